Context: an optimization exercise on an open-source flow, tuned for small area, a short achievable clock period and few clock cycles. The choices shown serve that exercise and are no tape-out recipe. Where RTL was checked, it was by simulation tests only, not by an equivalence proof against the original. Runs are listed by start time; runs that overlapped did not see each other's results, and the first one shown may already differ from the original design. Some runs may be left out. An edit can pass the tests and still lose a function that they never use. Only the layout flow was run in runs 2 to 5 and 8; the RTL was not checked for function there. No activity file was given, so power comes from the tool's default toggle rates.

`flow/run.sh`:
```
#!/bin/bash
# synth_recipe.tcl (not shown) runs the flow's synth.tcl, then flattens the netlist and writes it again
# the make line also repeats each setting of config.mk as NAME=value (left out here)
make -C /OpenROAD-flow-scripts/flow DESIGN_CONFIG=/design/flow/config.mk WORK_HOME=/design/flow/orfs CLKGATE_MAP_FILE= SYNTH_SCRIPT=/design/flow/synth_recipe.tcl finish
```
`flow/config.mk`:
```
export PLATFORM = sky130hd
export DESIGN_NAME = fc_layer_top
export DESIGN_NICKNAME = fc_layer_top
export VERILOG_FILES = /design/flow/design.v
export SDC_FILE = /design/flow/constraint.sdc
export NUM_CORES = 4
export LEC_CHECK = 0
export CAP_MARGIN = 20
export CORE_MARGIN = 2
export CORE_UTILIZATION = 40
export SLEW_MARGIN = 20
```
`flow/constraint.sdc`:
```
create_clock -name core_clock -period 10.0 [get_ports {clk}]
set_input_delay 2.0000 -clock core_clock [delete_from_list [all_inputs] [get_ports {clk}]]
set_output_delay 2.0000 -clock core_clock [all_outputs]
set_load 0.01 [all_outputs]
```
`flow/design.v`:
```
package fc_pkg;
	localparam int DATA_W = 32;
	localparam int LANE_W = 16;
	localparam int ADDR_W = 12;
	localparam int NUM_WEIGHT_MEMS = 2;
	localparam int NUM_LANES       = 2 * NUM_WEIGHT_MEMS;
	localparam int MAC_LATENCY = 2;
	typedef logic [DATA_W-1:0] word_t;
	typedef logic signed [LANE_W-1:0] lane_t;
	typedef logic [ADDR_W-1:0] addr_t;
	typedef logic [ADDR_W:0] cnt_t;
	typedef logic signed [DATA_W-1:0] acc_t;
	typedef enum logic [1:0] {
		SEQ_IDLE = 2'b00,
		SEQ_RUN  = 2'b01,
		SEQ_DONE = 2'b10
	} seq_state_t;
endpackage
`timescale 1ns/100ps
module fc_mac_lane (
	input  logic          clk,
	input  logic          reset_n,
	input  logic          i_run,
	input  logic          i_valid,
	input  fc_pkg::lane_t i_node,
	input  fc_pkg::lane_t i_wgt,
	output fc_pkg::acc_t  o_result,
	output logic          o_valid
);
	logic [fc_pkg::MAC_LATENCY-1:0] vld_pipe;
	fc_pkg::acc_t                   prod;
	fc_pkg::acc_t                   acc;
	always_ff @(posedge clk) begin
		if (i_valid) begin
			prod <= fc_pkg::acc_t'(i_node) * fc_pkg::acc_t'(i_wgt);
		end
	end
	always_ff @(posedge clk or negedge reset_n) begin
		if (!reset_n) begin
			vld_pipe <= '0;
		end else if (i_run) begin
			vld_pipe <= '0;
		end else begin
			vld_pipe <= {vld_pipe[fc_pkg::MAC_LATENCY-2:0], i_valid};
		end
	end
	always_ff @(posedge clk or negedge reset_n) begin
		if (!reset_n) begin
			acc <= '0;
		end else if (i_run) begin
			acc <= '0;
		end else if (vld_pipe[0]) begin
			acc <= acc + prod;
		end
	end
	assign o_result = acc;
	assign o_valid  = vld_pipe[fc_pkg::MAC_LATENCY-1];
endmodule
`timescale 1ns/100ps
module fc_sequencer (
	input  logic          clk,
	input  logic          reset_n,
	input  logic          i_run,
	input  fc_pkg::cnt_t  i_num_cnt,
	input  logic          i_lanes_valid,
	output logic          o_idle,
	output logic          o_read,
	output logic          o_write,
	output logic          o_done,
	output logic          o_rd_valid,
	output logic          o_mem_ce,
	output fc_pkg::addr_t o_mem_addr
);
	fc_pkg::seq_state_t rd_state;
	fc_pkg::seq_state_t rd_state_nxt;
	fc_pkg::seq_state_t wr_state;
	fc_pkg::seq_state_t wr_state_nxt;
	fc_pkg::cnt_t       num_cnt;
	fc_pkg::addr_t      last_addr;
	fc_pkg::addr_t      rd_cnt;
	fc_pkg::addr_t      wr_cnt;
	logic       start;
	logic       rd_last;
	logic       wr_last;
	logic       rd_valid;
	assign o_idle = (rd_state == fc_pkg::SEQ_IDLE) && (wr_state == fc_pkg::SEQ_IDLE);
	assign start  = i_run && o_idle;
	assign o_read  = (rd_state == fc_pkg::SEQ_RUN);
	assign o_write = (wr_state == fc_pkg::SEQ_RUN);
	assign o_done  = (wr_state == fc_pkg::SEQ_DONE);
	always_ff @(posedge clk or negedge reset_n) begin
		if (!reset_n) begin
			rd_state <= fc_pkg::SEQ_IDLE;
			wr_state <= fc_pkg::SEQ_IDLE;
		end else begin
			rd_state <= rd_state_nxt;
			wr_state <= wr_state_nxt;
		end
	end
	always_comb begin
		rd_state_nxt = rd_state;
		case (rd_state)
			fc_pkg::SEQ_IDLE: begin
				if (start) begin
					rd_state_nxt = fc_pkg::SEQ_RUN;
				end
			end
			fc_pkg::SEQ_RUN: begin
				if (rd_last) begin
					rd_state_nxt = fc_pkg::SEQ_DONE;
				end
			end
			fc_pkg::SEQ_DONE: begin
				rd_state_nxt = fc_pkg::SEQ_IDLE;
			end
			default: begin
				rd_state_nxt = fc_pkg::SEQ_IDLE;
			end
		endcase
	end
	always_comb begin
		wr_state_nxt = wr_state;
		case (wr_state)
			fc_pkg::SEQ_IDLE: begin
				if (start) begin
					wr_state_nxt = fc_pkg::SEQ_RUN;
				end
			end
			fc_pkg::SEQ_RUN: begin
				if (wr_last) begin
					wr_state_nxt = fc_pkg::SEQ_DONE;
				end
			end
			fc_pkg::SEQ_DONE: begin
				wr_state_nxt = fc_pkg::SEQ_IDLE;
			end
			default: begin
				wr_state_nxt = fc_pkg::SEQ_IDLE;
			end
		endcase
	end
	always_ff @(posedge clk or negedge reset_n) begin
		if (!reset_n) begin
			num_cnt <= '0;
		end else if (start) begin
			num_cnt <= i_num_cnt;
		end
	end
	assign last_addr = fc_pkg::addr_t'(num_cnt - fc_pkg::cnt_t'(1));
	assign rd_last = o_read && (rd_cnt == last_addr);
	assign wr_last = o_write && i_lanes_valid && (wr_cnt == last_addr);
	always_ff @(posedge clk or negedge reset_n) begin
		if (!reset_n) begin
			rd_cnt <= '0;
		end else if (rd_last) begin
			rd_cnt <= '0;
		end else if (o_read) begin
			rd_cnt <= rd_cnt + fc_pkg::addr_t'(1);
		end
	end
	always_ff @(posedge clk or negedge reset_n) begin
		if (!reset_n) begin
			wr_cnt <= '0;
		end else if (wr_last) begin
			wr_cnt <= '0;
		end else if (o_write && i_lanes_valid) begin
			wr_cnt <= wr_cnt + fc_pkg::addr_t'(1);
		end
	end
	always_ff @(posedge clk or negedge reset_n) begin
		if (!reset_n) begin
			rd_valid <= 1'b0;
		end else begin
			rd_valid <= o_read;
		end
	end
	assign o_rd_valid = rd_valid;
	assign o_mem_ce   = o_read;
	assign o_mem_addr = rd_cnt;
endmodule
`timescale 1ns/100ps
module fc_layer_top (
	input  logic          clk,
	input  logic          reset_n,
	input  logic          i_run,
	input  fc_pkg::cnt_t  i_num_cnt,
	output logic          o_idle,
	output logic          o_read,
	output logic          o_write,
	output logic          o_done,
	output fc_pkg::addr_t o_mem_addr,
	output logic          o_mem_ce,
	input  fc_pkg::word_t i_node_q,
	input  fc_pkg::word_t i_wgt0_q,
	input  fc_pkg::word_t i_wgt1_q,
	output fc_pkg::acc_t  o_result_0,
	output fc_pkg::acc_t  o_result_1,
	output fc_pkg::acc_t  o_result_2,
	output fc_pkg::acc_t  o_result_3
);
	fc_pkg::word_t                wgt_q [fc_pkg::NUM_WEIGHT_MEMS];
	fc_pkg::acc_t                 lane_result [fc_pkg::NUM_LANES];
	logic [fc_pkg::NUM_LANES-1:0] lane_valid;
	logic                 rd_valid;
	logic                 lane_start;
	logic                 all_valid;
	assign wgt_q[0] = i_wgt0_q;
	assign wgt_q[1] = i_wgt1_q;
	assign lane_start = i_run & o_idle;
	assign all_valid = &lane_valid;
	fc_sequencer u_seq (
		.clk           (clk),
		.reset_n       (reset_n),
		.i_run         (i_run),
		.i_num_cnt     (i_num_cnt),
		.i_lanes_valid (all_valid),
		.o_idle        (o_idle),
		.o_read        (o_read),
		.o_write       (o_write),
		.o_done        (o_done),
		.o_rd_valid    (rd_valid),
		.o_mem_ce      (o_mem_ce),
		.o_mem_addr    (o_mem_addr)
	);
	for (genvar g = 0; g < fc_pkg::NUM_LANES; g++) begin : g_lane
		fc_pkg::lane_t node_op;
		fc_pkg::lane_t wgt_op;
		assign node_op = i_node_q[fc_pkg::LANE_W*(2 - g%2) - 1 -: fc_pkg::LANE_W];
		assign wgt_op  = wgt_q[g/2][fc_pkg::LANE_W*(2 - g%2) - 1 -: fc_pkg::LANE_W];
		fc_mac_lane u_lane (
			.clk      (clk),
			.reset_n  (reset_n),
			.i_run    (lane_start),
			.i_valid  (rd_valid),
			.i_node   (node_op),
			.i_wgt    (wgt_op),
			.o_result (lane_result[g]),
			.o_valid  (lane_valid[g])
		);
	end
	assign o_result_0 = lane_result[0];
	assign o_result_1 = lane_result[1];
	assign o_result_2 = lane_result[2];
	assign o_result_3 = lane_result[3];
endmodule
```
==> results_dict.tcl, run 1 <==
set metrics [dict create \
    synthCells 6000 \
    finalNetCount 7780 \
    slew_violations 0 \
    fmax_mhz 114 \
    nFillCells 13602 \
    start_util 0.403 \
    hold_violations 0 \
    critPathKind "input port to flop" \
    cp_max_fo 16 \
    rows 137 \
    initialDrtViolationCount 2032 \
    dp_slack_ns 0.702 \
    cts.repair.resized 0 \
    required_ns 10.31 \
    wl_met3_um 9610 \
    period_share 0.880 \
    min_period_ns 8.80 \
    yosysWarnings 6 \
    drc_errors 0 \
    relSlewSlack 0.251 \
    syn_area_sq_um 56300 \
    gp_congestion 0.871 \
    fin_ws_ns 1.20 \
    synth_cell_type_count 78 \
    async_flop_share 0.572 \
    io_pins 257 \
    outcome "timing/DRC/antenna clean" \
    synth_top_area_frac 0.374 \
    wl_met2_um 67100 \
    totalNegativeSetupSlack_ns 0 \
    cts.clk_slew.worst_paths_ns 0.06 \
    synth_commonest_cells "1215 x inv_1, 1052 x fa_1, 632 x nand2_1, 512 x and2_1, 455 x ha_1" \
    ant_nets 0 \
    tightestPinTransition_ns 1.12 \
    via_count 40677 \
    via_per_inst 5.04 \
    design_area_sq_um 62200 \
    synth_area_leaders "fa_1 37%, ha_1 10%, inv_1 8.1%" \
    placed_area_sq_um 61100 \
    grt_usage 0.207 \
    portBuffers 255 \
    grt_max_degree 72 \
    cts_tree "built" \
    area.sequential_sq_um 8130 \
    grt-ovfl-total 0 \
    finClkSkew_ns 0.0299 \
    clk_path_buf_depth 3 \
    drive_gt1_frac 0.0270 \
    worstPathArrival_ns 9.12 \
    yosys.area.top_type "fa_1" \
    htreeDepth 2 \
    design.die.area_sq_um 144000 \
    antenna_found_initial 3 \
    ys_ff_latch 299 \
    synth_flop_cell "dfrtp_1" \
    post_drt_wl_per_cell_um 17.7 \
    die-width_um 379 \
    multi_input_area_sq_um 42800 \
    ctsHoldBuffers 0 \
    cp-end-kind "flop" \
    rsz0062_at_grt "no" \
    insertion_delay_ns 0.58 \
    highest_layer "met5" \
    grt_pass1_wl_um 237000 \
    dpl.hpwl_um 117000 \
    grt_pass1_vias 43891 \
    ys_seq_area_frac 0.144 \
    areaGrowthSynthToFinish_pct 10.4 \
    die_h_um 379 \
    cap_viol_max_count 0 \
    cts_root_buf "clkbuf_16" \
    wirelength_um 143000 \
    cts_setup_buffers 0 \
    firstDrtPassIters 5 \
    hold_class "flop to flop" \
    avgSynthCellArea_sq_um 9.39 \
    cts_buffers 35 \
    cp-start-kind "input port" \
    wirelength_met1_um 63000 \
    clock-sinks 299 \
    core-area_sq_um 140000 \
    synth-edff-count 128 \
    setup_viol 0 \
    post-synth-top-count-cell "inv_1" \
]
[cell usage in the layout, fill, tap and decap left out, types with 26 or more instances in the layout]
| cell type | synthesis | routed |
|---|---|---|
| nor3_1 | 63 | 63 |
| dfrtp_1 | 171 | 169 |
| o21ai_0 | 119 | 119 |
| nand2_1 | 632 | 631 |
| clkdlybuf4s50_1 | 0 | 254 |
| nand2b_1 | 48 | 48 |
| a21o_1 | 124 | 124 |
| ha_1 | 455 | 455 |
| nor2_1 | 258 | 258 |
| nand3_1 | 47 | 47 |
| buf_4 | 1 | 86 |
| edfxtp_1 | 128 | 128 |
| clkbuf_16 | 0 | 35 |
| o21bai_1 | 36 | 36 |
| xor2_1 | 77 | 77 |
| inv_1 | 1215 | 1214 |
| a31oi_1 | 26 | 26 |
| a21oi_1 | 222 | 222 |
| and2_1 | 512 | 511 |
| mux2i_1 | 73 | 73 |
| fa_1 | 1052 | 1052 |
| nor2b_1 | 31 | 31 |
| and3_1 | 34 | 34 |
| xnor2_1 | 187 | 187 |
[critical path, cell delays in order]
cell             delay [ns]
clkdlybuf4s50_1        1.00
buf_4                  0.33
buf_4                  0.17
nand2_1                0.07
fa_1                   0.52
inv_1                  0.05
fa_1                   0.48
fa_1                   0.58
fa_1                   0.44
fa_1                   0.49
inv_1                  0.05
fa_1                   0.47
inv_1                  0.04
ha_1                   0.35
a21o_1                 0.20
a21o_1                 0.17
a21oi_1                0.19
o21ai_0                0.12
a2bb2oi_1              0.33
a21oi_1                0.18
a221oi_1               0.29
buf_4                  0.19
o211ai_1               0.09
a31oi_1                0.21
xnor2_1                0.08
[flip-flops by register name, indices dropped and copies added (netlist names)]
signal and cells:
u_seq.rd_valid 1, g_lane.u_lane.vld_pipe 2, u_seq.rd_state 2, g_lane.u_lane.acc 128, u_seq.wr_cnt 12, g_lane.u_lane.prod 128, u_seq.rd_cnt 12, u_seq.wr_state 2
u_seq.num_cnt 12
[cells by family (layout without fill, tap and decap cells)]
logic type / after synthesis / after routing / share of synthesized area
XOR/XNOR: 264 / 264 / 0.0410
multiplexers: 74 / 74 / 0.0132
AND/OR/NAND/NOR: 1716 / 1716 / 0.150
flip-flops: 299 / 299 / 0.144
other: 0 / 1 / 0
AO/OA/AOI/OAI: 707 / 707 / 0.0808
adder cells (fa/ha/maj): 1507 / 1507 / 0.475
buffers and inverters: 1433 / 1621 / 0.0958
[worst paths after layout]
| check | endpoint | slack [ns] | from | cells after the start |
|---|---|---|---|---|
| max | g_lane[2].u_lane.prod[30] | 1.20 | i_node_q[22] | 25 |
| min | u_seq.num_cnt[11] | 0.53 | u_seq.num_cnt[11] | 2 |
| max reg2reg | g_lane[3].u_lane.acc[30] | 6.40 | g_lane[3].u_lane.acc[0] | 13 |
| min reg2reg | u_seq.num_cnt[11] | 0.53 | u_seq.num_cnt[11] | 2 |
| max in group asynchronous | u_seq.rd_valid | 7.23 | reset_n | 2 |
| min in group asynchronous | g_lane[2].u_lane.acc[4] | 1.38 | reset_n | 1 |
[cell type report]
type | count | share of cell area
Antenna cell | 1 | 0.0000402
Clock buffer | 47 | 0.0154
Clock inverter | 17 | 0.00281
Inverter | 1215 | 0.0733
Multi-Input combinational cell | 4268 | 0.688
Sequential cell | 299 | 0.131
Tap cell | 1876 | 0.0377
Timing Repair Buffer | 342 | 0.0518
[stage by stage]
step                      std cells  hold WS, ns   util
after detailed placement       8000        0.496  0.437
final                          8065        0.527  0.445
after global routing           8064        0.545  0.445
after CTS                      8064        0.528  0.445
after floorplan                6000        0.462      -
after global placement         8000        0.502  0.437
[routing by layer]
metal,up-vias,global-route usage
met5,-,0
met3,172,0.0469
li1,18932,-
met1,20703,0.277
met4,2,0.0443
met2,868,0.344
Testbench counts, summed over its fixed seeds: cycles 17,461.
Power of run 1 is not shown: default switching activity piles up to over one toggle a cycle in this logic, so the estimate is an artifact.
==> run 2, diff against run 1 <==
==> flow/design.v (replaced) <==
package fc_pkg;
	localparam int DATA_W = 32;
	localparam int LANE_W = 16;
	localparam int ADDR_W = 12;
	localparam int NUM_WEIGHT_MEMS = 2;
	localparam int NUM_LANES       = 2 * NUM_WEIGHT_MEMS;
	localparam int NUM_DIGITS = LANE_W / 2;
	localparam logic [DATA_W-1:0] BOOTH_K = 32'hAAAB_0000;
	typedef logic [DATA_W-1:0] word_t;
	typedef logic signed [LANE_W-1:0] lane_t;
	typedef logic [ADDR_W-1:0] addr_t;
	typedef logic [ADDR_W:0] cnt_t;
	typedef logic signed [DATA_W-1:0] acc_t;
	typedef logic [NUM_DIGITS-1:0] digit_t;
endpackage
`timescale 1ns/100ps
module fc_booth_enc (
	input  fc_pkg::lane_t  i_m,
	output fc_pkg::digit_t o_one,
	output fc_pkg::digit_t o_two,
	output fc_pkg::digit_t o_neg
);
	logic [fc_pkg::LANE_W:0] m_ext;
	assign m_ext = {i_m, 1'b0};
	for (genvar j = 0; j < fc_pkg::NUM_DIGITS; j++) begin : g_dig
		logic b0, b1, b2;
		assign b0 = m_ext[2*j];
		assign b1 = m_ext[2*j+1];
		assign b2 = m_ext[2*j+2];
		assign o_one[j] = b1 ^ b0;
		assign o_two[j] = (b2 & ~b1 & ~b0) | (~b2 & b1 & b0);
		assign o_neg[j] = b2;
	end
endmodule
module fc_fa (
	input  logic a,
	input  logic b,
	input  logic c,
	output logic s,
	output logic co
);
	assign s  = a ^ b ^ c;
	assign co = (a & b) | (a & c) | (b & c);
endmodule
module fc_ha (
	input  logic a,
	input  logic b,
	output logic s,
	output logic co
);
	assign s  = a ^ b;
	assign co = a & b;
endmodule
module fc_mac_lane (
	input  logic           clk,
	input  logic           reset_n,
	input  logic           i_clr,
	input  fc_pkg::digit_t i_one,
	input  fc_pkg::digit_t i_two,
	input  fc_pkg::digit_t i_neg,
	input  fc_pkg::lane_t  i_wgt,
	output fc_pkg::acc_t   o_result
);
	localparam int W  = fc_pkg::DATA_W;
	localparam int LW = fc_pkg::LANE_W;
	logic pp_1, pp_2, pp_3, pp_4, pp_5, pp_6, pp_7, pp_8, pp_9, pp_10, pp_11, pp_12, pp_13, pp_14, pp_15, pp_16, pp_17, pp_18, pp_19, pp_20, pp_21, pp_22, pp_23, pp_24, pp_25, pp_26, pp_27, pp_28, pp_29, pp_30, pp_31, pp_32, pp_33, pp_34, pp_35, pp_36, pp_37, pp_38, pp_39, pp_40, pp_41, pp_42, pp_43, pp_44, pp_45, pp_46, pp_47, pp_48, pp_49, pp_50, pp_51, pp_52, pp_53, pp_54, pp_55, pp_56, pp_57, pp_58, pp_59, pp_60, pp_61, pp_62, pp_63, pp_64, pp_65, pp_66, pp_67, pp_68, pp_69, pp_70, pp_71, pp_72, pp_73, pp_74, pp_75, pp_76, pp_77, pp_78, pp_79, pp_80, pp_81, pp_82, pp_83, pp_84, pp_85, pp_86, pp_87, pp_88, pp_89, pp_90, pp_91, pp_92, pp_93, pp_94, pp_95, pp_96, pp_97, pp_98, pp_99, pp_100, pp_101, pp_102, pp_103, pp_104, pp_105, pp_106, pp_107, pp_108, pp_109, pp_110, pp_111, pp_112, pp_113, pp_114, pp_115, pp_116, pp_117, pp_118, pp_119, pp_120, pp_121, pp_122, pp_123, pp_124, pp_125, pp_126, pp_127, pp_128, pp_129, pp_130, pp_131, pp_132, pp_133, pp_134, pp_135, pp_136, ts_137, tc_138, ts_139, tc_140, ts_141, tc_142, ts_143, tc_144, ts_145, tc_146, ts_147, tc_148, ts_149, tc_150, ts_151, tc_152, ts_153, tc_154, ts_155, tc_156, ts_157, tc_158, ts_159, tc_160, ts_161, tc_162, ts_163, tc_164, ts_165, tc_166, ts_167, tc_168, ts_169, tc_170, ts_171, tc_172, ts_173, tc_174, ts_175, tc_176, ts_177, tc_178, ts_179, tc_180, ts_181, tc_182, ts_183, tc_184, ts_185, tc_186, ts_187, tc_188, ts_189, tc_190, ts_191, tc_192, ts_193, tc_194, ts_195, tc_196, ts_197, tc_198, ts_199, tc_200, ts_201, tc_202, ts_203, tc_204, ts_205, tc_206, ts_207, tc_208, ts_209, tc_210, ts_211, tc_212, ts_213, tc_214, ts_215, tc_216, ts_217, tc_218, ts_219, tc_220, ts_221, tc_222, ts_223, tc_224, ts_225, tc_226, ts_227, tc_228, ts_229, tc_230, ts_231, tc_232, ts_233, tc_234, ts_235, tc_236, ts_237, tc_238, ts_239, tc_240, ts_241, tc_242, ts_243, tc_244, ts_245, tc_246, ts_247, tc_248, ts_249, tc_250, ts_251, tc_252, ts_253, tc_254, ts_255, tc_256, ts_257, tc_258, ts_259, tc_260, ts_261, tc_262, ts_263, tc_264, ts_265, tc_266, ts_267, tc_268, ts_269, tc_270, ts_271, tc_272, ts_273, tc_274, ts_275, tc_276, ts_277, tc_278, ts_279, tc_280, ts_281, tc_282, ts_283, tc_284, ts_285, tc_286, ts_287, tc_288, ts_289, tc_290, ts_291, tc_292, ts_293, tc_294, ts_295, tc_296, ts_297, tc_298, ts_299, tc_300, ts_301, tc_302, ts_303, tc_304, ts_305, tc_306, ts_307, tc_308, ts_309, tc_310, ts_311, tc_312, ts_313, tc_314, ts_315, tc_316, ts_317, tc_318, ts_319, tc_320, ts_321, tc_322, ts_323, tc_324, ts_325, tc_326, ts_327, tc_328, ts_329, tc_330, ts_331, tc_332, ts_333, tc_334, ts_335, tc_336, ts_337, tc_338, ts_339, tc_340, ts_341, tc_342, ts_343, tc_344, ts_345, tc_346, ts_347, tc_348, ts_349, tc_350, ts_351, tc_352, ts_353, tc_354, ts_355, tc_356, ts_357, tc_358, ts_359, tc_360;
	logic [LW+1:0] x_ext;
	assign x_ext = {i_wgt[LW-1], i_wgt, 1'b0};
	assign pp_1 = ((i_one[0] & x_ext[1]) | (i_two[0] & x_ext[0])) ^ i_neg[0];
	assign pp_2 = ((i_one[0] & x_ext[2]) | (i_two[0] & x_ext[1])) ^ i_neg[0];
	assign pp_3 = ((i_one[0] & x_ext[3]) | (i_two[0] & x_ext[2])) ^ i_neg[0];
	assign pp_4 = ((i_one[0] & x_ext[4]) | (i_two[0] & x_ext[3])) ^ i_neg[0];
	assign pp_5 = ((i_one[0] & x_ext[5]) | (i_two[0] & x_ext[4])) ^ i_neg[0];
	assign pp_6 = ((i_one[0] & x_ext[6]) | (i_two[0] & x_ext[5])) ^ i_neg[0];
	assign pp_7 = ((i_one[0] & x_ext[7]) | (i_two[0] & x_ext[6])) ^ i_neg[0];
	assign pp_8 = ((i_one[0] & x_ext[8]) | (i_two[0] & x_ext[7])) ^ i_neg[0];
	assign pp_9 = ((i_one[0] & x_ext[9]) | (i_two[0] & x_ext[8])) ^ i_neg[0];
	assign pp_10 = ((i_one[0] & x_ext[10]) | (i_two[0] & x_ext[9])) ^ i_neg[0];
	assign pp_11 = ((i_one[0] & x_ext[11]) | (i_two[0] & x_ext[10])) ^ i_neg[0];
	assign pp_12 = ((i_one[0] & x_ext[12]) | (i_two[0] & x_ext[11])) ^ i_neg[0];
	assign pp_13 = ((i_one[0] & x_ext[13]) | (i_two[0] & x_ext[12])) ^ i_neg[0];
	assign pp_14 = ((i_one[0] & x_ext[14]) | (i_two[0] & x_ext[13])) ^ i_neg[0];
	assign pp_15 = ((i_one[0] & x_ext[15]) | (i_two[0] & x_ext[14])) ^ i_neg[0];
	assign pp_16 = ((i_one[0] & x_ext[16]) | (i_two[0] & x_ext[15])) ^ i_neg[0];
	assign pp_17 = ~(((i_one[0] & x_ext[17]) | (i_two[0] & x_ext[16])) ^ i_neg[0]);
	assign pp_18 = ((i_one[1] & x_ext[1]) | (i_two[1] & x_ext[0])) ^ i_neg[1];
	assign pp_19 = ((i_one[1] & x_ext[2]) | (i_two[1] & x_ext[1])) ^ i_neg[1];
	assign pp_20 = ((i_one[1] & x_ext[3]) | (i_two[1] & x_ext[2])) ^ i_neg[1];
	assign pp_21 = ((i_one[1] & x_ext[4]) | (i_two[1] & x_ext[3])) ^ i_neg[1];
	assign pp_22 = ((i_one[1] & x_ext[5]) | (i_two[1] & x_ext[4])) ^ i_neg[1];
	assign pp_23 = ((i_one[1] & x_ext[6]) | (i_two[1] & x_ext[5])) ^ i_neg[1];
	assign pp_24 = ((i_one[1] & x_ext[7]) | (i_two[1] & x_ext[6])) ^ i_neg[1];
	assign pp_25 = ((i_one[1] & x_ext[8]) | (i_two[1] & x_ext[7])) ^ i_neg[1];
	assign pp_26 = ((i_one[1] & x_ext[9]) | (i_two[1] & x_ext[8])) ^ i_neg[1];
	assign pp_27 = ((i_one[1] & x_ext[10]) | (i_two[1] & x_ext[9])) ^ i_neg[1];
	assign pp_28 = ((i_one[1] & x_ext[11]) | (i_two[1] & x_ext[10])) ^ i_neg[1];
	assign pp_29 = ((i_one[1] & x_ext[12]) | (i_two[1] & x_ext[11])) ^ i_neg[1];
	assign pp_30 = ((i_one[1] & x_ext[13]) | (i_two[1] & x_ext[12])) ^ i_neg[1];
	assign pp_31 = ((i_one[1] & x_ext[14]) | (i_two[1] & x_ext[13])) ^ i_neg[1];
	assign pp_32 = ((i_one[1] & x_ext[15]) | (i_two[1] & x_ext[14])) ^ i_neg[1];
	assign pp_33 = ((i_one[1] & x_ext[16]) | (i_two[1] & x_ext[15])) ^ i_neg[1];
	assign pp_34 = ~(((i_one[1] & x_ext[17]) | (i_two[1] & x_ext[16])) ^ i_neg[1]);
	assign pp_35 = ((i_one[2] & x_ext[1]) | (i_two[2] & x_ext[0])) ^ i_neg[2];
	assign pp_36 = ((i_one[2] & x_ext[2]) | (i_two[2] & x_ext[1])) ^ i_neg[2];
	assign pp_37 = ((i_one[2] & x_ext[3]) | (i_two[2] & x_ext[2])) ^ i_neg[2];
	assign pp_38 = ((i_one[2] & x_ext[4]) | (i_two[2] & x_ext[3])) ^ i_neg[2];
	assign pp_39 = ((i_one[2] & x_ext[5]) | (i_two[2] & x_ext[4])) ^ i_neg[2];
	assign pp_40 = ((i_one[2] & x_ext[6]) | (i_two[2] & x_ext[5])) ^ i_neg[2];
	assign pp_41 = ((i_one[2] & x_ext[7]) | (i_two[2] & x_ext[6])) ^ i_neg[2];
	assign pp_42 = ((i_one[2] & x_ext[8]) | (i_two[2] & x_ext[7])) ^ i_neg[2];
	assign pp_43 = ((i_one[2] & x_ext[9]) | (i_two[2] & x_ext[8])) ^ i_neg[2];
	assign pp_44 = ((i_one[2] & x_ext[10]) | (i_two[2] & x_ext[9])) ^ i_neg[2];
	assign pp_45 = ((i_one[2] & x_ext[11]) | (i_two[2] & x_ext[10])) ^ i_neg[2];
	assign pp_46 = ((i_one[2] & x_ext[12]) | (i_two[2] & x_ext[11])) ^ i_neg[2];
	assign pp_47 = ((i_one[2] & x_ext[13]) | (i_two[2] & x_ext[12])) ^ i_neg[2];
	assign pp_48 = ((i_one[2] & x_ext[14]) | (i_two[2] & x_ext[13])) ^ i_neg[2];
	assign pp_49 = ((i_one[2] & x_ext[15]) | (i_two[2] & x_ext[14])) ^ i_neg[2];
	assign pp_50 = ((i_one[2] & x_ext[16]) | (i_two[2] & x_ext[15])) ^ i_neg[2];
	assign pp_51 = ~(((i_one[2] & x_ext[17]) | (i_two[2] & x_ext[16])) ^ i_neg[2]);
	assign pp_52 = ((i_one[3] & x_ext[1]) | (i_two[3] & x_ext[0])) ^ i_neg[3];
	assign pp_53 = ((i_one[3] & x_ext[2]) | (i_two[3] & x_ext[1])) ^ i_neg[3];
	assign pp_54 = ((i_one[3] & x_ext[3]) | (i_two[3] & x_ext[2])) ^ i_neg[3];
	assign pp_55 = ((i_one[3] & x_ext[4]) | (i_two[3] & x_ext[3])) ^ i_neg[3];
	assign pp_56 = ((i_one[3] & x_ext[5]) | (i_two[3] & x_ext[4])) ^ i_neg[3];
	assign pp_57 = ((i_one[3] & x_ext[6]) | (i_two[3] & x_ext[5])) ^ i_neg[3];
	assign pp_58 = ((i_one[3] & x_ext[7]) | (i_two[3] & x_ext[6])) ^ i_neg[3];
	assign pp_59 = ((i_one[3] & x_ext[8]) | (i_two[3] & x_ext[7])) ^ i_neg[3];
	assign pp_60 = ((i_one[3] & x_ext[9]) | (i_two[3] & x_ext[8])) ^ i_neg[3];
	assign pp_61 = ((i_one[3] & x_ext[10]) | (i_two[3] & x_ext[9])) ^ i_neg[3];
	assign pp_62 = ((i_one[3] & x_ext[11]) | (i_two[3] & x_ext[10])) ^ i_neg[3];
	assign pp_63 = ((i_one[3] & x_ext[12]) | (i_two[3] & x_ext[11])) ^ i_neg[3];
	assign pp_64 = ((i_one[3] & x_ext[13]) | (i_two[3] & x_ext[12])) ^ i_neg[3];
	assign pp_65 = ((i_one[3] & x_ext[14]) | (i_two[3] & x_ext[13])) ^ i_neg[3];
	assign pp_66 = ((i_one[3] & x_ext[15]) | (i_two[3] & x_ext[14])) ^ i_neg[3];
	assign pp_67 = ((i_one[3] & x_ext[16]) | (i_two[3] & x_ext[15])) ^ i_neg[3];
	assign pp_68 = ~(((i_one[3] & x_ext[17]) | (i_two[3] & x_ext[16])) ^ i_neg[3]);
	assign pp_69 = ((i_one[4] & x_ext[1]) | (i_two[4] & x_ext[0])) ^ i_neg[4];
	assign pp_70 = ((i_one[4] & x_ext[2]) | (i_two[4] & x_ext[1])) ^ i_neg[4];
	assign pp_71 = ((i_one[4] & x_ext[3]) | (i_two[4] & x_ext[2])) ^ i_neg[4];
	assign pp_72 = ((i_one[4] & x_ext[4]) | (i_two[4] & x_ext[3])) ^ i_neg[4];
	assign pp_73 = ((i_one[4] & x_ext[5]) | (i_two[4] & x_ext[4])) ^ i_neg[4];
	assign pp_74 = ((i_one[4] & x_ext[6]) | (i_two[4] & x_ext[5])) ^ i_neg[4];
	assign pp_75 = ((i_one[4] & x_ext[7]) | (i_two[4] & x_ext[6])) ^ i_neg[4];
	assign pp_76 = ((i_one[4] & x_ext[8]) | (i_two[4] & x_ext[7])) ^ i_neg[4];
	assign pp_77 = ((i_one[4] & x_ext[9]) | (i_two[4] & x_ext[8])) ^ i_neg[4];
	assign pp_78 = ((i_one[4] & x_ext[10]) | (i_two[4] & x_ext[9])) ^ i_neg[4];
	assign pp_79 = ((i_one[4] & x_ext[11]) | (i_two[4] & x_ext[10])) ^ i_neg[4];
	assign pp_80 = ((i_one[4] & x_ext[12]) | (i_two[4] & x_ext[11])) ^ i_neg[4];
	assign pp_81 = ((i_one[4] & x_ext[13]) | (i_two[4] & x_ext[12])) ^ i_neg[4];
	assign pp_82 = ((i_one[4] & x_ext[14]) | (i_two[4] & x_ext[13])) ^ i_neg[4];
	assign pp_83 = ((i_one[4] & x_ext[15]) | (i_two[4] & x_ext[14])) ^ i_neg[4];
	assign pp_84 = ((i_one[4] & x_ext[16]) | (i_two[4] & x_ext[15])) ^ i_neg[4];
	assign pp_85 = ~(((i_one[4] & x_ext[17]) | (i_two[4] & x_ext[16])) ^ i_neg[4]);
	assign pp_86 = ((i_one[5] & x_ext[1]) | (i_two[5] & x_ext[0])) ^ i_neg[5];
	assign pp_87 = ((i_one[5] & x_ext[2]) | (i_two[5] & x_ext[1])) ^ i_neg[5];
	assign pp_88 = ((i_one[5] & x_ext[3]) | (i_two[5] & x_ext[2])) ^ i_neg[5];
	assign pp_89 = ((i_one[5] & x_ext[4]) | (i_two[5] & x_ext[3])) ^ i_neg[5];
	assign pp_90 = ((i_one[5] & x_ext[5]) | (i_two[5] & x_ext[4])) ^ i_neg[5];
	assign pp_91 = ((i_one[5] & x_ext[6]) | (i_two[5] & x_ext[5])) ^ i_neg[5];
	assign pp_92 = ((i_one[5] & x_ext[7]) | (i_two[5] & x_ext[6])) ^ i_neg[5];
	assign pp_93 = ((i_one[5] & x_ext[8]) | (i_two[5] & x_ext[7])) ^ i_neg[5];
	assign pp_94 = ((i_one[5] & x_ext[9]) | (i_two[5] & x_ext[8])) ^ i_neg[5];
	assign pp_95 = ((i_one[5] & x_ext[10]) | (i_two[5] & x_ext[9])) ^ i_neg[5];
	assign pp_96 = ((i_one[5] & x_ext[11]) | (i_two[5] & x_ext[10])) ^ i_neg[5];
	assign pp_97 = ((i_one[5] & x_ext[12]) | (i_two[5] & x_ext[11])) ^ i_neg[5];
	assign pp_98 = ((i_one[5] & x_ext[13]) | (i_two[5] & x_ext[12])) ^ i_neg[5];
	assign pp_99 = ((i_one[5] & x_ext[14]) | (i_two[5] & x_ext[13])) ^ i_neg[5];
	assign pp_100 = ((i_one[5] & x_ext[15]) | (i_two[5] & x_ext[14])) ^ i_neg[5];
	assign pp_101 = ((i_one[5] & x_ext[16]) | (i_two[5] & x_ext[15])) ^ i_neg[5];
	assign pp_102 = ~(((i_one[5] & x_ext[17]) | (i_two[5] & x_ext[16])) ^ i_neg[5]);
	assign pp_103 = ((i_one[6] & x_ext[1]) | (i_two[6] & x_ext[0])) ^ i_neg[6];
	assign pp_104 = ((i_one[6] & x_ext[2]) | (i_two[6] & x_ext[1])) ^ i_neg[6];
	assign pp_105 = ((i_one[6] & x_ext[3]) | (i_two[6] & x_ext[2])) ^ i_neg[6];
	assign pp_106 = ((i_one[6] & x_ext[4]) | (i_two[6] & x_ext[3])) ^ i_neg[6];
	assign pp_107 = ((i_one[6] & x_ext[5]) | (i_two[6] & x_ext[4])) ^ i_neg[6];
	assign pp_108 = ((i_one[6] & x_ext[6]) | (i_two[6] & x_ext[5])) ^ i_neg[6];
	assign pp_109 = ((i_one[6] & x_ext[7]) | (i_two[6] & x_ext[6])) ^ i_neg[6];
	assign pp_110 = ((i_one[6] & x_ext[8]) | (i_two[6] & x_ext[7])) ^ i_neg[6];
	assign pp_111 = ((i_one[6] & x_ext[9]) | (i_two[6] & x_ext[8])) ^ i_neg[6];
	assign pp_112 = ((i_one[6] & x_ext[10]) | (i_two[6] & x_ext[9])) ^ i_neg[6];
	assign pp_113 = ((i_one[6] & x_ext[11]) | (i_two[6] & x_ext[10])) ^ i_neg[6];
	assign pp_114 = ((i_one[6] & x_ext[12]) | (i_two[6] & x_ext[11])) ^ i_neg[6];
	assign pp_115 = ((i_one[6] & x_ext[13]) | (i_two[6] & x_ext[12])) ^ i_neg[6];
	assign pp_116 = ((i_one[6] & x_ext[14]) | (i_two[6] & x_ext[13])) ^ i_neg[6];
	assign pp_117 = ((i_one[6] & x_ext[15]) | (i_two[6] & x_ext[14])) ^ i_neg[6];
	assign pp_118 = ((i_one[6] & x_ext[16]) | (i_two[6] & x_ext[15])) ^ i_neg[6];
	assign pp_119 = ~(((i_one[6] & x_ext[17]) | (i_two[6] & x_ext[16])) ^ i_neg[6]);
	assign pp_120 = ((i_one[7] & x_ext[1]) | (i_two[7] & x_ext[0])) ^ i_neg[7];
	assign pp_121 = ((i_one[7] & x_ext[2]) | (i_two[7] & x_ext[1])) ^ i_neg[7];
	assign pp_122 = ((i_one[7] & x_ext[3]) | (i_two[7] & x_ext[2])) ^ i_neg[7];
	assign pp_123 = ((i_one[7] & x_ext[4]) | (i_two[7] & x_ext[3])) ^ i_neg[7];
	assign pp_124 = ((i_one[7] & x_ext[5]) | (i_two[7] & x_ext[4])) ^ i_neg[7];
	assign pp_125 = ((i_one[7] & x_ext[6]) | (i_two[7] & x_ext[5])) ^ i_neg[7];
	assign pp_126 = ((i_one[7] & x_ext[7]) | (i_two[7] & x_ext[6])) ^ i_neg[7];
	assign pp_127 = ((i_one[7] & x_ext[8]) | (i_two[7] & x_ext[7])) ^ i_neg[7];
	assign pp_128 = ((i_one[7] & x_ext[9]) | (i_two[7] & x_ext[8])) ^ i_neg[7];
	assign pp_129 = ((i_one[7] & x_ext[10]) | (i_two[7] & x_ext[9])) ^ i_neg[7];
	assign pp_130 = ((i_one[7] & x_ext[11]) | (i_two[7] & x_ext[10])) ^ i_neg[7];
	assign pp_131 = ((i_one[7] & x_ext[12]) | (i_two[7] & x_ext[11])) ^ i_neg[7];
	assign pp_132 = ((i_one[7] & x_ext[13]) | (i_two[7] & x_ext[12])) ^ i_neg[7];
	assign pp_133 = ((i_one[7] & x_ext[14]) | (i_two[7] & x_ext[13])) ^ i_neg[7];
	assign pp_134 = ((i_one[7] & x_ext[15]) | (i_two[7] & x_ext[14])) ^ i_neg[7];
	assign pp_135 = ((i_one[7] & x_ext[16]) | (i_two[7] & x_ext[15])) ^ i_neg[7];
	assign pp_136 = ~(((i_one[7] & x_ext[17]) | (i_two[7] & x_ext[16])) ^ i_neg[7]);
	fc_ha u_ts_137 (.a(i_neg[1]), .b(pp_3), .s(ts_137), .co(tc_138));
	fc_ha u_ts_139 (.a(pp_4), .b(pp_19), .s(ts_139), .co(tc_140));
	fc_fa u_ts_141 (.a(i_neg[2]), .b(pp_5), .c(pp_20), .s(ts_141), .co(tc_142));
	fc_ha u_ts_143 (.a(pp_35), .b(tc_140), .s(ts_143), .co(tc_144));
	fc_fa u_ts_145 (.a(pp_6), .b(pp_21), .c(pp_36), .s(ts_145), .co(tc_146));
	fc_ha u_ts_147 (.a(tc_142), .b(tc_144), .s(ts_147), .co(tc_148));
	fc_fa u_ts_149 (.a(i_neg[3]), .b(pp_7), .c(pp_22), .s(ts_149), .co(tc_150));
	fc_fa u_ts_151 (.a(pp_37), .b(pp_52), .c(tc_146), .s(ts_151), .co(tc_152));
	fc_ha u_ts_153 (.a(ts_149), .b(tc_148), .s(ts_153), .co(tc_154));
	fc_fa u_ts_155 (.a(pp_8), .b(pp_23), .c(pp_38), .s(ts_155), .co(tc_156));
	fc_fa u_ts_157 (.a(pp_53), .b(tc_150), .c(ts_155), .s(ts_157), .co(tc_158));
	fc_ha u_ts_159 (.a(tc_152), .b(tc_154), .s(ts_159), .co(tc_160));
	fc_fa u_ts_161 (.a(i_neg[4]), .b(pp_9), .c(pp_24), .s(ts_161), .co(tc_162));
	fc_fa u_ts_163 (.a(pp_39), .b(pp_54), .c(pp_69), .s(ts_163), .co(tc_164));
	fc_fa u_ts_165 (.a(tc_156), .b(ts_161), .c(ts_163), .s(ts_165), .co(tc_166));
	fc_ha u_ts_167 (.a(tc_158), .b(ts_165), .s(ts_167), .co(tc_168));
	fc_fa u_ts_169 (.a(pp_10), .b(pp_25), .c(pp_40), .s(ts_169), .co(tc_170));
	fc_fa u_ts_171 (.a(pp_55), .b(pp_70), .c(tc_162), .s(ts_171), .co(tc_172));
	fc_fa u_ts_173 (.a(tc_164), .b(ts_169), .c(tc_166), .s(ts_173), .co(tc_174));
	fc_ha u_ts_175 (.a(ts_171), .b(tc_168), .s(ts_175), .co(tc_176));
	fc_fa u_ts_177 (.a(i_neg[5]), .b(pp_11), .c(pp_26), .s(ts_177), .co(tc_178));
	fc_fa u_ts_179 (.a(pp_41), .b(pp_56), .c(pp_71), .s(ts_179), .co(tc_180));
	fc_fa u_ts_181 (.a(pp_86), .b(tc_170), .c(ts_177), .s(ts_181), .co(tc_182));
	fc_fa u_ts_183 (.a(ts_179), .b(tc_172), .c(ts_181), .s(ts_183), .co(tc_184));
	fc_ha u_ts_185 (.a(tc_174), .b(tc_176), .s(ts_185), .co(tc_186));
	fc_fa u_ts_187 (.a(pp_12), .b(pp_27), .c(pp_42), .s(ts_187), .co(tc_188));
	fc_fa u_ts_189 (.a(pp_57), .b(pp_72), .c(pp_87), .s(ts_189), .co(tc_190));
	fc_fa u_ts_191 (.a(tc_178), .b(tc_180), .c(ts_187), .s(ts_191), .co(tc_192));
	fc_fa u_ts_193 (.a(ts_189), .b(tc_182), .c(ts_191), .s(ts_193), .co(tc_194));
	fc_ha u_ts_195 (.a(tc_184), .b(ts_193), .s(ts_195), .co(tc_196));
	fc_fa u_ts_197 (.a(i_neg[6]), .b(pp_13), .c(pp_28), .s(ts_197), .co(tc_198));
	fc_fa u_ts_199 (.a(pp_43), .b(pp_58), .c(pp_73), .s(ts_199), .co(tc_200));
	fc_fa u_ts_201 (.a(pp_88), .b(pp_103), .c(tc_188), .s(ts_201), .co(tc_202));
	fc_fa u_ts_203 (.a(tc_190), .b(ts_197), .c(ts_199), .s(ts_203), .co(tc_204));
	fc_fa u_ts_205 (.a(tc_192), .b(ts_201), .c(ts_203), .s(ts_205), .co(tc_206));
	fc_ha u_ts_207 (.a(tc_194), .b(ts_205), .s(ts_207), .co(tc_208));
	fc_fa u_ts_209 (.a(pp_14), .b(pp_29), .c(pp_44), .s(ts_209), .co(tc_210));
	fc_fa u_ts_211 (.a(pp_59), .b(pp_74), .c(pp_89), .s(ts_211), .co(tc_212));
	fc_fa u_ts_213 (.a(pp_104), .b(tc_198), .c(tc_200), .s(ts_213), .co(tc_214));
	fc_fa u_ts_215 (.a(ts_209), .b(ts_211), .c(tc_202), .s(ts_215), .co(tc_216));
	fc_fa u_ts_217 (.a(tc_204), .b(ts_213), .c(ts_215), .s(ts_217), .co(tc_218));
	fc_ha u_ts_219 (.a(tc_206), .b(tc_208), .s(ts_219), .co(tc_220));
	fc_fa u_ts_221 (.a(i_neg[7]), .b(pp_15), .c(pp_30), .s(ts_221), .co(tc_222));
	fc_fa u_ts_223 (.a(pp_45), .b(pp_60), .c(pp_75), .s(ts_223), .co(tc_224));
	fc_fa u_ts_225 (.a(pp_90), .b(pp_105), .c(pp_120), .s(ts_225), .co(tc_226));
	fc_fa u_ts_227 (.a(tc_210), .b(tc_212), .c(ts_221), .s(ts_227), .co(tc_228));
	fc_fa u_ts_229 (.a(ts_223), .b(ts_225), .c(tc_214), .s(ts_229), .co(tc_230));
	fc_fa u_ts_231 (.a(ts_227), .b(tc_216), .c(ts_229), .s(ts_231), .co(tc_232));
	fc_ha u_ts_233 (.a(tc_218), .b(ts_231), .s(ts_233), .co(tc_234));
	fc_fa u_ts_235 (.a(pp_16), .b(pp_31), .c(pp_46), .s(ts_235), .co(tc_236));
	fc_fa u_ts_237 (.a(pp_61), .b(pp_76), .c(pp_91), .s(ts_237), .co(tc_238));
	fc_fa u_ts_239 (.a(pp_106), .b(pp_121), .c(tc_222), .s(ts_239), .co(tc_240));
	fc_fa u_ts_241 (.a(tc_224), .b(tc_226), .c(ts_235), .s(ts_241), .co(tc_242));
	fc_fa u_ts_243 (.a(ts_237), .b(tc_228), .c(ts_239), .s(ts_243), .co(tc_244));
	fc_fa u_ts_245 (.a(ts_241), .b(tc_230), .c(ts_243), .s(ts_245), .co(tc_246));
	fc_ha u_ts_247 (.a(tc_232), .b(ts_245), .s(ts_247), .co(tc_248));
	assign ts_249 = 1'b1 ^ pp_17 ^ pp_32;
	assign tc_250 = (1'b1 & pp_17) | (1'b1 & pp_32) | (pp_17 & pp_32);
	fc_fa u_ts_251 (.a(pp_47), .b(pp_62), .c(pp_77), .s(ts_251), .co(tc_252));
	fc_fa u_ts_253 (.a(pp_92), .b(pp_107), .c(pp_122), .s(ts_253), .co(tc_254));
	fc_fa u_ts_255 (.a(tc_236), .b(tc_238), .c(ts_249), .s(ts_255), .co(tc_256));
	fc_fa u_ts_257 (.a(ts_251), .b(ts_253), .c(tc_240), .s(ts_257), .co(tc_258));
	fc_fa u_ts_259 (.a(tc_242), .b(ts_255), .c(tc_244), .s(ts_259), .co(tc_260));
	fc_fa u_ts_261 (.a(ts_257), .b(tc_246), .c(ts_259), .s(ts_261), .co(tc_262));
	assign ts_263 = 1'b1 ^ pp_33 ^ pp_48;
	assign tc_264 = (1'b1 & pp_33) | (1'b1 & pp_48) | (pp_33 & pp_48);
	fc_fa u_ts_265 (.a(pp_63), .b(pp_78), .c(pp_93), .s(ts_265), .co(tc_266));
	fc_fa u_ts_267 (.a(pp_108), .b(pp_123), .c(tc_250), .s(ts_267), .co(tc_268));
	fc_fa u_ts_269 (.a(tc_252), .b(tc_254), .c(ts_263), .s(ts_269), .co(tc_270));
	fc_fa u_ts_271 (.a(ts_265), .b(tc_256), .c(ts_267), .s(ts_271), .co(tc_272));
	fc_fa u_ts_273 (.a(ts_269), .b(tc_258), .c(ts_271), .s(ts_273), .co(tc_274));
	fc_ha u_ts_275 (.a(tc_260), .b(ts_273), .s(ts_275), .co(tc_276));
	fc_fa u_ts_277 (.a(pp_34), .b(pp_49), .c(pp_64), .s(ts_277), .co(tc_278));
	fc_fa u_ts_279 (.a(pp_79), .b(pp_94), .c(pp_109), .s(ts_279), .co(tc_280));
	fc_fa u_ts_281 (.a(pp_124), .b(tc_264), .c(tc_266), .s(ts_281), .co(tc_282));
	fc_fa u_ts_283 (.a(ts_277), .b(ts_279), .c(tc_268), .s(ts_283), .co(tc_284));
	fc_fa u_ts_285 (.a(tc_270), .b(ts_281), .c(tc_272), .s(ts_285), .co(tc_286));
	fc_fa u_ts_287 (.a(ts_283), .b(tc_274), .c(ts_285), .s(ts_287), .co(tc_288));
	assign ts_289 = 1'b1 ^ pp_50 ^ pp_65;
	assign tc_290 = (1'b1 & pp_50) | (1'b1 & pp_65) | (pp_50 & pp_65);
	fc_fa u_ts_291 (.a(pp_80), .b(pp_95), .c(pp_110), .s(ts_291), .co(tc_292));
	fc_fa u_ts_293 (.a(pp_125), .b(tc_278), .c(tc_280), .s(ts_293), .co(tc_294));
	fc_fa u_ts_295 (.a(ts_289), .b(ts_291), .c(tc_282), .s(ts_295), .co(tc_296));
	fc_fa u_ts_297 (.a(ts_293), .b(tc_284), .c(ts_295), .s(ts_297), .co(tc_298));
	fc_ha u_ts_299 (.a(tc_286), .b(ts_297), .s(ts_299), .co(tc_300));
	fc_fa u_ts_301 (.a(pp_51), .b(pp_66), .c(pp_81), .s(ts_301), .co(tc_302));
	fc_fa u_ts_303 (.a(pp_96), .b(pp_111), .c(pp_126), .s(ts_303), .co(tc_304));
	fc_fa u_ts_305 (.a(tc_290), .b(tc_292), .c(ts_301), .s(ts_305), .co(tc_306));
	fc_fa u_ts_307 (.a(ts_303), .b(tc_294), .c(ts_305), .s(ts_307), .co(tc_308));
	fc_fa u_ts_309 (.a(tc_296), .b(ts_307), .c(tc_298), .s(ts_309), .co(tc_310));
	assign ts_311 = 1'b1 ^ pp_67 ^ pp_82;
	assign tc_312 = (1'b1 & pp_67) | (1'b1 & pp_82) | (pp_67 & pp_82);
	fc_fa u_ts_313 (.a(pp_97), .b(pp_112), .c(pp_127), .s(ts_313), .co(tc_314));
	fc_fa u_ts_315 (.a(tc_302), .b(tc_304), .c(ts_311), .s(ts_315), .co(tc_316));
	fc_fa u_ts_317 (.a(ts_313), .b(tc_306), .c(ts_315), .s(ts_317), .co(tc_318));
	fc_ha u_ts_319 (.a(tc_308), .b(ts_317), .s(ts_319), .co(tc_320));
	fc_fa u_ts_321 (.a(pp_68), .b(pp_83), .c(pp_98), .s(ts_321), .co(tc_322));
	fc_fa u_ts_323 (.a(pp_113), .b(pp_128), .c(tc_312), .s(ts_323), .co(tc_324));
	fc_fa u_ts_325 (.a(tc_314), .b(ts_321), .c(tc_316), .s(ts_325), .co(tc_326));
	fc_fa u_ts_327 (.a(ts_323), .b(tc_318), .c(ts_325), .s(ts_327), .co(tc_328));
	assign ts_329 = 1'b1 ^ pp_84 ^ pp_99;
	assign tc_330 = (1'b1 & pp_84) | (1'b1 & pp_99) | (pp_84 & pp_99);
	fc_fa u_ts_331 (.a(pp_114), .b(pp_129), .c(tc_322), .s(ts_331), .co(tc_332));
	fc_fa u_ts_333 (.a(ts_329), .b(tc_324), .c(ts_331), .s(ts_333), .co(tc_334));
	fc_ha u_ts_335 (.a(tc_326), .b(ts_333), .s(ts_335), .co(tc_336));
	fc_fa u_ts_337 (.a(pp_85), .b(pp_100), .c(pp_115), .s(ts_337), .co(tc_338));
	fc_fa u_ts_339 (.a(pp_130), .b(tc_330), .c(ts_337), .s(ts_339), .co(tc_340));
	fc_fa u_ts_341 (.a(tc_332), .b(ts_339), .c(tc_334), .s(ts_341), .co(tc_342));
	assign ts_343 = 1'b1 ^ pp_101 ^ pp_116;
	assign tc_344 = (1'b1 & pp_101) | (1'b1 & pp_116) | (pp_101 & pp_116);
	fc_fa u_ts_345 (.a(pp_131), .b(tc_338), .c(ts_343), .s(ts_345), .co(tc_346));
	fc_ha u_ts_347 (.a(tc_340), .b(ts_345), .s(ts_347), .co(tc_348));
	fc_fa u_ts_349 (.a(pp_102), .b(pp_117), .c(pp_132), .s(ts_349), .co(tc_350));
	fc_fa u_ts_351 (.a(tc_344), .b(ts_349), .c(tc_346), .s(ts_351), .co(tc_352));
	assign ts_353 = 1'b1 ^ pp_118 ^ pp_133;
	assign tc_354 = (1'b1 & pp_118) | (1'b1 & pp_133) | (pp_118 & pp_133);
	fc_ha u_ts_355 (.a(tc_350), .b(ts_353), .s(ts_355), .co(tc_356));
	fc_fa u_ts_357 (.a(pp_119), .b(pp_134), .c(tc_354), .s(ts_357), .co(tc_358));
	assign ts_359 = 1'b1 ^ pp_135;
	assign tc_360 = 1'b1 & pp_135;
	logic p0_0, p1_0, p0_1, p0_2, p1_2, p0_3, p1_3, p0_4, p1_4, p0_5, p1_5, p0_6, p1_6, p0_7, p1_7, p0_8, p1_8, p0_9, p1_9, p0_10, p1_10, p0_11, p1_11, p0_12, p1_12, p0_13, p1_13, p0_14, p1_14, p0_15, p1_15, p0_16, p1_16, p0_17, p1_17, p0_18, p1_18, p0_19, p1_19, p0_20, p1_20, p0_21, p1_21, p0_22, p1_22, p0_23, p1_23, p0_24, p1_24, p0_25, p1_25, p0_26, p1_26, p0_27, p1_27, p0_28, p1_28, p0_29, p1_29, p0_30, p1_30;
	always_ff @(posedge clk) begin
		p0_0 <= pp_1;
		p1_0 <= i_neg[0];
		p0_1 <= pp_2;
		p0_2 <= pp_18;
		p1_2 <= ts_137;
		p0_3 <= tc_138;
		p1_3 <= ts_139;
		p0_4 <= ts_141;
		p1_4 <= ts_143;
		p0_5 <= ts_145;
		p1_5 <= ts_147;
		p0_6 <= ts_151;
		p1_6 <= ts_153;
		p0_7 <= ts_157;
		p1_7 <= ts_159;
		p0_8 <= tc_160;
		p1_8 <= ts_167;
		p0_9 <= ts_173;
		p1_9 <= ts_175;
		p0_10 <= ts_183;
		p1_10 <= ts_185;
		p0_11 <= tc_186;
		p1_11 <= ts_195;
		p0_12 <= tc_196;
		p1_12 <= ts_207;
		p0_13 <= ts_217;
		p1_13 <= ts_219;
		p0_14 <= tc_220;
		p1_14 <= ts_233;
		p0_15 <= tc_234;
		p1_15 <= ts_247;
		p0_16 <= tc_248;
		p1_16 <= ts_261;
		p0_17 <= tc_262;
		p1_17 <= ts_275;
		p0_18 <= tc_276;
		p1_18 <= ts_287;
		p0_19 <= tc_288;
		p1_19 <= ts_299;
		p0_20 <= tc_300;
		p1_20 <= ts_309;
		p0_21 <= tc_310;
		p1_21 <= ts_319;
		p0_22 <= tc_320;
		p1_22 <= ts_327;
		p0_23 <= tc_328;
		p1_23 <= ts_335;
		p0_24 <= tc_336;
		p1_24 <= ts_341;
		p0_25 <= tc_342;
		p1_25 <= ts_347;
		p0_26 <= tc_348;
		p1_26 <= ts_351;
		p0_27 <= tc_352;
		p1_27 <= ts_355;
		p0_28 <= tc_356;
		p1_28 <= ts_357;
		p0_29 <= tc_358;
		p1_29 <= ts_359;
		p0_30 <= pp_136;
		p1_30 <= tc_360;
	end
	fc_pkg::acc_t acc;
	logic [W-1:0] acc_nxt;
	logic us_361, uc_362, us_363, uc_364, us_365, uc_366, us_367, uc_368, us_369, uc_370, us_371, uc_372, us_373, uc_374, us_375, uc_376, us_377, uc_378, us_379, uc_380, us_381, uc_382, us_383, uc_384, us_385, uc_386, us_387, uc_388, us_389, uc_390, us_391, uc_392, us_393, uc_394, us_395, uc_396, us_397, uc_398, us_399, uc_400, us_401, uc_402, us_403, uc_404, us_405, uc_406, us_407, uc_408, us_409, uc_410, us_411, uc_412, us_413, uc_414, us_415, uc_416, us_417, uc_418, us_419, uc_420, us_421, uc_422, us_423, g_424, p_425, g_426, p_427, g_428, p_429, g_430, p_431, g_432, p_433, g_434, p_435, g_436, p_437, g_438, p_439, g_440, p_441, g_442, p_443, g_444, p_445, g_446, p_447, g_448, p_449, g_450, p_451, g_452, p_453, g_454, p_455, g_456, p_457, g_458, p_459, g_460, p_461, g_462, p_463, g_464, p_465, g_466, p_467, g_468, p_469, g_470, p_471, g_472, p_473, g_474, p_475, g_476, p_477, g_478, p_479, g_480, p_481, g_482, p_483, g_484, p_485, G_486, P_487, G_488, P_489, G_490, P_491, G_492, P_493, G_494, P_495, G_496, P_497, G_498, P_499, G_500, P_501, G_502, P_503, G_504, P_505, G_506, P_507, G_508, P_509, G_510, P_511, G_512, P_513, G_514, P_515, G_516, P_517, G_518, P_519, G_520, P_521, G_522, P_523, G_524, P_525, G_526, P_527, G_528, P_529, G_530, P_531, G_532, P_533, G_534, P_535, G_536, P_537, G_538, P_539, G_540, P_541, G_542, P_543, G_544, P_545, G_546, P_547, G_548, P_549, G_550, P_551, G_552, P_553, G_554, P_555, G_556, P_557, G_558, P_559, G_560, P_561, G_562, P_563, G_564, P_565, G_566, P_567, G_568, P_569, G_570, P_571, G_572, P_573, G_574, P_575, G_576, P_577, G_578, P_579, G_580, P_581, G_582, P_583, G_584, P_585, G_586, P_587, G_588, P_589;
	logic [W-1:0] base;
	assign base = acc & {W{~i_clr}};
	fc_ha u_us_361 (.a(base[0]), .b(p0_0), .s(us_361), .co(uc_362));
	fc_ha u_us_363 (.a(base[1]), .b(p0_1), .s(us_363), .co(uc_364));
	fc_fa u_us_365 (.a(base[2]), .b(p0_2), .c(p1_2), .s(us_365), .co(uc_366));
	fc_fa u_us_367 (.a(base[3]), .b(p0_3), .c(p1_3), .s(us_367), .co(uc_368));
	fc_fa u_us_369 (.a(base[4]), .b(p0_4), .c(p1_4), .s(us_369), .co(uc_370));
	fc_fa u_us_371 (.a(base[5]), .b(p0_5), .c(p1_5), .s(us_371), .co(uc_372));
	fc_fa u_us_373 (.a(base[6]), .b(p0_6), .c(p1_6), .s(us_373), .co(uc_374));
	fc_fa u_us_375 (.a(base[7]), .b(p0_7), .c(p1_7), .s(us_375), .co(uc_376));
	fc_fa u_us_377 (.a(base[8]), .b(p0_8), .c(p1_8), .s(us_377), .co(uc_378));
	fc_fa u_us_379 (.a(base[9]), .b(p0_9), .c(p1_9), .s(us_379), .co(uc_380));
	fc_fa u_us_381 (.a(base[10]), .b(p0_10), .c(p1_10), .s(us_381), .co(uc_382));
	fc_fa u_us_383 (.a(base[11]), .b(p0_11), .c(p1_11), .s(us_383), .co(uc_384));
	fc_fa u_us_385 (.a(base[12]), .b(p0_12), .c(p1_12), .s(us_385), .co(uc_386));
	fc_fa u_us_387 (.a(base[13]), .b(p0_13), .c(p1_13), .s(us_387), .co(uc_388));
	fc_fa u_us_389 (.a(base[14]), .b(p0_14), .c(p1_14), .s(us_389), .co(uc_390));
	fc_fa u_us_391 (.a(base[15]), .b(p0_15), .c(p1_15), .s(us_391), .co(uc_392));
	fc_fa u_us_393 (.a(base[16]), .b(p0_16), .c(p1_16), .s(us_393), .co(uc_394));
	fc_fa u_us_395 (.a(base[17]), .b(p0_17), .c(p1_17), .s(us_395), .co(uc_396));
	fc_fa u_us_397 (.a(base[18]), .b(p0_18), .c(p1_18), .s(us_397), .co(uc_398));
	fc_fa u_us_399 (.a(base[19]), .b(p0_19), .c(p1_19), .s(us_399), .co(uc_400));
	fc_fa u_us_401 (.a(base[20]), .b(p0_20), .c(p1_20), .s(us_401), .co(uc_402));
	fc_fa u_us_403 (.a(base[21]), .b(p0_21), .c(p1_21), .s(us_403), .co(uc_404));
	fc_fa u_us_405 (.a(base[22]), .b(p0_22), .c(p1_22), .s(us_405), .co(uc_406));
	fc_fa u_us_407 (.a(base[23]), .b(p0_23), .c(p1_23), .s(us_407), .co(uc_408));
	fc_fa u_us_409 (.a(base[24]), .b(p0_24), .c(p1_24), .s(us_409), .co(uc_410));
	fc_fa u_us_411 (.a(base[25]), .b(p0_25), .c(p1_25), .s(us_411), .co(uc_412));
	fc_fa u_us_413 (.a(base[26]), .b(p0_26), .c(p1_26), .s(us_413), .co(uc_414));
	fc_fa u_us_415 (.a(base[27]), .b(p0_27), .c(p1_27), .s(us_415), .co(uc_416));
	fc_fa u_us_417 (.a(base[28]), .b(p0_28), .c(p1_28), .s(us_417), .co(uc_418));
	fc_fa u_us_419 (.a(base[29]), .b(p0_29), .c(p1_29), .s(us_419), .co(uc_420));
	fc_fa u_us_421 (.a(base[30]), .b(p0_30), .c(p1_30), .s(us_421), .co(uc_422));
	assign us_423 = 1'b1 ^ base[31] ^ uc_422;
	fc_ha u_p_425 (.a(p1_0), .b(us_361), .s(p_425), .co(g_424));
	fc_ha u_p_427 (.a(uc_362), .b(us_363), .s(p_427), .co(g_426));
	fc_ha u_p_429 (.a(uc_364), .b(us_365), .s(p_429), .co(g_428));
	fc_ha u_p_431 (.a(uc_366), .b(us_367), .s(p_431), .co(g_430));
	fc_ha u_p_433 (.a(uc_368), .b(us_369), .s(p_433), .co(g_432));
	fc_ha u_p_435 (.a(uc_370), .b(us_371), .s(p_435), .co(g_434));
	fc_ha u_p_437 (.a(uc_372), .b(us_373), .s(p_437), .co(g_436));
	fc_ha u_p_439 (.a(uc_374), .b(us_375), .s(p_439), .co(g_438));
	fc_ha u_p_441 (.a(uc_376), .b(us_377), .s(p_441), .co(g_440));
	fc_ha u_p_443 (.a(uc_378), .b(us_379), .s(p_443), .co(g_442));
	fc_ha u_p_445 (.a(uc_380), .b(us_381), .s(p_445), .co(g_444));
	fc_ha u_p_447 (.a(uc_382), .b(us_383), .s(p_447), .co(g_446));
	fc_ha u_p_449 (.a(uc_384), .b(us_385), .s(p_449), .co(g_448));
	fc_ha u_p_451 (.a(uc_386), .b(us_387), .s(p_451), .co(g_450));
	fc_ha u_p_453 (.a(uc_388), .b(us_389), .s(p_453), .co(g_452));
	fc_ha u_p_455 (.a(uc_390), .b(us_391), .s(p_455), .co(g_454));
	fc_ha u_p_457 (.a(uc_392), .b(us_393), .s(p_457), .co(g_456));
	fc_ha u_p_459 (.a(uc_394), .b(us_395), .s(p_459), .co(g_458));
	fc_ha u_p_461 (.a(uc_396), .b(us_397), .s(p_461), .co(g_460));
	fc_ha u_p_463 (.a(uc_398), .b(us_399), .s(p_463), .co(g_462));
	fc_ha u_p_465 (.a(uc_400), .b(us_401), .s(p_465), .co(g_464));
	fc_ha u_p_467 (.a(uc_402), .b(us_403), .s(p_467), .co(g_466));
	fc_ha u_p_469 (.a(uc_404), .b(us_405), .s(p_469), .co(g_468));
	fc_ha u_p_471 (.a(uc_406), .b(us_407), .s(p_471), .co(g_470));
	fc_ha u_p_473 (.a(uc_408), .b(us_409), .s(p_473), .co(g_472));
	fc_ha u_p_475 (.a(uc_410), .b(us_411), .s(p_475), .co(g_474));
	fc_ha u_p_477 (.a(uc_412), .b(us_413), .s(p_477), .co(g_476));
	fc_ha u_p_479 (.a(uc_414), .b(us_415), .s(p_479), .co(g_478));
	fc_ha u_p_481 (.a(uc_416), .b(us_417), .s(p_481), .co(g_480));
	fc_ha u_p_483 (.a(uc_418), .b(us_419), .s(p_483), .co(g_482));
	fc_ha u_p_485 (.a(uc_420), .b(us_421), .s(p_485), .co(g_484));
	assign G_486 = g_426 | (p_427 & g_424);
	assign P_487 = p_427 & p_425;
	assign G_488 = g_430 | (p_431 & g_428);
	assign P_489 = p_431 & p_429;
	assign G_490 = g_434 | (p_435 & g_432);
	assign P_491 = p_435 & p_433;
	assign G_492 = g_438 | (p_439 & g_436);
	assign P_493 = p_439 & p_437;
	assign G_494 = g_442 | (p_443 & g_440);
	assign P_495 = p_443 & p_441;
	assign G_496 = g_446 | (p_447 & g_444);
	assign P_497 = p_447 & p_445;
	assign G_498 = g_450 | (p_451 & g_448);
	assign P_499 = p_451 & p_449;
	assign G_500 = g_454 | (p_455 & g_452);
	assign P_501 = p_455 & p_453;
	assign G_502 = g_458 | (p_459 & g_456);
	assign P_503 = p_459 & p_457;
	assign G_504 = g_462 | (p_463 & g_460);
	assign P_505 = p_463 & p_461;
	assign G_506 = g_466 | (p_467 & g_464);
	assign P_507 = p_467 & p_465;
	assign G_508 = g_470 | (p_471 & g_468);
	assign P_509 = p_471 & p_469;
	assign G_510 = g_474 | (p_475 & g_472);
	assign P_511 = p_475 & p_473;
	assign G_512 = g_478 | (p_479 & g_476);
	assign P_513 = p_479 & p_477;
	assign G_514 = g_482 | (p_483 & g_480);
	assign P_515 = p_483 & p_481;
	assign G_516 = G_488 | (P_489 & G_486);
	assign P_517 = P_489 & P_487;
	assign G_518 = G_492 | (P_493 & G_490);
	assign P_519 = P_493 & P_491;
	assign G_520 = G_496 | (P_497 & G_494);
	assign P_521 = P_497 & P_495;
	assign G_522 = G_500 | (P_501 & G_498);
	assign P_523 = P_501 & P_499;
	assign G_524 = G_504 | (P_505 & G_502);
	assign P_525 = P_505 & P_503;
	assign G_526 = G_508 | (P_509 & G_506);
	assign P_527 = P_509 & P_507;
	assign G_528 = G_512 | (P_513 & G_510);
	assign P_529 = P_513 & P_511;
	assign G_530 = G_518 | (P_519 & G_516);
	assign P_531 = P_519 & P_517;
	assign G_532 = G_522 | (P_523 & G_520);
	assign P_533 = P_523 & P_521;
	assign G_534 = G_526 | (P_527 & G_524);
	assign P_535 = P_527 & P_525;
	assign G_536 = G_532 | (P_533 & G_530);
	assign P_537 = P_533 & P_531;
	assign G_538 = G_534 | (P_535 & G_536);
	assign P_539 = P_535 & P_537;
	assign G_540 = G_520 | (P_521 & G_530);
	assign P_541 = P_521 & P_531;
	assign G_542 = G_524 | (P_525 & G_536);
	assign P_543 = P_525 & P_537;
	assign G_544 = G_528 | (P_529 & G_538);
	assign P_545 = P_529 & P_539;
	assign G_546 = G_490 | (P_491 & G_516);
	assign P_547 = P_491 & P_517;
	assign G_548 = G_494 | (P_495 & G_530);
	assign P_549 = P_495 & P_531;
	assign G_550 = G_498 | (P_499 & G_540);
	assign P_551 = P_499 & P_541;
	assign G_552 = G_502 | (P_503 & G_536);
	assign P_553 = P_503 & P_537;
	assign G_554 = G_506 | (P_507 & G_542);
	assign P_555 = P_507 & P_543;
	assign G_556 = G_510 | (P_511 & G_538);
	assign P_557 = P_511 & P_539;
	assign G_558 = G_514 | (P_515 & G_544);
	assign P_559 = P_515 & P_545;
	assign G_560 = g_428 | (p_429 & G_486);
	assign P_561 = p_429 & P_487;
	assign G_562 = g_432 | (p_433 & G_516);
	assign P_563 = p_433 & P_517;
	assign G_564 = g_436 | (p_437 & G_546);
	assign P_565 = p_437 & P_547;
	assign G_566 = g_440 | (p_441 & G_530);
	assign P_567 = p_441 & P_531;
	assign G_568 = g_444 | (p_445 & G_548);
	assign P_569 = p_445 & P_549;
	assign G_570 = g_448 | (p_449 & G_540);
	assign P_571 = p_449 & P_541;
	assign G_572 = g_452 | (p_453 & G_550);
	assign P_573 = p_453 & P_551;
	assign G_574 = g_456 | (p_457 & G_536);
	assign P_575 = p_457 & P_537;
	assign G_576 = g_460 | (p_461 & G_552);
	assign P_577 = p_461 & P_553;
	assign G_578 = g_464 | (p_465 & G_542);
	assign P_579 = p_465 & P_543;
	assign G_580 = g_468 | (p_469 & G_554);
	assign P_581 = p_469 & P_555;
	assign G_582 = g_472 | (p_473 & G_538);
	assign P_583 = p_473 & P_539;
	assign G_584 = g_476 | (p_477 & G_556);
	assign P_585 = p_477 & P_557;
	assign G_586 = g_480 | (p_481 & G_544);
	assign P_587 = p_481 & P_545;
	assign G_588 = g_484 | (p_485 & G_558);
	assign P_589 = p_485 & P_559;
	logic [W-1:0] sum;
	assign sum[0] = p_425;
	assign sum[1] = p_427 ^ g_424;
	assign sum[2] = p_429 ^ G_486;
	assign sum[3] = p_431 ^ G_560;
	assign sum[4] = p_433 ^ G_516;
	assign sum[5] = p_435 ^ G_562;
	assign sum[6] = p_437 ^ G_546;
	assign sum[7] = p_439 ^ G_564;
	assign sum[8] = p_441 ^ G_530;
	assign sum[9] = p_443 ^ G_566;
	assign sum[10] = p_445 ^ G_548;
	assign sum[11] = p_447 ^ G_568;
	assign sum[12] = p_449 ^ G_540;
	assign sum[13] = p_451 ^ G_570;
	assign sum[14] = p_453 ^ G_550;
	assign sum[15] = p_455 ^ G_572;
	assign sum[16] = p_457 ^ G_536;
	assign sum[17] = p_459 ^ G_574;
	assign sum[18] = p_461 ^ G_552;
	assign sum[19] = p_463 ^ G_576;
	assign sum[20] = p_465 ^ G_542;
	assign sum[21] = p_467 ^ G_578;
	assign sum[22] = p_469 ^ G_554;
	assign sum[23] = p_471 ^ G_580;
	assign sum[24] = p_473 ^ G_538;
	assign sum[25] = p_475 ^ G_582;
	assign sum[26] = p_477 ^ G_556;
	assign sum[27] = p_479 ^ G_584;
	assign sum[28] = p_481 ^ G_544;
	assign sum[29] = p_483 ^ G_586;
	assign sum[30] = p_485 ^ G_558;
	assign sum[31] = us_423 ^ G_588;
	assign acc_nxt = sum;
	always_ff @(posedge clk or negedge reset_n) begin
		if (!reset_n) begin
			acc <= '0;
		end else begin
			acc <= acc_nxt;
		end
	end
	assign o_result = acc;
endmodule
`timescale 1ns/100ps
module fc_sequencer (
	input  logic          clk,
	input  logic          reset_n,
	input  logic          i_run,
	input  fc_pkg::cnt_t  i_num_cnt,
	output logic          o_idle,
	output logic          o_read,
	output logic          o_write,
	output logic          o_done,
	output logic          o_rd_valid,
	output logic          o_clr,
	output logic          o_mem_ce,
	output fc_pkg::addr_t o_mem_addr
);
	logic          busy;
	logic          rd_act;
	logic          rd_valid;
	logic          start;
	logic          start_q;
	logic          rd_last;
	logic [2:0]    last_pipe;
	logic          done;
	fc_pkg::addr_t num;
	fc_pkg::addr_t rd_cnt;
	fc_pkg::addr_t rd_nxt;
	assign o_idle = ~busy;
	assign start  = i_run & ~busy;
	always_ff @(posedge clk) begin
		if (start) begin
			num <= fc_pkg::addr_t'(i_num_cnt);
		end
	end
	assign rd_nxt  = rd_cnt + fc_pkg::addr_t'(1);
	assign rd_last = rd_act & (rd_nxt == num);
	always_ff @(posedge clk or negedge reset_n) begin
		if (!reset_n) begin
			busy      <= 1'b0;
			rd_act    <= 1'b0;
			rd_valid  <= 1'b0;
			start_q   <= 1'b0;
			last_pipe <= '0;
			done      <= 1'b0;
			rd_cnt    <= '0;
		end else begin
			busy      <= start | (busy & ~done);
			rd_act    <= start | (rd_act & ~rd_last);
			rd_valid  <= rd_act;
			start_q   <= start;
			last_pipe <= {last_pipe[1:0], rd_last};
			done      <= last_pipe[2];
			if (rd_last) begin
				rd_cnt <= '0;
			end else if (rd_act) begin
				rd_cnt <= rd_nxt;
			end
		end
	end
	assign o_read     = rd_act;
	assign o_mem_ce   = rd_act;
	assign o_mem_addr = rd_cnt;
	assign o_write    = busy & ~done;
	assign o_done     = done;
	assign o_rd_valid = rd_valid;
	assign o_clr      = start_q;
endmodule
`timescale 1ns/100ps
module fc_layer_top (
	input  logic          clk,
	input  logic          reset_n,
	input  logic          i_run,
	input  fc_pkg::cnt_t  i_num_cnt,
	output logic          o_idle,
	output logic          o_read,
	output logic          o_write,
	output logic          o_done,
	output fc_pkg::addr_t o_mem_addr,
	output logic          o_mem_ce,
	input  fc_pkg::word_t i_node_q,
	input  fc_pkg::word_t i_wgt0_q,
	input  fc_pkg::word_t i_wgt1_q,
	output fc_pkg::acc_t  o_result_0,
	output fc_pkg::acc_t  o_result_1,
	output fc_pkg::acc_t  o_result_2,
	output fc_pkg::acc_t  o_result_3
);
	localparam int LW = fc_pkg::LANE_W;
	logic rd_valid;
	logic clr;
	fc_sequencer u_seq (
		.clk        (clk),
		.reset_n    (reset_n),
		.i_run      (i_run),
		.i_num_cnt  (i_num_cnt),
		.o_idle     (o_idle),
		.o_read     (o_read),
		.o_write    (o_write),
		.o_done     (o_done),
		.o_rd_valid (rd_valid),
		.o_clr      (clr),
		.o_mem_ce   (o_mem_ce),
		.o_mem_addr (o_mem_addr)
	);
	fc_pkg::word_t node_r;
	fc_pkg::word_t wgt_r [fc_pkg::NUM_WEIGHT_MEMS];
	always_ff @(posedge clk) begin
		node_r   <= i_node_q & {fc_pkg::DATA_W{rd_valid}};
		wgt_r[0] <= i_wgt0_q;
		wgt_r[1] <= i_wgt1_q;
	end
	fc_pkg::digit_t one [2];
	fc_pkg::digit_t two [2];
	fc_pkg::digit_t neg [2];
	for (genvar h = 0; h < 2; h++) begin : g_enc
		fc_booth_enc u_enc (
			.i_m   (node_r[LW*(2-h)-1 -: LW]),
			.o_one (one[h]),
			.o_two (two[h]),
			.o_neg (neg[h])
		);
	end
	fc_pkg::acc_t lane_result [fc_pkg::NUM_LANES];
	for (genvar g = 0; g < fc_pkg::NUM_LANES; g++) begin : g_lane
		fc_mac_lane u_lane (
			.clk      (clk),
			.reset_n  (reset_n),
			.i_clr    (clr),
			.i_one    (one[g%2]),
			.i_two    (two[g%2]),
			.i_neg    (neg[g%2]),
			.i_wgt    (wgt_r[g/2][LW*(2-g%2)-1 -: LW]),
			.o_result (lane_result[g])
		);
	end
	assign o_result_0 = lane_result[0];
	assign o_result_1 = lane_result[1];
	assign o_result_2 = lane_result[2];
	assign o_result_3 = lane_result[3];
endmodule
--- a/flow/config.mk
+++ b/flow/config.mk
@@ -7,5 +7,7 @@
 export LEC_CHECK = 0
 export CAP_MARGIN = 20
 export CORE_MARGIN = 2
-export CORE_UTILIZATION = 40
+export CORE_UTILIZATION = 55
+export SETUP_SLACK_MARGIN = 5
 export SLEW_MARGIN = 20
+export SYNTH_HIERARCHICAL = 1
==> results_dict.tcl, run 2 <==
set metrics [dict create \
    synth_flop_cell "dfxtp_1" \
    ant_nets 0 \
    initialDrtViolationCount 2106 \
    cts_root_buf "clkbuf_16" \
    design_area_sq_um 43900 \
    synth_area_leaders "fa_1 23%, dfxtp_1 18%, xnor2_1 12%" \
    post_drt_wl_per_cell_um 21.6 \
    fin_ws_ns 5.22 \
    highest_layer "met5" \
    cts_buffers 58 \
    p_total_mw 16.2 \
    async_flop_share 0.296 \
    ys_ff_latch 500 \
    yosys.area.top_type "fa_1" \
    regMostFlops "g_lane.u_lane.acc" \
    antenna_found_initial 2 \
    cts.clk_slew.worst_paths_ns 0.06 \
    core-area_sq_um 69800 \
    start_util 0.554 \
    grt-ovfl-total 0 \
    yosysWarnings 15 \
    design.die.area_sq_um 72400 \
    finClkSkew_ns 0.0225 \
    ir_drop_uv 330 \
    insertion_delay_ns 0.64 \
    rrSetupSlack_ns 5.22 \
    hold_violations 0 \
    fmax_mhz 209 \
    dp_slack_ns 5.08 \
    wl_met3_um 6710 \
    stdcell_count 4484 \
    placedCellCount 4371 \
    grt_max_degree 86 \
    firstDrtPassIters 6 \
    die-width_um 269 \
    grt_usage 0.271 \
    cp-end-kind "flop" \
    synth_top_area_frac 0.234 \
    placed_area_sq_um 41800 \
    via_per_inst 5.89 \
    fin_util 0.628 \
    outcome "timing/DRC/antenna clean" \
    period_share 0.478 \
    clock-sinks 500 \
    synth_cell_type_count 59 \
    dpl.hpwl_um 66800 \
    syn_area_sq_um 38700 \
    drive_gt1_frac 0.0776 \
    ys_seq_area_frac 0.281 \
    cp-start-kind "flop" \
    power_density_nw_per_um2 369 \
    top_regs "g_lane.u_lane.acc: 128 flops, wgt_r: 64 flops, node_r: 32 flops" \
    synth-edff-count 12 \
    totalNegativeSetupSlack_ns 0 \
    portBuffers 255 \
    layout_commonest_cell "xnor2_1" \
    multi_input_area_sq_um 26500 \
    final_cell_mix "535 x xnor2_1, 480 x a22oi_1, 452 x fa_1" \
    io_pins 257 \
    min_period_ns 4.78 \
    gp_congestion 0.841 \
    synth_commonest_cells "535 x xnor2_1, 480 x a22oi_1, 452 x fa_1, 340 x dfxtp_1, 305 x ha_1" \
    grt_pass1_wl_um 158000 \
    wirelength_um 96800 \
    area.sequential_sq_um 10900 \
    rsz0062_at_grt "no" \
    finalNetCount 4362 \
    post-synth-top-count-cell "xnor2_1" \
    holdWs_ns 0.349 \
    htreeDepth 2 \
    power_leakage_nw 17.4 \
    wl_met2_um 46800 \
    synthCells 3459 \
    avgSynthCellArea_sq_um 11.2 \
    worstPathArrival_ns 5.30 \
    required_ns 10.52 \
    areaGrowthSynthToFinish_pct 13.4 \
    grt_pass1_vias 28476 \
    wirelength_met1_um 40500 \
    die_h_um 269 \
    clk_path_buf_depth 3 \
    tightestPinTransition_ns 1.16 \
    largest_reg_flops 128 \
    nFillCells 5606 \
    relSlewSlack 0.222 \
    cp_max_fo 41 \
    hold_class "flop to flop" \
    via_count 26432 \
    rows 97 \
    setup_viol 0 \
    drc_errors 0 \
    cap_viol_max_count 0 \
    slew_violations 0 \
    cts_tree "built" \
    critPathKind "flop to flop" \
]
==> run 2: per-module statistics from Yosys (local to each module, per instance) <==
module,flops+latches,copies in the design,cells,area (sq um)
fc_mac_lane,93,4,608,5650
fc_layer_top,96,1,131,2180
fc_sequencer,32,1,156,1650
fc_booth_enc,0,2,38,264
fc_fa,0,452,1,20.0
fc_ha,0,212,1,12.5
==> run 2: path summary, 6_finish.rpt <==
check                                   startpoint                  endpoint  cells past startpoint
min in group asynchronous                  reset_n  g_lane[2].u_lane.acc[13]                      1
max in group asynchronous                  reset_n             u_seq.start_q                      2
worst min register to register  u_seq.last_pipe[2]                u_seq.done                      0
worst max register to register          node_r[11]    g_lane[3].u_lane.p1_16                     11
worst max-delay path                    node_r[11]    g_lane[3].u_lane.p1_16                     11
worst min-delay path            u_seq.last_pipe[2]                u_seq.done                      0
==> run 2: routing by layer <==
metal | global-route usage | vias up
met1 | 0.365 | 13431
met3 | 0.0469 | 163
li1 | - | 11854
met2 | 0.448 | 982
met5 | 0 | -
met4 | 0.0848 | 2
==> run 2: what timing repair did <==
item / 4_1_cts / 5_1_grt
resized for setup: 0 / 5
hold buffers: 0 / 0
setup buffers: 0 / 0
endpoints found under the setup margin: 0 / 20
==> run 2: report_power, final <==
part | switching [mW] | internal (mW)
Combinational | 5.56 | 4.96
Clock | 0.873 | 1.33
Sequential | 0.446 | 3.01
Total | 6.88 | 9.31
==> run 2: area by class of cell <==
| class | instances | share of cell area |
|---|---|---|
| flip-flops and latches | 500 | 0.249 |
| diodes | 1 | 0.0000571 |
| clock buffers | 85 | 0.0399 |
| clock inverters | 25 | 0.00596 |
| repair buffers | 304 | 0.0673 |
| multi-input cells | 2549 | 0.605 |
| inverters | 80 | 0.00685 |
| well taps | 940 | 0.0268 |
==> run 2: critical path: stages, from the launching register on <==
cell	delay (ns)
dfxtp_2	0.31
buf_4	0.64
nand2b_1	0.19
o21ai_4	0.55
buf_4	0.37
a22oi_1	0.15
xnor2_1	0.19
fa_1	0.42
fa_1	0.46
fa_1	0.49
fa_1	0.40
fa_1	0.45
==> run 2: logic make-up (layout without fill, tap and decap cells) <==
logic type / Yosys count / count (layout) / synth area share
and+or+nand+nor: 442 / 442 / 0.0641
xor gates and xnor gates: 635 / 635 / 0.144
buffers and inverters: 411 / 494 / 0.0433
DFF: 500 / 500 / 0.281
other: 0 / 1 / 0
muxes: 5 / 5 / 0.00133
AOI/OAI and AO/OA: 709 / 710 / 0.133
adders and majority gates: 757 / 757 / 0.333
==> run 3, diff against run 2 <==
==> flow/flow/run.sh (new file) <==
#!/bin/bash
# Standard layout, with timing repair aimed at a shorter period than the clock's:
# the clock, constraints and every other step stay as the standard flow's own layout makes them.
set -euo pipefail
bash standard.sh SETUP_SLACK_MARGIN=6.8 finish > standard.log 2>&1
==> flow/standard.sh (new file) <==
#!/bin/bash
# synth_recipe.tcl (not shown) runs the flow's synth.tcl, then flattens the netlist and writes it again
# the make line also repeats each setting of config.mk as NAME=value (left out here)
make -C /OpenROAD-flow-scripts/flow DESIGN_CONFIG=/design/flow/config.mk WORK_HOME=/design/flow/orfs CLKGATE_MAP_FILE= SYNTH_SCRIPT=/design/flow/synth_recipe.tcl "${@:-finish}"
removed: flow/run.sh
==> results_dict.tcl, run 3 <==
set metrics [dict create \
    portBuffers 255 \
    r2r_start "u_seq.start_q" \
    hold_violations 0 \
    cts_root_buf "clkbuf_16" \
    post-synth-top-count-cell "xnor2_1" \
    area.sequential_sq_um 11000 \
    final_cell_mix "489 x xnor2_1, 378 x a22oi_1, 280 x dfxtp_1" \
    path_cells "buf_12 -> clkbuf_16 -> nor2b_4 -> fa_1 -> ha_1 -> o211ai_1 -> a211oi_2 -> a21oi_2 -> buf_6 -> o21ai_4 -> a31oi_4 -> o31ai_2 -> ha_2 -> nor2_1 -> xnor2_1 -> xnor2_1" \
    fin_ws_ns 6.17 \
    regMostFlops "g_lane.u_lane.acc" \
    grt_max_degree 60 \
    clock-sinks 500 \
    drive_gt1_frac 0.384 \
    finClkSkew_ns 0.0211 \
    start_util 0.554 \
    slew_violations 0 \
    wirelength_um 127000 \
    ys_ff_latch 500 \
    yosysWarnings 15 \
    top_regs "g_lane.u_lane.acc: 128 flops, wgt_r: 64 flops, node_r: 32 flops" \
    fmax_mhz 261 \
    largest_reg_flops 128 \
    async_flop_share 0.296 \
    initialDrtViolationCount 2833 \
    grt_usage 0.342 \
    nFillCells 4561 \
    synth-edff-count 12 \
    via_count 29987 \
    critPathMaxStageDelay_ns 0.50 \
    cp-end-kind "flop" \
    slowest_stage "dfrtp_4" \
    synth_area_leaders "fa_1 23%, dfxtp_1 18%, xnor2_1 12%" \
    areaGrowthSynthToFinish_pct 34.9 \
    antenna_found_initial 4 \
    totalNegativeSetupSlack_ns 0 \
    cts_tree "built" \
    grt_pass1_vias 32765 \
    reg2reg_depth 16 \
    ys_seq_area_frac 0.281 \
    worstPathArrival_ns 4.37 \
    holdPathStages 0 \
    cts.clk_slew.worst_paths_ns 0.07 \
    grt-ovfl-total 0 \
    holdPathEnd "u_seq.last_pipe[1]" \
    avgSynthCellArea_sq_um 11.2 \
    synth_flop_cell "dfxtp_1" \
    die-width_um 269 \
    grt_pass1_wl_um 192000 \
    synth_commonest_cells "535 x xnor2_1, 480 x a22oi_1, 452 x fa_1, 340 x dfxtp_1, 305 x ha_1" \
    synth_top_area_frac 0.234 \
    setup_viol 0 \
    post_drt_wl_per_cell_um 25.8 \
    gp_congestion 0.840 \
    required_ns 10.55 \
    placedCellCount 4355 \
    outcome "timing/DRC/antenna clean" \
    ant_nets 0 \
    p_total_mw 19.2 \
    core-area_sq_um 69800 \
    yosys.area.top_type "fa_1" \
    hold_class "flop to flop" \
    io_pins 257 \
    cts_buffers 56 \
    stdcell_count 4914 \
    critPathKind "flop to flop" \
    min_from "u_seq.last_pipe[0]" \
    rows 97 \
    clk_path_buf_depth 3 \
    power_density_nw_per_um2 367 \
    holdWs_ns 0.351 \
    relSlewSlack 0.404 \
    design.die.area_sq_um 72400 \
    period_share 0.383 \
    synthCells 3459 \
    cpMostUsedCell "xnor2_1" \
    insertion_delay_ns 0.64 \
    power_leakage_nw 20.7 \
    cap_viol_max_count 0 \
    dp_slack_ns 5.14 \
    drc_errors 0 \
    ir_drop_uv 331 \
    cp_max_fo 9 \
    dpl.hpwl_um 67700 \
    rsz0062_at_grt "yes" \
    tightestPinTransition_ns 0.893 \
    synth_cell_type_count 59 \
    cp-start-kind "flop" \
    die_h_um 269 \
    htreeDepth 2 \
    min_period_ns 3.83 \
    finalNetCount 4794 \
    r2r_end "g_lane[3].u_lane.acc[31]" \
    rrSetupSlack_ns 6.17 \
    layout_commonest_cell "xnor2_1" \
    firstDrtPassIters 6 \
    syn_area_sq_um 38700 \
    multi_input_area_sq_um 30000 \
    via_per_inst 6.10 \
]
==> run 3: cell count changes in the layout (fill, tap and decap cells not counted), moves of 55 or more <==
| cell | before | now |
|---|---|---|
| buf_12 | 0 | 75 |
| clkdlybuf4s50_1 | 254 | 109 |
| nor2b_2 | 1 | 56 |
| a22oi_1 | 480 | 378 |
| buf_4 | 46 | 239 |
| ha_4 | 0 | 94 |
| a22oi_2 | 0 | 102 |
| nor2b_1 | 128 | 62 |
| ha_1 | 305 | 189 |
| fa_1 | 452 | 258 |
| fa_2 | 0 | 194 |
| buf_2 | 0 | 117 |
| buf_6 | 3 | 134 |
==> run 3: through the flow <==
step / util / cell area [sq um]
global route: 0.747 / 52200
finish: 0.747 / 52200
detailed placement: 0.602 / 42000
global placement: 0.601 / 42000
floorplan: - / 39700
CTS: 0.714 / 49800
==> run 3: power by group <==
group          switching, mW  leakage (nW)  internal [mW]  total [mW]
registers              0.479          4.70           3.02        3.50
logic                   6.75          15.0           6.75        13.5
clock network          0.907         0.931           1.27        2.17
total                   8.13          20.7           11.0        19.2
==> run 3: timing repair <==
item | 4_1_cts | 5_1_grt
endpoints found under the setup margin | 441 | 282
resized for setup | 1189 | 311
hold buffers | 0 | 0
pin swaps | 284 | 225
setup buffers | 326 | 84
cloned | 35 | 7
==> run 3: Yosys stat by module (local to each module, per instance) <==
module | copies in the design | cells | flip-flops and latches
fc_mac_lane | 4 | 608 | 93
fc_ha | 212 | 1 | 0
fc_sequencer | 1 | 156 | 32
fc_booth_enc | 2 | 38 | 0
fc_fa | 452 | 1 | 0
fc_layer_top | 1 | 131 | 96
==> run 3: worst max-delay path by stage <==
stage                        startpoint                       end  cells past startpoint
after floorplan              node_r[17]    g_lane[0].u_lane.p1_16                     10
after global placement       node_r[25]    g_lane[2].u_lane.p1_20                      9
after detailed placement     node_r[25]    g_lane[2].u_lane.p1_16                      9
after CTS                 u_seq.start_q  g_lane[1].u_lane.acc[31]                     16
after global routing      u_seq.start_q  g_lane[3].u_lane.acc[31]                     16
final                     u_seq.start_q  g_lane[3].u_lane.acc[31]                     16
==> run 3: cells by family after synthesis <==
kind of cell / share of synthesized area
compound gates: 0.133
xor+xnor: 0.144
fa+ha+maj: 0.333
buf+inv: 0.0433
flops: 0.281
mux: 0.00133
simple gates: 0.0641
==> run 3: area by class of cell <==
type / instances / share of cell area
repair buffers: 726 / 0.149
inverters: 80 / 0.00576
diodes: 1 / 0.0000480
clock inverters: 30 / 0.00614
multi-input cells: 2561 / 0.575
flip-flops and latches: 500 / 0.211
clock buffers: 76 / 0.0310
well taps: 940 / 0.0225
==> run 3: routing by layer <==
layer,global-route usage,share of wire,up-vias
li1,-,-,12752
met1,0.417,0.36,15153
met2,0.567,0.48,1601
met3,0.0704,0.089,477
met4,0.190,0.066,4
met5,0,0.00018,-
==> run 3: worst max-delay path, delay by kind of cell, from the launching register on <==
family / cells / cell delay, ns
compound gates: 6 / 1.21
buf+inv: 3 / 0.52
xor+xnor: 2 / 0.34
fa+ha+maj: 3 / 0.96
flops: 1 / 0.50
simple gates: 2 / 0.17
==> run 4, diff against run 3 <==
--- a/flow/design.v
+++ b/flow/design.v
@@ -389,40 +389,38 @@
 	fc_pkg::acc_t acc;
 	logic [W-1:0] acc_nxt;
 	logic us_361, uc_362, us_363, uc_364, us_365, uc_366, us_367, uc_368, us_369, uc_370, us_371, uc_372, us_373, uc_374, us_375, uc_376, us_377, uc_378, us_379, uc_380, us_381, uc_382, us_383, uc_384, us_385, uc_386, us_387, uc_388, us_389, uc_390, us_391, uc_392, us_393, uc_394, us_395, uc_396, us_397, uc_398, us_399, uc_400, us_401, uc_402, us_403, uc_404, us_405, uc_406, us_407, uc_408, us_409, uc_410, us_411, uc_412, us_413, uc_414, us_415, uc_416, us_417, uc_418, us_419, uc_420, us_421, uc_422, us_423, g_424, p_425, g_426, p_427, g_428, p_429, g_430, p_431, g_432, p_433, g_434, p_435, g_436, p_437, g_438, p_439, g_440, p_441, g_442, p_443, g_444, p_445, g_446, p_447, g_448, p_449, g_450, p_451, g_452, p_453, g_454, p_455, g_456, p_457, g_458, p_459, g_460, p_461, g_462, p_463, g_464, p_465, g_466, p_467, g_468, p_469, g_470, p_471, g_472, p_473, g_474, p_475, g_476, p_477, g_478, p_479, g_480, p_481, g_482, p_483, g_484, p_485, G_486, P_487, G_488, P_489, G_490, P_491, G_492, P_493, G_494, P_495, G_496, P_497, G_498, P_499, G_500, P_501, G_502, P_503, G_504, P_505, G_506, P_507, G_508, P_509, G_510, P_511, G_512, P_513, G_514, P_515, G_516, P_517, G_518, P_519, G_520, P_521, G_522, P_523, G_524, P_525, G_526, P_527, G_528, P_529, G_530, P_531, G_532, P_533, G_534, P_535, G_536, P_537, G_538, P_539, G_540, P_541, G_542, P_543, G_544, P_545, G_546, P_547, G_548, P_549, G_550, P_551, G_552, P_553, G_554, P_555, G_556, P_557, G_558, P_559, G_560, P_561, G_562, P_563, G_564, P_565, G_566, P_567, G_568, P_569, G_570, P_571, G_572, P_573, G_574, P_575, G_576, P_577, G_578, P_579, G_580, P_581, G_582, P_583, G_584, P_585, G_586, P_587, G_588, P_589;
-	logic [W-1:0] base;
-	assign base = acc & {W{~i_clr}};
-	fc_ha u_us_361 (.a(base[0]), .b(p0_0), .s(us_361), .co(uc_362));
-	fc_ha u_us_363 (.a(base[1]), .b(p0_1), .s(us_363), .co(uc_364));
-	fc_fa u_us_365 (.a(base[2]), .b(p0_2), .c(p1_2), .s(us_365), .co(uc_366));
-	fc_fa u_us_367 (.a(base[3]), .b(p0_3), .c(p1_3), .s(us_367), .co(uc_368));
-	fc_fa u_us_369 (.a(base[4]), .b(p0_4), .c(p1_4), .s(us_369), .co(uc_370));
-	fc_fa u_us_371 (.a(base[5]), .b(p0_5), .c(p1_5), .s(us_371), .co(uc_372));
-	fc_fa u_us_373 (.a(base[6]), .b(p0_6), .c(p1_6), .s(us_373), .co(uc_374));
-	fc_fa u_us_375 (.a(base[7]), .b(p0_7), .c(p1_7), .s(us_375), .co(uc_376));
-	fc_fa u_us_377 (.a(base[8]), .b(p0_8), .c(p1_8), .s(us_377), .co(uc_378));
-	fc_fa u_us_379 (.a(base[9]), .b(p0_9), .c(p1_9), .s(us_379), .co(uc_380));
-	fc_fa u_us_381 (.a(base[10]), .b(p0_10), .c(p1_10), .s(us_381), .co(uc_382));
-	fc_fa u_us_383 (.a(base[11]), .b(p0_11), .c(p1_11), .s(us_383), .co(uc_384));
-	fc_fa u_us_385 (.a(base[12]), .b(p0_12), .c(p1_12), .s(us_385), .co(uc_386));
-	fc_fa u_us_387 (.a(base[13]), .b(p0_13), .c(p1_13), .s(us_387), .co(uc_388));
-	fc_fa u_us_389 (.a(base[14]), .b(p0_14), .c(p1_14), .s(us_389), .co(uc_390));
-	fc_fa u_us_391 (.a(base[15]), .b(p0_15), .c(p1_15), .s(us_391), .co(uc_392));
-	fc_fa u_us_393 (.a(base[16]), .b(p0_16), .c(p1_16), .s(us_393), .co(uc_394));
-	fc_fa u_us_395 (.a(base[17]), .b(p0_17), .c(p1_17), .s(us_395), .co(uc_396));
-	fc_fa u_us_397 (.a(base[18]), .b(p0_18), .c(p1_18), .s(us_397), .co(uc_398));
-	fc_fa u_us_399 (.a(base[19]), .b(p0_19), .c(p1_19), .s(us_399), .co(uc_400));
-	fc_fa u_us_401 (.a(base[20]), .b(p0_20), .c(p1_20), .s(us_401), .co(uc_402));
-	fc_fa u_us_403 (.a(base[21]), .b(p0_21), .c(p1_21), .s(us_403), .co(uc_404));
-	fc_fa u_us_405 (.a(base[22]), .b(p0_22), .c(p1_22), .s(us_405), .co(uc_406));
-	fc_fa u_us_407 (.a(base[23]), .b(p0_23), .c(p1_23), .s(us_407), .co(uc_408));
-	fc_fa u_us_409 (.a(base[24]), .b(p0_24), .c(p1_24), .s(us_409), .co(uc_410));
-	fc_fa u_us_411 (.a(base[25]), .b(p0_25), .c(p1_25), .s(us_411), .co(uc_412));
-	fc_fa u_us_413 (.a(base[26]), .b(p0_26), .c(p1_26), .s(us_413), .co(uc_414));
-	fc_fa u_us_415 (.a(base[27]), .b(p0_27), .c(p1_27), .s(us_415), .co(uc_416));
-	fc_fa u_us_417 (.a(base[28]), .b(p0_28), .c(p1_28), .s(us_417), .co(uc_418));
-	fc_fa u_us_419 (.a(base[29]), .b(p0_29), .c(p1_29), .s(us_419), .co(uc_420));
-	fc_fa u_us_421 (.a(base[30]), .b(p0_30), .c(p1_30), .s(us_421), .co(uc_422));
-	assign us_423 = 1'b1 ^ base[31] ^ uc_422;
+	fc_ha u_us_361 (.a(acc[0]), .b(p0_0), .s(us_361), .co(uc_362));
+	fc_ha u_us_363 (.a(acc[1]), .b(p0_1), .s(us_363), .co(uc_364));
+	fc_fa u_us_365 (.a(acc[2]), .b(p0_2), .c(p1_2), .s(us_365), .co(uc_366));
+	fc_fa u_us_367 (.a(acc[3]), .b(p0_3), .c(p1_3), .s(us_367), .co(uc_368));
+	fc_fa u_us_369 (.a(acc[4]), .b(p0_4), .c(p1_4), .s(us_369), .co(uc_370));
+	fc_fa u_us_371 (.a(acc[5]), .b(p0_5), .c(p1_5), .s(us_371), .co(uc_372));
+	fc_fa u_us_373 (.a(acc[6]), .b(p0_6), .c(p1_6), .s(us_373), .co(uc_374));
+	fc_fa u_us_375 (.a(acc[7]), .b(p0_7), .c(p1_7), .s(us_375), .co(uc_376));
+	fc_fa u_us_377 (.a(acc[8]), .b(p0_8), .c(p1_8), .s(us_377), .co(uc_378));
+	fc_fa u_us_379 (.a(acc[9]), .b(p0_9), .c(p1_9), .s(us_379), .co(uc_380));
+	fc_fa u_us_381 (.a(acc[10]), .b(p0_10), .c(p1_10), .s(us_381), .co(uc_382));
+	fc_fa u_us_383 (.a(acc[11]), .b(p0_11), .c(p1_11), .s(us_383), .co(uc_384));
+	fc_fa u_us_385 (.a(acc[12]), .b(p0_12), .c(p1_12), .s(us_385), .co(uc_386));
+	fc_fa u_us_387 (.a(acc[13]), .b(p0_13), .c(p1_13), .s(us_387), .co(uc_388));
+	fc_fa u_us_389 (.a(acc[14]), .b(p0_14), .c(p1_14), .s(us_389), .co(uc_390));
+	fc_fa u_us_391 (.a(acc[15]), .b(p0_15), .c(p1_15), .s(us_391), .co(uc_392));
+	fc_fa u_us_393 (.a(acc[16]), .b(p0_16), .c(p1_16), .s(us_393), .co(uc_394));
+	fc_fa u_us_395 (.a(acc[17]), .b(p0_17), .c(p1_17), .s(us_395), .co(uc_396));
+	fc_fa u_us_397 (.a(acc[18]), .b(p0_18), .c(p1_18), .s(us_397), .co(uc_398));
+	fc_fa u_us_399 (.a(acc[19]), .b(p0_19), .c(p1_19), .s(us_399), .co(uc_400));
+	fc_fa u_us_401 (.a(acc[20]), .b(p0_20), .c(p1_20), .s(us_401), .co(uc_402));
+	fc_fa u_us_403 (.a(acc[21]), .b(p0_21), .c(p1_21), .s(us_403), .co(uc_404));
+	fc_fa u_us_405 (.a(acc[22]), .b(p0_22), .c(p1_22), .s(us_405), .co(uc_406));
+	fc_fa u_us_407 (.a(acc[23]), .b(p0_23), .c(p1_23), .s(us_407), .co(uc_408));
+	fc_fa u_us_409 (.a(acc[24]), .b(p0_24), .c(p1_24), .s(us_409), .co(uc_410));
+	fc_fa u_us_411 (.a(acc[25]), .b(p0_25), .c(p1_25), .s(us_411), .co(uc_412));
+	fc_fa u_us_413 (.a(acc[26]), .b(p0_26), .c(p1_26), .s(us_413), .co(uc_414));
+	fc_fa u_us_415 (.a(acc[27]), .b(p0_27), .c(p1_27), .s(us_415), .co(uc_416));
+	fc_fa u_us_417 (.a(acc[28]), .b(p0_28), .c(p1_28), .s(us_417), .co(uc_418));
+	fc_fa u_us_419 (.a(acc[29]), .b(p0_29), .c(p1_29), .s(us_419), .co(uc_420));
+	fc_fa u_us_421 (.a(acc[30]), .b(p0_30), .c(p1_30), .s(us_421), .co(uc_422));
+	assign us_423 = 1'b1 ^ acc[31] ^ uc_422;
 	fc_ha u_p_425 (.a(p1_0), .b(us_361), .s(p_425), .co(g_424));
 	fc_ha u_p_427 (.a(uc_362), .b(us_363), .s(p_427), .co(g_426));
 	fc_ha u_p_429 (.a(uc_364), .b(us_365), .s(p_429), .co(g_428));
@@ -591,7 +589,7 @@
 	assign sum[29] = p_483 ^ G_586;
 	assign sum[30] = p_485 ^ G_558;
 	assign sum[31] = us_423 ^ G_588;
-	assign acc_nxt = sum;
+	assign acc_nxt = sum & {W{~i_clr}};
 	always_ff @(posedge clk or negedge reset_n) begin
 		if (!reset_n) begin
 			acc <= '0;
==> results_dict.tcl, run 4 <==
set metrics [dict create \
    synth_commonest_cells "480 x a22oi_1, 475 x xnor2_1, 452 x fa_1, 340 x dfxtp_1, 305 x ha_1" \
    worstPathArrival_ns 4.12 \
    rows 97 \
    async_flop_share 0.296 \
    htreeDepth 2 \
    io_pins 257 \
    synth_cell_type_count 61 \
    synthCells 3455 \
    finalNetCount 4818 \
    placed_area_sq_um 41800 \
    post-synth-top-count-cell "a22oi_1" \
    critPathMaxStageDelay_ns 0.52 \
    via_count 29730 \
    clock-sinks 500 \
    core-area_sq_um 69700 \
    yosysWarnings 15 \
    design_area_sq_um 51300 \
    hold_class "flop to flop" \
    min_period_ns 3.60 \
    cap_viol_max_count 0 \
    grt_max_degree 69 \
    relSlewSlack 0.384 \
    drive_gt1_frac 0.357 \
    avgSynthCellArea_sq_um 11.1 \
    outcome "timing/DRC/antenna clean" \
    grt-busiest-layer "met2" \
    post_drt_wl_per_cell_um 24.4 \
    dpl.hpwl_um 66000 \
    path_delay_family "adder cells" \
    yosys.area.top_type "fa_1" \
    timing.critical_path.buf_inv 3 \
    grt_pass1_vias 31698 \
    synth_area_leaders "fa_1 23%, dfxtp_1 18%, xnor2_1 11%" \
    setup_viol 0 \
    nFillCells 4695 \
    top_regs "g_lane.u_lane.acc: 128 flops, wgt_r: 64 flops, node_r: 32 flops" \
    synth_flop_cell "dfxtp_1" \
    path_cells "buf_6 -> xor2_4 -> buf_6 -> buf_6 -> a22oi_2 -> xnor2_1 -> fa_2 -> fa_2 -> fa_2 -> fa_1 -> fa_2" \
    gp_congestion 0.841 \
    ys_ff_latch 500 \
    grtUsageMet2 0.547 \
    tightestPinTransition_ns 0.925 \
    drc_errors 0 \
    syn_area_sq_um 38500 \
    cp-start-kind "flop" \
    synth_top_area_frac 0.235 \
    clk_path_buf_depth 3 \
    hold_violations 0 \
    portBuffers 255 \
    cts_tree "built" \
    finClkSkew_ns 0.0330 \
    synth-edff-count 12 \
    slew_violations 0 \
    wirelength_um 121000 \
    grt_usage 0.330 \
    fin_util 0.737 \
    cp-end-kind "flop" \
    areaGrowthSynthToFinish_pct 33.3 \
    area.sequential_sq_um 11000 \
    cts.clk_slew.worst_paths_ns 0.06 \
    fmax_mhz 278 \
    final_cell_mix "434 x xnor2_1, 392 x a22oi_1, 314 x buf_4" \
    start_util 0.553 \
    slowest_stage "fa_1" \
    grt-ovfl-total 0 \
    rsz0062_at_grt "yes" \
    multi_input_area_sq_um 29200 \
    met3_usage 0.0676 \
    die_h_um 269 \
    cp_max_fo 6 \
    layout_commonest_cell "xnor2_1" \
    cts_buffers 57 \
    design.die.area_sq_um 72100 \
    via_per_inst 6.02 \
    period_share 0.360 \
    critPathKind "flop to flop" \
    ant_nets 0 \
    totalNegativeSetupSlack_ns 0 \
    regMostFlops "g_lane.u_lane.acc" \
    ys_seq_area_frac 0.282 \
    required_ns 10.52 \
    largest_reg_flops 128 \
    cpMostUsedCell "fa_2" \
    insertion_delay_ns 0.65 \
    antenna_found_initial 5 \
    initialDrtViolationCount 2941 \
    grt_pass1_wl_um 182000 \
    met1_usage 0.406 \
    firstDrtPassIters 10 \
    cts_root_buf "clkbuf_16" \
    die-width_um 269 \
]
==> run 4: changes by cell type after synthesis, sizes merged <==
cell,previous run,this run
nor2,80,140
nor2b,130,70
xnor2,535,475
xor2,100,160
nand3,31,19
a211oi,16,12
a21o,21,25
a21oi,58,54
nand2,82,86
o21ai,87,91
or2,4,8
==> run 4: layout make-up <==
cell class,count,share of cell area
Antenna cell,1,0.0000488
Tap cell,940,0.0229
Clock buffer,87,0.0338
Timing Repair Buffer,757,0.149
Inverter,80,0.00585
Clock inverter,21,0.00468
Multi-Input combinational cell,2553,0.569
Sequential cell,500,0.215
==> run 4: path summary, 6_finish.rpt <==
path | from | endpoint | slack [ns] | cells past startpoint
max | node_r[17] | g_lane[2].u_lane.p1_16 | 6.40 | 11
min | u_seq.last_pipe[1] | u_seq.last_pipe[2] | 0.35 | 0
max reg2reg | node_r[17] | g_lane[2].u_lane.p1_16 | 6.40 | 11
min reg2reg | u_seq.last_pipe[1] | u_seq.last_pipe[2] | 0.35 | 0
max in group asynchronous | reset_n | u_seq.start_q | 7.44 | 2
min in group asynchronous | reset_n | g_lane[2].u_lane.acc[12] | 1.26 | 1
==> run 4: per-module statistics from Yosys, one instance, submodules excluded <==
module | flip-flops and latches | area (sq um) | times used
fc_mac_lane | 93 | 5610 | 4
fc_layer_top | 96 | 2180 | 1
fc_sequencer | 32 | 1650 | 1
fc_booth_enc | 0 | 264 | 2
fc_fa | 0 | 20.0 | 452
fc_ha | 0 | 12.5 | 212
==> run 4: logic make-up (layout without fill, tap and decap cells) <==
family / count (synthesis) / count (layout) / share of synthesized area
adders and majority gates: 757 / 757 / 0.334
AOI/OAI and AO/OA: 709 / 715 / 0.134
xor gates and xnor gates: 635 / 638 / 0.144
DFF: 500 / 500 / 0.282
and+or+nand+nor: 438 / 438 / 0.0604
buffers and inverters: 411 / 945 / 0.0435
muxes: 5 / 5 / 0.00133
other: 0 / 1 / 0
==> run 4: timing repair <==
| action | in CTS | in global routing |
|---|---|---|
| setup buffers | 396 | 54 |
| endpoints found under the hold margin | 0 | 0 |
| hold buffers | 0 | 0 |
| cloned | 29 | 2 |
| setup endpoints to repair | 339 | 210 |
| resized for setup | 1055 | 295 |
| pin swaps | 224 | 240 |
==> run 4: worst register-to-register path: stages, from the launching register on <==
cell	delay, ns
dfxtp_4	0.41
buf_6	0.13
xor2_4	0.21
buf_6	0.14
buf_6	0.12
a22oi_2	0.08
xnor2_1	0.22
fa_2	0.48
fa_2	0.35
fa_2	0.38
fa_1	0.52
fa_2	0.44
==> run 4: metal layers <==
metal  up-vias  share of wire
li1      12759              -
met1     14879           0.37
met4         8          0.064
met2      1589           0.48
met5         -        0.00045
met3       495          0.090
==> run 4: metrics by stage <==
step | cells | hold WS, ns | setup WS, ns
floorplan | 3455 | 0.331 | 6.61
global placement | 4347 | 0.333 | 5.17
detailed placement | 4349 | 0.335 | 5.14
CTS | 4882 | 0.348 | 6.44
global route | 4938 | 0.368 | 6.33
finish | 4939 | 0.347 | 6.40
Power of run 4 is not shown: the default activity estimate is doubtful for this run.
==> run 5, diff against run 4 <==
--- a/flow/design.v
+++ b/flow/design.v
@@ -202,189 +202,181 @@
 	assign pp_134 = ((i_one[7] & x_ext[15]) | (i_two[7] & x_ext[14])) ^ i_neg[7];
 	assign pp_135 = ((i_one[7] & x_ext[16]) | (i_two[7] & x_ext[15])) ^ i_neg[7];
 	assign pp_136 = ~(((i_one[7] & x_ext[17]) | (i_two[7] & x_ext[16])) ^ i_neg[7]);
-	fc_ha u_ts_137 (.a(i_neg[1]), .b(pp_3), .s(ts_137), .co(tc_138));
-	fc_ha u_ts_139 (.a(pp_4), .b(pp_19), .s(ts_139), .co(tc_140));
-	fc_fa u_ts_141 (.a(i_neg[2]), .b(pp_5), .c(pp_20), .s(ts_141), .co(tc_142));
-	fc_ha u_ts_143 (.a(pp_35), .b(tc_140), .s(ts_143), .co(tc_144));
-	fc_fa u_ts_145 (.a(pp_6), .b(pp_21), .c(pp_36), .s(ts_145), .co(tc_146));
-	fc_ha u_ts_147 (.a(tc_142), .b(tc_144), .s(ts_147), .co(tc_148));
-	fc_fa u_ts_149 (.a(i_neg[3]), .b(pp_7), .c(pp_22), .s(ts_149), .co(tc_150));
-	fc_fa u_ts_151 (.a(pp_37), .b(pp_52), .c(tc_146), .s(ts_151), .co(tc_152));
-	fc_ha u_ts_153 (.a(ts_149), .b(tc_148), .s(ts_153), .co(tc_154));
-	fc_fa u_ts_155 (.a(pp_8), .b(pp_23), .c(pp_38), .s(ts_155), .co(tc_156));
-	fc_fa u_ts_157 (.a(pp_53), .b(tc_150), .c(ts_155), .s(ts_157), .co(tc_158));
-	fc_ha u_ts_159 (.a(tc_152), .b(tc_154), .s(ts_159), .co(tc_160));
-	fc_fa u_ts_161 (.a(i_neg[4]), .b(pp_9), .c(pp_24), .s(ts_161), .co(tc_162));
-	fc_fa u_ts_163 (.a(pp_39), .b(pp_54), .c(pp_69), .s(ts_163), .co(tc_164));
-	fc_fa u_ts_165 (.a(tc_156), .b(ts_161), .c(ts_163), .s(ts_165), .co(tc_166));
-	fc_ha u_ts_167 (.a(tc_158), .b(ts_165), .s(ts_167), .co(tc_168));
-	fc_fa u_ts_169 (.a(pp_10), .b(pp_25), .c(pp_40), .s(ts_169), .co(tc_170));
-	fc_fa u_ts_171 (.a(pp_55), .b(pp_70), .c(tc_162), .s(ts_171), .co(tc_172));
-	fc_fa u_ts_173 (.a(tc_164), .b(ts_169), .c(tc_166), .s(ts_173), .co(tc_174));
-	fc_ha u_ts_175 (.a(ts_171), .b(tc_168), .s(ts_175), .co(tc_176));
-	fc_fa u_ts_177 (.a(i_neg[5]), .b(pp_11), .c(pp_26), .s(ts_177), .co(tc_178));
-	fc_fa u_ts_179 (.a(pp_41), .b(pp_56), .c(pp_71), .s(ts_179), .co(tc_180));
-	fc_fa u_ts_181 (.a(pp_86), .b(tc_170), .c(ts_177), .s(ts_181), .co(tc_182));
-	fc_fa u_ts_183 (.a(ts_179), .b(tc_172), .c(ts_181), .s(ts_183), .co(tc_184));
-	fc_ha u_ts_185 (.a(tc_174), .b(tc_176), .s(ts_185), .co(tc_186));
-	fc_fa u_ts_187 (.a(pp_12), .b(pp_27), .c(pp_42), .s(ts_187), .co(tc_188));
-	fc_fa u_ts_189 (.a(pp_57), .b(pp_72), .c(pp_87), .s(ts_189), .co(tc_190));
-	fc_fa u_ts_191 (.a(tc_178), .b(tc_180), .c(ts_187), .s(ts_191), .co(tc_192));
-	fc_fa u_ts_193 (.a(ts_189), .b(tc_182), .c(ts_191), .s(ts_193), .co(tc_194));
-	fc_ha u_ts_195 (.a(tc_184), .b(ts_193), .s(ts_195), .co(tc_196));
-	fc_fa u_ts_197 (.a(i_neg[6]), .b(pp_13), .c(pp_28), .s(ts_197), .co(tc_198));
-	fc_fa u_ts_199 (.a(pp_43), .b(pp_58), .c(pp_73), .s(ts_199), .co(tc_200));
-	fc_fa u_ts_201 (.a(pp_88), .b(pp_103), .c(tc_188), .s(ts_201), .co(tc_202));
-	fc_fa u_ts_203 (.a(tc_190), .b(ts_197), .c(ts_199), .s(ts_203), .co(tc_204));
-	fc_fa u_ts_205 (.a(tc_192), .b(ts_201), .c(ts_203), .s(ts_205), .co(tc_206));
-	fc_ha u_ts_207 (.a(tc_194), .b(ts_205), .s(ts_207), .co(tc_208));
-	fc_fa u_ts_209 (.a(pp_14), .b(pp_29), .c(pp_44), .s(ts_209), .co(tc_210));
-	fc_fa u_ts_211 (.a(pp_59), .b(pp_74), .c(pp_89), .s(ts_211), .co(tc_212));
-	fc_fa u_ts_213 (.a(pp_104), .b(tc_198), .c(tc_200), .s(ts_213), .co(tc_214));
-	fc_fa u_ts_215 (.a(ts_209), .b(ts_211), .c(tc_202), .s(ts_215), .co(tc_216));
-	fc_fa u_ts_217 (.a(tc_204), .b(ts_213), .c(ts_215), .s(ts_217), .co(tc_218));
-	fc_ha u_ts_219 (.a(tc_206), .b(tc_208), .s(ts_219), .co(tc_220));
-	fc_fa u_ts_221 (.a(i_neg[7]), .b(pp_15), .c(pp_30), .s(ts_221), .co(tc_222));
-	fc_fa u_ts_223 (.a(pp_45), .b(pp_60), .c(pp_75), .s(ts_223), .co(tc_224));
-	fc_fa u_ts_225 (.a(pp_90), .b(pp_105), .c(pp_120), .s(ts_225), .co(tc_226));
-	fc_fa u_ts_227 (.a(tc_210), .b(tc_212), .c(ts_221), .s(ts_227), .co(tc_228));
-	fc_fa u_ts_229 (.a(ts_223), .b(ts_225), .c(tc_214), .s(ts_229), .co(tc_230));
-	fc_fa u_ts_231 (.a(ts_227), .b(tc_216), .c(ts_229), .s(ts_231), .co(tc_232));
-	fc_ha u_ts_233 (.a(tc_218), .b(ts_231), .s(ts_233), .co(tc_234));
-	fc_fa u_ts_235 (.a(pp_16), .b(pp_31), .c(pp_46), .s(ts_235), .co(tc_236));
-	fc_fa u_ts_237 (.a(pp_61), .b(pp_76), .c(pp_91), .s(ts_237), .co(tc_238));
-	fc_fa u_ts_239 (.a(pp_106), .b(pp_121), .c(tc_222), .s(ts_239), .co(tc_240));
-	fc_fa u_ts_241 (.a(tc_224), .b(tc_226), .c(ts_235), .s(ts_241), .co(tc_242));
-	fc_fa u_ts_243 (.a(ts_237), .b(tc_228), .c(ts_239), .s(ts_243), .co(tc_244));
-	fc_fa u_ts_245 (.a(ts_241), .b(tc_230), .c(ts_243), .s(ts_245), .co(tc_246));
-	fc_ha u_ts_247 (.a(tc_232), .b(ts_245), .s(ts_247), .co(tc_248));
-	assign ts_249 = 1'b1 ^ pp_17 ^ pp_32;
-	assign tc_250 = (1'b1 & pp_17) | (1'b1 & pp_32) | (pp_17 & pp_32);
-	fc_fa u_ts_251 (.a(pp_47), .b(pp_62), .c(pp_77), .s(ts_251), .co(tc_252));
-	fc_fa u_ts_253 (.a(pp_92), .b(pp_107), .c(pp_122), .s(ts_253), .co(tc_254));
-	fc_fa u_ts_255 (.a(tc_236), .b(tc_238), .c(ts_249), .s(ts_255), .co(tc_256));
-	fc_fa u_ts_257 (.a(ts_251), .b(ts_253), .c(tc_240), .s(ts_257), .co(tc_258));
-	fc_fa u_ts_259 (.a(tc_242), .b(ts_255), .c(tc_244), .s(ts_259), .co(tc_260));
-	fc_fa u_ts_261 (.a(ts_257), .b(tc_246), .c(ts_259), .s(ts_261), .co(tc_262));
-	assign ts_263 = 1'b1 ^ pp_33 ^ pp_48;
-	assign tc_264 = (1'b1 & pp_33) | (1'b1 & pp_48) | (pp_33 & pp_48);
-	fc_fa u_ts_265 (.a(pp_63), .b(pp_78), .c(pp_93), .s(ts_265), .co(tc_266));
-	fc_fa u_ts_267 (.a(pp_108), .b(pp_123), .c(tc_250), .s(ts_267), .co(tc_268));
-	fc_fa u_ts_269 (.a(tc_252), .b(tc_254), .c(ts_263), .s(ts_269), .co(tc_270));
-	fc_fa u_ts_271 (.a(ts_265), .b(tc_256), .c(ts_267), .s(ts_271), .co(tc_272));
-	fc_fa u_ts_273 (.a(ts_269), .b(tc_258), .c(ts_271), .s(ts_273), .co(tc_274));
-	fc_ha u_ts_275 (.a(tc_260), .b(ts_273), .s(ts_275), .co(tc_276));
-	fc_fa u_ts_277 (.a(pp_34), .b(pp_49), .c(pp_64), .s(ts_277), .co(tc_278));
-	fc_fa u_ts_279 (.a(pp_79), .b(pp_94), .c(pp_109), .s(ts_279), .co(tc_280));
-	fc_fa u_ts_281 (.a(pp_124), .b(tc_264), .c(tc_266), .s(ts_281), .co(tc_282));
-	fc_fa u_ts_283 (.a(ts_277), .b(ts_279), .c(tc_268), .s(ts_283), .co(tc_284));
-	fc_fa u_ts_285 (.a(tc_270), .b(ts_281), .c(tc_272), .s(ts_285), .co(tc_286));
-	fc_fa u_ts_287 (.a(ts_283), .b(tc_274), .c(ts_285), .s(ts_287), .co(tc_288));
-	assign ts_289 = 1'b1 ^ pp_50 ^ pp_65;
-	assign tc_290 = (1'b1 & pp_50) | (1'b1 & pp_65) | (pp_50 & pp_65);
-	fc_fa u_ts_291 (.a(pp_80), .b(pp_95), .c(pp_110), .s(ts_291), .co(tc_292));
-	fc_fa u_ts_293 (.a(pp_125), .b(tc_278), .c(tc_280), .s(ts_293), .co(tc_294));
-	fc_fa u_ts_295 (.a(ts_289), .b(ts_291), .c(tc_282), .s(ts_295), .co(tc_296));
-	fc_fa u_ts_297 (.a(ts_293), .b(tc_284), .c(ts_295), .s(ts_297), .co(tc_298));
-	fc_ha u_ts_299 (.a(tc_286), .b(ts_297), .s(ts_299), .co(tc_300));
-	fc_fa u_ts_301 (.a(pp_51), .b(pp_66), .c(pp_81), .s(ts_301), .co(tc_302));
-	fc_fa u_ts_303 (.a(pp_96), .b(pp_111), .c(pp_126), .s(ts_303), .co(tc_304));
-	fc_fa u_ts_305 (.a(tc_290), .b(tc_292), .c(ts_301), .s(ts_305), .co(tc_306));
-	fc_fa u_ts_307 (.a(ts_303), .b(tc_294), .c(ts_305), .s(ts_307), .co(tc_308));
-	fc_fa u_ts_309 (.a(tc_296), .b(ts_307), .c(tc_298), .s(ts_309), .co(tc_310));
-	assign ts_311 = 1'b1 ^ pp_67 ^ pp_82;
-	assign tc_312 = (1'b1 & pp_67) | (1'b1 & pp_82) | (pp_67 & pp_82);
-	fc_fa u_ts_313 (.a(pp_97), .b(pp_112), .c(pp_127), .s(ts_313), .co(tc_314));
-	fc_fa u_ts_315 (.a(tc_302), .b(tc_304), .c(ts_311), .s(ts_315), .co(tc_316));
-	fc_fa u_ts_317 (.a(ts_313), .b(tc_306), .c(ts_315), .s(ts_317), .co(tc_318));
-	fc_ha u_ts_319 (.a(tc_308), .b(ts_317), .s(ts_319), .co(tc_320));
-	fc_fa u_ts_321 (.a(pp_68), .b(pp_83), .c(pp_98), .s(ts_321), .co(tc_322));
-	fc_fa u_ts_323 (.a(pp_113), .b(pp_128), .c(tc_312), .s(ts_323), .co(tc_324));
-	fc_fa u_ts_325 (.a(tc_314), .b(ts_321), .c(tc_316), .s(ts_325), .co(tc_326));
-	fc_fa u_ts_327 (.a(ts_323), .b(tc_318), .c(ts_325), .s(ts_327), .co(tc_328));
-	assign ts_329 = 1'b1 ^ pp_84 ^ pp_99;
-	assign tc_330 = (1'b1 & pp_84) | (1'b1 & pp_99) | (pp_84 & pp_99);
-	fc_fa u_ts_331 (.a(pp_114), .b(pp_129), .c(tc_322), .s(ts_331), .co(tc_332));
-	fc_fa u_ts_333 (.a(ts_329), .b(tc_324), .c(ts_331), .s(ts_333), .co(tc_334));
-	fc_ha u_ts_335 (.a(tc_326), .b(ts_333), .s(ts_335), .co(tc_336));
-	fc_fa u_ts_337 (.a(pp_85), .b(pp_100), .c(pp_115), .s(ts_337), .co(tc_338));
-	fc_fa u_ts_339 (.a(pp_130), .b(tc_330), .c(ts_337), .s(ts_339), .co(tc_340));
-	fc_fa u_ts_341 (.a(tc_332), .b(ts_339), .c(tc_334), .s(ts_341), .co(tc_342));
-	assign ts_343 = 1'b1 ^ pp_101 ^ pp_116;
-	assign tc_344 = (1'b1 & pp_101) | (1'b1 & pp_116) | (pp_101 & pp_116);
-	fc_fa u_ts_345 (.a(pp_131), .b(tc_338), .c(ts_343), .s(ts_345), .co(tc_346));
-	fc_ha u_ts_347 (.a(tc_340), .b(ts_345), .s(ts_347), .co(tc_348));
-	fc_fa u_ts_349 (.a(pp_102), .b(pp_117), .c(pp_132), .s(ts_349), .co(tc_350));
-	fc_fa u_ts_351 (.a(tc_344), .b(ts_349), .c(tc_346), .s(ts_351), .co(tc_352));
-	assign ts_353 = 1'b1 ^ pp_118 ^ pp_133;
-	assign tc_354 = (1'b1 & pp_118) | (1'b1 & pp_133) | (pp_118 & pp_133);
-	fc_ha u_ts_355 (.a(tc_350), .b(ts_353), .s(ts_355), .co(tc_356));
-	fc_fa u_ts_357 (.a(pp_119), .b(pp_134), .c(tc_354), .s(ts_357), .co(tc_358));
-	assign ts_359 = 1'b1 ^ pp_135;
-	assign tc_360 = 1'b1 & pp_135;
+	fc_ha u_ts_137 (.a(i_neg[5]), .b(pp_11), .s(ts_137), .co(tc_138));
+	fc_ha u_ts_139 (.a(pp_12), .b(pp_27), .s(ts_139), .co(tc_140));
+	fc_fa u_ts_141 (.a(i_neg[6]), .b(pp_13), .c(pp_28), .s(ts_141), .co(tc_142));
+	fc_ha u_ts_143 (.a(pp_43), .b(pp_58), .s(ts_143), .co(tc_144));
+	fc_fa u_ts_145 (.a(pp_14), .b(pp_29), .c(pp_44), .s(ts_145), .co(tc_146));
+	fc_ha u_ts_147 (.a(pp_59), .b(pp_74), .s(ts_147), .co(tc_148));
+	fc_fa u_ts_149 (.a(i_neg[7]), .b(pp_15), .c(pp_30), .s(ts_149), .co(tc_150));
+	fc_fa u_ts_151 (.a(pp_45), .b(pp_60), .c(pp_75), .s(ts_151), .co(tc_152));
+	fc_ha u_ts_153 (.a(pp_90), .b(pp_105), .s(ts_153), .co(tc_154));
+	fc_fa u_ts_155 (.a(pp_16), .b(pp_31), .c(pp_46), .s(ts_155), .co(tc_156));
+	fc_fa u_ts_157 (.a(pp_61), .b(pp_76), .c(pp_91), .s(ts_157), .co(tc_158));
+	fc_ha u_ts_159 (.a(pp_106), .b(pp_121), .s(ts_159), .co(tc_160));
+	fc_fa u_ts_161 (.a(1'b1), .b(pp_17), .c(pp_32), .s(ts_161), .co(tc_162));
+	fc_fa u_ts_163 (.a(pp_47), .b(pp_62), .c(pp_77), .s(ts_163), .co(tc_164));
+	fc_fa u_ts_165 (.a(pp_92), .b(pp_107), .c(pp_122), .s(ts_165), .co(tc_166));
+	fc_fa u_ts_167 (.a(1'b1), .b(pp_33), .c(pp_48), .s(ts_167), .co(tc_168));
+	fc_fa u_ts_169 (.a(pp_63), .b(pp_78), .c(pp_93), .s(ts_169), .co(tc_170));
+	fc_ha u_ts_171 (.a(pp_108), .b(pp_123), .s(ts_171), .co(tc_172));
+	fc_fa u_ts_173 (.a(pp_34), .b(pp_49), .c(pp_64), .s(ts_173), .co(tc_174));
+	fc_fa u_ts_175 (.a(pp_79), .b(pp_94), .c(pp_109), .s(ts_175), .co(tc_176));
+	fc_fa u_ts_177 (.a(1'b1), .b(pp_50), .c(pp_65), .s(ts_177), .co(tc_178));
+	fc_ha u_ts_179 (.a(pp_80), .b(pp_95), .s(ts_179), .co(tc_180));
+	fc_fa u_ts_181 (.a(pp_51), .b(pp_66), .c(pp_81), .s(ts_181), .co(tc_182));
+	fc_ha u_ts_183 (.a(1'b1), .b(pp_67), .s(ts_183), .co(tc_184));
+	fc_ha u_ts_185 (.a(i_neg[3]), .b(pp_7), .s(ts_185), .co(tc_186));
+	fc_ha u_ts_187 (.a(pp_8), .b(pp_23), .s(ts_187), .co(tc_188));
+	fc_fa u_ts_189 (.a(i_neg[4]), .b(pp_9), .c(pp_24), .s(ts_189), .co(tc_190));
+	fc_ha u_ts_191 (.a(pp_39), .b(pp_54), .s(ts_191), .co(tc_192));
+	fc_fa u_ts_193 (.a(pp_10), .b(pp_25), .c(pp_40), .s(ts_193), .co(tc_194));
+	fc_ha u_ts_195 (.a(pp_55), .b(pp_70), .s(ts_195), .co(tc_196));
+	fc_fa u_ts_197 (.a(pp_26), .b(pp_41), .c(pp_56), .s(ts_197), .co(tc_198));
+	fc_fa u_ts_199 (.a(pp_71), .b(pp_86), .c(ts_137), .s(ts_199), .co(tc_200));
+	fc_fa u_ts_201 (.a(pp_42), .b(pp_57), .c(pp_72), .s(ts_201), .co(tc_202));
+	fc_fa u_ts_203 (.a(pp_87), .b(tc_138), .c(ts_139), .s(ts_203), .co(tc_204));
+	fc_fa u_ts_205 (.a(pp_73), .b(pp_88), .c(pp_103), .s(ts_205), .co(tc_206));
+	fc_fa u_ts_207 (.a(tc_140), .b(ts_143), .c(ts_141), .s(ts_207), .co(tc_208));
+	fc_fa u_ts_209 (.a(pp_89), .b(pp_104), .c(tc_144), .s(ts_209), .co(tc_210));
+	fc_fa u_ts_211 (.a(ts_147), .b(tc_142), .c(ts_145), .s(ts_211), .co(tc_212));
+	fc_fa u_ts_213 (.a(pp_120), .b(tc_148), .c(ts_153), .s(ts_213), .co(tc_214));
+	fc_fa u_ts_215 (.a(tc_146), .b(ts_149), .c(ts_151), .s(ts_215), .co(tc_216));
+	fc_fa u_ts_217 (.a(tc_154), .b(ts_159), .c(tc_150), .s(ts_217), .co(tc_218));
+	fc_fa u_ts_219 (.a(tc_152), .b(ts_155), .c(ts_157), .s(ts_219), .co(tc_220));
+	fc_fa u_ts_221 (.a(tc_160), .b(tc_156), .c(tc_158), .s(ts_221), .co(tc_222));
+	fc_fa u_ts_223 (.a(ts_161), .b(ts_163), .c(ts_165), .s(ts_223), .co(tc_224));
+	fc_fa u_ts_225 (.a(ts_171), .b(tc_162), .c(tc_164), .s(ts_225), .co(tc_226));
+	fc_fa u_ts_227 (.a(tc_166), .b(ts_167), .c(ts_169), .s(ts_227), .co(tc_228));
+	fc_fa u_ts_229 (.a(pp_124), .b(tc_172), .c(tc_168), .s(ts_229), .co(tc_230));
+	fc_fa u_ts_231 (.a(tc_170), .b(ts_173), .c(ts_175), .s(ts_231), .co(tc_232));
+	fc_fa u_ts_233 (.a(pp_110), .b(pp_125), .c(ts_179), .s(ts_233), .co(tc_234));
+	fc_fa u_ts_235 (.a(tc_174), .b(tc_176), .c(ts_177), .s(ts_235), .co(tc_236));
+	fc_fa u_ts_237 (.a(pp_96), .b(pp_111), .c(pp_126), .s(ts_237), .co(tc_238));
+	fc_fa u_ts_239 (.a(tc_180), .b(tc_178), .c(ts_181), .s(ts_239), .co(tc_240));
+	fc_fa u_ts_241 (.a(pp_82), .b(pp_97), .c(pp_112), .s(ts_241), .co(tc_242));
+	fc_fa u_ts_243 (.a(pp_127), .b(ts_183), .c(tc_182), .s(ts_243), .co(tc_244));
+	fc_fa u_ts_245 (.a(pp_68), .b(pp_83), .c(pp_98), .s(ts_245), .co(tc_246));
+	fc_fa u_ts_247 (.a(pp_113), .b(pp_128), .c(tc_184), .s(ts_247), .co(tc_248));
+	fc_fa u_ts_249 (.a(1'b1), .b(pp_84), .c(pp_99), .s(ts_249), .co(tc_250));
+	fc_ha u_ts_251 (.a(pp_114), .b(pp_129), .s(ts_251), .co(tc_252));
+	fc_fa u_ts_253 (.a(pp_85), .b(pp_100), .c(pp_115), .s(ts_253), .co(tc_254));
+	fc_ha u_ts_255 (.a(1'b1), .b(pp_101), .s(ts_255), .co(tc_256));
+	fc_ha u_ts_257 (.a(i_neg[2]), .b(pp_5), .s(ts_257), .co(tc_258));
+	fc_ha u_ts_259 (.a(pp_6), .b(pp_21), .s(ts_259), .co(tc_260));
+	fc_fa u_ts_261 (.a(pp_22), .b(pp_37), .c(pp_52), .s(ts_261), .co(tc_262));
+	fc_fa u_ts_263 (.a(pp_38), .b(pp_53), .c(tc_186), .s(ts_263), .co(tc_264));
+	fc_fa u_ts_265 (.a(pp_69), .b(tc_188), .c(ts_191), .s(ts_265), .co(tc_266));
+	fc_fa u_ts_267 (.a(tc_192), .b(ts_195), .c(tc_190), .s(ts_267), .co(tc_268));
+	fc_fa u_ts_269 (.a(tc_196), .b(tc_194), .c(ts_197), .s(ts_269), .co(tc_270));
+	fc_fa u_ts_271 (.a(tc_198), .b(ts_201), .c(tc_200), .s(ts_271), .co(tc_272));
+	fc_fa u_ts_273 (.a(tc_202), .b(ts_205), .c(tc_204), .s(ts_273), .co(tc_274));
+	fc_fa u_ts_275 (.a(tc_206), .b(ts_209), .c(tc_208), .s(ts_275), .co(tc_276));
+	fc_fa u_ts_277 (.a(tc_210), .b(ts_213), .c(tc_212), .s(ts_277), .co(tc_278));
+	fc_fa u_ts_279 (.a(tc_214), .b(tc_216), .c(ts_217), .s(ts_279), .co(tc_280));
+	fc_fa u_ts_281 (.a(tc_218), .b(tc_220), .c(ts_221), .s(ts_281), .co(tc_282));
+	fc_fa u_ts_283 (.a(tc_222), .b(tc_224), .c(ts_225), .s(ts_283), .co(tc_284));
+	fc_fa u_ts_285 (.a(tc_226), .b(tc_228), .c(ts_229), .s(ts_285), .co(tc_286));
+	fc_fa u_ts_287 (.a(tc_230), .b(ts_233), .c(tc_232), .s(ts_287), .co(tc_288));
+	fc_fa u_ts_289 (.a(ts_237), .b(tc_234), .c(tc_236), .s(ts_289), .co(tc_290));
+	fc_fa u_ts_291 (.a(tc_238), .b(ts_241), .c(tc_240), .s(ts_291), .co(tc_292));
+	fc_fa u_ts_293 (.a(tc_242), .b(ts_245), .c(ts_247), .s(ts_293), .co(tc_294));
+	fc_fa u_ts_295 (.a(ts_251), .b(tc_246), .c(ts_249), .s(ts_295), .co(tc_296));
+	fc_fa u_ts_297 (.a(pp_130), .b(tc_252), .c(tc_250), .s(ts_297), .co(tc_298));
+	fc_fa u_ts_299 (.a(pp_116), .b(pp_131), .c(ts_255), .s(ts_299), .co(tc_300));
+	fc_fa u_ts_301 (.a(pp_102), .b(pp_117), .c(pp_132), .s(ts_301), .co(tc_302));
+	fc_ha u_ts_303 (.a(1'b1), .b(pp_118), .s(ts_303), .co(tc_304));
+	fc_ha u_ts_305 (.a(i_neg[1]), .b(pp_3), .s(ts_305), .co(tc_306));
+	fc_ha u_ts_307 (.a(pp_4), .b(pp_19), .s(ts_307), .co(tc_308));
+	fc_fa u_ts_309 (.a(pp_20), .b(pp_35), .c(ts_257), .s(ts_309), .co(tc_310));
+	fc_fa u_ts_311 (.a(pp_36), .b(tc_258), .c(ts_259), .s(ts_311), .co(tc_312));
+	fc_fa u_ts_313 (.a(tc_260), .b(ts_185), .c(ts_261), .s(ts_313), .co(tc_314));
+	fc_fa u_ts_315 (.a(ts_187), .b(tc_262), .c(ts_263), .s(ts_315), .co(tc_316));
+	fc_fa u_ts_317 (.a(ts_189), .b(tc_264), .c(ts_265), .s(ts_317), .co(tc_318));
+	fc_fa u_ts_319 (.a(ts_193), .b(tc_266), .c(ts_267), .s(ts_319), .co(tc_320));
+	fc_fa u_ts_321 (.a(tc_268), .b(ts_199), .c(ts_269), .s(ts_321), .co(tc_322));
+	fc_fa u_ts_323 (.a(ts_203), .b(tc_270), .c(ts_271), .s(ts_323), .co(tc_324));
+	fc_fa u_ts_325 (.a(ts_207), .b(tc_272), .c(ts_273), .s(ts_325), .co(tc_326));
+	fc_fa u_ts_327 (.a(ts_211), .b(tc_274), .c(ts_275), .s(ts_327), .co(tc_328));
+	fc_fa u_ts_329 (.a(ts_215), .b(tc_276), .c(ts_277), .s(ts_329), .co(tc_330));
+	fc_fa u_ts_331 (.a(ts_219), .b(tc_278), .c(ts_279), .s(ts_331), .co(tc_332));
+	fc_fa u_ts_333 (.a(ts_223), .b(tc_280), .c(ts_281), .s(ts_333), .co(tc_334));
+	fc_fa u_ts_335 (.a(ts_227), .b(tc_282), .c(ts_283), .s(ts_335), .co(tc_336));
+	fc_fa u_ts_337 (.a(ts_231), .b(tc_284), .c(ts_285), .s(ts_337), .co(tc_338));
+	fc_fa u_ts_339 (.a(ts_235), .b(tc_286), .c(ts_287), .s(ts_339), .co(tc_340));
+	fc_fa u_ts_341 (.a(ts_239), .b(tc_288), .c(ts_289), .s(ts_341), .co(tc_342));
+	fc_fa u_ts_343 (.a(ts_243), .b(tc_290), .c(ts_291), .s(ts_343), .co(tc_344));
+	fc_fa u_ts_345 (.a(tc_244), .b(ts_293), .c(tc_292), .s(ts_345), .co(tc_346));
+	fc_fa u_ts_347 (.a(tc_248), .b(ts_295), .c(tc_294), .s(ts_347), .co(tc_348));
+	fc_fa u_ts_349 (.a(ts_253), .b(tc_296), .c(ts_297), .s(ts_349), .co(tc_350));
+	fc_fa u_ts_351 (.a(tc_254), .b(tc_298), .c(ts_299), .s(ts_351), .co(tc_352));
+	fc_fa u_ts_353 (.a(tc_256), .b(ts_301), .c(tc_300), .s(ts_353), .co(tc_354));
+	fc_fa u_ts_355 (.a(pp_133), .b(ts_303), .c(tc_302), .s(ts_355), .co(tc_356));
+	fc_fa u_ts_357 (.a(pp_119), .b(pp_134), .c(tc_304), .s(ts_357), .co(tc_358));
+	fc_ha u_ts_359 (.a(1'b1), .b(pp_135), .s(ts_359), .co(tc_360));
 	logic p0_0, p1_0, p0_1, p0_2, p1_2, p0_3, p1_3, p0_4, p1_4, p0_5, p1_5, p0_6, p1_6, p0_7, p1_7, p0_8, p1_8, p0_9, p1_9, p0_10, p1_10, p0_11, p1_11, p0_12, p1_12, p0_13, p1_13, p0_14, p1_14, p0_15, p1_15, p0_16, p1_16, p0_17, p1_17, p0_18, p1_18, p0_19, p1_19, p0_20, p1_20, p0_21, p1_21, p0_22, p1_22, p0_23, p1_23, p0_24, p1_24, p0_25, p1_25, p0_26, p1_26, p0_27, p1_27, p0_28, p1_28, p0_29, p1_29, p0_30, p1_30;
 	always_ff @(posedge clk) begin
-		p0_0 <= pp_1;
-		p1_0 <= i_neg[0];
+		p0_0 <= i_neg[0];
+		p1_0 <= pp_1;
 		p0_1 <= pp_2;
 		p0_2 <= pp_18;
-		p1_2 <= ts_137;
-		p0_3 <= tc_138;
-		p1_3 <= ts_139;
-		p0_4 <= ts_141;
-		p1_4 <= ts_143;
-		p0_5 <= ts_145;
-		p1_5 <= ts_147;
-		p0_6 <= ts_151;
-		p1_6 <= ts_153;
-		p0_7 <= ts_157;
-		p1_7 <= ts_159;
-		p0_8 <= tc_160;
-		p1_8 <= ts_167;
-		p0_9 <= ts_173;
-		p1_9 <= ts_175;
-		p0_10 <= ts_183;
-		p1_10 <= ts_185;
-		p0_11 <= tc_186;
-		p1_11 <= ts_195;
-		p0_12 <= tc_196;
-		p1_12 <= ts_207;
-		p0_13 <= ts_217;
-		p1_13 <= ts_219;
-		p0_14 <= tc_220;
-		p1_14 <= ts_233;
-		p0_15 <= tc_234;
-		p1_15 <= ts_247;
-		p0_16 <= tc_248;
-		p1_16 <= ts_261;
-		p0_17 <= tc_262;
-		p1_17 <= ts_275;
-		p0_18 <= tc_276;
-		p1_18 <= ts_287;
-		p0_19 <= tc_288;
-		p1_19 <= ts_299;
-		p0_20 <= tc_300;
-		p1_20 <= ts_309;
-		p0_21 <= tc_310;
-		p1_21 <= ts_319;
-		p0_22 <= tc_320;
-		p1_22 <= ts_327;
-		p0_23 <= tc_328;
-		p1_23 <= ts_335;
-		p0_24 <= tc_336;
-		p1_24 <= ts_341;
-		p0_25 <= tc_342;
-		p1_25 <= ts_347;
-		p0_26 <= tc_348;
-		p1_26 <= ts_351;
-		p0_27 <= tc_352;
+		p1_2 <= ts_305;
+		p0_3 <= tc_306;
+		p1_3 <= ts_307;
+		p0_4 <= tc_308;
+		p1_4 <= ts_309;
+		p0_5 <= tc_310;
+		p1_5 <= ts_311;
+		p0_6 <= tc_312;
+		p1_6 <= ts_313;
+		p0_7 <= tc_314;
+		p1_7 <= ts_315;
+		p0_8 <= tc_316;
+		p1_8 <= ts_317;
+		p0_9 <= tc_318;
+		p1_9 <= ts_319;
+		p0_10 <= tc_320;
+		p1_10 <= ts_321;
+		p0_11 <= tc_322;
+		p1_11 <= ts_323;
+		p0_12 <= tc_324;
+		p1_12 <= ts_325;
+		p0_13 <= tc_326;
+		p1_13 <= ts_327;
+		p0_14 <= tc_328;
+		p1_14 <= ts_329;
+		p0_15 <= tc_330;
+		p1_15 <= ts_331;
+		p0_16 <= tc_332;
+		p1_16 <= ts_333;
+		p0_17 <= tc_334;
+		p1_17 <= ts_335;
+		p0_18 <= tc_336;
+		p1_18 <= ts_337;
+		p0_19 <= tc_338;
+		p1_19 <= ts_339;
+		p0_20 <= tc_340;
+		p1_20 <= ts_341;
+		p0_21 <= tc_342;
+		p1_21 <= ts_343;
+		p0_22 <= tc_344;
+		p1_22 <= ts_345;
+		p0_23 <= tc_346;
+		p1_23 <= ts_347;
+		p0_24 <= tc_348;
+		p1_24 <= ts_349;
+		p0_25 <= tc_350;
+		p1_25 <= ts_351;
+		p0_26 <= tc_352;
+		p1_26 <= ts_353;
+		p0_27 <= tc_354;
 		p1_27 <= ts_355;
 		p0_28 <= tc_356;
 		p1_28 <= ts_357;
 		p0_29 <= tc_358;
 		p1_29 <= ts_359;
-		p0_30 <= pp_136;
-		p1_30 <= tc_360;
+		p0_30 <= tc_360;
+		p1_30 <= pp_136;
 	end
 	fc_pkg::acc_t acc;
 	logic [W-1:0] acc_nxt;
==> results_dict.tcl, run 5 <==
set metrics [dict create \
    ys_ff_latch 500 \
    wirelength_um 124000 \
    async_flop_share 0.296 \
    largest_reg_flops 128 \
    rsz0062_at_grt "yes" \
    syn_area_sq_um 38600 \
    dp_slack_ns 5.32 \
    totalNegativeSetupSlack_ns 0 \
    cp_max_fo 6 \
    cts_buffers 57 \
    ant_nets 0 \
    drc_errors 0 \
    insertion_delay_ns 0.63 \
    slew_violations 0 \
    ys_seq_area_frac 0.282 \
    grt-busiest-layer "met2" \
    yosysWarnings 15 \
    required_ns 10.49 \
    dpl.hpwl_um 67600 \
    antenna_found_initial 0 \
    hold_class "flop to flop" \
    design_area_sq_um 51200 \
    via_per_inst 6.13 \
    critPathKind "flop to flop" \
    met1_usage 0.411 \
    htreeDepth 2 \
    fmax_mhz 284 \
    final_cell_mix "474 x xnor2_1, 389 x a22oi_1, 326 x fa_1" \
    synth_commonest_cells "523 x xnor2_1, 480 x a22oi_1, 480 x fa_1, 340 x dfxtp_1, 281 x ha_1" \
    io_pins 257 \
    finalNetCount 4754 \
    placed_area_sq_um 41800 \
    regMostFlops "g_lane.u_lane.acc" \
    clock-sinks 500 \
    outcome "timing/DRC/antenna clean" \
    clk_path_buf_depth 3 \
    relSlewSlack 0.298 \
    cts_tree "built" \
    die_h_um 269 \
    post_drt_wl_per_cell_um 25.5 \
    synth_area_leaders "fa_1 25%, dfxtp_1 18%, xnor2_1 12%" \
    areaGrowthSynthToFinish_pct 32.7 \
    met3_usage 0.0652 \
    cp-start-kind "flop" \
    core-area_sq_um 69800 \
    firstDrtPassIters 6 \
    cts.clk_slew.worst_paths_ns 0.06 \
    grt_pass1_wl_um 182000 \
    design.die.area_sq_um 72300 \
    avgSynthCellArea_sq_um 11.4 \
    gp_congestion 0.848 \
    diodes 0 \
    worstPathArrival_ns 4.01 \
    ctsHoldBuffers 0 \
    via_count 29834 \
    top_regs "g_lane.u_lane.acc: 128 flops, wgt_r: 64 flops, node_r: 32 flops" \
    cts_root_buf "clkbuf_16" \
    synth_cell_type_count 61 \
    synth_flop_cell "dfxtp_1" \
    setup_viol 0 \
    grt_usage 0.333 \
    portBuffers 255 \
    holdWs_ns 0.355 \
    min_period_ns 3.52 \
    yosys.area.top_type "fa_1" \
    grt-ovfl-total 0 \
    cap_viol_max_count 0 \
    post-synth-top-count-cell "xnor2_1" \
    grt_pass1_vias 31242 \
    drive_gt1_frac 0.341 \
    synthCells 3399 \
    start_util 0.553 \
    period_share 0.352 \
    grtUsageMet2 0.557 \
    fin_ws_ns 6.48 \
    tightestPinTransition_ns 1.05 \
    synth-edff-count 12 \
    die-width_um 269 \
    initialDrtViolationCount 2876 \
    synth_top_area_frac 0.249 \
    grt_max_degree 77 \
    finClkSkew_ns 0.0365 \
    layout_commonest_cell "xnor2_1" \
    cp-end-kind "flop" \
    rows 97 \
    hold_violations 0 \
]
run 5: final cells by class:
type / count / area (sq um)
multi-input combinational: 2589 / 29300
clock inverter: 26 / 238
sequential: 500 / 11000
clock buffer: 78 / 1670
timing repair buffer: 713 / 7760
tap: 940 / 1180
fill: 4808 / 18600
inverter: 20 / 75.1
run 5: kinds of logic after synthesis:
family	Yosys count	share of synthesized area
fa+ha+maj	761	0.340
simple gates	438	0.0606
xor+xnor	635	0.144
buf+inv	347	0.0372
mux	5	0.00133
flops	500	0.282
compound gates	709	0.134
other cells	4	0.000389
run 5: per-stage QoR:
step                      cells   util
final                      4866  0.733
after global routing       4866  0.733
after CTS                  4772  0.692
after detailed placement   4339  0.599
after global placement     4339  0.599
after floorplan            3427      -
run 5: path summary, 6_finish.rpt:
kind | startpoint | endpoint | slack [ns] | depth (start not counted)
max in group asynchronous | reset_n | u_seq.start_q | 7.35 | 2
worst max register to register | node_r[5] | g_lane[1].u_lane.p1_16 | 6.48 | 11
worst min-delay path | u_seq.last_pipe[1] | u_seq.last_pipe[2] | 0.36 | 0
worst max-delay path | node_r[5] | g_lane[1].u_lane.p1_16 | 6.48 | 11
min in group asynchronous | reset_n | g_lane[2].u_lane.acc[6] | 1.28 | 1
worst min register to register | u_seq.last_pipe[1] | u_seq.last_pipe[2] | 0.36 | 0
run 5: critical path, stage by stage, from the launching register on:
cell,delay [ns]
dfxtp_4,0.35
buf_12,0.14
buf_12,0.12
xor2_4,0.29
buf_12,0.17
clkbuf_16,0.14
a22oi_2,0.07
xnor2_2,0.23
fa_2,0.49
fa_2,0.39
fa_2,0.58
fa_2,0.43
run 5: timing repair:
action                                  in CTS  in global routing
setup buffers                              279                 85
pin swaps                                  171                355
endpoints found under the setup margin     340                213
cloned                                      50                  9
gates resized for setup                    964                409
hold endpoints to repair                     0                  0
run 5: metal layers:
layer  part of all wire  routed length (um)
met5                  0                   0
met4              0.067                8360
met3              0.096               11900
met2               0.47               59000
met1               0.36               45000
run 5: modules after synthesis (local to each module, per instance):
module,cells inside,cell area [sq um]
fc_mac_lane,585,5480
fc_layer_top,131,2180
fc_sequencer,156,1650
fc_booth_enc,38,264
fc_fa,1,20.0
fc_ha,1,12.5
Power of run 5 is not shown: the default activity estimate is doubtful for this run.
==> run 6, diff against run 5 <==
--- a/flow/design.v
+++ b/flow/design.v
@@ -694,23 +694,29 @@
 		.o_mem_ce   (o_mem_ce),
 		.o_mem_addr (o_mem_addr)
 	);
-	fc_pkg::word_t node_r;
-	fc_pkg::word_t wgt_r [fc_pkg::NUM_WEIGHT_MEMS];
-	always_ff @(posedge clk) begin
-		node_r   <= i_node_q & {fc_pkg::DATA_W{rd_valid}};
-		wgt_r[0] <= i_wgt0_q;
-		wgt_r[1] <= i_wgt1_q;
-	end
+	fc_pkg::digit_t one_d [2];
+	fc_pkg::digit_t two_d [2];
+	fc_pkg::digit_t neg_d [2];
 	fc_pkg::digit_t one [2];
 	fc_pkg::digit_t two [2];
 	fc_pkg::digit_t neg [2];
+	fc_pkg::word_t  wgt_r [fc_pkg::NUM_WEIGHT_MEMS];
 	for (genvar h = 0; h < 2; h++) begin : g_enc
 		fc_booth_enc u_enc (
-			.i_m   (node_r[LW*(2-h)-1 -: LW]),
-			.o_one (one[h]),
-			.o_two (two[h]),
-			.o_neg (neg[h])
+			.i_m   (i_node_q[LW*(2-h)-1 -: LW]),
+			.o_one (one_d[h]),
+			.o_two (two_d[h]),
+			.o_neg (neg_d[h])
 		);
+		always_ff @(posedge clk) begin
+			one[h] <= one_d[h] & {fc_pkg::NUM_DIGITS{rd_valid}};
+			two[h] <= two_d[h] & {fc_pkg::NUM_DIGITS{rd_valid}};
+			neg[h] <= neg_d[h];
+		end
+	end
+	always_ff @(posedge clk) begin
+		wgt_r[0] <= i_wgt0_q;
+		wgt_r[1] <= i_wgt1_q;
 	end
 	fc_pkg::acc_t lane_result [fc_pkg::NUM_LANES];
 	for (genvar g = 0; g < fc_pkg::NUM_LANES; g++) begin : g_lane
==> flow/flow/run.sh (replaced) <==
#!/bin/bash
# Standard layout, with timing repair aimed at a shorter period than the clock's,
# and plain buffers (rather than delay cells) on the ports. The clock, the
# constraints and every other step stay as the standard flow's own layout makes them.
set -euo pipefail
bash standard.sh SETUP_SLACK_MARGIN=6.8 "BUFFER_PORTS_ARGS=-buffer_cell sky130_fd_sc_hd__buf_2" finish > standard.log 2>&1
==> results_dict.tcl, run 6 <==
set metrics [dict create \
    cts_root_buf "clkbuf_16" \
    cp-end-kind "primary output" \
    worstPathArrival_ns 1.28 \
    design.die.area_sq_um 72900 \
    synth-edff-count 12 \
    clock-sinks 516 \
    synth_flop_cell "dfxtp_1" \
    cts.clk_slew.worst_paths_ns 0.06 \
    finClkSkew_ns 0.0245 \
    dpl.hpwl_um 68300 \
    ant_nets 0 \
    r2r_start "g_lane[0].u_lane.acc[14]" \
    grt-ovfl-total 0 \
    post-synth-top-count-cell "xnor2_1" \
    regMostFlops "g_lane.u_lane.acc" \
    period_share 0.328 \
    largest_reg_flops 128 \
    die-width_um 270 \
    slowest_stage "dfrtp_1" \
    hold_class "flop to flop" \
    setup_viol 0 \
    htreeDepth 2 \
    min_period_ns 3.28 \
    tightestPinTransition_ns 0.865 \
    rsz0062_at_grt "yes" \
    critPathKind "flop to primary output" \
    core-area_sq_um 70000 \
    outcome "timing/DRC/antenna clean" \
    totalNegativeSetupSlack_ns 0 \
    cap_viol_max_count 0 \
    yosysWarnings 21 \
    io_pins 257 \
    grt_max_degree 68 \
    cts_tree "built" \
    avgSynthCellArea_sq_um 11.4 \
    ys_seq_area_frac 0.288 \
    finalNetCount 4517 \
    ys_ff_latch 516 \
    insertion_delay_ns 0.65 \
    holdPathStages 0 \
    async_flop_share 0.287 \
    die_h_um 270 \
    grt_pass1_vias 29593 \
    synthCells 3415 \
    r2r_end "g_lane[0].u_lane.acc[29]" \
    via_per_inst 5.88 \
    yosys.area.top_type "fa_1" \
    holdPathEnd "u_seq.last_pipe[1]" \
    ctsHoldBuffers 0 \
    cp-start-kind "flop" \
    drive_gt1_frac 0.244 \
    start_util 0.555 \
    synth_cell_type_count 61 \
    slew_violations 0 \
    required_ns 8.00 \
    reg2reg_depth 13 \
    path_cells "buf_6 -> buf_6" \
    hold_violations 0 \
    clk_path_buf_depth 3 \
    initialDrtViolationCount 2035 \
    nFillCells 5529 \
    synth_top_area_frac 0.247 \
    cpMostUsedCell "buf_6" \
    grt_usage 0.280 \
    rrSetupSlack_ns 6.81 \
    firstDrtPassIters 5 \
    critPathMaxStageDelay_ns 0.40 \
    layout_commonest_cell "xnor2_1" \
    wirelength_um 103000 \
    gp_congestion 0.844 \
    min_from "u_seq.last_pipe[0]" \
    relSlewSlack 0.423 \
    post_drt_wl_per_cell_um 22.2 \
    synth_area_leaders "fa_1 25%, dfxtp_1 18%, xnor2_1 12%" \
    via_count 27250 \
    synth_commonest_cells "523 x xnor2_1, 480 x a22oi_1, 480 x fa_1, 356 x dfxtp_1, 281 x ha_1" \
    rows 97 \
    grt_pass1_wl_um 163000 \
    cts_buffers 58 \
    areaGrowthSynthToFinish_pct 16.7 \
    fmax_mhz 305 \
    portBuffers 255 \
    syn_area_sq_um 38900 \
    top_regs "g_lane.u_lane.acc: 128 flops, wgt_r: 64 flops" \
    cp_max_fo 2 \
    drc_errors 0 \
    final_cell_mix "523 x xnor2_1, 480 x a22oi_1, 478 x fa_1" \
    antenna_found_initial 5 \
]
[run 6: metrics by stage]
step / setup WS (ns) / area [sq um] / hold WS, ns / util / std cells
final: 6.72 / 45400 / 0.349 / 0.648 / 4636
after global routing: 6.68 / 45400 / 0.366 / 0.648 / 4634
after CTS: 6.71 / 43900 / 0.350 / 0.626 / 4582
after detailed placement: 6.31 / 40500 / 0.336 / 0.578 / 4357
after global placement: 6.32 / 40500 / 0.332 / 0.578 / 4357
after floorplan: 6.84 / 39000 / 0.331 / - / 3443
[run 6: cell families after synthesis]
group,count (synthesis),synth area share
AND/OR/NAND/NOR,438,0.0601
XOR/XNOR,635,0.143
adder cells (fa/ha/maj),761,0.337
other,4,0.000386
multiplexers,5,0.00132
flip-flops,516,0.288
buffers and inverters,347,0.0369
AO/OA/AOI/OAI,709,0.133
[run 6: layout make-up]
class	instances	area, sq um	area share
clock inverters	19	195	0.00430
inverters	20	75.1	0.00165
clock buffers	91	1840	0.0406
flip-flops and latches	516	11400	0.251
diodes	2	5.00	0.000110
repair buffers	468	3480	0.0766
multi-input cells	2580	27200	0.600
well taps	940	1180	0.0259
[run 6: per-layer routing]
layer  part of all wire  track usage
met1               0.40        0.361
met2               0.49        0.475
met3              0.067       0.0515
met4              0.036       0.0963
met5            0.00038            0
[run 6: worst max path at each step]
stage | to | start | depth (start not counted)
after detailed placement | g_lane[0].u_lane.p1_15 | one[0][3] | 7
after CTS | o_write | u_seq.busy | 3
after floorplan | g_lane[0].u_lane.p1_17 | neg[0][4] | 7
final | o_result_0[7] | g_lane[0].u_lane.acc[7] | 2
after global placement | g_lane[2].u_lane.p1_15 | two[0][1] | 6
after global routing | o_write | u_seq.done | 2
[run 6: critical path: cells and delay by family (launching register included)]
family   cells  cell delay (ns)
flops        1             0.40
buf+inv      2             0.24
[run 6: timing repair]
item,CTS,global route
gates resized for setup,182,203
setup buffers,115,52
endpoints found under the setup margin,242,184
cloned,0,0
pin swaps,7,115
[run 6: Yosys stat by module, one instance, submodules excluded]
module	area, sq um	times used	flip-flops and latches	cells inside
fc_layer_top	2500	1	112	147
fc_sequencer	1650	1	32	156
fc_fa	20.0	480	0	1
fc_mac_lane	5480	4	93	585
fc_booth_enc	264	2	0	38
fc_ha	12.5	216	0	1
Testbench counts for the RTL of run 6, summed over its fixed seeds: cycles 17,461.
Power of run 6 is not shown: the default activity estimate is doubtful for this run.
==> run 7, diff against run 6 <==
==> flow/flow/run.sh (replaced) <==
#!/bin/bash
# Standard layout, with timing repair aimed at a shorter period than the clock's,
# and plain buffers (rather than delay cells) on the ports. The clock, the
# constraints and every other step stay as the standard flow's own layout makes them.
set -euo pipefail
bash standard.sh SETUP_SLACK_MARGIN=6.6 "BUFFER_PORTS_ARGS=-buffer_cell sky130_fd_sc_hd__buf_2" finish > standard.log 2>&1
==> results_dict.tcl, run 7 <==
set metrics [dict create \
    outcome "timing/DRC/antenna clean" \
    areaGrowthSynthToFinish_pct 9.85 \
    placed_area_sq_um 40500 \
    final_cell_mix "523 x xnor2_1, 480 x a22oi_1, 480 x fa_1" \
    clock-sinks 516 \
    min_period_ns 3.35 \
    insertion_delay_ns 0.64 \
    relSlewSlack 0.415 \
    rows 97 \
    holdWs_ns 0.347 \
    synth_cell_type_count 61 \
    cts_buffers 58 \
    reg2reg_depth 6 \
    holdPathStages 0 \
    grt_pass1_wl_um 160000 \
    regMostFlops "g_lane.u_lane.acc" \
    clk_path_buf_depth 3 \
    drc_errors 0 \
    start_util 0.555 \
    cp-start-kind "flop" \
    grt_usage 0.276 \
    synth_area_leaders "fa_1 25%, dfxtp_1 18%, xnor2_1 12%" \
    setup_viol 0 \
    initialDrtViolationCount 1912 \
    grt_pass1_vias 29017 \
    slew_violations 0 \
    design.die.area_sq_um 72900 \
    stdcell_count 4473 \
    async_flop_share 0.287 \
    totalNegativeSetupSlack_ns 0 \
    cp-end-kind "flop" \
    cts.clk_slew.worst_paths_ns 0.06 \
    required_ns 10.49 \
    yosys.area.top_type "fa_1" \
    core-area_sq_um 70000 \
    drive_gt1_frac 0.164 \
    io_pins 257 \
    worstPathArrival_ns 3.84 \
    avgSynthCellArea_sq_um 11.4 \
    largest_reg_flops 128 \
    period_share 0.335 \
    design_area_sq_um 42700 \
    placedCellCount 4357 \
    synth_flop_cell "dfxtp_1" \
    dpl.hpwl_um 68300 \
    top_regs "g_lane.u_lane.acc: 128 flops, wgt_r: 64 flops" \
    ys_seq_area_frac 0.288 \
    syn_area_sq_um 38900 \
    via_per_inst 5.93 \
    finalNetCount 4354 \
    cap_viol_max_count 0 \
    antenna_found_initial 5 \
    synth-edff-count 12 \
    critPathKind "flop to flop" \
    hold_violations 0 \
    cp_max_fo 16 \
    cts_root_buf "clkbuf_16" \
    post_drt_wl_per_cell_um 22.2 \
    layout_commonest_cell "xnor2_1" \
    grt_max_degree 68 \
    fmax_mhz 299 \
    ys_ff_latch 516 \
    firstDrtPassIters 6 \
    htreeDepth 2 \
    wirelength_um 99200 \
    synthCells 3415 \
    via_count 26542 \
    portBuffers 255 \
    cts_tree "built" \
    rsz0062_at_grt "no" \
    synth_commonest_cells "523 x xnor2_1, 480 x a22oi_1, 480 x fa_1, 356 x dfxtp_1, 281 x ha_1" \
    finClkSkew_ns 0.0248 \
    synth_top_area_frac 0.247 \
    ant_nets 0 \
    tightestPinTransition_ns 0.877 \
    gp_congestion 0.844 \
    yosysWarnings 21 \
    die_h_um 270 \
    hold_class "flop to flop" \
    die-width_um 270 \
    grt-ovfl-total 0 \
    post-synth-top-count-cell "xnor2_1" \
]
==> run 7: cell counts after synthesis <==
Identical to the previous run, type by type.
==> run 7: modules after synthesis (local to each module, per instance) <==
module,cell area [sq um],flip-flops and latches
fc_mac_lane,5480,93
fc_layer_top,2500,112
fc_booth_enc,264,0
fc_sequencer,1650,32
fc_ha,12.5,0
fc_fa,20.0,0
==> run 7: what timing repair did <==
| action | in CTS | in global routing |
|---|---|---|
| resized for setup | 27 | 61 |
| hold buffers | 0 | 0 |
| setup buffers | 0 | 4 |
| endpoints found under the setup margin | 48 | 64 |
| pin swaps | 0 | 3 |
==> run 7: cells by family (layout without fill, tap and decap cells) <==
kind of cell               after synthesis  after routing  share of synthesized area
xor gates and xnor gates               635            635                      0.143
other                                    4             34                   0.000386
DFF                                    516            516                      0.288
AOI/OAI and AO/OA                      709            709                      0.133
buffers and inverters                  347            435                     0.0369
and+or+nand+nor                        438            438                     0.0601
adders and majority gates              761            761                      0.337
muxes                                    5              5                    0.00132
==> run 7: worst max-delay path, cell delays in order, from the launching register on <==
cell     delay, ns
dfxtp_1       0.86
a22oi_1       0.22
xnor2_1       0.20
fa_1          0.47
fa_1          0.46
fa_1          0.56
fa_1          0.45
==> run 7: routing by layer <==
layer | wire (um) | part of all wire | GRT usage
met5 | 31 | 0.00031 | 0
met4 | 3120 | 0.032 | 0.0961
met3 | 7100 | 0.072 | 0.0529
met2 | 48700 | 0.49 | 0.466
met1 | 40200 | 0.41 | 0.357
==> run 7: layout make-up <==
cell class,count,area (sq um)
Multi-Input combinational cell,2580,26400
Fill cell,5790,27300
Clock buffer,91,1840
Tap cell,940,1180
Inverter,20,75.1
Sequential cell,516,11300
Clock inverter,19,195
Antenna cell,2,5.00
Timing Repair Buffer,305,1670
==> run 7: path summary, 6_finish.rpt <==
path	start	end	slack (ns)
worst max-delay path	wgt_r[0][5]	g_lane[1].u_lane.p1_18	6.65
worst min-delay path	u_seq.last_pipe[1]	u_seq.last_pipe[2]	0.35
worst max register to register	wgt_r[0][5]	g_lane[1].u_lane.p1_18	6.65
worst min register to register	u_seq.last_pipe[1]	u_seq.last_pipe[2]	0.35
max in group asynchronous	reset_n	u_seq.start_q	7.31
min in group asynchronous	reset_n	g_lane[3].u_lane.acc[13]	1.28
==> run 7: per-stage QoR <==
stage          setup slack, ns  utilization
2_1_floorplan             6.84            -
3_3_place_gp              6.32        0.578
3_5_place_dp              6.31        0.578
4_1_cts                   6.60        0.608
5_1_grt                   6.60        0.610
6_report                  6.65        0.610
Power of run 7 is not shown: the default activity estimate is doubtful for this run.
==> run 8, diff against run 7 <==
--- a/flow/design.v
+++ b/flow/design.v
@@ -606,7 +606,8 @@
 	output logic          o_mem_ce,
 	output fc_pkg::addr_t o_mem_addr
 );
-	logic          busy;
+	logic          idle;
+	logic          write;
 	logic          rd_act;
 	logic          rd_valid;
 	logic          start;
@@ -617,8 +618,8 @@
 	fc_pkg::addr_t num;
 	fc_pkg::addr_t rd_cnt;
 	fc_pkg::addr_t rd_nxt;
-	assign o_idle = ~busy;
-	assign start  = i_run & ~busy;
+	assign o_idle = idle;
+	assign start  = i_run & idle;
 	always_ff @(posedge clk) begin
 		if (start) begin
 			num <= fc_pkg::addr_t'(i_num_cnt);
@@ -628,7 +629,8 @@
 	assign rd_last = rd_act & (rd_nxt == num);
 	always_ff @(posedge clk or negedge reset_n) begin
 		if (!reset_n) begin
-			busy      <= 1'b0;
+			idle      <= 1'b1;
+			write     <= 1'b0;
 			rd_act    <= 1'b0;
 			rd_valid  <= 1'b0;
 			start_q   <= 1'b0;
@@ -636,7 +638,8 @@
 			done      <= 1'b0;
 			rd_cnt    <= '0;
 		end else begin
-			busy      <= start | (busy & ~done);
+			idle      <= ~start & (idle | done);
+			write     <= (start | write) & ~last_pipe[2];
 			rd_act    <= start | (rd_act & ~rd_last);
 			rd_valid  <= rd_act;
 			start_q   <= start;
@@ -652,7 +655,7 @@
 	assign o_read     = rd_act;
 	assign o_mem_ce   = rd_act;
 	assign o_mem_addr = rd_cnt;
-	assign o_write    = busy & ~done;
+	assign o_write    = write;
 	assign o_done     = done;
 	assign o_rd_valid = rd_valid;
 	assign o_clr      = start_q;
==> flow/flow/run.sh (replaced) <==
#!/bin/bash
# Standard layout, with timing repair aimed at a shorter period than the clock's,
# and plain buffers (rather than delay cells) on the ports. The clock, the
# constraints and every other step stay as the standard flow's own layout makes them.
set -euo pipefail
bash standard.sh SETUP_SLACK_MARGIN=6.8 "BUFFER_PORTS_ARGS=-buffer_cell sky130_fd_sc_hd__buf_2" finish > standard.log 2>&1
==> results_dict.tcl, run 8 <==
set metrics [dict create \
    outcome "timing/DRC/antenna clean" \
    via_count 27092 \
    portBuffers 255 \
    die_h_um 270 \
    worstPathArrival_ns 1.25 \
    die-width_um 270 \
    ant_nets 0 \
    start_util 0.555 \
    async_flop_share 0.288 \
    grt_pass1_wl_um 166000 \
    post_drt_wl_per_cell_um 22.8 \
    rows 97 \
    synth_area_leaders "fa_1 25%, dfxtp_1 18%, xnor2_1 12%" \
    post-synth-top-count-cell "xnor2_1" \
    relSlewSlack 0.322 \
    drive_gt1_frac 0.235 \
    synth_commonest_cells "525 x xnor2_1, 480 x a22oi_1, 480 x fa_1, 356 x dfxtp_1, 281 x ha_1" \
    path_delay_family "flip-flops" \
    yosys.area.top_type "fa_1" \
    antenna_found_initial 7 \
    timing.critical_path.buf_inv 1 \
    layout_commonest_cell "xnor2_1" \
    cap_viol_max_count 0 \
    cts_tree "built" \
    firstDrtPassIters 6 \
    setup_viol 0 \
    synth_cell_type_count 60 \
    ys_seq_area_frac 0.288 \
    yosysWarnings 21 \
    cp-start-kind "flop" \
    insertion_delay_ns 0.63 \
    hold_class "flop to flop" \
    path_cells "buf_6" \
    fin_util 0.645 \
    cp-end-kind "primary output" \
    fmax_mhz 308 \
    synthCells 3415 \
    clock-sinks 517 \
    syn_area_sq_um 38900 \
    period_share 0.325 \
    initialDrtViolationCount 1940 \
    finalNetCount 4490 \
    synth_flop_cell "dfxtp_1" \
    cts_buffers 57 \
    grt_usage 0.289 \
    slew_violations 0 \
    cts.clk_slew.worst_paths_ns 0.06 \
    rsz0062_at_grt "yes" \
    wirelength_um 105000 \
    min_period_ns 3.25 \
    nFillCells 5538 \
    regMostFlops "g_lane.u_lane.acc" \
    cts_root_buf "clkbuf_16" \
    grt_max_degree 78 \
    htreeDepth 2 \
    placed_area_sq_um 40500 \
    slowest_stage "dfrtp_2" \
    design_area_sq_um 45200 \
    largest_reg_flops 128 \
    cp_max_fo 2 \
    ys_ff_latch 517 \
    totalNegativeSetupSlack_ns 0 \
    areaGrowthSynthToFinish_pct 16.2 \
    hold_violations 0 \
    core-area_sq_um 70000 \
    drc_errors 0 \
    synth_top_area_frac 0.247 \
    grt-ovfl-total 0 \
    critPathKind "flop to primary output" \
    design.die.area_sq_um 72900 \
    io_pins 257 \
    clk_path_buf_depth 3 \
    dpl.hpwl_um 69200 \
    gp_congestion 0.860 \
    tightestPinTransition_ns 1.02 \
    avgSynthCellArea_sq_um 11.4 \
    grt_pass1_vias 29496 \
    critPathMaxStageDelay_ns 0.47 \
    finClkSkew_ns 0.0384 \
    via_per_inst 5.88 \
    top_regs "g_lane.u_lane.acc: 128 flops, wgt_r: 64 flops" \
    synth-edff-count 12 \
    required_ns 8.00 \
    final_cell_mix "525 x xnor2_1, 480 x a22oi_1, 479 x fa_1" \
]
[run 8: changes by cell type after synthesis, moves of 3 or more]
cell     change
or3_1        +3
o22ai_1      -5
a21oi_1      -4
nor2_1       +8
buf_4        -3
inv_1        -8
nand2_1      -4
o21ai_0      -3
nor3_1      +10
nor4_1       -3
[run 8: modules after synthesis, one instance, submodules excluded]
module        cell area (sq um)  cells inside
fc_sequencer               1650           156
fc_mac_lane                5480           585
fc_ha                      12.5             1
fc_booth_enc                264            38
fc_layer_top               2500           147
fc_fa                      20.0             1
[run 8: logic make-up after synthesis]
kind of cell | synth area share
fa+ha+maj | 0.337
compound gates | 0.131
xor+xnor | 0.143
flops | 0.288
simple gates | 0.0626
buf+inv | 0.0359
mux | 0.00129
other cells | 0.000386
[run 8: what timing repair did]
| item | 4_1_cts | 5_1_grt |
|---|---|---|
| endpoints found under the setup margin | 287 | 237 |
| resized for setup | 159 | 216 |
| setup buffers | 108 | 35 |
| hold buffers | 0 | 0 |
| pin swaps | 2 | 104 |
[run 8: metrics by stage]
stage / worst slack, ns / hold WS [ns] / std cells
after global routing: 6.69 / 0.352 / 4610
after global placement: 5.91 / 0.335 / 4355
after CTS: 6.69 / 0.350 / 4571
after floorplan: 6.84 / 0.331 / 3443
after detailed placement: 5.84 / 0.338 / 4355
final: 6.75 / 0.351 / 4610
[run 8: area by class of cell]
cell class | count | area [sq um] | area share
repair buffers | 442 | 3290 | 0.0729
well taps | 940 | 1180 | 0.0260
multi-input cells | 2587 | 27200 | 0.603
flip-flops and latches | 517 | 11400 | 0.253
inverters | 12 | 45.0 | 0.000997
clock buffers | 85 | 1730 | 0.0382
diodes | 4 | 10.0 | 0.000221
clock inverters | 23 | 268 | 0.00592
[run 8: per-layer routing]
metal | global-route usage | up-vias | share of wire
met5 | 0 | - | 0.00030
met2 | 0.494 | 993 | 0.50
met3 | 0.0546 | 214 | 0.068
met1 | 0.369 | 13823 | 0.40
met4 | 0.0961 | 6 | 0.030
li1 | - | 12056 | -
[run 8: worst reg2reg max path: stages, from the launching register on]
cell	delay, ns
dfxtp_2	0.60
a22oi_1	0.19
xnor2_1	0.20
fa_1	0.48
fa_1	0.45
fa_1	0.59
fa_1	0.49
[run 8: worst paths after layout]
check | depth (start not counted) | from | slack, ns | to
max in group asynchronous | 3 | reset_n | 7.12 | u_seq.rd_act
min | 0 | u_seq.last_pipe[0] | 0.35 | u_seq.last_pipe[1]
min reg2reg | 0 | u_seq.last_pipe[0] | 0.35 | u_seq.last_pipe[1]
min in group asynchronous | 1 | reset_n | 1.28 | g_lane[3].u_lane.acc[3]
max reg2reg | 6 | wgt_r[1][10] | 6.85 | g_lane[3].u_lane.p1_16
max | 1 | g_lane[1].u_lane.acc[1] | 6.75 | o_result_1[1]
Power of run 8 is not shown: the default activity estimate is doubtful for this run.
==> run 9, diff against run 8 <==
--- a/flow/design.v
+++ b/flow/design.v
@@ -214,18 +214,22 @@
 	fc_fa u_ts_155 (.a(pp_16), .b(pp_31), .c(pp_46), .s(ts_155), .co(tc_156));
 	fc_fa u_ts_157 (.a(pp_61), .b(pp_76), .c(pp_91), .s(ts_157), .co(tc_158));
 	fc_ha u_ts_159 (.a(pp_106), .b(pp_121), .s(ts_159), .co(tc_160));
-	fc_fa u_ts_161 (.a(1'b1), .b(pp_17), .c(pp_32), .s(ts_161), .co(tc_162));
+	assign ts_161 = ~(pp_17 ^ pp_32);
+	assign tc_162 = pp_17 | pp_32;
 	fc_fa u_ts_163 (.a(pp_47), .b(pp_62), .c(pp_77), .s(ts_163), .co(tc_164));
 	fc_fa u_ts_165 (.a(pp_92), .b(pp_107), .c(pp_122), .s(ts_165), .co(tc_166));
-	fc_fa u_ts_167 (.a(1'b1), .b(pp_33), .c(pp_48), .s(ts_167), .co(tc_168));
+	assign ts_167 = ~(pp_33 ^ pp_48);
+	assign tc_168 = pp_33 | pp_48;
 	fc_fa u_ts_169 (.a(pp_63), .b(pp_78), .c(pp_93), .s(ts_169), .co(tc_170));
 	fc_ha u_ts_171 (.a(pp_108), .b(pp_123), .s(ts_171), .co(tc_172));
 	fc_fa u_ts_173 (.a(pp_34), .b(pp_49), .c(pp_64), .s(ts_173), .co(tc_174));
 	fc_fa u_ts_175 (.a(pp_79), .b(pp_94), .c(pp_109), .s(ts_175), .co(tc_176));
-	fc_fa u_ts_177 (.a(1'b1), .b(pp_50), .c(pp_65), .s(ts_177), .co(tc_178));
+	assign ts_177 = ~(pp_50 ^ pp_65);
+	assign tc_178 = pp_50 | pp_65;
 	fc_ha u_ts_179 (.a(pp_80), .b(pp_95), .s(ts_179), .co(tc_180));
 	fc_fa u_ts_181 (.a(pp_51), .b(pp_66), .c(pp_81), .s(ts_181), .co(tc_182));
-	fc_ha u_ts_183 (.a(1'b1), .b(pp_67), .s(ts_183), .co(tc_184));
+	assign ts_183 = ~pp_67;
+	assign tc_184 = pp_67;
 	fc_ha u_ts_185 (.a(i_neg[3]), .b(pp_7), .s(ts_185), .co(tc_186));
 	fc_ha u_ts_187 (.a(pp_8), .b(pp_23), .s(ts_187), .co(tc_188));
 	fc_fa u_ts_189 (.a(i_neg[4]), .b(pp_9), .c(pp_24), .s(ts_189), .co(tc_190));
@@ -244,24 +248,26 @@
 	fc_fa u_ts_215 (.a(tc_146), .b(ts_149), .c(ts_151), .s(ts_215), .co(tc_216));
 	fc_fa u_ts_217 (.a(tc_154), .b(ts_159), .c(tc_150), .s(ts_217), .co(tc_218));
 	fc_fa u_ts_219 (.a(tc_152), .b(ts_155), .c(ts_157), .s(ts_219), .co(tc_220));
-	fc_fa u_ts_221 (.a(tc_160), .b(tc_156), .c(tc_158), .s(ts_221), .co(tc_222));
-	fc_fa u_ts_223 (.a(ts_161), .b(ts_163), .c(ts_165), .s(ts_223), .co(tc_224));
-	fc_fa u_ts_225 (.a(ts_171), .b(tc_162), .c(tc_164), .s(ts_225), .co(tc_226));
-	fc_fa u_ts_227 (.a(tc_166), .b(ts_167), .c(ts_169), .s(ts_227), .co(tc_228));
-	fc_fa u_ts_229 (.a(pp_124), .b(tc_172), .c(tc_168), .s(ts_229), .co(tc_230));
+	fc_fa u_ts_221 (.a(tc_160), .b(ts_161), .c(tc_156), .s(ts_221), .co(tc_222));
+	fc_fa u_ts_223 (.a(tc_158), .b(ts_163), .c(ts_165), .s(ts_223), .co(tc_224));
+	fc_fa u_ts_225 (.a(tc_162), .b(ts_167), .c(ts_171), .s(ts_225), .co(tc_226));
+	fc_fa u_ts_227 (.a(tc_164), .b(tc_166), .c(ts_169), .s(ts_227), .co(tc_228));
+	fc_fa u_ts_229 (.a(pp_124), .b(tc_168), .c(tc_172), .s(ts_229), .co(tc_230));
 	fc_fa u_ts_231 (.a(tc_170), .b(ts_173), .c(ts_175), .s(ts_231), .co(tc_232));
-	fc_fa u_ts_233 (.a(pp_110), .b(pp_125), .c(ts_179), .s(ts_233), .co(tc_234));
-	fc_fa u_ts_235 (.a(tc_174), .b(tc_176), .c(ts_177), .s(ts_235), .co(tc_236));
+	fc_fa u_ts_233 (.a(pp_110), .b(pp_125), .c(ts_177), .s(ts_233), .co(tc_234));
+	fc_fa u_ts_235 (.a(ts_179), .b(tc_174), .c(tc_176), .s(ts_235), .co(tc_236));
 	fc_fa u_ts_237 (.a(pp_96), .b(pp_111), .c(pp_126), .s(ts_237), .co(tc_238));
-	fc_fa u_ts_239 (.a(tc_180), .b(tc_178), .c(ts_181), .s(ts_239), .co(tc_240));
+	fc_fa u_ts_239 (.a(tc_178), .b(tc_180), .c(ts_181), .s(ts_239), .co(tc_240));
 	fc_fa u_ts_241 (.a(pp_82), .b(pp_97), .c(pp_112), .s(ts_241), .co(tc_242));
 	fc_fa u_ts_243 (.a(pp_127), .b(ts_183), .c(tc_182), .s(ts_243), .co(tc_244));
 	fc_fa u_ts_245 (.a(pp_68), .b(pp_83), .c(pp_98), .s(ts_245), .co(tc_246));
 	fc_fa u_ts_247 (.a(pp_113), .b(pp_128), .c(tc_184), .s(ts_247), .co(tc_248));
-	fc_fa u_ts_249 (.a(1'b1), .b(pp_84), .c(pp_99), .s(ts_249), .co(tc_250));
+	assign ts_249 = ~(pp_84 ^ pp_99);
+	assign tc_250 = pp_84 | pp_99;
 	fc_ha u_ts_251 (.a(pp_114), .b(pp_129), .s(ts_251), .co(tc_252));
 	fc_fa u_ts_253 (.a(pp_85), .b(pp_100), .c(pp_115), .s(ts_253), .co(tc_254));
-	fc_ha u_ts_255 (.a(1'b1), .b(pp_101), .s(ts_255), .co(tc_256));
+	assign ts_255 = ~pp_101;
+	assign tc_256 = pp_101;
 	fc_ha u_ts_257 (.a(i_neg[2]), .b(pp_5), .s(ts_257), .co(tc_258));
 	fc_ha u_ts_259 (.a(pp_6), .b(pp_21), .s(ts_259), .co(tc_260));
 	fc_fa u_ts_261 (.a(pp_22), .b(pp_37), .c(pp_52), .s(ts_261), .co(tc_262));
@@ -275,17 +281,18 @@
 	fc_fa u_ts_277 (.a(tc_210), .b(ts_213), .c(tc_212), .s(ts_277), .co(tc_278));
 	fc_fa u_ts_279 (.a(tc_214), .b(tc_216), .c(ts_217), .s(ts_279), .co(tc_280));
 	fc_fa u_ts_281 (.a(tc_218), .b(tc_220), .c(ts_221), .s(ts_281), .co(tc_282));
-	fc_fa u_ts_283 (.a(tc_222), .b(tc_224), .c(ts_225), .s(ts_283), .co(tc_284));
-	fc_fa u_ts_285 (.a(tc_226), .b(tc_228), .c(ts_229), .s(ts_285), .co(tc_286));
+	fc_fa u_ts_283 (.a(tc_222), .b(ts_225), .c(tc_224), .s(ts_283), .co(tc_284));
+	fc_fa u_ts_285 (.a(ts_229), .b(tc_226), .c(tc_228), .s(ts_285), .co(tc_286));
 	fc_fa u_ts_287 (.a(tc_230), .b(ts_233), .c(tc_232), .s(ts_287), .co(tc_288));
 	fc_fa u_ts_289 (.a(ts_237), .b(tc_234), .c(tc_236), .s(ts_289), .co(tc_290));
 	fc_fa u_ts_291 (.a(tc_238), .b(ts_241), .c(tc_240), .s(ts_291), .co(tc_292));
 	fc_fa u_ts_293 (.a(tc_242), .b(ts_245), .c(ts_247), .s(ts_293), .co(tc_294));
-	fc_fa u_ts_295 (.a(ts_251), .b(tc_246), .c(ts_249), .s(ts_295), .co(tc_296));
-	fc_fa u_ts_297 (.a(pp_130), .b(tc_252), .c(tc_250), .s(ts_297), .co(tc_298));
+	fc_fa u_ts_295 (.a(ts_249), .b(ts_251), .c(tc_246), .s(ts_295), .co(tc_296));
+	fc_fa u_ts_297 (.a(pp_130), .b(tc_250), .c(tc_252), .s(ts_297), .co(tc_298));
 	fc_fa u_ts_299 (.a(pp_116), .b(pp_131), .c(ts_255), .s(ts_299), .co(tc_300));
 	fc_fa u_ts_301 (.a(pp_102), .b(pp_117), .c(pp_132), .s(ts_301), .co(tc_302));
-	fc_ha u_ts_303 (.a(1'b1), .b(pp_118), .s(ts_303), .co(tc_304));
+	assign ts_303 = ~pp_118;
+	assign tc_304 = pp_118;
 	fc_ha u_ts_305 (.a(i_neg[1]), .b(pp_3), .s(ts_305), .co(tc_306));
 	fc_ha u_ts_307 (.a(pp_4), .b(pp_19), .s(ts_307), .co(tc_308));
 	fc_fa u_ts_309 (.a(pp_20), .b(pp_35), .c(ts_257), .s(ts_309), .co(tc_310));
@@ -308,12 +315,13 @@
 	fc_fa u_ts_343 (.a(ts_243), .b(tc_290), .c(ts_291), .s(ts_343), .co(tc_344));
 	fc_fa u_ts_345 (.a(tc_244), .b(ts_293), .c(tc_292), .s(ts_345), .co(tc_346));
 	fc_fa u_ts_347 (.a(tc_248), .b(ts_295), .c(tc_294), .s(ts_347), .co(tc_348));
-	fc_fa u_ts_349 (.a(ts_253), .b(tc_296), .c(ts_297), .s(ts_349), .co(tc_350));
+	fc_fa u_ts_349 (.a(ts_253), .b(ts_297), .c(tc_296), .s(ts_349), .co(tc_350));
 	fc_fa u_ts_351 (.a(tc_254), .b(tc_298), .c(ts_299), .s(ts_351), .co(tc_352));
 	fc_fa u_ts_353 (.a(tc_256), .b(ts_301), .c(tc_300), .s(ts_353), .co(tc_354));
 	fc_fa u_ts_355 (.a(pp_133), .b(ts_303), .c(tc_302), .s(ts_355), .co(tc_356));
 	fc_fa u_ts_357 (.a(pp_119), .b(pp_134), .c(tc_304), .s(ts_357), .co(tc_358));
-	fc_ha u_ts_359 (.a(1'b1), .b(pp_135), .s(ts_359), .co(tc_360));
+	assign ts_359 = ~pp_135;
+	assign tc_360 = pp_135;
 	logic p0_0, p1_0, p0_1, p0_2, p1_2, p0_3, p1_3, p0_4, p1_4, p0_5, p1_5, p0_6, p1_6, p0_7, p1_7, p0_8, p1_8, p0_9, p1_9, p0_10, p1_10, p0_11, p1_11, p0_12, p1_12, p0_13, p1_13, p0_14, p1_14, p0_15, p1_15, p0_16, p1_16, p0_17, p1_17, p0_18, p1_18, p0_19, p1_19, p0_20, p1_20, p0_21, p1_21, p0_22, p1_22, p0_23, p1_23, p0_24, p1_24, p0_25, p1_25, p0_26, p1_26, p0_27, p1_27, p0_28, p1_28, p0_29, p1_29, p0_30, p1_30;
 	always_ff @(posedge clk) begin
 		p0_0 <= i_neg[0];
--- a/flow/config.mk
+++ b/flow/config.mk
@@ -8,6 +8,8 @@
 export CAP_MARGIN = 20
 export CORE_MARGIN = 2
 export CORE_UTILIZATION = 55
+export CTS_CLUSTER_DIAMETER = 70
+export CTS_CLUSTER_SIZE = 24
 export SETUP_SLACK_MARGIN = 5
 export SLEW_MARGIN = 20
 export SYNTH_HIERARCHICAL = 1
==> results_dict.tcl, run 9 <==
set metrics [dict create \
    cts_tree "built" \
    largest_reg_flops 128 \
    path_cells "buf_6 -> buf_6" \
    clock-sinks 517 \
    cp_max_fo 2 \
    finalNetCount 4405 \
    via_count 26607 \
    regMostFlops "g_lane.u_lane.acc" \
    antenna_found_initial 12 \
    portBuffers 255 \
    min_period_ns 3.27 \
    stdcell_count 4521 \
    wl_met3_um 6850 \
    ys_seq_area_frac 0.290 \
    start_util 0.554 \
    timing.critical_path.buf_inv 2 \
    placed_area_sq_um 40200 \
    synth-edff-count 12 \
    grt_max_degree 70 \
    placedCellCount 4358 \
    cts_buffers 38 \
    critPathKind "flop to primary output" \
    wl_met2_um 50800 \
    tightestPinTransition_ns 1.11 \
    core-area_sq_um 69900 \
    rows 97 \
    design_area_sq_um 43400 \
    hold_violations 0 \
    ctsHoldBuffers 0 \
    ant_nets 0 \
    areaGrowthSynthToFinish_pct 12.0 \
    design.die.area_sq_um 72500 \
    outcome "timing/DRC/antenna clean" \
    synth_top_area_frac 0.240 \
    cpMostUsedCell "buf_6" \
    ys_ff_latch 517 \
    io_pins 257 \
    holdWs_ns 0.346 \
    grt_pass1_vias 29002 \
    avgSynthCellArea_sq_um 11.2 \
    totalNegativeSetupSlack_ns 0 \
    path_delay_family "flip-flops" \
    die_h_um 269 \
    syn_area_sq_um 38700 \
    yosys.area.top_type "fa_1" \
    required_ns 8.00 \
    synth_area_leaders "fa_1 24%, dfxtp_1 18%, xnor2_1 11%" \
    critPathMaxStageDelay_ns 0.42 \
    cp-start-kind "flop" \
    post_drt_wl_per_cell_um 22.1 \
    grt_pass1_wl_um 159000 \
    cap_viol_max_count 0 \
    cts.clk_slew.worst_paths_ns 0.09 \
    async_flop_share 0.288 \
    insertion_delay_ns 0.61 \
    firstDrtPassIters 6 \
    relSlewSlack 0.262 \
    dpl.hpwl_um 68500 \
    slew_violations 0 \
    cp-end-kind "primary output" \
    grt-ovfl-total 0 \
    synth_cell_type_count 60 \
    wirelength_met1_um 39000 \
    highest_layer "met5" \
    wirelength_um 100000 \
    clk_path_buf_depth 3 \
    drive_gt1_frac 0.204 \
    grt_usage 0.275 \
    rsz0062_at_grt "yes" \
    synth_commonest_cells "501 x xnor2_1, 480 x a22oi_1, 464 x fa_1, 356 x dfxtp_1, 281 x ha_1" \
    finClkSkew_ns 0.0402 \
    setup_viol 0 \
    cts_root_buf "clkbuf_16" \
    period_share 0.327 \
    via_per_inst 5.89 \
    final_cell_mix "501 x xnor2_1, 480 x a22oi_1, 463 x fa_1" \
    drc_errors 0 \
    synthCells 3447 \
    yosysWarnings 21 \
    synth_flop_cell "dfxtp_1" \
    fmax_mhz 306 \
    gp_congestion 0.841 \
    die-width_um 269 \
    post-synth-top-count-cell "xnor2_1" \
    initialDrtViolationCount 1784 \
    worstPathArrival_ns 1.27 \
    layout_commonest_cell "xnor2_1" \
    slowest_stage "dfrtp_1" \
    top_regs "g_lane.u_lane.acc: 128 flops, wgt_r: 64 flops" \
    htreeDepth 2 \
    hold_class "flop to flop" \
]
-- run 9: per-stage QoR --
stage	util	setup slack, ns
2_1_floorplan	-	6.86
3_3_place_gp	0.575	6.38
3_5_place_dp	0.575	6.33
4_1_cts	0.604	6.72
5_1_grt	0.620	6.67
6_report	0.621	6.73
-- run 9: repair_timing --
action / in CTS / in global routing
resized for setup: 126 / 159
setup endpoints to repair: 167 / 138
cloned: 0 / 0
setup buffers: 49 / 41
pin swaps: 5 / 77
-- run 9: worst reg2reg max path, stage by stage, from the launching register on --
cell      delay, ns
dfrtp_1        0.39
buf_6          0.12
fa_1           0.55
ha_4           0.24
and4_4         0.20
nor4b_4        0.13
a211oi_2       0.27
o21ai_4        0.16
a31oi_4        0.30
o21ai_1        0.10
ha_1           0.21
nor2_2         0.12
xor2_1         0.18
nor2_1         0.06
-- run 9: cell families after synthesis --
| family | synth area share |
|---|---|
| AO/OA/AOI/OAI | 0.131 |
| XOR/XNOR | 0.144 |
| adder cells (fa/ha/maj) | 0.331 |
| buffers and inverters | 0.0411 |
| flip-flops | 0.290 |
| multiplexers | 0.00129 |
| AND/OR/NAND/NOR | 0.0625 |
-- run 9: layout make-up --
class                   instances  area, sq um
repair buffers                392         2640
well taps                     940         1180
multi-input cells            2539        26600
clock buffers                  47         1080
fillers                      5765        26500
inverters                      60          225
flip-flops and latches        517        11400
clock inverters                23          282
diodes                          3         7.51
-- run 9: path summary, 6_finish.rpt --
path	from	endpoint	slack [ns]	cells after the start
worst max register to register	g_lane[0].u_lane.acc[13]	g_lane[0].u_lane.acc[27]	6.85	13
max in group asynchronous	reset_n	u_seq.rd_cnt[0]	7.44	2
min in group asynchronous	reset_n	g_lane[3].u_lane.acc[14]	1.34	1
worst max-delay path	g_lane[0].u_lane.acc[2]	o_result_0[2]	6.73	2
worst min register to register	u_seq.last_pipe[0]	u_seq.last_pipe[1]	0.35	0
worst min-delay path	u_seq.last_pipe[0]	u_seq.last_pipe[1]	0.35	0
-- run 9: layer usage --
metal / vias up / GRT usage
met5: - / 0
met4: 16 / 0.0931
met3: 214 / 0.0536
met2: 931 / 0.482
met1: 13548 / 0.339
li1: 11898 / -
-- run 9: Yosys stat by module, one instance, submodules excluded --
module,flops+latches,cell area (sq um),copies in the design
fc_sequencer,33,1650,1
fc_layer_top,112,2500,1
fc_ha,0,12.5,200
fc_mac_lane,93,5560,4
fc_booth_enc,0,264,2
fc_fa,0,20.0,464
Testbench counts for the RTL of run 9, summed over its fixed seeds: cycles 17,461.
Power of run 9 is not shown: the default activity estimate is doubtful for this run.
==> run 10, diff against run 9 <==
==> flow/flow/run.sh (replaced) <==
#!/bin/bash
# Standard layout, with timing repair aimed at a shorter period than the clock's,
# and plain buffers (rather than delay cells) on the ports. The clock, the
# constraints and every other step stay as the standard flow's own layout makes them.
set -euo pipefail
bash standard.sh SETUP_SLACK_MARGIN=7.0 "BUFFER_PORTS_ARGS=-buffer_cell sky130_fd_sc_hd__buf_2" finish > standard.log 2>&1
--- a/flow/config.mk
+++ b/flow/config.mk
@@ -8,8 +8,8 @@
 export CAP_MARGIN = 20
 export CORE_MARGIN = 2
 export CORE_UTILIZATION = 55
-export CTS_CLUSTER_DIAMETER = 70
-export CTS_CLUSTER_SIZE = 24
+export CTS_CLUSTER_DIAMETER = 85
+export CTS_CLUSTER_SIZE = 30
 export SETUP_SLACK_MARGIN = 5
 export SLEW_MARGIN = 20
 export SYNTH_HIERARCHICAL = 1
==> results_dict.tcl, run 10 <==
set metrics [dict create \
    dpl.hpwl_um 68400 \
    async_flop_share 0.288 \
    muxShareOfSynthArea 0.00129 \
    critPathMaxStageDelay_ns 0.42 \
    holdWs_ns 0.360 \
    clock-sinks 517 \
    synthAdderAreaFrac 0.331 \
    yosysWarnings 21 \
    cts_buffers 29 \
    nFillCells 5362 \
    regMostFlops "g_lane.u_lane.acc" \
    initialDrtViolationCount 1955 \
    post-synth-top-count-cell "xnor2_1" \
    cap_viol_max_count 0 \
    fmax_mhz 301 \
    rows 97 \
    die_h_um 269 \
    core-area_sq_um 69900 \
    cp-end-kind "primary output" \
    largest_reg_flops 128 \
    setup_viol 0 \
    synth_comb_area_leader "adder cells" \
    finalNetCount 4585 \
    min_period_ns 3.33 \
    grt_pass1_vias 29776 \
    finClkSkew_ns 0.0435 \
    final_cell_mix "499 x xnor2_1, 457 x a22oi_1, 445 x fa_1" \
    drc_errors 0 \
    ctsHoldBuffers 0 \
    cts.clk_slew.worst_paths_ns 0.10 \
    critPathKind "flop to primary output" \
    ys_ff_latch 517 \
    cts_root_buf "clkbuf_16" \
    gp_congestion 0.860 \
    synth_commonest_cells "501 x xnor2_1, 480 x a22oi_1, 464 x fa_1, 356 x dfxtp_1, 281 x ha_1" \
    layout_commonest_cell "xnor2_1" \
    grt_pass1_wl_um 163000 \
    wirelength_um 104000 \
    synth_simple_gate_area_frac 0.0625 \
    ys_seq_area_frac 0.290 \
    syn_area_sq_um 38700 \
    hold_violations 0 \
    top_regs "g_lane.u_lane.acc: 128 flops, wgt_r: 64 flops" \
    min_from "u_seq.last_pipe[0]" \
    via_per_inst 5.84 \
    required_ns 8.00 \
    grt_usage 0.282 \
    synth_xor_xnor_area_share 0.144 \
    via_count 27434 \
    synthCells 3447 \
    worstPathArrival_ns 1.33 \
    cp_max_fo 3 \
    io_pins 257 \
    r2r_start "g_lane[2].u_lane.acc[3]" \
    synth-edff-count 12 \
    synth_cell_type_count 60 \
    slowest_stage "dfrtp_1" \
    htreeDepth 1 \
    clk_path_buf_depth 3 \
    rsz0062_at_grt "yes" \
    cp-start-kind "flop" \
    grt_max_degree 87 \
    startpoint "u_seq.rd_act" \
    yosys.area.top_type "fa_1" \
    start_util 0.554 \
    totalNegativeSetupSlack_ns 0 \
    synth_flop_cell "dfxtp_1" \
    cts_tree "built" \
    firstDrtPassIters 6 \
    insertion_delay_ns 0.65 \
    slew_violations 0 \
    tightestPinTransition_ns 0.883 \
    hold_class "flop to flop" \
    relSlewSlack 0.411 \
    period_share 0.333 \
    path_cells "buf_12 -> buf_6" \
    timing.critical_path.buf_inv 2 \
    synth_top_area_frac 0.240 \
    antenna_found_initial 5 \
    post_drt_wl_per_cell_um 22.1 \
    design.die.area_sq_um 72500 \
    areaGrowthSynthToFinish_pct 20.6 \
    grt-ovfl-total 0 \
    synth_area_leaders "fa_1 24%, dfxtp_1 18%, xnor2_1 11%" \
    drive_gt1_frac 0.296 \
    die-width_um 269 \
    ant_nets 0 \
    avgSynthCellArea_sq_um 11.2 \
    outcome "timing/DRC/antenna clean" \
    portBuffers 255 \
    path_delay_family "flip-flops" \
    synth_compound_area_frac 0.131 \
]
run 10: worst reg2reg max path, stage by stage (launching register included):
cell and delay [ns]:
dfrtp_1 0.42, buf_6 0.13, fa_1 0.49, ha_4 0.31, o211ai_1 0.09, buf_4 0.15, a21oi_4 0.19, o21ai_4 0.10
o21ai_4 0.28, a31oi_4 0.14, buf_12 0.17, o31ai_4 0.18, ha_2 0.21, nor2_2 0.04, xnor2_1 0.12, nor2_1 0.07
run 10: logic make-up after synthesis:
kind of cell    after synthesis
compound gates              697
buf+inv                     391
flops                       517
mux                           5
fa+ha+maj                   745
xor+xnor                    636
simple gates                456
run 10: through the flow:
stage,cells,utilization,setup slack [ns],instance area (sq um)
CTS,4619,0.638,6.62,44600
floorplan,3447,-,7.01,38800
finish,4697,0.668,6.67,46700
global placement,4358,0.575,6.34,40200
detailed placement,4358,0.575,6.34,40200
global route,4691,0.668,6.60,46700
run 10: final cells by class:
type	count	area (sq um)	share of cell area
sequential	517	11600	0.248
multi-input combinational	2539	27800	0.596
inverter	60	228	0.00487
timing repair buffer	581	4800	0.103
tap	940	1180	0.0252
clock buffer	30	739	0.0158
antenna	6	15.0	0.000321
clock inverter	24	329	0.00704
run 10: routing by layer:
layer,share of wire,GRT usage,vias up
li1,-,-,12246
met1,0.39,0.352,14019
met2,0.51,0.498,950
met3,0.062,0.0421,209
met4,0.032,0.0961,10
met5,0.00056,0,-
run 10: Yosys stat by module, one instance, submodules excluded:
module | flops+latches | cells inside | copies in the design
fc_mac_lane | 93 | 601 | 4
fc_layer_top | 112 | 147 | 1
fc_sequencer | 33 | 156 | 1
fc_booth_enc | 0 | 38 | 2
fc_fa | 0 | 1 | 464
fc_ha | 0 | 1 | 200
run 10: worst paths after layout:
| path | slack (ns) | end | depth (start not counted) |
|---|---|---|---|
| min | 0.36 | u_seq.last_pipe[1] | 0 |
| min reg2reg | 0.36 | u_seq.last_pipe[1] | 0 |
| max | 6.67 | o_mem_ce | 2 |
| max reg2reg | 6.81 | g_lane[2].u_lane.acc[31] | 15 |
| max in group asynchronous | 7.40 | u_seq.start_q | 2 |
| min in group asynchronous | 1.27 | g_lane[3].u_lane.acc[30] | 1 |
run 10: timing repair:
action,CTS,global route
setup buffers,206,67
pin swaps,149,161
gates cloned,1,4
resized for setup,420,294
endpoints found under the setup margin,298,266
Power of run 10 is not shown: the default activity estimate is doubtful for this run.
==> run 11, diff against run 10 <==
--- a/flow/design.v
+++ b/flow/design.v
@@ -590,12 +590,8 @@
 	assign sum[30] = p_485 ^ G_558;
 	assign sum[31] = us_423 ^ G_588;
 	assign acc_nxt = sum & {W{~i_clr}};
-	always_ff @(posedge clk or negedge reset_n) begin
-		if (!reset_n) begin
-			acc <= '0;
-		end else begin
-			acc <= acc_nxt;
-		end
+	always_ff @(posedge clk) begin
+		acc <= acc_nxt;
 	end
 	assign o_result = acc;
 endmodule
@@ -666,7 +662,7 @@
 	assign o_write    = write;
 	assign o_done     = done;
 	assign o_rd_valid = rd_valid;
-	assign o_clr      = start_q;
+	assign o_clr      = start_q | ~reset_n;
 endmodule
 `timescale 1ns/100ps
 module fc_layer_top (
==> flow/flow/run.sh (replaced) <==
#!/bin/bash
# Standard layout, with timing repair aimed at a shorter period than the clock's,
# and plain buffers (rather than delay cells) on the ports. The clock, the
# constraints and every other step stay as the standard flow's own layout makes them.
set -euo pipefail
bash standard.sh SETUP_SLACK_MARGIN=6.8 "BUFFER_PORTS_ARGS=-buffer_cell sky130_fd_sc_hd__buf_2" finish > standard.log 2>&1
--- a/flow/config.mk
+++ b/flow/config.mk
@@ -8,8 +8,8 @@
 export CAP_MARGIN = 20
 export CORE_MARGIN = 2
 export CORE_UTILIZATION = 55
-export CTS_CLUSTER_DIAMETER = 85
-export CTS_CLUSTER_SIZE = 30
+export CTS_CLUSTER_DIAMETER = 70
+export CTS_CLUSTER_SIZE = 24
 export SETUP_SLACK_MARGIN = 5
 export SLEW_MARGIN = 20
 export SYNTH_HIERARCHICAL = 1
==> results_dict.tcl, run 11 <==
set metrics [dict create \
    ant_nets 0 \
    holdPathEnd "u_seq.last_pipe[2]" \
    hold_violations 0 \
    tightestPinTransition_ns 1.00 \
    cp-start-kind "flop" \
    grt_max_degree 68 \
    start_util 0.556 \
    core-area_sq_um 68600 \
    async_flop_share 0.0406 \
    required_ns 8.00 \
    avgSynthCellArea_sq_um 11.0 \
    power.share.sequential 0.233 \
    insertion_delay_ns 0.59 \
    rrSetupSlack_ns 6.85 \
    cp-end-kind "primary output" \
    holdWs_ns 0.352 \
    dpl.hpwl_um 66800 \
    r2r_start "wgt_r[0][18]" \
    layout_commonest_cell "xnor2_1" \
    via_per_inst 5.92 \
    critPathMaxStageDelay_ns 0.56 \
    slew_violations 0 \
    synth_area_leaders "dfxtp_1 25%, fa_1 24%, xnor2_1 11%" \
    clk_path_buf_depth 3 \
    post-synth-top-count-cell "xnor2_1" \
    min_from "u_seq.last_pipe[1]" \
    synth-edff-count 12 \
    path_cells "buf_6" \
    post_drt_wl_per_cell_um 22.5 \
    ir_drop_uv 344 \
    power_density_nw_per_um2 363 \
    yosys.area.top_type "dfxtp_1" \
    cts.clk_slew.worst_paths_ns 0.08 \
    combPwrFrac 0.659 \
    drc_errors 0 \
    finalNetCount 4349 \
    reg2reg_depth 6 \
    grt_usage 0.277 \
    totalNegativeSetupSlack_ns 0 \
    synth_compound_area_frac 0.135 \
    rows 96 \
    die-width_um 267 \
    worstPathArrival_ns 1.24 \
    path_delay_family "flip-flops" \
    die_h_um 267 \
    areaGrowthSynthToFinish_pct 9.90 \
    muxShareOfSynthArea 0.00131 \
    startpoint "u_seq.idle" \
    finClkSkew_ns 0.0157 \
    outcome "timing/DRC/antenna clean" \
    final_cell_mix "500 x xnor2_1, 480 x a22oi_1, 464 x fa_1" \
    synth_cell_type_count 64 \
    ys_ff_latch 517 \
    design.die.area_sq_um 71500 \
    ys_seq_area_frac 0.277 \
    rsz0062_at_grt "yes" \
    relSlewSlack 0.332 \
    nFillCells 5587 \
    fmax_mhz 308 \
    synth_xor_xnor_area_share 0.146 \
    via_count 26341 \
    power.internal_mw 8.45 \
    power_leakage_nw 17.1 \
    largest_reg_flops 128 \
    yosysWarnings 21 \
    timing.critical_path.buf_inv 1 \
    critPathKind "flop to primary output" \
    hold_class "flop to flop" \
    setup_viol 0 \
    synth_comb_area_leader "adder cells" \
    grt_pass1_wl_um 156000 \
    slowest_stage "dfstp_2" \
    top_regs "g_lane.u_lane.acc: 128 flops, wgt_r: 64 flops" \
    cts_buffers 37 \
    holdPathStages 0 \
    portBuffers 255 \
    syn_area_sq_um 38200 \
    cap_viol_max_count 0 \
    cts_tree "built" \
    min_period_ns 3.24 \
    p_sw_frac 0.445 \
    synthAdderAreaFrac 0.336 \
    initialDrtViolationCount 2012 \
    multi_input_area_sq_um 26300 \
    htreeDepth 2 \
    drive_gt1_frac 0.187 \
    period_share 0.324 \
    clock-sinks 517 \
    cp_max_fo 2 \
    clkPwrFrac 0.109 \
    area.sequential_sq_um 10800 \
    wirelength_um 100000 \
    cts_root_buf "clkbuf_16" \
    gp_congestion 0.838 \
    synth_top_area_frac 0.254 \
    firstDrtPassIters 6 \
    switchingPower_mw 6.77 \
    synth_commonest_cells "500 x xnor2_1, 484 x dfxtp_1, 480 x a22oi_1, 464 x fa_1, 281 x ha_1" \
    synth_simple_gate_area_frac 0.0622 \
    grt_pass1_vias 28186 \
    synthCells 3456 \
    r2r_end "g_lane[0].u_lane.p1_15" \
    io_pins 257 \
    grt-ovfl-total 0 \
    synth_flop_cell "dfxtp_1" \
    regMostFlops "g_lane.u_lane.acc" \
    antenna_found_initial 10 \
]
[run 11: cell types whose count changed after synthesis, sizes merged, moves of 3 or more]
| cell | previous run | this run |
|---|---|---|
| and2 | 37 | 41 |
| o21ai | 89 | 95 |
| or4 | 3 | 0 |
| dfxtp | 356 | 484 |
| dfrtp | 148 | 20 |
| nand3 | 20 | 17 |
| nor4 | 0 | 5 |
| nor3 | 21 | 15 |
| inv | 60 | 67 |
[run 11: how the worst max path moves through the flow]
stage                                     endpoint  slack [ns]  cells past startpoint
after floorplan             g_lane[0].u_lane.p1_16        6.86                      7
after global placement    g_lane[0].u_lane.acc[11]        5.86                      4
after detailed placement   g_lane[2].u_lane.acc[8]        5.78                      4
after CTS                                   o_idle        6.71                      1
after global routing                        o_idle        6.72                      1
final                                       o_idle        6.76                      1
[run 11: cells by family after synthesis]
group                    Yosys count
adder cells (fa/ha/maj)          745
multiplexers                       5
AO/OA/AOI/OAI                    707
AND/OR/NAND/NOR                  448
flip-flops                       517
XOR/XNOR                         635
buffers and inverters            399
[run 11: layout make-up]
cell class / instances / share of cell area
Tap cell: 931 / 0.0278
Clock buffer: 40 / 0.0231
Antenna cell: 3 / 0.000179
Clock inverter: 26 / 0.00809
Multi-Input combinational cell: 2542 / 0.627
Sequential cell: 517 / 0.258
Inverter: 67 / 0.00600
Timing Repair Buffer: 327 / 0.0500
[run 11: metrics by stage]
step / area, sq um / setup slack (ns) / power [mW] / utilization / cells
global placement: 39600 / 5.86 / 12.8 / 0.577 / 4350
global route: 41900 / 6.72 / 16.9 / 0.611 / 4452
CTS: 41200 / 6.71 / 14.9 / 0.601 / 4431
finish: 41900 / 6.76 / 15.2 / 0.611 / 4453
detailed placement: 39600 / 5.78 / 13.1 / 0.577 / 4351
floorplan: 38200 / 6.86 / 10.6 / - / 3456
[run 11: timing repair]
| action | in CTS | in global routing |
|---|---|---|
| setup endpoints to repair | 179 | 148 |
| resized for setup | 111 | 125 |
| pin swaps | 0 | 30 |
| setup buffers | 13 | 18 |
| hold buffers | 0 | 0 |
| cloned | 1 | 1 |
[run 11: modules after synthesis (local to each module, per instance)]
module	copies in the design	cells	area [sq um]	flip-flops and latches
fc_sequencer	1	165	1730	33
fc_ha	200	1	12.5	0
fc_booth_enc	2	38	264	0
fc_layer_top	1	147	2500	112
fc_fa	464	1	20.0	0
fc_mac_lane	4	601	5400	93
[run 11: layer usage]
layer  routed length, um  GRT usage  share of wire  vias up
met5                  54          0        0.00054        -
met4                3490     0.0932          0.035        8
met3                6990     0.0402          0.070      189
met2               49000      0.476           0.49     1056
met1               40500      0.359           0.40    13303
li1                    -          -              -    11785
[run 11: power groups by stage]
stage	Clock, mW	Sequential [mW]	Combinational, mW
6_report	1.65	3.54	10.0
5_1_grt	1.77	3.64	11.5
4_1_cts	1.70	3.56	9.68
3_5_place_dp	0	3.62	9.52
3_3_place_gp	0	3.61	9.14
2_1_floorplan	0	3.45	7.14
Testbench counts for the RTL of run 11, summed over its fixed seeds: cycles 17,461.
==> run 12, diff against run 11 <==
==> flow/flow/run.sh (replaced) <==
#!/bin/bash
# Standard layout, with timing repair aimed at a shorter period than the clock's,
# and plain buffers (rather than delay cells) on the ports. The clock, the
# constraints and every other step stay as the standard flow's own layout makes them.
set -euo pipefail
bash standard.sh SETUP_SLACK_MARGIN=6.7 "BUFFER_PORTS_ARGS=-buffer_cell sky130_fd_sc_hd__buf_2" finish > standard.log 2>&1
--- a/flow/config.mk
+++ b/flow/config.mk
@@ -7,7 +7,7 @@
 export LEC_CHECK = 0
 export CAP_MARGIN = 20
 export CORE_MARGIN = 2
-export CORE_UTILIZATION = 55
+export CORE_UTILIZATION = 72
 export CTS_CLUSTER_DIAMETER = 70
 export CTS_CLUSTER_SIZE = 24
 export SETUP_SLACK_MARGIN = 5
==> results_dict.tcl, run 12 <==
set metrics [dict create \
    synth-edff-count 12 \
    wirelength_um 92600 \
    setup_viol 0 \
    tightestPinTransition_ns 1.17 \
    ys_ff_latch 517 \
    die-width_um 234 \
    cts_root_buf "clkbuf_16" \
    antenna_found_initial 3 \
    hold_class "flop to flop" \
    regMostFlops "g_lane.u_lane.acc" \
    nFillCells 3512 \
    cp_max_fo 16 \
    cts.clk_slew.worst_paths_ns 0.10 \
    cp-start-kind "flop" \
    stdcell_count 4182 \
    r2r_start "wgt_r[0][20]" \
    rrSetupSlack_ns 6.70 \
    synthCells 3456 \
    cts_tree "built" \
    design.die.area_sq_um 54900 \
    finalNetCount 4327 \
    finClkSkew_ns 0.0202 \
    worstPathArrival_ns 3.78 \
    cp-end-kind "flop" \
    dpl.hpwl_um 64400 \
    io_pins 257 \
    multi_input_area_sq_um 26000 \
    core-area_sq_um 52400 \
    via_per_inst 6.41 \
    clock-sinks 517 \
    layout_commonest_cell "xnor2_1" \
    yosys.area.top_type "dfxtp_1" \
    reg2reg_depth 6 \
    required_ns 10.48 \
    largest_reg_flops 128 \
    endpoint "g_lane[0].u_lane.p1_16" \
    min_from "u_seq.last_pipe[1]" \
    post-synth-top-count-cell "xnor2_1" \
    grt-ovfl-total 0 \
    ant_nets 0 \
    drive_gt1_frac 0.155 \
    async_flop_share 0.0406 \
    outcome "timing/DRC/antenna clean" \
    drc_errors 0 \
    htreeDepth 1 \
    design_area_sq_um 40600 \
    critPathKind "flop to flop" \
    portBuffers 255 \
    startpoint "wgt_r[0][20]" \
    cap_viol_max_count 0 \
    initialDrtViolationCount 2439 \
    synth_flop_cell "dfxtp_1" \
    relSlewSlack 0.222 \
    grt_usage 0.340 \
    synth_cell_type_count 64 \
    grt_pass1_wl_um 148000 \
    syn_area_sq_um 38200 \
    totalNegativeSetupSlack_ns 0 \
    slew_violations 0 \
    placedCellCount 4113 \
    cts_buffers 31 \
    insertion_delay_ns 0.63 \
    post_drt_wl_per_cell_um 22.1 \
    gp_congestion 0.887 \
    synth_top_area_frac 0.254 \
    firstDrtPassIters 8 \
    fmax_mhz 303 \
    rsz0062_at_grt "yes" \
    hold_violations 0 \
    areaGrowthSynthToFinish_pct 6.45 \
    rows 84 \
    start_util 0.728 \
    top_regs "g_lane.u_lane.acc: 128 flops, wgt_r: 64 flops" \
    period_share 0.330 \
    area.sequential_sq_um 10800 \
    r2r_end "g_lane[0].u_lane.p1_16" \
    via_count 26806 \
    ys_seq_area_frac 0.277 \
    clk_path_buf_depth 3 \
    grt_pass1_vias 28641 \
    placed_area_sq_um 39300 \
    min_period_ns 3.30 \
    yosysWarnings 21 \
    avgSynthCellArea_sq_um 11.0 \
    grt_max_degree 69 \
    synth_commonest_cells "500 x xnor2_1, 484 x dfxtp_1, 480 x a22oi_1, 464 x fa_1, 281 x ha_1" \
    die_h_um 234 \
    synth_area_leaders "dfxtp_1 25%, fa_1 24%, xnor2_1 11%" \
    ctsHoldBuffers 0 \
    final_cell_mix "500 x xnor2_1, 480 x a22oi_1, 464 x fa_1" \
]
[run 12: cell count changes in the layout (fill, tap and decap cells not counted), moves of 13 or more]
cell,change
dfxtp_1,+43
dfxtp_2,-42
buf_6,-25
ha_1,+19
buf_4,+17
a21oi_1,+16
ha_4,-14
a21oi_2,-13
[run 12: metal layers]
layer,routed length (um),part of all wire,global-route usage
met5,24,0.00026,0
met3,7300,0.079,0.0486
met2,46000,0.50,0.581
met1,35400,0.38,0.432
met4,3920,0.042,0.145
[run 12: cells by family after synthesis]
family / count (synthesis) / synth area share
and+or+nand+nor: 448 / 0.0622
DFF: 517 / 0.277
buffers and inverters: 399 / 0.0429
muxes: 5 / 0.00131
xor gates and xnor gates: 635 / 0.146
AOI/OAI and AO/OA: 707 / 0.135
adders and majority gates: 745 / 0.336
[run 12: layout make-up]
type | count | share of cell area
multi-input combinational | 2541 | 0.639
sequential | 517 | 0.265
timing repair buffer | 312 | 0.0423
tap | 688 | 0.0212
clock buffer | 37 | 0.0204
inverter | 67 | 0.00619
clock inverter | 19 | 0.00573
antenna | 1 | 0.0000616
[run 12: what timing repair did]
| action | 4_1_cts | 5_1_grt |
|---|---|---|
| gates cloned | 0 | 1 |
| endpoints found under the setup margin | 146 | 121 |
| setup buffers | 5 | 6 |
| resized for setup | 42 | 66 |
| pin swaps | 0 | 1 |
[run 12: worst max-delay path, stage by stage, from the launching register on]
cell,delay (ns)
dfxtp_1,0.82
a22oi_1,0.24
xnor2_1,0.23
fa_1,0.46
fa_1,0.44
fa_1,0.54
fa_1,0.42
[run 12: per-module statistics from Yosys, one instance, submodules excluded]
module / times used / flops+latches / cells
fc_fa: 464 / 0 / 1
fc_ha: 200 / 0 / 1
fc_mac_lane: 4 / 93 / 601
fc_layer_top: 1 / 112 / 147
fc_booth_enc: 2 / 0 / 38
fc_sequencer: 1 / 33 / 165
[run 12: how the worst min path moves through the flow]
stage,cells after the start,endpoint
6_report,0,u_seq.last_pipe[2]
5_1_grt,0,u_seq.last_pipe[2]
4_1_cts,0,u_seq.last_pipe[2]
3_5_place_dp,0,u_seq.last_pipe[2]
3_3_place_gp,0,u_seq.last_pipe[2]
2_1_floorplan,0,u_seq.last_pipe[1]
[run 12: through the flow]
step                      worst slack, ns   util  hold slack (ns)
final                                6.70  0.775            0.357
after global routing                 6.69  0.774            0.366
after CTS                            6.66  0.771            0.358
after detailed placement             5.82  0.749            0.338
after global placement               5.89  0.749            0.338
after floorplan                      6.86      -            0.331
Power of run 12 is not shown: the default activity estimate is doubtful for this run.
==> run 13, diff against run 12 <==
--- a/flow/config.mk
+++ b/flow/config.mk
@@ -7,7 +7,7 @@
 export LEC_CHECK = 0
 export CAP_MARGIN = 20
 export CORE_MARGIN = 2
-export CORE_UTILIZATION = 72
+export CORE_UTILIZATION = 65
 export CTS_CLUSTER_DIAMETER = 70
 export CTS_CLUSTER_SIZE = 24
 export SETUP_SLACK_MARGIN = 5
==> results_dict.tcl, run 13 <==
set metrics [dict create \
    outcome "timing/DRC/antenna clean" \
    ant_nets 0 \
    critPathKind "flop to primary output" \
    synth_area_leaders "dfxtp_1 25%, fa_1 24%, xnor2_1 11%" \
    core-area_sq_um 57900 \
    areaGrowthSynthToFinish_pct 6.96 \
    syn_area_sq_um 38200 \
    insertion_delay_ns 0.59 \
    min_period_ns 3.25 \
    ctsHoldBuffers 0 \
    path_cells "buf_2" \
    cts_tree "built" \
    wirelength_um 93800 \
    design_area_sq_um 40800 \
    synth_simple_gate_area_frac 0.0622 \
    cap_viol_max_count 0 \
    via_per_inst 6.18 \
    ys_ff_latch 517 \
    finClkSkew_ns 0.0347 \
    avgSynthCellArea_sq_um 11.0 \
    required_ns 8.00 \
    cts.clk_slew.worst_paths_ns 0.09 \
    synth_xor_xnor_area_share 0.146 \
    totalNegativeSetupSlack_ns 0 \
    fin_util 0.705 \
    htreeDepth 2 \
    dpl.hpwl_um 65300 \
    synth_commonest_cells "500 x xnor2_1, 484 x dfxtp_1, 480 x a22oi_1, 464 x fa_1, 281 x ha_1" \
    rsz0062_at_grt "no" \
    relSlewSlack 0.262 \
    synth_cell_type_count 64 \
    via_count 26311 \
    path_delay_family "flip-flops" \
    async_flop_share 0.0406 \
    cp-start-kind "flop" \
    top_regs "g_lane.u_lane.acc: 128 flops, wgt_r: 64 flops" \
    design.die.area_sq_um 60700 \
    ys_seq_area_frac 0.277 \
    slew_violations 0 \
    placed_area_sq_um 39400 \
    critPathMaxStageDelay_ns 0.56 \
    cp-end-kind "primary output" \
    rrSetupSlack_ns 6.79 \
    grt-ovfl-total 0 \
    yosys.area.top_type "dfxtp_1" \
    gp_congestion 0.887 \
    cp.depth 1 \
    synthCells 3456 \
    cp_max_fo 3 \
    fmax_mhz 307 \
    yosysWarnings 21 \
    io_pins 257 \
    synth_flop_cell "dfxtp_1" \
    cts_buffers 35 \
    nFillCells 4335 \
    synth_compound_area_frac 0.135 \
    finalNetCount 4320 \
    grt_usage 0.314 \
    drive_gt1_frac 0.153 \
    endpoint "o_idle" \
    synth_comb_area_leader "adder cells" \
    synth_top_area_frac 0.254 \
    drc_errors 0 \
    portBuffers 255 \
    regMostFlops "g_lane.u_lane.acc" \
    firstDrtPassIters 6 \
    muxShareOfSynthArea 0.00131 \
    r2r_start "wgt_r[0][6]" \
    hold_violations 0 \
    setup_viol 0 \
    clock-sinks 517 \
    largest_reg_flops 128 \
    antenna_found_initial 4 \
    layout_commonest_cell "xnor2_1" \
    post-synth-top-count-cell "xnor2_1" \
    cts_root_buf "clkbuf_16" \
    worstPathArrival_ns 1.25 \
    reg2reg_depth 6 \
    synth-edff-count 12 \
    timing.critical_path.buf_inv 1 \
    tightestPinTransition_ns 1.11 \
    synthAdderAreaFrac 0.336 \
    die_h_um 246 \
    grt_max_degree 64 \
    start_util 0.659 \
    multi_input_area_sq_um 26000 \
    startpoint "u_seq.idle" \
    die-width_um 246 \
    grt_pass1_wl_um 150000 \
    hold_class "flop to flop" \
    post_drt_wl_per_cell_um 22.0 \
    grt_pass1_vias 27998 \
    final_cell_mix "500 x xnor2_1, 480 x a22oi_1, 464 x fa_1" \
    slowest_stage "dfstp_2" \
    period_share 0.325 \
    clk_path_buf_depth 3 \
    initialDrtViolationCount 2237 \
    area.sequential_sq_um 10700 \
    r2r_end "g_lane[1].u_lane.p1_16" \
    rows 88 \
]
run 13: per-module statistics from Yosys (local to each module, per instance):
| module | copies in the design | area, sq um | flops+latches | cells inside |
|---|---|---|---|---|
| fc_mac_lane | 4 | 5400 | 93 | 601 |
| fc_layer_top | 1 | 2500 | 112 | 147 |
| fc_sequencer | 1 | 1730 | 33 | 165 |
| fc_booth_enc | 2 | 264 | 0 | 38 |
| fc_fa | 464 | 20.0 | 0 | 1 |
| fc_ha | 200 | 12.5 | 0 | 1 |
run 13: cell families after synthesis:
kind of cell / count (synthesis)
AOI/OAI and AO/OA: 707
xor gates and xnor gates: 635
adders and majority gates: 745
buffers and inverters: 399
DFF: 517
muxes: 5
and+or+nand+nor: 448
run 13: per-layer routing:
metal,vias to the layer above,GRT usage,share of wire
li1,11723,-,-
met4,2,0.130,0.040
met3,227,0.0479,0.073
met2,1194,0.533,0.50
met5,-,0,0.00014
met1,13165,0.402,0.39
run 13: cell type report:
cell class	count	share of cell area
Multi-Input combinational cell	2541	0.636
Sequential cell	517	0.263
Timing Repair Buffer	301	0.0403
Tap cell	765	0.0235
Clock buffer	41	0.0233
Clock inverter	21	0.00684
Inverter	67	0.00616
Antenna cell	4	0.000245
run 13: what timing repair did:
action | CTS | global route
resized for setup | 43 | 61
hold endpoints to repair | 0 | 0
gates cloned | 1 | 0
endpoints found under the setup margin | 136 | 55
setup buffers | 2 | 0
pin swaps | 0 | 2
run 13: worst min-delay path by stage:
stage | start | endpoint | slack [ns] | depth (start not counted)
CTS | u_seq.last_pipe[0] | u_seq.last_pipe[1] | 0.36 | 0
global route | u_seq.last_pipe[1] | u_seq.last_pipe[2] | 0.37 | 0
detailed placement | u_seq.last_pipe[1] | u_seq.last_pipe[2] | 0.34 | 0
floorplan | u_seq.last_pipe[0] | u_seq.last_pipe[1] | 0.33 | 0
finish | u_seq.last_pipe[0] | u_seq.last_pipe[1] | 0.35 | 0
global placement | u_seq.last_pipe[0] | u_seq.last_pipe[1] | 0.34 | 0
run 13: through the flow:
step	hold WS [ns]	worst slack, ns	cells
floorplan	0.331	6.86	3456
global placement	0.340	5.97	4188
detailed placement	0.343	5.88	4188
CTS	0.356	6.70	4253
global route	0.365	6.67	4255
finish	0.348	6.75	4257
Power of run 13 is not shown: the default activity estimate is doubtful for this run.
==> run 14, diff against run 13 <==
--- a/flow/design.v
+++ b/flow/design.v
@@ -718,7 +718,7 @@
 		always_ff @(posedge clk) begin
 			one[h] <= one_d[h] & {fc_pkg::NUM_DIGITS{rd_valid}};
 			two[h] <= two_d[h] & {fc_pkg::NUM_DIGITS{rd_valid}};
-			neg[h] <= neg_d[h];
+			neg[h] <= neg_d[h] & {fc_pkg::NUM_DIGITS{rd_valid}};
 		end
 	end
 	always_ff @(posedge clk) begin
==> results_dict.tcl, run 14 <==
set metrics [dict create \
    tightestPinTransition_ns 0.946 \
    htreeDepth 2 \
    gp_congestion 0.857 \
    rows 88 \
    final_cell_mix "500 x xnor2_1, 480 x a22oi_1, 464 x fa_1" \
    regMostFlops "g_lane.u_lane.acc" \
    yosys.area.top_type "dfxtp_1" \
    fmax_mhz 307 \
    largest_reg_flops 128 \
    via_per_inst 6.22 \
    top_regs "g_lane.u_lane.acc: 128 flops, wgt_r: 64 flops" \
    timing.critical_path.buf_inv 1 \
    wl_met2_um 46300 \
    min_period_ns 3.26 \
    outcome "timing/DRC/antenna clean" \
    layout_commonest_cell "xnor2_1" \
    die_h_um 247 \
    hold_violations 0 \
    async_flop_share 0.0406 \
    required_ns 8.00 \
    antenna_found_initial 15 \
    initialDrtViolationCount 2292 \
    cts_root_buf "clkbuf_16" \
    finalNetCount 4337 \
    post_drt_wl_per_cell_um 22.1 \
    finClkSkew_ns 0.0232 \
    synth_cell_type_count 64 \
    via_count 26615 \
    io_pins 257 \
    clk_path_buf_depth 3 \
    cts_tree "built" \
    slew_violations 0 \
    nFillCells 4348 \
    grt_pass1_vias 28252 \
    worstPathArrival_ns 1.26 \
    firstDrtPassIters 7 \
    grt_max_degree 69 \
    period_share 0.326 \
    grt-ovfl-total 0 \
    critPathMaxStageDelay_ns 0.47 \
    synth_top_area_frac 0.253 \
    path_delay_family "flip-flops" \
    synth_flop_cell "dfxtp_1" \
    insertion_delay_ns 0.59 \
    drive_gt1_frac 0.150 \
    totalNegativeSetupSlack_ns 0 \
    hold_class "flop to flop" \
    dpl.hpwl_um 65300 \
    core-area_sq_um 57900 \
    clock-sinks 517 \
    ys_seq_area_frac 0.276 \
    cp_max_fo 2 \
    drc_errors 0 \
    grt_usage 0.317 \
    syn_area_sq_um 38300 \
    yosysWarnings 21 \
    setup_viol 0 \
    synth_commonest_cells "500 x xnor2_1, 484 x dfxtp_1, 480 x a22oi_1, 464 x fa_1, 281 x ha_1" \
    path_cells "buf_2" \
    synthCells 3474 \
    ant_nets 0 \
    post-synth-top-count-cell "xnor2_1" \
    critPathKind "flop to primary output" \
    portBuffers 255 \
    slowest_stage "dfxtp_1" \
    rsz0062_at_grt "yes" \
    wl_met3_um 8070 \
    avgSynthCellArea_sq_um 11.0 \
    areaGrowthSynthToFinish_pct 6.85 \
    wirelength_met1_um 36700 \
    wirelength_um 94300 \
    relSlewSlack 0.369 \
    die-width_um 247 \
    cts.clk_slew.worst_paths_ns 0.09 \
    grt_pass1_wl_um 152000 \
    highest_layer "met5" \
    cap_viol_max_count 0 \
    synth-edff-count 12 \
    start_util 0.661 \
    cp-start-kind "flop" \
    ys_ff_latch 517 \
    design.die.area_sq_um 60800 \
    synth_area_leaders "dfxtp_1 25%, fa_1 24%, xnor2_1 11%" \
    cts_buffers 34 \
    cp-end-kind "primary output" \
]
run 14: changes by cell type after synthesis, sizes merged:
cell    change
and2       +16
buf         +3
clkbuf      -1
run 14: kinds of logic (layout without fill, tap and decap cells):
logic type / after synthesis / in the layout / share of synthesized area
flops: 517 / 517 / 0.276
xor+xnor: 635 / 635 / 0.146
other cells: 0 / 8 / 0
compound gates: 707 / 707 / 0.134
mux: 5 / 5 / 0.00131
simple gates: 464 / 465 / 0.0642
buf+inv: 401 / 430 / 0.0435
fa+ha+maj: 745 / 745 / 0.335
run 14: timing repair:
action,4_1_cts,5_1_grt
gates cloned,1,0
setup buffers,1,2
pin swaps,0,5
gates resized for setup,39,73
setup endpoints to repair,134,92
hold buffers,0,0
run 14: cell type report:
cell class	instances	area [sq um]	share of cell area
inverter	67	251	0.00615
clock inverter	17	158	0.00385
clock buffer	43	990	0.0242
multi-input combinational	2557	26100	0.638
timing repair buffer	303	1690	0.0414
sequential	517	10700	0.263
tap	765	957	0.0234
antenna	8	20.0	0.000490
run 14: per-layer routing:
metal / up-vias / track usage
met4: 14 / 0.122
met3: 245 / 0.0597
met1: 13337 / 0.403
met2: 1238 / 0.536
li1: 11781 / -
met5: - / 0
run 14: path summary, 6_finish.rpt:
check	startpoint	to	slack (ns)	cells past startpoint
max reg2reg	wgt_r[1][8]	g_lane[3].u_lane.p1_16	6.75	6
max	g_lane[1].u_lane.acc[2]	o_result_1[2]	6.74	1
min in group asynchronous	reset_n	u_seq.rd_cnt[11]	1.37	1
min reg2reg	u_seq.last_pipe[0]	u_seq.last_pipe[1]	0.36	0
min	u_seq.last_pipe[0]	u_seq.last_pipe[1]	0.36	0
max in group asynchronous	reset_n	u_seq.idle	8.29	1
run 14: Yosys stat by module, one instance, submodules excluded:
module	area (sq um)	cells inside
fc_fa	20.0	1
fc_booth_enc	264	38
fc_ha	12.5	1
fc_mac_lane	5400	601
fc_sequencer	1730	165
fc_layer_top	2610	165
run 14: metrics by stage:
stage	cell area [sq um]	util	hold slack (ns)	worst slack (ns)	std cells
2_1_floorplan	38300	-	0.331	6.86	3474
3_3_place_gp	39500	0.681	0.335	5.92	4205
3_5_place_dp	39500	0.681	0.339	5.85	4205
4_1_cts	40700	0.703	0.360	6.70	4267
5_1_grt	40900	0.706	0.365	6.66	4274
6_report	40900	0.706	0.357	6.74	4277
Testbench counts for the RTL of run 14, summed over its fixed seeds: cycles 17,461.
Power of run 14 is not shown: the default activity estimate is doubtful for this run.
==> run 15, diff against run 14 <==
==> flow/flow/run.sh (replaced) <==
#!/bin/bash
# Standard layout, with timing repair aimed at a shorter period than the clock's,
# and plain buffers (rather than delay cells) on the ports. The clock, the
# constraints and every other step stay as the standard flow's own layout makes them.
set -euo pipefail
bash standard.sh SETUP_SLACK_MARGIN=6.75 "BUFFER_PORTS_ARGS=-buffer_cell sky130_fd_sc_hd__buf_2" finish > standard.log 2>&1
--- a/flow/config.mk
+++ b/flow/config.mk
@@ -8,8 +8,8 @@
 export CAP_MARGIN = 20
 export CORE_MARGIN = 2
 export CORE_UTILIZATION = 65
-export CTS_CLUSTER_DIAMETER = 70
-export CTS_CLUSTER_SIZE = 24
+export CTS_CLUSTER_DIAMETER = 80
+export CTS_CLUSTER_SIZE = 28
 export SETUP_SLACK_MARGIN = 5
 export SLEW_MARGIN = 20
 export SYNTH_HIERARCHICAL = 1
==> results_dict.tcl, run 15 <==
set metrics [dict create \
    rsz0062_at_grt "yes" \
    drive_gt1_frac 0.162 \
    synth-edff-count 12 \
    synth_area_leaders "dfxtp_1 25%, fa_1 24%, xnor2_1 11%" \
    critPathMaxStageDelay_ns 0.56 \
    synth_top_area_frac 0.253 \
    design.die.area_sq_um 60800 \
    firstDrtPassIters 7 \
    critPathKind "flop to primary output" \
    wirelength_um 94600 \
    async_flop_share 0.0406 \
    min_period_ns 3.28 \
    required_ns 8.00 \
    totalNegativeSetupSlack_ns 0 \
    avgSynthCellArea_sq_um 11.0 \
    grt-ovfl-total 0 \
    htreeDepth 1 \
    path_cells "buf_6" \
    cp_max_fo 2 \
    antenna_found_initial 17 \
    relSlewSlack 0.403 \
    cts_tree "built" \
    clock-sinks 517 \
    layout_commonest_cell "xnor2_1" \
    syn_area_sq_um 38300 \
    top_regs "g_lane.u_lane.acc: 128 flops, wgt_r: 64 flops" \
    synthCells 3474 \
    start_util 0.661 \
    post-synth-top-count-cell "xnor2_1" \
    synth_cell_type_count 64 \
    setup_viol 0 \
    finClkSkew_ns 0.0180 \
    tightestPinTransition_ns 0.895 \
    yosys.area.top_type "dfxtp_1" \
    synth_flop_cell "dfxtp_1" \
    r2r_end "g_lane[2].u_lane.p1_16" \
    holdPathStages 0 \
    die_h_um 247 \
    portBuffers 255 \
    rrSetupSlack_ns 6.82 \
    ys_seq_area_frac 0.276 \
    cp-end-kind "primary output" \
    areaGrowthSynthToFinish_pct 7.27 \
    grt_pass1_vias 28239 \
    timing.critical_path.buf_inv 1 \
    min_from "u_seq.last_pipe[1]" \
    via_count 26657 \
    ys_ff_latch 517 \
    drc_errors 0 \
    period_share 0.328 \
    die-width_um 247 \
    worstPathArrival_ns 1.28 \
    rows 88 \
    cp-start-kind "flop" \
    insertion_delay_ns 0.62 \
    grt_max_degree 69 \
    largest_reg_flops 128 \
    finalNetCount 4346 \
    io_pins 257 \
    cts.clk_slew.worst_paths_ns 0.11 \
    reg2reg_depth 6 \
    nFillCells 4291 \
    core-area_sq_um 57900 \
    regMostFlops "g_lane.u_lane.acc" \
    initialDrtViolationCount 2292 \
    slew_violations 0 \
    outcome "timing/DRC/antenna clean" \
    hold_violations 0 \
    yosysWarnings 21 \
    clk_path_buf_depth 3 \
    cts_buffers 28 \
    fmax_mhz 305 \
    cts_root_buf "clkbuf_16" \
    grt_usage 0.314 \
    slowest_stage "dfstp_2" \
    final_cell_mix "500 x xnor2_1, 480 x a22oi_1, 464 x fa_1" \
    ant_nets 0 \
    path_delay_family "flip-flops" \
    holdPathEnd "u_seq.last_pipe[2]" \
    post_drt_wl_per_cell_um 22.1 \
    dpl.hpwl_um 65300 \
    grt_pass1_wl_um 151000 \
    gp_congestion 0.857 \
    cap_viol_max_count 0 \
    r2r_start "neg[0][5]" \
    via_per_inst 6.22 \
    hold_class "flop to flop" \
    synth_commonest_cells "500 x xnor2_1, 484 x dfxtp_1, 480 x a22oi_1, 464 x fa_1, 281 x ha_1" \
]
## run 15: cell counts after synthesis
No cell type changed its count.
## run 15: cells by family (layout without fill, tap and decap cells)
family / count (synthesis) / in the layout / share of synthesized area
multiplexers: 5 / 5 / 0.00131
flip-flops: 517 / 517 / 0.276
AO/OA/AOI/OAI: 707 / 707 / 0.134
adder cells (fa/ha/maj): 745 / 745 / 0.335
XOR/XNOR: 635 / 635 / 0.146
buffers and inverters: 401 / 437 / 0.0435
other: 0 / 7 / 0
AND/OR/NAND/NOR: 464 / 465 / 0.0642
## run 15: layer usage
| metal | part of all wire | track usage |
|---|---|---|
| met1 | 0.39 | 0.403 |
| met3 | 0.081 | 0.0529 |
| met2 | 0.49 | 0.532 |
| met5 | 0.00082 | 0 |
| met4 | 0.039 | 0.119 |
## run 15: layout make-up
type                    count  area [sq um]  share of cell area
diodes                      7          17.5            0.000427
clock buffers              33           771              0.0188
clock inverters            19           265             0.00646
inverters                  67           251             0.00613
multi-input cells        2557         26100               0.636
flip-flops and latches    517         10800               0.262
well taps                 765           957              0.0233
repair buffers            318          1890              0.0461
## run 15: worst max-delay path by stage
stage,from,end,slack (ns),cells after the start
2_1_floorplan,neg[0][4],g_lane[0].u_lane.p1_16,6.86,7
3_3_place_gp,reset_n,g_lane[3].u_lane.acc[27],5.92,4
3_5_place_dp,reset_n,g_lane[0].u_lane.acc[12],5.85,4
4_1_cts,u_seq.idle,o_idle,6.66,1
5_1_grt,u_seq.idle,o_idle,6.68,1
6_report,u_seq.idle,o_idle,6.72,1
## run 15: Yosys stat by module (local to each module, per instance)
module	area [sq um]	cells inside	copies in the design
fc_layer_top	2610	165	1
fc_mac_lane	5400	601	4
fc_fa	20.0	1	464
fc_sequencer	1730	165	1
fc_ha	12.5	1	200
fc_booth_enc	264	38	2
## run 15: repair_timing
| action | 4_1_cts | 5_1_grt |
|---|---|---|
| setup buffers | 12 | 6 |
| setup endpoints to repair | 167 | 81 |
| hold buffers | 0 | 0 |
| pin swaps | 0 | 13 |
| resized for setup | 77 | 85 |
| gates cloned | 1 | 0 |
## run 15: stage by stage
step / setup slack (ns) / std cells / cell area (sq um) / util / hold WS, ns
after floorplan: 6.86 / 3474 / 38300 / - / 0.331
after global placement: 5.92 / 4205 / 39500 / 0.681 / 0.335
after detailed placement: 5.85 / 4205 / 39500 / 0.681 / 0.339
after CTS: 6.66 / 4270 / 40700 / 0.703 / 0.365
after global routing: 6.68 / 4281 / 41100 / 0.709 / 0.370
final: 6.72 / 4283 / 41100 / 0.709 / 0.363
Power of run 15 is not shown: the default activity estimate is doubtful for this run.
==> run 16, diff against run 15 <==
==> flow/flow/run.sh (replaced) <==
#!/bin/bash
# Standard layout, with timing repair aimed at a shorter period than the clock's,
# and plain buffers (rather than delay cells) on the ports. The clock, the
# constraints and every other step stay as the standard flow's own layout makes them.
set -euo pipefail
bash standard.sh SETUP_SLACK_MARGIN=6.8 "BUFFER_PORTS_ARGS=-buffer_cell sky130_fd_sc_hd__buf_2" finish > standard.log 2>&1
--- a/flow/config.mk
+++ b/flow/config.mk
@@ -8,8 +8,8 @@
 export CAP_MARGIN = 20
 export CORE_MARGIN = 2
 export CORE_UTILIZATION = 65
-export CTS_CLUSTER_DIAMETER = 80
-export CTS_CLUSTER_SIZE = 28
+export CTS_CLUSTER_DIAMETER = 70
+export CTS_CLUSTER_SIZE = 24
 export SETUP_SLACK_MARGIN = 5
 export SLEW_MARGIN = 20
 export SYNTH_HIERARCHICAL = 1
==> results_dict.tcl, run 16 <==
set metrics [dict create \
    drc_errors 0 \
    finClkSkew_ns 0.0260 \
    synth_compound_area_frac 0.134 \
    outcome "timing/DRC/antenna clean" \
    grt-ovfl-total 0 \
    cp_max_fo 2 \
    hold_class "flop to flop" \
    synth_commonest_cells "500 x xnor2_1, 484 x dfxtp_1, 480 x a22oi_1, 464 x fa_1, 281 x ha_1" \
    setup_viol 0 \
    cts.clk_slew.worst_paths_ns 0.09 \
    grt_max_degree 69 \
    cts_root_buf "clkbuf_16" \
    synth_flop_cell "dfxtp_1" \
    path_cells "buf_6" \
    clock-sinks 517 \
    clk_path_buf_depth 3 \
    synth_cell_type_count 64 \
    design_area_sq_um 41500 \
    synthAdderAreaFrac 0.335 \
    largest_reg_flops 128 \
    rows 88 \
    synthCells 3474 \
    totalNegativeSetupSlack_ns 0 \
    antenna_found_initial 16 \
    path_delay_family "flip-flops" \
    synth_comb_area_leader "adder cells" \
    rsz0062_at_grt "yes" \
    ys_ff_latch 517 \
    synth_xor_xnor_area_share 0.146 \
    synth_area_leaders "dfxtp_1 25%, fa_1 24%, xnor2_1 11%" \
    post-synth-top-count-cell "xnor2_1" \
    final_cell_mix "500 x xnor2_1, 480 x a22oi_1, 464 x fa_1" \
    r2r_start "wgt_r[0][17]" \
    grt_pass1_vias 28337 \
    core-area_sq_um 57900 \
    placed_area_sq_um 39500 \
    synth_top_area_frac 0.253 \
    cp-end-kind "primary output" \
    grt_pass1_wl_um 152000 \
    slowest_stage "dfstp_2" \
    layout_commonest_cell "xnor2_1" \
    critPathKind "flop to primary output" \
    tightestPinTransition_ns 0.965 \
    slew_violations 0 \
    areaGrowthSynthToFinish_pct 8.52 \
    cts_buffers 34 \
    min_from "u_seq.last_pipe[1]" \
    timing.critical_path.buf_inv 1 \
    portBuffers 255 \
    via_count 26769 \
    critPathMaxStageDelay_ns 0.55 \
    drive_gt1_frac 0.175 \
    start_util 0.661 \
    ant_nets 0 \
    insertion_delay_ns 0.59 \
    cap_viol_max_count 0 \
    grt_usage 0.318 \
    ys_seq_area_frac 0.276 \
    min_period_ns 3.22 \
    firstDrtPassIters 6 \
    htreeDepth 2 \
    ctsHoldBuffers 0 \
    syn_area_sq_um 38300 \
    synth-edff-count 12 \
    async_flop_share 0.0406 \
    wirelength_um 95500 \
    dpl.hpwl_um 65300 \
    die-width_um 247 \
    startpoint "u_seq.idle" \
    hold_violations 0 \
    die_h_um 247 \
    yosys.area.top_type "dfxtp_1" \
    io_pins 257 \
    muxShareOfSynthArea 0.00131 \
    cts_tree "built" \
    synth_simple_gate_area_frac 0.0642 \
    initialDrtViolationCount 2254 \
    relSlewSlack 0.357 \
    post_drt_wl_per_cell_um 22.2 \
    yosysWarnings 21 \
    period_share 0.322 \
    worstPathArrival_ns 1.22 \
    avgSynthCellArea_sq_um 11.0 \
    gp_congestion 0.857 \
    cp-start-kind "flop" \
    fmax_mhz 310 \
    design.die.area_sq_um 60800 \
    regMostFlops "g_lane.u_lane.acc" \
    required_ns 8.00 \
    finalNetCount 4362 \
    top_regs "g_lane.u_lane.acc: 128 flops, wgt_r: 64 flops" \
    via_per_inst 6.22 \
]
[run 16: cell counts after synthesis]
Identical to the previous run, type by type.
[run 16: path summary, 6_finish.rpt]
kind	endpoint	slack [ns]	depth (start not counted)
min in group asynchronous	u_seq.rd_cnt[11]	1.33	1
max	o_idle	6.78	1
min	u_seq.last_pipe[2]	0.36	0
max reg2reg	g_lane[0].u_lane.p1_17	6.88	6
min reg2reg	u_seq.last_pipe[2]	0.36	0
max in group asynchronous	u_seq.idle	8.34	1
[run 16: layer usage]
metal	share of wire	GRT usage	vias to the layer above	wire (um)
li1	-	-	11836	-
met5	0.00091	0	-	87
met1	0.38	0.403	13373	36600
met4	0.038	0.123	16	3630
met3	0.089	0.0615	269	8500
met2	0.49	0.539	1275	46700
[run 16: cells by family after synthesis]
group | count (synthesis)
AO/OA/AOI/OAI | 707
XOR/XNOR | 635
adder cells (fa/ha/maj) | 745
buffers and inverters | 401
flip-flops | 517
multiplexers | 5
AND/OR/NAND/NOR | 464
[run 16: stage by stage]
stage	std cells	util	worst slack, ns	hold slack (ns)
after detailed placement	4205	0.681	5.85	0.339
after global routing	4299	0.717	6.74	0.364
after CTS	4277	0.706	6.73	0.360
final	4303	0.717	6.78	0.357
after floorplan	3474	-	6.86	0.331
after global placement	4205	0.681	5.92	0.335
[run 16: modules after synthesis (local to each module, per instance)]
| module | flip-flops and latches | cell area (sq um) | copies in the design | cells |
|---|---|---|---|---|
| fc_layer_top | 112 | 2610 | 1 | 165 |
| fc_sequencer | 33 | 1730 | 1 | 165 |
| fc_booth_enc | 0 | 264 | 2 | 38 |
| fc_ha | 0 | 12.5 | 200 | 1 |
| fc_fa | 0 | 20.0 | 464 | 1 |
| fc_mac_lane | 93 | 5400 | 4 | 601 |
[run 16: timing repair]
item,CTS,global route
gates resized for setup,106,115
gates cloned,1,0
setup buffers,11,17
pin swaps,0,24
setup endpoints to repair,172,80
[run 16: final cells by class]
| cell class | instances | area, sq um |
|---|---|---|
| Tap cell | 765 | 957 |
| Clock buffer | 43 | 990 |
| Antenna cell | 9 | 22.5 |
| Inverter | 67 | 251 |
| Timing Repair Buffer | 328 | 2070 |
| Sequential cell | 517 | 10800 |
| Multi-Input combinational cell | 2557 | 26300 |
| Clock inverter | 17 | 158 |
| Fill cell | 4233 | 16400 |
Power of run 16 is not shown: the default activity estimate is doubtful for this run.

==> port drivers added, routing unchanged <==
In the flow no input, the clock included, has a driving cell. The finished layouts below were timed again as built, in two steps. Step 1: set_driving_cell puts a clkbuf_16 on clk and a buf_2 on each other input, an assumption about the parent block. Step 2 also shifts input and output timing later by t, the mid clock arrival at the registers, as if the neighbouring blocks saw the same clock. a / b / c = no drivers / after step 1 / after step 2; a / b = the first two.
run	t (ns)	slack for setup (ns)	slew at the worst register clock pin (ns)
run 1	0.634	1.197 / 1.227 / 0.593	0.07 / 0.07
run 2	0.698	5.224 / 5.224 / 5.224	0.06 / 0.06
run 3	0.697	6.174 / 6.174 / 6.174	0.07 / 0.07
run 4	0.694	6.399 / 6.399 / 6.399	0.07 / 0.07
run 5	0.684	6.481 / 6.481 / 6.481	0.07 / 0.07
run 6	0.698	6.720 / 6.654 / 6.668	0.07 / 0.07
run 7	0.697	6.651 / 6.601 / 6.637	0.07 / 0.07
run 8	0.682	6.754 / 6.688 / 6.465	0.06 / 0.06
run 9	0.651	6.732 / 6.668 / 6.816	0.09 / 0.09
run 10	0.698	6.673 / 6.608 / 6.728	0.12 / 0.12
run 11	0.645	6.758 / 6.694 / 6.347	0.09 / 0.09
run 12	0.676	6.702 / 6.668 / 6.227	0.10 / 0.10
run 13	0.635	6.746 / 6.683 / 6.274	0.09 / 0.09
run 14	0.635	6.741 / 6.681 / 6.245	0.09 / 0.09
run 15	0.672	6.723 / 6.662 / 6.256	0.11 / 0.11
run 16	0.637	6.776 / 6.715 / 6.332	0.09 / 0.09
After both steps every run listed still meets setup and hold. The setup slack of run 1, which loses most, moves by +0.030 ns with the drivers and by -0.604 ns with both steps. The worst setup slack also covers recovery checks on asynchronous resets.
